Source: an optimization exercise on an open RTL-to-GDS flow (aim: small area, a short achievable clock period and few clock cycles per item). Production flows keep margins and buffers that such runs may drop. Function was checked by simulation only, so behaviour that the tests miss may differ from the original. The runs stand in the order in which they began. Some may have run side by side, so a run need not build on the results above it, and the first need not be the original design. The series may have gaps, and a smaller design here may also do less where the tests do not look. Power figures rest on the tool's default switching activity, not on a simulated workload.

### design/flow/run.sh
#!/bin/bash
# synth_recipe.tcl (not shown) runs the flow's synth.tcl, then flattens the netlist and writes it again
# the make line also repeats each setting of config.mk as NAME=value (left out here)
make -C /OpenROAD-flow-scripts/flow DESIGN_CONFIG=/design/flow/config.mk WORK_HOME=/design/flow/orfs CLKGATE_MAP_FILE= SYNTH_SCRIPT=/design/flow/synth_recipe.tcl finish
### design/flow/config.mk
export PLATFORM = sky130hd
export DESIGN_NAME = div_recombine
export DESIGN_NICKNAME = div_recombine
export VERILOG_FILES = /design/flow/design.v
export SDC_FILE = /design/flow/constraint.sdc
export NUM_CORES = 4
export LEC_CHECK = 0
export CAP_MARGIN = 20
export CORE_MARGIN = 2
export CORE_UTILIZATION = 35
export PLACE_DENSITY = 0.5
export SLEW_MARGIN = 20
### design/flow/constraint.sdc
create_clock -name core_clock -period 8.0 [get_ports {clk}]
set_input_delay 1.6000 -clock core_clock [delete_from_list [all_inputs] [get_ports {clk}]]
set_output_delay 1.6000 -clock core_clock [all_outputs]
set_load 0.01 [all_outputs]
### design/flow/design.v
module div_recombine #(
  parameter int WIDTH = 64
) (
  input  logic               clk,
  input  logic               rstn,
  input  logic               vld_i,
  input  logic [WIDTH-1:0]   op1_i,
  input  logic [WIDTH-1:0]   op2_i,
  input  logic [WIDTH-1:0]   quo_i,
  input  logic [WIDTH-1:0]   rem_i,
  output logic               ready_o,
  output logic               vld_o,
  output logic [2*WIDTH-1:0] prod_o,
  output logic               ok_o,
  output logic               rng_o
);
  localparam int ITER = WIDTH / 2;
  localparam int CW   = $clog2(ITER + 1);
  localparam int PW   = 2 * WIDTH;
  typedef enum logic [1:0] {IDLE, BUSY, DONE} state_t;
  state_t           state;
  logic [WIDTH-1:0] op1_q;
  logic [WIDTH-1:0] op2_q;
  logic [WIDTH-1:0] rem_q;
  logic [WIDTH-1:0] quo_sh;
  logic             quo_ones_q;
  logic [CW-1:0]    cnt;
  logic [PW-1:0]    acc;
  logic [PW-1:0]    m1;
  logic [PW-1:0]    m3;
  logic [PW-1:0]    addend;
  logic [WIDTH+1:0] op2x3;
  logic             rng_next;
  logic             ok_next;
  assign op2x3 = {2'b00, op2_i} + {1'b0, op2_i, 1'b0};
  always_comb begin
    addend = '0;
    case (quo_sh[1:0])
      2'd1:    addend = m1;
      2'd2:    addend = m1 << 1;
      2'd3:    addend = m3;
      default: addend = '0;
    endcase
  end
  always_comb begin
    rng_next = 1'b0;
    ok_next  = 1'b0;
    if (op2_q != '0) begin
      rng_next = rem_q < op2_q;
      ok_next  = (acc == {{WIDTH{1'b0}}, op1_q}) && rng_next;
    end else begin
      rng_next = rem_q == op1_q;
      ok_next  = quo_ones_q && (rem_q == op1_q);
    end
  end
  always_ff @(posedge clk or negedge rstn) begin
    if (!rstn) begin
      state       <= IDLE;
      op1_q       <= '0;
      op2_q       <= '0;
      rem_q       <= '0;
      quo_sh      <= '0;
      quo_ones_q  <= 1'b0;
      cnt         <= '0;
      acc         <= '0;
      m1          <= '0;
      m3          <= '0;
      ready_o <= 1'b1;
      vld_o   <= 1'b0;
      prod_o  <= '0;
      ok_o    <= 1'b0;
      rng_o   <= 1'b0;
    end else begin
      case (state)
        IDLE: begin
          if (vld_i) begin
            op1_q       <= op1_i;
            op2_q       <= op2_i;
            rem_q       <= rem_i;
            quo_sh      <= quo_i;
            quo_ones_q  <= &quo_i;
            acc         <= {{WIDTH{1'b0}}, rem_i};
            m1          <= {{WIDTH{1'b0}}, op2_i};
            m3          <= {{(WIDTH-2){1'b0}}, op2x3};
            cnt         <= '0;
            ready_o <= 1'b0;
            state       <= BUSY;
          end
        end
        BUSY: begin
          if (cnt == CW'(ITER)) begin
            prod_o <= acc;
            ok_o   <= ok_next;
            rng_o  <= rng_next;
            vld_o  <= 1'b1;
            state      <= DONE;
          end else begin
            acc    <= acc + addend;
            m1     <= m1 << 2;
            m3     <= m3 << 2;
            quo_sh <= quo_sh >> 2;
            cnt    <= cnt + CW'(1);
          end
        end
        DONE: begin
          vld_o   <= 1'b0;
          ready_o <= 1'b1;
          state       <= IDLE;
        end
        default: begin
          vld_o   <= 1'b0;
          ready_o <= 1'b1;
          state       <= IDLE;
        end
      endcase
    end
  end
endmodule
==> summary.txt, run 1 <==
# TYPE chip_impl_metric gauge
chip_impl_info{name="critical_path_start_end_classification",value="reg -> reg"} 1
chip_impl_metric{name="finish.net_count",unit=""} 6422
chip_impl_metric{name="gr-usage-all-layers",unit="%"} 26.2
chip_impl_metric{name="post-route-period-util",unit="%"} 77.3
chip_impl_metric{name="post_cts_buffers",unit=""} 0
chip_impl_metric{name="io_buffer_count",unit=""} 390
chip_impl_metric{name="slew_violations",unit=""} 0
chip_impl_metric{name="via_count_of_the_first_global_routing_pass",unit=""} 41900
chip_impl_metric{name="timing_worst_slew_pin_value",unit="ns"} 1.09
chip_impl_metric{name="maxSlewHeadroom",unit="%"} 27.2
chip_impl_metric{name="cts_hold_repair.buffers",unit=""} 0
chip_impl_metric{name="detailed_place_hpwl",unit="um"} 143000
chip_impl_info{name="synth_ff_type",value="dfrtp_1"} 1
chip_impl_metric{name="fp.dieArea",unit="mm2"} 0.142
chip_impl_info{name="setup.worst_path.end_class",value="flip-flop"} 1
chip_impl_info{name="clock_tree_from_tritoncts",value="built"} 1
chip_impl_info{name="cpMaxStageDelayCell",value="o21ai_0"} 1
chip_impl_metric{name="worst_path_largest_cell_delay",unit="ns"} 0.91
chip_impl_metric{name="drt_first_iter_violations",unit=""} 4044
chip_impl_metric{name="die_height",unit="um"} 377
chip_impl_metric{name="postCtsResizedCells",unit=""} 0
chip_impl_metric{name="postSynthAreaPerCell",unit="um2"} 8.46
chip_impl_metric{name="clock_insertion_delay_at_the_later_pin_of_the_skew_report",unit="ns"} 0.72
chip_impl_metric{name="finalHoldViolations",unit=""} 0
chip_impl_metric{name="final.setup_skew",unit="ns"} 0.0352
chip_impl_metric{name="critical_path.n_buffers_inverters",unit=""} 1
chip_impl_metric{name="placement_rows",unit=""} 136
chip_impl_info{name="timing.hold.worst.class",value="reg -> reg"} 1
chip_impl_metric{name="synth-edff-count",unit=""} 0
chip_impl_metric{name="maxCapViolations",unit=""} 0
chip_impl_metric{name="routed_vias",unit=""} 43500
chip_impl_metric{name="final_layout_size_suffix_gt1_share",unit="%"} 7.87
chip_impl_metric{name="initial_core_util",unit="%"} 35.3
chip_impl_metric{name="fin_tns_setup",unit="ns"} 0
chip_impl_info{name="critical_path.top_delay_family",value="compound AO/OA/AOI/OAI gates"} 1
chip_impl_metric{name="finalSetupViolations",unit=""} 0
chip_impl_metric{name="path_max_fanout",unit=""} 45
chip_impl_metric{name="clk_pin_slew_worst_paths",unit="ns"} 0.06
chip_impl_metric{name="wl_per_cell",unit="um"} 24.4
chip_impl_metric{name="grt.overflow.total",unit=""} 0
chip_impl_metric{name="max_freq",unit="MHz"} 162
chip_impl_metric{name="number_of_antenna_violations_at_the_first_check_in_global_routing",unit=""} 13
chip_impl_info{name="outcome",value="no timing/DRC/antenna violations"} 1
chip_impl_info{name="grt_setup_unrepaired",value="no"} 1
chip_impl_metric{name="boundaryPins",unit=""} 391
chip_impl_metric{name="ys_warn_count",unit=""} 1
chip_impl_info{name="most_frequent_cells_in_the_layout",value="nand2_1, dfrtp_1, a21oi_1"} 1
chip_impl_metric{name="synth.cell_area",unit="mm2"} 0.0486
chip_impl_metric{name="detailedRoute.firstPassIterationCount",unit=""} 5
chip_impl_info{name="clock_tree.root_cell",value="clkbuf_16"} 1
chip_impl_info{name="final_common_cell",value="nand2_1"} 1
chip_impl_metric{name="n_antenna_cell",unit=""} 0
chip_impl_metric{name="fp.coreArea",unit="mm2"} 0.138
chip_impl_metric{name="syn_nets",unit=""} 6266
chip_impl_metric{name="htree_num_levels",unit=""} 3
chip_impl_info{name="crit_path_cell_trace",value="nor2b_4 > buf_4 > a22o_1 > ha_1 > a21o_1 > nand4_1 > a21oi_2 > o31ai_4 > nand2_1 > a31oi_1 > o21ai_0 > a21oi_1 > o41ai_1 > nor3b_1 > a21oi_1 > xor2_1 > o21ai_0"} 1
chip_impl_metric{name="synth.yosys.seq_area_share",unit="%"} 40.1
chip_impl_metric{name="area_of_the_multi_input_gates",unit="mm2"} 0.0273
chip_impl_metric{name="period_needed",unit="ns"} 6.18
chip_impl_metric{name="layout.core_utilization",unit="%"} 41.3
chip_impl_metric{name="postSynthRegisterBits",unit=""} 780
chip_impl_metric{name="ys_async_sr_fraction",unit="%"} 100
chip_impl_metric{name="numCtsBuffers",unit=""} 93
chip_impl_metric{name="die_w",unit="um"} 377
chip_impl_metric{name="worst_ep_required_time",unit="ns"} 8.61
chip_impl_metric{name="area_growth",unit="%"} 17.0
chip_impl_metric{name="detail_route.drc_violations",unit=""} 0
chip_impl_metric{name="gp_congestion",unit=""} 0.978
chip_impl_metric{name="remaining_antenna_violation_count",unit=""} 0
chip_impl_metric{name="grt_pass1_wl",unit="um"} 280000
chip_impl_metric{name="wirelength",unit="um"} 190000
chip_impl_metric{name="cts.path.max_buffers",unit=""} 3
chip_impl_metric{name="synthesis.instances",unit=""} 5748
chip_impl_metric{name="post_drt_via_cell_ratio",unit=""} 5.60
chip_impl_info{name="worst_setup_path_start_kind",value="flip-flop"} 1
chip_impl_metric{name="seqCellArea",unit="mm2"} 0.0195
chip_impl_metric{name="synth_cell_type_count",unit=""} 79
chip_impl_metric{name="largest_net_degree_at_the_start_of_global_routing",unit=""} 193
chip_impl_metric{name="filler_cells",unit=""} 13800
chip_impl_metric{name="clock_sinks",unit=""} 780
chip_impl_metric{name="critical_path_arrival",unit="ns"} 6.79
[Yosys cell counts (12+ instances only)]
library cell     n  area (um2)
and3_1          27         169
and2_1          13        81.3
o21a_1          13        97.6
nor2b_1         45         282
nor4_1          72         450
xor2_1         169        1480
a22o_1         127        1110
nand2b_1        32         200
nor3_1          40         200
inv_1          129         484
xnor2_1        138        1210
o21ai_0        356        1780
a31oi_1        151         945
or3_1           22         138
o21ai_1         26         130
o21bai_1        54         405
dfrtp_1        779       19500
mux2_2         254        2860
nand2_1       1265        4750
nand4_1        133         832
ha_1           257        3220
nand3_1        186         931
a211oi_1        16         120
clkbuf_1       339        1270
buf_1           20        75.1
a21oi_1        400        2000
a21o_1         157        1180
a21boi_0        12        90.1
nor2_1         384        1440
a221oi_1        13         114
[worst min-delay path, delay by kind of cell (launching register included)]
family / cells / cell delay (ns)
flip-flops: 1 / 0.34
AND/OR/NAND/NOR: 2 / 0.09
[flip-flops by register name, indices dropped and copies added (netlist names)]
name and flops:
acc 128, op1_q 64, rem_q 64, state 2, ok_o 1, ready_o 1, prod_o 128, m3 128
op2_q 64, vld_o 1, rng_o 1, m1 127, quo_sh 64, cnt 6, quo_ones_q 1
[stage by stage]
stage                     hold WS (ns)  instances  cell area, um2  setup slack [ns]
final                            0.465       7769           56900              1.82
after global routing             0.497       7769           56900              1.48
after CTS                        0.470       7769           56900              1.87
after detailed placement         0.458       7603           53900              1.62
after global placement           0.451       7603           53900              1.58
after floorplan                  0.433       5748           48600              3.14
[area by class of cell]
type / instances / share of cell area (%)
clock buffers: 132 / 4.61
clock inverters: 34 / 0.710
inverters: 131 / 0.877
multi-input cells: 4474 / 48.0
flip-flops and latches: 780 / 34.3
well taps: 1794 / 3.94
repair buffers: 424 / 7.54
[cell families after synthesis]
family / Yosys count / share of synthesized area (%)
adders and majority gates: 259 / 6.69
muxes: 258 / 5.96
xor gates and xnor gates: 307 / 5.53
and+or+nand+nor: 2237 / 19.8
AOI/OAI and AO/OA: 1413 / 18.1
DFF: 780 / 40.1
buffers and inverters: 494 / 3.82
[routing by layer]
metal  global-route usage, %  part of all wire, %  vias up  wire length, um
met5                       0                0.034        -               64
met4                    6.60                  2.3       10             4270
met3                    5.18                  7.9      193            14900
met2                    36.9                   41     1446            77300
met1                    40.5                   49    21400            93100
li1                        -                    -    20500                -
[worst paths after layout]
check | slack [ns] | to | depth (start not counted) | from
min reg2reg | 0.47 | m3[127]$_DFFE_PN0P_ | 2 | m3[127]$_DFFE_PN0P_
min | 0.47 | m3[127]$_DFFE_PN0P_ | 2 | m3[127]$_DFFE_PN0P_
min in group asynchronous | 0.89 | acc[26]$_DFFE_PN0P_ | 1 | rstn
max in group asynchronous | 5.24 | quo_sh[30]$_DFFE_PN0P_ | 3 | rstn
max | 1.82 | acc[97]$_DFFE_PN0P_ | 17 | quo_sh[1]$_DFFE_PN0P_
max reg2reg | 1.82 | acc[97]$_DFFE_PN0P_ | 17 | quo_sh[1]$_DFFE_PN0P_
Testbench counts, summed over its fixed seeds: cycles 33,600, items 960.
Power of run 1 is not shown: the default activity estimate is doubtful for this run.
==> inputs of run 2 (changes only) <==
==> design/flow/design.v (replaced) <==
module div_recombine #(
  parameter int WIDTH = 64
) (
  input  logic               clk,
  input  logic               rstn,
  input  logic               vld_i,
  input  logic [WIDTH-1:0]   op1_i,
  input  logic [WIDTH-1:0]   op2_i,
  input  logic [WIDTH-1:0]   quo_i,
  input  logic [WIDTH-1:0]   rem_i,
  output logic               ready_o,
  output logic               vld_o,
  output logic [2*WIDTH-1:0] prod_o,
  output logic               ok_o,
  output logic               rng_o
);
  typedef enum logic [1:0] {IDLE, BUSY, DONE} state_t;
  state_t        state;
  logic [2:0]    cnt;
  logic [63:0]   a_q;
  logic [63:0]   b_q;
  logic [65:0]   b3_q;
  logic [63:0]   q_sh;
  logic [64:0]   acc;       
  logic [63:0]   plo;       
  logic          lt_q, req_q, qones_q, bnz_q;
  logic [72:0]   x;
  logic [65:0]   pp [4];
  logic          accept;
  logic          eq;
  assign accept = vld_i && ready_o;
  always_comb begin
    for (int k = 0; k < 4; k++) begin
      case (q_sh[2*k +: 2])
        2'd1:    pp[k] = {2'b00, b_q};
        2'd2:    pp[k] = {1'b0, b_q, 1'b0};
        2'd3:    pp[k] = b3_q;
        default: pp[k] = '0;
      endcase
    end
  end
  assign x = {8'd0, acc} + {7'd0, pp[0]} + {5'd0, pp[1], 2'd0} + {3'd0, pp[2], 4'd0}
           + {1'd0, pp[3], 6'd0};
  assign eq = (acc == '0) && (plo == a_q);
  always_ff @(posedge clk or negedge rstn) begin
    if (!rstn) begin
      state   <= IDLE;
      cnt     <= '0;
      ready_o <= 1'b1;
      vld_o   <= 1'b0;
    end else begin
      vld_o <= 1'b0;
      case (state)
        BUSY: begin
          cnt <= cnt + 3'd1;
          if (cnt == 3'd7) begin
            state   <= DONE;
            ready_o <= 1'b1;
          end
        end
        DONE: begin
          vld_o <= 1'b1;
          if (accept) begin
            state   <= BUSY;
            cnt     <= '0;
            ready_o <= 1'b0;
          end else begin
            state   <= IDLE;
          end
        end
        default: begin
          if (accept) begin
            state   <= BUSY;
            cnt     <= '0;
            ready_o <= 1'b0;
          end
        end
      endcase
    end
  end
  always_ff @(posedge clk) begin
    if (accept) begin
      a_q     <= op1_i;
      b_q     <= op2_i;
      b3_q    <= {2'b00, op2_i} + {1'b0, op2_i, 1'b0};
      q_sh    <= quo_i;
      acc     <= {1'b0, rem_i};
      lt_q    <= rem_i < op2_i;
      req_q   <= rem_i == op1_i;
      qones_q <= &quo_i;
      bnz_q   <= |op2_i;
    end else if (state == BUSY) begin
      plo  <= {x[7:0], plo[63:8]};
      acc  <= x[72:8];
      q_sh <= q_sh >> 8;
    end
    if (state == DONE) begin
      prod_o <= {acc[63:0], plo};
      rng_o  <= bnz_q ? lt_q : req_q;
      ok_o   <= bnz_q ? (eq && lt_q) : (qones_q && req_q);
    end
  end
endmodule
==> design/flow/flow/run.sh (new file) <==
#!/bin/bash
set -euo pipefail
cat >> config.mk <<'CFG'
export DONT_USE_CELLS += sky130_fd_sc_hd__a222oi_1 sky130_fd_sc_hd__a21oi_2 sky130_fd_sc_hd__a22oi_2 sky130_fd_sc_hd__a21boi_1 sky130_fd_sc_hd__a21boi_2
export BUFFER_PORTS_ARGS = -buffer_cell sky130_fd_sc_hd__buf_2
CFG
bash standard.sh > standard.log 2>&1
==> design/flow/standard.sh (new file) <==
#!/bin/bash
# synth_recipe.tcl (not shown) runs the flow's synth.tcl, then flattens the netlist and writes it again
# the make line also repeats each setting of config.mk as NAME=value (left out here)
make -C /OpenROAD-flow-scripts/flow DESIGN_CONFIG=/design/flow/config.mk WORK_HOME=/design/flow/orfs CLKGATE_MAP_FILE= SYNTH_SCRIPT=/design/flow/synth_recipe.tcl "${@:-finish}"
--- a/design/flow/config.mk
+++ b/design/flow/config.mk
@@ -5,8 +5,14 @@
 export SDC_FILE = /design/flow/constraint.sdc
 export NUM_CORES = 4
 export LEC_CHECK = 0
+export ABC_AREA = 0
+export ABC_CLOCK_PERIOD_IN_PS = 4500
 export CAP_MARGIN = 20
 export CORE_MARGIN = 2
-export CORE_UTILIZATION = 35
-export PLACE_DENSITY = 0.5
+export CORE_UTILIZATION = 45
+export PLACE_DENSITY = 0.55
+export SETUP_SLACK_MARGIN = 3.5
 export SLEW_MARGIN = 20
+export TNS_END_PERCENT = 10
+export DONT_USE_CELLS += sky130_fd_sc_hd__a222oi_1 sky130_fd_sc_hd__a21oi_2 sky130_fd_sc_hd__a22oi_2 sky130_fd_sc_hd__a21boi_1 sky130_fd_sc_hd__a21boi_2
+export BUFFER_PORTS_ARGS = -buffer_cell sky130_fd_sc_hd__buf_2
removed: design/flow/run.sh
==> run 2 against run 1 <==
Against the previous run: critical path depth rose by 4; maximum frequency rose by 4.7%; final cell count fell by 31%; first-iteration DRC count fell by 15%; wire length fell by 20%; hold slack improved by 0.0061 ns; sequential share of layout area fell by 0.39 points; area after synthesis fell by 19%; via count fell by 27%; utilization rose by 12 points; register-to-register slack improved by 0.28 ns; critical path type unchanged.
==> summary.txt, run 2 <==
# TYPE chip_impl_metric gauge
chip_impl_metric{name="finish.net_count",unit=""} 4848
chip_impl_metric{name="finalHoldViolations",unit=""} 0
chip_impl_metric{name="drt_first_iter_violations",unit=""} 3431
chip_impl_metric{name="critical_path_arrival",unit="ns"} 6.26
chip_impl_info{name="clock_tree_from_tritoncts",value="built"} 1
chip_impl_metric{name="detail_route.drc_violations",unit=""} 0
chip_impl_metric{name="slew_violations",unit=""} 0
chip_impl_metric{name="cts_hold_repair.buffers",unit=""} 0
chip_impl_metric{name="dp_worst_setup_slack",unit="ns"} 1.04
chip_impl_metric{name="clock_sinks",unit=""} 527
chip_impl_metric{name="vdd.ir_drop.worst",unit="V"} 0.000139
chip_impl_metric{name="p_leak",unit="nW"} 20.2
chip_impl_metric{name="max_freq",unit="MHz"} 169
chip_impl_metric{name="area_of_the_multi_input_gates",unit="mm2"} 0.0220
chip_impl_metric{name="boundaryPins",unit=""} 391
chip_impl_info{name="final_common_cell",value="edfxtp_1"} 1
chip_impl_metric{name="final_layout_size_suffix_gt1_share",unit="%"} 23.5
chip_impl_metric{name="layoutNonFillerInstCount",unit=""} 5353
chip_impl_metric{name="postSynthAreaPerCell",unit="um2"} 10.6
chip_impl_metric{name="worst_ep_required_time",unit="ns"} 8.35
chip_impl_metric{name="via_count_of_the_first_global_routing_pass",unit=""} 30600
chip_impl_metric{name="period_needed",unit="ns"} 5.91
chip_impl_metric{name="path_max_fanout",unit=""} 12
chip_impl_info{name="synth.largest_area_cell",value="edfxtp_1"} 1
chip_impl_info{name="synth_ff_type",value="edfxtp_1"} 1
chip_impl_metric{name="syn_nets",unit=""} 4437
chip_impl_metric{name="synth_largest_type_area_fraction",unit="%"} 39.4
chip_impl_info{name="most_frequent_cells_in_the_layout",value="edfxtp_1, inv_1, buf_2"} 1
chip_impl_metric{name="synthesis.instances",unit=""} 3735
chip_impl_metric{name="post-route-period-util",unit="%"} 73.8
chip_impl_metric{name="detailed_place_hpwl",unit="um"} 116000
chip_impl_metric{name="finalSetupViolations",unit=""} 0
chip_impl_metric{name="fp.coreArea",unit="mm2"} 0.0869
chip_impl_metric{name="ys_async_sr_fraction",unit="%"} 1.33
chip_impl_metric{name="grt_pass1_wl",unit="um"} 216000
chip_impl_metric{name="die_w",unit="um"} 300
chip_impl_metric{name="filler_cells",unit=""} 7890
chip_impl_metric{name="synth.cell_area",unit="mm2"} 0.0396
chip_impl_metric{name="maxCapViolations",unit=""} 0
chip_impl_metric{name="detailedRoute.firstPassIterationCount",unit=""} 7
chip_impl_metric{name="timing_worst_slew_pin_value",unit="ns"} 1.23
chip_impl_metric{name="final.setup_skew",unit="ns"} 0.0376
chip_impl_metric{name="seqCellArea",unit="mm2"} 0.0158
chip_impl_metric{name="cellPowerDensity",unit="mW/mm2"} 140
chip_impl_metric{name="setup_ws",unit="ns"} 2.09
chip_impl_metric{name="clk_pin_slew_worst_paths",unit="ns"} 0.06
chip_impl_metric{name="initial_core_util",unit="%"} 45.5
chip_impl_metric{name="number_of_antenna_violations_at_the_first_check_in_global_routing",unit=""} 17
chip_impl_metric{name="grt.overflow.total",unit=""} 0
chip_impl_metric{name="wirelength",unit="um"} 152000
chip_impl_info{name="worst_setup_path_start_kind",value="flip-flop"} 1
chip_impl_metric{name="synth-edff-count",unit=""} 519
chip_impl_info{name="outcome",value="no timing/DRC/antenna violations"} 1
chip_impl_metric{name="fin_tns_setup",unit="ns"} 0
chip_impl_metric{name="post_drt_via_cell_ratio",unit=""} 5.97
chip_impl_info{name="largest_register",value="prod_o"} 1
chip_impl_info{name="timing.hold.worst.class",value="reg -> reg"} 1
chip_impl_metric{name="remaining_antenna_violation_count",unit=""} 0
chip_impl_info{name="setup.worst_path.end_class",value="flip-flop"} 1
chip_impl_metric{name="area_growth",unit="%"} 17.6
chip_impl_metric{name="gp_congestion",unit=""} 0.992
chip_impl_metric{name="numCtsBuffers",unit=""} 60
chip_impl_metric{name="largest_register_ffs",unit=""} 128
chip_impl_metric{name="htree_num_levels",unit=""} 2
chip_impl_metric{name="fp.dieArea",unit="mm2"} 0.0903
chip_impl_info{name="post_synth_most_frequent_cells",value="edfxtp_1, inv_1, nand2_1"} 1
chip_impl_metric{name="synth_cell_type_count",unit=""} 77
chip_impl_metric{name="ys_warn_count",unit=""} 2
chip_impl_info{name="synthTopCellsByArea",value="edfxtp_1, fa_1, ha_1"} 1
chip_impl_metric{name="placement_rows",unit=""} 108
chip_impl_info{name="clock_tree.root_cell",value="clkbuf_16"} 1
chip_impl_metric{name="wl_per_cell",unit="um"} 28.4
chip_impl_metric{name="maxSlewHeadroom",unit="%"} 17.5
chip_impl_metric{name="clock_insertion_delay_at_the_later_pin_of_the_skew_report",unit="ns"} 0.67
chip_impl_metric{name="io_buffer_count",unit=""} 390
chip_impl_metric{name="postSynthRegisterBits",unit=""} 527
chip_impl_metric{name="die_height",unit="um"} 300
chip_impl_info{name="critical_path_start_end_classification",value="reg -> reg"} 1
chip_impl_metric{name="place.detailed.instances",unit=""} 5156
chip_impl_metric{name="synth.yosys.seq_area_share",unit="%"} 39.9
chip_impl_metric{name="gr-usage-all-layers",unit="%"} 33.1
chip_impl_info{name="grt_setup_unrepaired",value="yes"} 1
chip_impl_info{name="layout_top_registers",value="prod_o: 128 flops, acc: 65 flops, b3_q: 65 flops"} 1
chip_impl_metric{name="routed_vias",unit=""} 31900
chip_impl_metric{name="largest_net_degree_at_the_start_of_global_routing",unit=""} 159
chip_impl_metric{name="cts.path.max_buffers",unit=""} 3
-- run 2: cell families after synthesis --
logic type	after synthesis	synth area share (%)
AND/OR/NAND/NOR	713	8.57
buffers and inverters	687	6.54
AO/OA/AOI/OAI	878	15.0
XOR/XNOR	229	5.07
flip-flops	527	39.9
multiplexers	258	7.33
adder cells (fa/ha/maj)	443	17.6
-- run 2: stage by stage --
stage	instance area, um2	hold slack, ns	power [mW]	utilization (%)
floorplan	39600	0.426	3.43	-
global placement	42700	0.453	3.74	49.2
detailed placement	42700	0.453	3.74	49.2
CTS	46200	0.468	6.52	53.2
global route	46500	0.486	6.68	53.5
finish	46500	0.471	6.50	53.5
-- run 2: cell type report --
class	count	share of cell area, %
antenna	2	0.0108
clock buffer	72	3.42
clock inverter	40	0.791
inverter	521	4.23
multi-input combinational	2523	47.3
sequential	527	33.9
tap	1155	3.11
timing repair buffer	513	7.21
-- run 2: where the power goes --
| part | switching (mW) | internal [mW] | total, mW |
|---|---|---|---|
| logic | 0.441 | 0.240 | 0.681 |
| registers | 0 | 3.02 | 3.02 |
| clock network | 1.22 | 1.58 | 2.80 |
| total | 1.66 | 4.84 | 6.50 |
-- run 2: path summary, 6_finish.rpt --
kind                       slack, ns             endpoint               from  cells after the start
min in group asynchronous       0.78      vld_o$_DFF_PN0_               rstn                      1
min                             0.47  prod_o[1]$_DFFE_PP_   plo[1]$_DFFE_PP_                      0
max                             2.09    acc[59]$_DFFE_PP_  q_sh[1]$_DFFE_PP_                     21
min reg2reg                     0.47  prod_o[1]$_DFFE_PP_   plo[1]$_DFFE_PP_                      0
max in group asynchronous       6.98  ready_o$_DFFE_PN1P_               rstn                      1
max reg2reg                     2.09    acc[59]$_DFFE_PP_  q_sh[1]$_DFFE_PP_                     21
-- run 2: repair_timing --
| item | CTS | global route |
|---|---|---|
| setup buffers | 60 | 11 |
| gates cloned | 12 | 0 |
| pin swaps | 32 | 17 |
| gates resized for setup | 144 | 46 |
| endpoints found under the setup margin | 126 | 131 |
-- run 2: layer usage --
layer | wire length, um | track usage (%)
met3 | 15000 | 7.09
met1 | 61300 | 44.4
met4 | 7970 | 14.0
met2 | 67700 | 51.8
met5 | 75 | 0
-- run 2: worst max-delay path, cell delays in order, from the launching register on --
cell	delay, ns
edfxtp_1	0.43
buf_6	0.17
bufbuf_16	0.30
mux2_2	0.23
a22oi_1	0.11
fa_1	0.53
inv_1	0.06
fa_1	0.52
inv_1	0.05
fa_1	0.52
inv_1	0.04
ha_1	0.41
a21oi_1	0.16
o21ai_2	0.30
or3b_4	0.42
o211ai_1	0.17
nand3b_1	0.23
o2111ai_4	0.16
o31a_1	0.38
o31ai_4	0.20
xnor2_1	0.14
a21oi_1	0.08
Testbench counts for the RTL of run 2, summed over its fixed seeds: cycles 8,656, items 960.
==> inputs of run 3 (changes only) <==
--- a/design/flow/design.v
+++ b/design/flow/design.v
@@ -16,7 +16,11 @@
 );
   typedef enum logic [1:0] {IDLE, BUSY, DONE} state_t;
   state_t        state;
-  logic [2:0]    cnt;
+  localparam int ND = 8;            
+  localparam int NB = 2 * ND;       
+  localparam int NI = 64 / NB;      
+  localparam int XW = 65 + NB;
+  logic [1:0]    cnt;
   logic [63:0]   a_q;
   logic [63:0]   b_q;
   logic [65:0]   b3_q;
@@ -24,13 +28,13 @@
   logic [64:0]   acc;       
   logic [63:0]   plo;       
   logic          lt_q, req_q, qones_q, bnz_q;
-  logic [72:0]   x;
-  logic [65:0]   pp [4];
+  logic [XW-1:0] x;
+  logic [65:0]   pp [ND];
   logic          accept;
   logic          eq;
   assign accept = vld_i && ready_o;
   always_comb begin
-    for (int k = 0; k < 4; k++) begin
+    for (int k = 0; k < ND; k++) begin
       case (q_sh[2*k +: 2])
         2'd1:    pp[k] = {2'b00, b_q};
         2'd2:    pp[k] = {1'b0, b_q, 1'b0};
@@ -39,8 +43,10 @@
       endcase
     end
   end
-  assign x = {8'd0, acc} + {7'd0, pp[0]} + {5'd0, pp[1], 2'd0} + {3'd0, pp[2], 4'd0}
-           + {1'd0, pp[3], 6'd0};
+  always_comb begin
+    x = XW'(acc);
+    for (int k = 0; k < ND; k++) x = x + (XW'(pp[k]) << (2 * k));
+  end
   assign eq = (acc == '0) && (plo == a_q);
   always_ff @(posedge clk or negedge rstn) begin
     if (!rstn) begin
@@ -52,8 +58,8 @@
       vld_o <= 1'b0;
       case (state)
         BUSY: begin
-          cnt <= cnt + 3'd1;
-          if (cnt == 3'd7) begin
+          cnt <= cnt + 2'd1;
+          if (cnt == 2'(NI - 1)) begin
             state   <= DONE;
             ready_o <= 1'b1;
           end
@@ -90,9 +96,9 @@
       qones_q <= &quo_i;
       bnz_q   <= |op2_i;
     end else if (state == BUSY) begin
-      plo  <= {x[7:0], plo[63:8]};
-      acc  <= x[72:8];
-      q_sh <= q_sh >> 8;
+      plo  <= {x[NB-1:0], plo[63:NB]};
+      acc  <= x[XW-1:NB];
+      q_sh <= q_sh >> NB;
     end
     if (state == DONE) begin
       prod_o <= {acc[63:0], plo};
--- a/design/flow/config.mk
+++ b/design/flow/config.mk
@@ -6,12 +6,12 @@
 export NUM_CORES = 4
 export LEC_CHECK = 0
 export ABC_AREA = 0
-export ABC_CLOCK_PERIOD_IN_PS = 4500
+export ABC_CLOCK_PERIOD_IN_PS = 5000
 export CAP_MARGIN = 20
 export CORE_MARGIN = 2
 export CORE_UTILIZATION = 45
 export PLACE_DENSITY = 0.55
-export SETUP_SLACK_MARGIN = 3.5
+export SETUP_SLACK_MARGIN = 3.0
 export SLEW_MARGIN = 20
 export TNS_END_PERCENT = 10
 export DONT_USE_CELLS += sky130_fd_sc_hd__a222oi_1 sky130_fd_sc_hd__a21oi_2 sky130_fd_sc_hd__a22oi_2 sky130_fd_sc_hd__a21boi_1 sky130_fd_sc_hd__a21boi_2
==> run 3 against run 2 <==
Against the previous run: cell area up 30%; largest cell class unchanged; die area up 31%; register-to-register slack worse by 0.62 ns; combinational power up 4.6%; area after synthesis up 31%; global-route usage up 4.1 points.
==> summary.txt, run 3 <==
# TYPE chip_impl_metric gauge
chip_impl_metric{name="detail_route.drc_violations",unit=""} 0
chip_impl_metric{name="slew_violations",unit=""} 0
chip_impl_metric{name="p_leak",unit="nW"} 26.9
chip_impl_metric{name="routed_vias",unit=""} 43400
chip_impl_metric{name="timing_worst_slew_pin_value",unit="ns"} 1.14
chip_impl_metric{name="synth.yosys.seq_area_share",unit="%"} 30.4
chip_impl_metric{name="final_layout_size_suffix_gt1_share",unit="%"} 25.2
chip_impl_metric{name="worst_path_largest_cell_delay",unit="ns"} 0.53
chip_impl_info{name="layout_top_registers",value="prod_o: 128 flops, acc: 65 flops, b3_q: 65 flops"} 1
chip_impl_metric{name="finalSetupViolations",unit=""} 0
chip_impl_metric{name="wl_per_cell",unit="um"} 32.1
chip_impl_metric{name="path_max_fanout",unit=""} 8
chip_impl_info{name="largest_register",value="prod_o"} 1
chip_impl_metric{name="clock_sinks",unit=""} 526
chip_impl_info{name="most_frequent_cells_in_the_layout",value="inv_1, edfxtp_1, mux2_2"} 1
chip_impl_info{name="setup.worst_path.end_class",value="flip-flop"} 1
chip_impl_metric{name="grt.overflow.total",unit=""} 0
chip_impl_metric{name="critical_path_arrival",unit="ns"} 6.96
chip_impl_metric{name="cellPowerDensity",unit="mW/mm2"} 110
chip_impl_info{name="timing.hold.worst.class",value="reg -> reg"} 1
chip_impl_metric{name="synth.cell_area",unit="mm2"} 0.0519
chip_impl_metric{name="syn_nets",unit=""} 5987
chip_impl_metric{name="htree_num_levels",unit=""} 2
chip_impl_metric{name="boundaryPins",unit=""} 391
chip_impl_metric{name="area_of_the_multi_input_gates",unit="mm2"} 0.0333
chip_impl_info{name="grt_setup_unrepaired",value="yes"} 1
chip_impl_metric{name="via_count_of_the_first_global_routing_pass",unit=""} 41900
chip_impl_metric{name="fp.coreArea",unit="mm2"} 0.114
chip_impl_metric{name="gp_congestion",unit=""} 0.969
chip_impl_metric{name="power.internal",unit="mW"} 4.95
chip_impl_info{name="critical_path_start_end_classification",value="reg -> reg"} 1
chip_impl_metric{name="finish.net_count",unit=""} 6310
chip_impl_metric{name="largest_register_ffs",unit=""} 128
chip_impl_metric{name="gr-usage-all-layers",unit="%"} 37.2
chip_impl_metric{name="portion_of_total_power_attributed_to_combinational_logic",unit="%"} 10.7
chip_impl_metric{name="cts.path.max_buffers",unit=""} 3
chip_impl_metric{name="fp.dieArea",unit="mm2"} 0.118
chip_impl_metric{name="power.sequential.fraction",unit="%"} 45.2
chip_impl_info{name="critical_path.top_delay_family",value="adder cells"} 1
chip_impl_metric{name="clock_insertion_delay_at_the_later_pin_of_the_skew_report",unit="ns"} 0.72
chip_impl_metric{name="seqCellArea",unit="mm2"} 0.0158
chip_impl_metric{name="synth_largest_type_area_fraction",unit="%"} 30.0
chip_impl_metric{name="ys_async_sr_fraction",unit="%"} 1.14
chip_impl_info{name="clock_tree_from_tritoncts",value="built"} 1
chip_impl_metric{name="worst_ep_required_time",unit="ns"} 8.43
chip_impl_metric{name="power_switching",unit="mW"} 1.72
chip_impl_metric{name="dp_worst_setup_slack",unit="ns"} 1.03
chip_impl_metric{name="finalHoldViolations",unit=""} 0
chip_impl_metric{name="post-route-cell-area",unit="mm2"} 0.0604
chip_impl_metric{name="max_freq",unit="MHz"} 153
chip_impl_info{name="crit_path_cell_trace",value="buf_12 > nor2b_4 > buf_12 > buf_16 > a22oi_1 > fa_1 > inv_2 > fa_2 > fa_1 > inv_1 > fa_1 > inv_2 > ha_4 > nand2_4 > nor2_4 > and4_4 > and3_4 > a2111oi_4 > buf_4 > a311o_2 > a2111oi_4 > nand2b_4 > xnor2_2 > a21oi_1"} 1
chip_impl_metric{name="clkPwrFrac",unit="%"} 44.1
chip_impl_metric{name="synth-edff-count",unit=""} 519
chip_impl_metric{name="layoutNonFillerInstCount",unit=""} 6897
chip_impl_metric{name="numCtsBuffers",unit=""} 61
chip_impl_metric{name="critical_path.n_buffers_inverters",unit=""} 7
chip_impl_metric{name="die_height",unit="um"} 344
chip_impl_metric{name="remaining_antenna_violation_count",unit=""} 0
chip_impl_info{name="worst_setup_path_start_kind",value="flip-flop"} 1
chip_impl_info{name="yosysMostFrequentCell",value="inv_1"} 1
chip_impl_metric{name="die_w",unit="um"} 344
chip_impl_metric{name="post_drt_via_cell_ratio",unit=""} 6.29
chip_impl_metric{name="detailed_place_hpwl",unit="um"} 159000
chip_impl_info{name="synth.largest_area_cell",value="edfxtp_1"} 1
chip_impl_metric{name="number_of_antenna_violations_at_the_first_check_in_global_routing",unit=""} 23
chip_impl_metric{name="ys_warn_count",unit=""} 2
chip_impl_metric{name="fin_tns_setup",unit="ns"} 0
chip_impl_metric{name="maxSlewHeadroom",unit="%"} 23.1
chip_impl_info{name="cpMaxStageDelayCell",value="a22oi_1"} 1
chip_impl_metric{name="sw_frac_of_total",unit="%"} 25.7
chip_impl_metric{name="io_buffer_count",unit=""} 390
chip_impl_info{name="final_common_cell",value="inv_1"} 1
chip_impl_info{name="outcome",value="no timing/DRC/antenna violations"} 1
chip_impl_metric{name="maxCapViolations",unit=""} 0
chip_impl_metric{name="initial_core_util",unit="%"} 45.4
chip_impl_info{name="post_synth_most_frequent_cells",value="inv_1, edfxtp_1, mux2_2"} 1
chip_impl_info{name="clock_tree.root_cell",value="clkbuf_16"} 1
chip_impl_metric{name="vdd.ir_drop.worst",unit="V"} 0.000190
chip_impl_metric{name="area_growth",unit="%"} 16.4
chip_impl_metric{name="post-route-period-util",unit="%"} 81.6
chip_impl_metric{name="design_power_total",unit="mW"} 6.67
chip_impl_info{name="synth_ff_type",value="edfxtp_1"} 1
chip_impl_metric{name="wirelength",unit="um"} 222000
chip_impl_metric{name="post_dp_cell_area",unit="mm2"} 0.0554
chip_impl_metric{name="largest_net_degree_at_the_start_of_global_routing",unit=""} 145
chip_impl_metric{name="layout.core_utilization",unit="%"} 52.9
chip_impl_metric{name="synthesis.instances",unit=""} 5001
chip_impl_metric{name="clk_pin_slew_worst_paths",unit="ns"} 0.06
chip_impl_metric{name="setup_ws",unit="ns"} 1.47
chip_impl_metric{name="postSynthAreaPerCell",unit="um2"} 10.4
chip_impl_metric{name="final.setup_skew",unit="ns"} 0.0574
chip_impl_metric{name="filler_cells",unit=""} 10400
chip_impl_metric{name="grt_pass1_wl",unit="um"} 313000
chip_impl_metric{name="detailedRoute.firstPassIterationCount",unit=""} 6
chip_impl_metric{name="period_needed",unit="ns"} 6.53
chip_impl_metric{name="drt_first_iter_violations",unit=""} 4558
chip_impl_info{name="synthTopCellsByArea",value="edfxtp_1, fa_1, mux2_2"} 1
chip_impl_metric{name="synth_cell_type_count",unit=""} 78
chip_impl_info{name="cp_common_cell",value="fa_1"} 1
chip_impl_metric{name="postSynthRegisterBits",unit=""} 526
chip_impl_metric{name="placement_rows",unit=""} 124
chip_impl_metric{name="place.detailed.instances",unit=""} 6653
chip_impl_metric{name="worst_hold_slack",unit="ns"} 0.472
==> run 3: cell types whose count changed after synthesis, sizes merged, moves of 9 or more <==
cell | before | now
a22o | 80 | 119
a22oi | 178 | 388
and2 | 11 | 21
and3 | 28 | 39
clkbuf | 154 | 304
fa | 189 | 438
ha | 254 | 289
inv | 520 | 740
mux2 | 253 | 509
nor2 | 125 | 135
nor2b | 19 | 30
nor3 | 21 | 35
o31ai | 6 | 15
xor2 | 126 | 148
==> run 3: worst register-to-register path, delay by kind of cell, from the launching register on <==
kind | cells | cell delay (ns)
flip-flops | 1 | 0.41
adder cells (fa/ha/maj) | 5 | 2.31
buffers and inverters | 7 | 0.85
AND/OR/NAND/NOR | 6 | 0.95
AO/OA/AOI/OAI | 5 | 1.63
XOR/XNOR | 1 | 0.11
==> run 3: cells by family after synthesis <==
logic type / share of synthesized area [%]
buf+inv: 7.64
simple gates: 7.36
compound gates: 15.4
mux: 11.2
fa+ha+maj: 23.9
xor+xnor: 4.17
flops: 30.4
==> run 3: power groups by stage <==
stage,clock [mW],combinational [mW],sequential [mW]
CTS,2.97,0.700,3.02
global placement,0,0.692,3.07
global route,3.07,0.760,3.01
floorplan,0,0.359,3.07
finish,2.94,0.712,3.02
detailed placement,0,0.696,3.07
==> run 3: final timing paths <==
kind | slack (ns) | from | endpoint | cells after the start
max in group asynchronous | 7.08 | rstn | ready_o$_DFFE_PN1P_ | 1
max | 1.47 | q_sh[15]$_DFFE_PP_ | acc[55]$_DFFE_PP_ | 24
min in group asynchronous | 0.70 | rstn | cnt[1]$_DFFE_PN0P_ | 1
max reg2reg | 1.47 | q_sh[15]$_DFFE_PP_ | acc[55]$_DFFE_PP_ | 24
min reg2reg | 0.47 | plo[8]$_DFFE_PP_ | prod_o[8]$_DFFE_PP_ | 0
min | 0.47 | plo[8]$_DFFE_PP_ | prod_o[8]$_DFFE_PP_ | 0
==> run 3: timing repair <==
action                     4_1_cts  5_1_grt
gates cloned                    25        1
setup endpoints to repair       75       83
gates resized for setup        230       42
pin swaps                      127       54
hold buffers                     0        0
setup buffers                   74       20
==> run 3: layout make-up <==
class | instances | area share (%)
clock buffers | 71 | 2.59
well taps | 1512 | 3.13
multi-input cells | 3421 | 55.1
flip-flops and latches | 526 | 26.1
inverters | 740 | 4.61
diodes | 15 | 0.0621
clock inverters | 38 | 0.805
repair buffers | 574 | 7.67
==> run 3: per-layer routing <==
layer / GRT usage (%) / routed length [um] / vias up
li1: - / - / 18400
met4: 25.6 / 19000 / 4
met2: 56.8 / 98200 / 2512
met5: 0 / 23 / -
met3: 7.48 / 20600 / 604
met1: 47.5 / 83800 / 21900
Testbench counts for the RTL of run 3, summed over its fixed seeds: cycles 4,816, items 960.
==> inputs of run 4 (changes only) <==
--- a/design/flow/design.v
+++ b/design/flow/design.v
@@ -16,7 +16,7 @@
 );
   typedef enum logic [1:0] {IDLE, BUSY, DONE} state_t;
   state_t        state;
-  localparam int ND = 8;            
+  localparam int ND = 16;           
   localparam int NB = 2 * ND;       
   localparam int NI = 64 / NB;      
   localparam int XW = 65 + NB;
--- a/design/flow/config.mk
+++ b/design/flow/config.mk
@@ -6,12 +6,12 @@
 export NUM_CORES = 4
 export LEC_CHECK = 0
 export ABC_AREA = 0
-export ABC_CLOCK_PERIOD_IN_PS = 5000
+export ABC_CLOCK_PERIOD_IN_PS = 6000
 export CAP_MARGIN = 20
 export CORE_MARGIN = 2
 export CORE_UTILIZATION = 45
 export PLACE_DENSITY = 0.55
-export SETUP_SLACK_MARGIN = 3.0
+export SETUP_SLACK_MARGIN = 2.0
 export SLEW_MARGIN = 20
 export TNS_END_PERCENT = 10
 export DONT_USE_CELLS += sky130_fd_sc_hd__a222oi_1 sky130_fd_sc_hd__a21oi_2 sky130_fd_sc_hd__a22oi_2 sky130_fd_sc_hd__a21boi_1 sky130_fd_sc_hd__a21boi_2
==> run 4 against run 3 <==
Against the previous run: non-clock buffer count increased by 534; hold slack got worse by 0.020 ns; sequential cell count unchanged; global-route usage increased by 5.1 points; setup slack got worse by 1.1 ns; sequential share of layout area decreased by 8.9 points; wire length increased by 73%; first-iteration DRC count increased by 100%; maximum frequency decreased by 14%.
==> summary.txt, run 4 <==
# TYPE chip_impl_metric gauge
chip_impl_info{name="outcome",value="no timing/DRC/antenna violations"} 1
chip_impl_metric{name="path_max_fanout",unit=""} 9
chip_impl_metric{name="synth_cell_type_count",unit=""} 69
chip_impl_metric{name="detailed_place_hpwl",unit="um"} 278000
chip_impl_metric{name="critical_path_arrival",unit="ns"} 8.02
chip_impl_metric{name="number_of_antenna_violations_at_the_first_check_in_global_routing",unit=""} 29
chip_impl_metric{name="largest_net_degree_at_the_start_of_global_routing",unit=""} 123
chip_impl_metric{name="die_height",unit="um"} 419
chip_impl_info{name="layout_top_registers",value="prod_o: 128 flops, b3_q: 66 flops, acc: 65 flops"} 1
chip_impl_metric{name="post_drt_via_cell_ratio",unit=""} 6.53
chip_impl_info{name="synthTopCellsByArea",value="fa_1, edfxtp_1, mux2_2"} 1
chip_impl_metric{name="post_dp_cell_area",unit="mm2"} 0.0852
chip_impl_metric{name="filler_cells",unit=""} 15800
chip_impl_metric{name="syn_nets",unit=""} 9413
chip_impl_metric{name="maxCapViolations",unit=""} 0
chip_impl_metric{name="wirelength",unit="um"} 383000
chip_impl_metric{name="drt_first_iter_violations",unit=""} 9163
chip_impl_metric{name="grt_pass1_wl",unit="um"} 527000
chip_impl_metric{name="fp.coreArea",unit="mm2"} 0.172
chip_impl_info{name="critical_path_start_end_classification",value="reg -> reg"} 1
chip_impl_metric{name="finalSetupViolations",unit=""} 0
chip_impl_info{name="most_frequent_cells_in_the_layout",value="inv_1, mux2_2, fa_1"} 1
chip_impl_info{name="cp_common_cell",value="fa_1"} 1
chip_impl_metric{name="clock_insertion_delay_at_the_later_pin_of_the_skew_report",unit="ns"} 0.74
chip_impl_metric{name="die_w",unit="um"} 419
chip_impl_metric{name="period_needed",unit="ns"} 7.61
chip_impl_info{name="grt_setup_unrepaired",value="yes"} 1
chip_impl_metric{name="initial_core_util",unit="%"} 45.2
chip_impl_metric{name="grt.overflow.total",unit=""} 0
chip_impl_metric{name="gr-usage-all-layers",unit="%"} 42.3
chip_impl_metric{name="postSynthAreaPerCell",unit="um2"} 9.94
chip_impl_metric{name="fp.dieArea",unit="mm2"} 0.176
chip_impl_metric{name="max_freq",unit="MHz"} 131
chip_impl_info{name="worst_setup_path_start_kind",value="flip-flop"} 1
chip_impl_info{name="cpMaxStageDelayCell",value="edfxtp_1"} 1
chip_impl_metric{name="area_growth",unit="%"} 18.3
chip_impl_metric{name="finalHoldViolations",unit=""} 0
chip_impl_metric{name="cts_hold_repair.buffers",unit=""} 0
chip_impl_metric{name="boundaryPins",unit=""} 391
chip_impl_info{name="synth_ff_type",value="edfxtp_1"} 1
chip_impl_metric{name="synthesis.instances",unit=""} 7810
chip_impl_metric{name="post-route-cell-area",unit="mm2"} 0.0918
chip_impl_metric{name="worst_path_largest_cell_delay",unit="ns"} 0.88
chip_impl_metric{name="synth_largest_type_area_fraction",unit="%"} 24.1
chip_impl_metric{name="via_count_of_the_first_global_routing_pass",unit=""} 68700
chip_impl_metric{name="detail_route.drc_violations",unit=""} 0
chip_impl_metric{name="ys_async_sr_fraction",unit="%"} 1.14
chip_impl_metric{name="wl_per_cell",unit="um"} 35.9
chip_impl_info{name="clock_tree_from_tritoncts",value="built"} 1
chip_impl_metric{name="io_buffer_count",unit=""} 390
chip_impl_metric{name="synth.cell_area",unit="mm2"} 0.0776
chip_impl_metric{name="timing_worst_slew_pin_value",unit="ns"} 1.15
chip_impl_metric{name="slew_violations",unit=""} 0
chip_impl_metric{name="gp_congestion",unit=""} 1.01
chip_impl_metric{name="worst_ep_required_time",unit="ns"} 8.41
chip_impl_metric{name="post-route-period-util",unit="%"} 95.1
chip_impl_metric{name="remaining_antenna_violation_count",unit=""} 0
chip_impl_metric{name="synth.yosys.seq_area_share",unit="%"} 20.3
chip_impl_metric{name="placement_rows",unit=""} 152
chip_impl_metric{name="postSynthRegisterBits",unit=""} 526
chip_impl_metric{name="clk_pin_slew_worst_paths",unit="ns"} 0.07
chip_impl_metric{name="final.setup_skew",unit="ns"} 0.0644
chip_impl_metric{name="synth-edff-count",unit=""} 519
chip_impl_metric{name="finish.net_count",unit=""} 9901
chip_impl_metric{name="htree_num_levels",unit=""} 3
chip_impl_metric{name="clock_sinks",unit=""} 526
chip_impl_metric{name="numCtsBuffers",unit=""} 71
chip_impl_metric{name="largest_register_ffs",unit=""} 128
chip_impl_metric{name="maxSlewHeadroom",unit="%"} 22.3
chip_impl_metric{name="final_layout_size_suffix_gt1_share",unit="%"} 29.1
chip_impl_info{name="yosysMostFrequentCell",value="inv_1"} 1
chip_impl_metric{name="routed_vias",unit=""} 69700
chip_impl_info{name="largest_register",value="prod_o"} 1
chip_impl_info{name="timing.hold.worst.class",value="reg -> reg"} 1
chip_impl_metric{name="detailedRoute.firstPassIterationCount",unit=""} 6
chip_impl_metric{name="ys_warn_count",unit=""} 2
chip_impl_info{name="setup.worst_path.end_class",value="flip-flop"} 1
chip_impl_info{name="clock_tree.root_cell",value="clkbuf_16"} 1
chip_impl_metric{name="cts.path.max_buffers",unit=""} 3
chip_impl_info{name="final_common_cell",value="inv_1"} 1
chip_impl_info{name="synth.largest_area_cell",value="fa_1"} 1
chip_impl_info{name="post_synth_most_frequent_cells",value="inv_1, mux2_2, fa_1"} 1
chip_impl_metric{name="fin_tns_setup",unit="ns"} 0
[run 4: cell type report]
cell class              count  area (um2)  area share, %
multi-input cells        5266       55500           60.5
flip-flops and latches    526       15800           17.2
repair buffers           1108       10200           11.1
inverters                1325        4980           5.43
well taps                2310        2890           3.15
clock buffers              78        1800           1.96
clock inverters            53         571          0.622
diodes                     12        30.0         0.0327
[run 4: repair_timing]
action | in CTS | in global routing
pin swaps | 62 | 101
endpoints found under the setup margin | 85 | 85
setup buffers | 64 | 102
gates resized for setup | 163 | 137
cloned | 18 | 17
[run 4: worst paths after layout]
kind / start / end / slack, ns / depth (start not counted)
worst max register to register: b3_q[45]$_DFFE_PP_ / acc[56]$_DFFE_PP_ / 0.39 / 28
min in group asynchronous: rstn / state[0]$_DFFE_PN0P_ / 0.72 / 1
max in group asynchronous: rstn / ready_o$_DFFE_PN1P_ / 7.05 / 1
worst max-delay path: b3_q[45]$_DFFE_PP_ / acc[56]$_DFFE_PP_ / 0.39 / 28
worst min-delay path: plo[30]$_DFFE_PP_ / prod_o[30]$_DFFE_PP_ / 0.45 / 0
worst min register to register: plo[30]$_DFFE_PP_ / prod_o[30]$_DFFE_PP_ / 0.45 / 0
[run 4: kinds of logic (layout without fill, tap and decap cells)]
logic type | Yosys count | in the layout | share of synthesized area [%]
compound gates | 1737 | 1737 | 15.9
xor+xnor | 247 | 247 | 2.79
fa+ha+maj | 1344 | 1344 | 30.7
buf+inv | 2018 | 2564 | 9.76
flops | 526 | 526 | 20.3
mux | 1031 | 1031 | 14.9
other cells | 0 | 12 | 0
simple gates | 907 | 907 | 5.65
[run 4: layer usage]
layer  vias to the layer above  global-route usage (%)  part of all wire (%)
met5                         -                   0.250                 0.058
met4                        22                    30.1                   9.2
met3                      1385                    12.6                    12
met2                      5122                    63.7                    43
met1                     35100                    51.8                    36
li1                      28100                       -                     -
[run 4: stage by stage]
stage / util, % / instances / hold WS [ns] / worst slack, ns
5_1_grt: 53.5 / 10700 / 0.472 / 0.246
3_3_place_gp: 49.6 / 10300 / 0.435 / -0.554
4_1_cts: 52.3 / 10500 / 0.453 / 0.488
6_report: 53.5 / 10700 / 0.451 / 0.390
2_1_floorplan: - / 7810 / 0.426 / 1.10
3_5_place_dp: 49.7 / 10300 / 0.437 / -0.548
[run 4: worst max-delay path, delay by kind of cell (launching register included)]
kind	cells	cell delay [ns]
adder cells (fa/ha/maj)	7	3.29
XOR/XNOR	1	0.13
buffers and inverters	9	1.12
flip-flops	1	0.88
AO/OA/AOI/OAI	9	1.50
multiplexers	1	0.18
AND/OR/NAND/NOR	1	0.19
Testbench counts for the RTL of run 4, summed over its fixed seeds: cycles 2,896, items 960.
Power of run 4 is not shown: default switching activity piles up to over one toggle a cycle in this logic, so the estimate is an artifact.
==> inputs of run 5 (changes only) <==
==> design/flow/design.v (replaced) <==
module div_recombine #(
  parameter int WIDTH = 64
) (
  input  logic               clk,
  input  logic               rstn,
  input  logic               vld_i,
  input  logic [WIDTH-1:0]   op1_i,
  input  logic [WIDTH-1:0]   op2_i,
  input  logic [WIDTH-1:0]   quo_i,
  input  logic [WIDTH-1:0]   rem_i,
  output logic               ready_o,
  output logic               vld_o,
  output logic [2*WIDTH-1:0] prod_o,
  output logic               ok_o,
  output logic               rng_o
);
  localparam int ND = 16;           
  localparam int NB = 2 * ND;       
  localparam int NI = 64 / NB;      
  localparam int XW = 65 + NB;
  logic          busy;
  logic [1:0]    cnt;
  logic          fin;               
  logic [63:0]   a_q, a_o;
  logic [63:0]   b_q;
  logic [65:0]   b3_q;
  logic [63:0]   q_sh;
  logic [64:0]   acc;               
  logic [63:0]   plo;               
  logic          lt_q, req_q, qones_q, bnz_q;
  logic          lt_o, req_o, qones_o, bnz_o;
  logic [XW-1:0] x;
  logic [65:0]   pp [ND];
  logic          accept;
  logic          last;
  logic          eq;
  assign accept = vld_i && ready_o;
  assign last   = busy && (cnt == 2'(NI - 1));
  always_comb begin
    for (int k = 0; k < ND; k++) begin
      case (q_sh[2*k +: 2])
        2'd1:    pp[k] = {2'b00, b_q};
        2'd2:    pp[k] = {1'b0, b_q, 1'b0};
        2'd3:    pp[k] = b3_q;
        default: pp[k] = '0;
      endcase
    end
  end
  always_comb begin
    x = XW'(acc);
    for (int k = 0; k < ND; k++) x = x + (XW'(pp[k]) << (2 * k));
  end
  assign eq = (prod_o[127:64] == '0) && (prod_o[63:0] == a_o);
  always_ff @(posedge clk or negedge rstn) begin
    if (!rstn) begin
      busy    <= 1'b0;
      cnt     <= '0;
      fin     <= 1'b0;
      ready_o <= 1'b1;
      vld_o   <= 1'b0;
    end else begin
      vld_o <= fin;
      fin   <= last;
      if (accept) begin
        busy    <= 1'b1;
        cnt     <= '0;
        ready_o <= (NI == 1);
      end else if (busy) begin
        cnt <= cnt + 2'd1;
        if (last) busy <= 1'b0;
        if (cnt == 2'(NI - 2)) ready_o <= 1'b1;
      end
    end
  end
  always_ff @(posedge clk) begin
    if (accept) begin
      a_q     <= op1_i;
      b_q     <= op2_i;
      b3_q    <= {2'b00, op2_i} + {1'b0, op2_i, 1'b0};
      q_sh    <= quo_i;
      acc     <= {1'b0, rem_i};
      lt_q    <= rem_i < op2_i;
      req_q   <= rem_i == op1_i;
      qones_q <= &quo_i;
      bnz_q   <= |op2_i;
    end else if (busy) begin
      plo  <= {x[NB-1:0], plo[63:NB]};
      acc  <= x[XW-1:NB];
      q_sh <= q_sh >> NB;
    end
    if (last) begin
      prod_o  <= {x[XW-2:NB], x[NB-1:0], plo[63:NB]};
      a_o     <= a_q;
      lt_o    <= lt_q;
      req_o   <= req_q;
      qones_o <= qones_q;
      bnz_o   <= bnz_q;
    end
    if (fin) begin
      rng_o <= bnz_o ? lt_o : req_o;
      ok_o  <= bnz_o ? (eq && lt_o) : (qones_o && req_o);
    end
  end
endmodule
==> run 5 against run 4 <==
Against the previous run: sequential share of layout area grew 0.87 points; cell area is 1.7% higher; still clean on timing, DRC and antenna; via count down 2.2%; setup slack worse by 0.23 ns.
==> summary.txt, run 5 <==
# TYPE chip_impl_metric gauge
chip_impl_info{name="timing.hold.worst.class",value="reg -> reg"} 1
chip_impl_metric{name="grt_pass1_wl",unit="um"} 524000
chip_impl_metric{name="worst_ep_required_time",unit="ns"} 8.44
chip_impl_metric{name="max_freq",unit="MHz"} 128
chip_impl_metric{name="remaining_antenna_violation_count",unit=""} 0
chip_impl_metric{name="number_of_antenna_violations_at_the_first_check_in_global_routing",unit=""} 26
chip_impl_metric{name="grt.overflow.total",unit=""} 0
chip_impl_metric{name="gp_congestion",unit=""} 1.01
chip_impl_info{name="crit_path_start",value="q_sh[11]$_DFFE_PP_"} 1
chip_impl_metric{name="r2r_slack",unit="ns"} 0.16
chip_impl_metric{name="fp.coreArea",unit="mm2"} 0.174
chip_impl_metric{name="timing_worst_slew_pin_value",unit="ns"} 1.05
chip_impl_metric{name="die_height",unit="um"} 422
chip_impl_metric{name="gr-usage-all-layers",unit="%"} 41.1
chip_impl_info{name="outcome",value="no timing/DRC/antenna violations"} 1
chip_impl_metric{name="area_growth",unit="%"} 18.8
chip_impl_metric{name="boundaryPins",unit=""} 391
chip_impl_metric{name="postSynthAreaPerCell",unit="um2"} 10.1
chip_impl_metric{name="largest_register_ffs",unit=""} 128
chip_impl_metric{name="clk_pin_slew_worst_paths",unit="ns"} 0.06
chip_impl_metric{name="dp_worst_setup_slack",unit="ns"} -0.701
chip_impl_info{name="worst_r2r_endpoint",value="acc[50]$_DFFE_PP_"} 1
chip_impl_info{name="critical_path_start_end_classification",value="reg -> reg"} 1
chip_impl_info{name="final_common_cell",value="inv_1"} 1
chip_impl_metric{name="period_needed",unit="ns"} 7.84
chip_impl_metric{name="syn_nets",unit=""} 9393
chip_impl_metric{name="drt_first_iter_violations",unit=""} 7885
chip_impl_metric{name="synth_cell_type_count",unit=""} 76
chip_impl_metric{name="fin_tns_setup",unit="ns"} 0
chip_impl_metric{name="initial_core_util",unit="%"} 45.3
chip_impl_metric{name="filler_cells",unit=""} 15900
chip_impl_metric{name="numCtsBuffers",unit=""} 70
chip_impl_metric{name="post-route-period-util",unit="%"} 98.0
chip_impl_info{name="grt_setup_unrepaired",value="yes"} 1
chip_impl_metric{name="path_max_fanout",unit=""} 11
chip_impl_metric{name="clock_sinks",unit=""} 562
chip_impl_info{name="yosysMostFrequentCell",value="inv_1"} 1
chip_impl_metric{name="critical_path_arrival",unit="ns"} 8.28
chip_impl_metric{name="setup_ws",unit="ns"} 0.160
chip_impl_metric{name="routed_vias",unit=""} 68100
chip_impl_metric{name="finalSetupViolations",unit=""} 0
chip_impl_metric{name="synth_largest_type_area_fraction",unit="%"} 23.8
chip_impl_info{name="largest_register",value="prod_o"} 1
chip_impl_metric{name="final_layout_size_suffix_gt1_share",unit="%"} 30.3
chip_impl_metric{name="synth-edff-count",unit=""} 555
chip_impl_metric{name="via_count_of_the_first_global_routing_pass",unit=""} 69000
chip_impl_metric{name="synth.yosys.seq_area_share",unit="%"} 21.4
chip_impl_metric{name="wirelength",unit="um"} 376000
chip_impl_metric{name="wl_per_cell",unit="um"} 35.0
chip_impl_info{name="worst_setup_path_start_kind",value="flip-flop"} 1
chip_impl_info{name="synth_ff_type",value="edfxtp_1"} 1
chip_impl_metric{name="detailed_place_hpwl",unit="um"} 287000
chip_impl_info{name="layout_top_registers",value="prod_o: 128 flops, b3_q: 66 flops, acc: 65 flops"} 1
chip_impl_metric{name="synth.cell_area",unit="mm2"} 0.0786
chip_impl_metric{name="fp.dieArea",unit="mm2"} 0.178
chip_impl_metric{name="detailedRoute.firstPassIterationCount",unit=""} 7
chip_impl_info{name="synth.largest_area_cell",value="fa_1"} 1
chip_impl_metric{name="maxCapViolations",unit=""} 0
chip_impl_metric{name="reg2reg_depth",unit=""} 27
chip_impl_metric{name="postSynthRegisterBits",unit=""} 562
chip_impl_info{name="synthTopCellsByArea",value="fa_1, edfxtp_1, mux2_2"} 1
chip_impl_metric{name="die_w",unit="um"} 422
chip_impl_metric{name="htree_num_levels",unit=""} 3
chip_impl_metric{name="io_buffer_count",unit=""} 390
chip_impl_metric{name="min_path_cells",unit=""} 0
chip_impl_info{name="clock_tree.root_cell",value="clkbuf_16"} 1
chip_impl_metric{name="post_drt_via_cell_ratio",unit=""} 6.35
chip_impl_metric{name="final.setup_skew",unit="ns"} 0.0345
chip_impl_metric{name="clock_insertion_delay_at_the_later_pin_of_the_skew_report",unit="ns"} 0.71
chip_impl_info{name="clock_tree_from_tritoncts",value="built"} 1
chip_impl_metric{name="detail_route.drc_violations",unit=""} 0
chip_impl_metric{name="slew_violations",unit=""} 0
chip_impl_info{name="reg2reg_from",value="q_sh[11]$_DFFE_PP_"} 1
chip_impl_metric{name="ys_warn_count",unit=""} 2
chip_impl_info{name="post_synth_most_frequent_cells",value="inv_1, mux2_2, fa_1"} 1
chip_impl_info{name="timing.hold.worst_endpoint",value="a_o[21]$_DFFE_PP_"} 1
chip_impl_info{name="setup.worst_path.end_class",value="flip-flop"} 1
chip_impl_metric{name="ys_async_sr_fraction",unit="%"} 1.07
chip_impl_info{name="worst_hold_startpoint",value="a_q[21]$_DFFE_PP_"} 1
chip_impl_metric{name="maxSlewHeadroom",unit="%"} 29.9
chip_impl_info{name="most_frequent_cells_in_the_layout",value="inv_1, mux2_2, fa_1"} 1
chip_impl_metric{name="cts.path.max_buffers",unit=""} 3
chip_impl_metric{name="placement_rows",unit=""} 153
chip_impl_metric{name="finish.net_count",unit=""} 9945
chip_impl_metric{name="largest_net_degree_at_the_start_of_global_routing",unit=""} 153
chip_impl_metric{name="finalHoldViolations",unit=""} 0
chip_impl_metric{name="synthesis.instances",unit=""} 7789
run 5: cell types whose count changed in the layout (fill, tap and decap cells not counted), moves of 19 or more:
| cell | change |
|---|---|
| mux2_2 | +27 |
| xor2_1 | +37 |
| xnor2_1 | -27 |
| nor2_1 | -44 |
| buf_12 | +39 |
| nand2_1 | +33 |
| buf_4 | +51 |
| a21oi_4 | -19 |
| edfxtp_1 | +36 |
| a21oi_1 | -35 |
run 5: final cells by class:
cell class / count / area [um2] / share of cell area (%)
diodes: 16 / 40.0 / 0.0429
clock buffers: 83 / 1820 / 1.95
clock inverters: 44 / 482 / 0.516
inverters: 1345 / 5060 / 5.42
multi-input cells: 5186 / 55300 / 59.2
flip-flops and latches: 562 / 16800 / 18.0
well taps: 2325 / 2910 / 3.12
repair buffers: 1176 / 11000 / 11.7
run 5: worst max-delay path by stage:
stage	endpoint	slack [ns]
2_1_floorplan	acc[60]$_DFFE_PP_	1.06
3_3_place_gp	acc[61]$_DFFE_PP_	-0.67
3_5_place_dp	acc[61]$_DFFE_PP_	-0.70
4_1_cts	acc[57]$_DFFE_PP_	0.21
5_1_grt	acc[50]$_DFFE_PP_	-0.04
6_report	acc[50]$_DFFE_PP_	0.16
run 5: per-layer routing:
metal / routed length [um] / track usage (%)
met2: 172000 / 65.4
met4: 33900 / 30.2
met3: 34400 / 8.61
met5: 143 / 0
met1: 136000 / 49.3
run 5: cell families (layout without fill, tap and decap cells):
group                    Yosys count  count (layout)  synth area share [%]
XOR/XNOR                         257             257                  2.87
adder cells (fa/ha/maj)         1345            1345                  30.3
AO/OA/AOI/OAI                   1661            1661                  15.1
AND/OR/NAND/NOR                  869             869                  5.37
multiplexers                    1054            1054                  15.1
buffers and inverters           2041            2648                  9.78
other                              0              16                     0
flip-flops                       562             562                  21.4
run 5: stage by stage:
step | utilization [%] | cell area, um2 | hold WS [ns] | cells
2_1_floorplan | - | 78900 | 0.391 | 7789
3_3_place_gp | 50.6 | 87900 | 0.401 | 10500
3_5_place_dp | 50.6 | 87900 | 0.405 | 10500
4_1_cts | 53.3 | 92500 | 0.389 | 10700
5_1_grt | 53.8 | 93300 | 0.420 | 10700
6_report | 53.8 | 93400 | 0.393 | 10700
run 5: critical path, cell delays in order, from the launching register on:
cell and delay, ns:
edfxtp_1 0.42, buf_4 0.22, clkbuf_16 0.23, mux2_2 0.34, a22oi_1 0.21, fa_2 0.55, inv_1 0.10, fa_1 0.47
fa_1 0.57, fa_1 0.42, fa_1 0.49, inv_1 0.05, fa_1 0.48, inv_1 0.08, ha_4 0.31, buf_4 0.10
nand4_1 0.14, or4_4 0.55, nor3_4 0.18, a2111oi_2 0.08, nor3_2 0.19, buf_4 0.16, a31o_4 0.22, a21oi_4 0.08
buf_12 0.16, o41ai_2 0.32, xnor2_1 0.16, mux2_2 0.28
run 5: what timing repair did:
| item | 4_1_cts | 5_1_grt |
|---|---|---|
| setup buffers | 70 | 32 |
| hold buffers | 0 | 0 |
| resized for setup | 202 | 68 |
| cloned | 23 | 9 |
| pin swaps | 71 | 39 |
| endpoints found under the setup margin | 163 | 167 |
| endpoints found under the hold margin | 0 | 0 |
Testbench counts for the RTL of run 5, summed over its fixed seeds: cycles 1,944, items 960.
Power of run 5 is left out for the same reason.
==> inputs of run 6 (changes only) <==
--- a/design/flow/design.v
+++ b/design/flow/design.v
@@ -14,10 +14,11 @@
   output logic               ok_o,
   output logic               rng_o
 );
-  localparam int ND = 16;           
-  localparam int NB = 2 * ND;       
-  localparam int NI = 64 / NB;      
-  localparam int XW = 65 + NB;
+  localparam int ND  = 11;                 
+  localparam int NB  = 2 * ND;             
+  localparam int NI  = (64 + NB - 1) / NB;  
+  localparam int PLW = NB * NI;            
+  localparam int XW  = 65 + NB;
   logic          busy;
   logic [1:0]    cnt;
   logic          fin;               
@@ -26,7 +27,8 @@
   logic [65:0]   b3_q;
   logic [63:0]   q_sh;
   logic [64:0]   acc;               
-  logic [63:0]   plo;               
+  logic [PLW-1:0] plo;              
+  logic [PLW+XW-NB-1:0] pfull;      
   logic          lt_q, req_q, qones_q, bnz_q;
   logic          lt_o, req_o, qones_o, bnz_o;
   logic [XW-1:0] x;
@@ -50,6 +52,7 @@
     x = XW'(acc);
     for (int k = 0; k < ND; k++) x = x + (XW'(pp[k]) << (2 * k));
   end
+  assign pfull = {x, plo[PLW-1:NB]};
   assign eq = (prod_o[127:64] == '0) && (prod_o[63:0] == a_o);
   always_ff @(posedge clk or negedge rstn) begin
     if (!rstn) begin
@@ -84,12 +87,12 @@
       qones_q <= &quo_i;
       bnz_q   <= |op2_i;
     end else if (busy) begin
-      plo  <= {x[NB-1:0], plo[63:NB]};
+      plo  <= {x[NB-1:0], plo[PLW-1:NB]};
       acc  <= x[XW-1:NB];
       q_sh <= q_sh >> NB;
     end
     if (last) begin
-      prod_o  <= {x[XW-2:NB], x[NB-1:0], plo[63:NB]};
+      prod_o  <= pfull[127:0];
       a_o     <= a_q;
       lt_o    <= lt_q;
       req_o   <= req_q;
==> run 6 against run 5 <==
Against the previous run: hold slack improved by 0.022 ns; die area shrank 20%; utilization shrank 0.080 points; global-route usage is 1.8 points lower; non-clock buffer count down 319; area after synthesis fell by 20%; clock skew fell by 0.010 ns; wire length decreased by 25%; register-to-register slack improved by 0.99 ns; maximum frequency rose by 14%; synthesized cell count shrank 22%; setup slack gained 0.99 ns.
==> summary.txt, run 6 <==
# TYPE chip_impl_metric gauge
chip_impl_metric{name="grt.overflow.total",unit=""} 0
chip_impl_metric{name="via_count_of_the_first_global_routing_pass",unit=""} 53200
chip_impl_metric{name="path_max_fanout",unit=""} 16
chip_impl_info{name="layout_top_registers",value="prod_o: 128 flops, acc: 65 flops, b3_q: 65 flops"} 1
chip_impl_info{name="synth.largest_area_cell",value="edfxtp_1"} 1
chip_impl_metric{name="die_w",unit="um"} 377
chip_impl_info{name="grt_setup_unrepaired",value="yes"} 1
chip_impl_metric{name="synth-edff-count",unit=""} 567
chip_impl_metric{name="wl_per_cell",unit="um"} 33.7
chip_impl_metric{name="maxCapViolations",unit=""} 0
chip_impl_info{name="synth_ff_type",value="edfxtp_1"} 1
chip_impl_metric{name="post_dp_cell_area",unit="mm2"} 0.0673
chip_impl_metric{name="fp.dieArea",unit="mm2"} 0.142
chip_impl_info{name="outcome",value="no timing/DRC/antenna violations"} 1
chip_impl_metric{name="clock_insertion_delay_at_the_later_pin_of_the_skew_report",unit="ns"} 0.67
chip_impl_info{name="post_synth_most_frequent_cells",value="inv_1, mux2_2, fa_1"} 1
chip_impl_metric{name="wirelength",unit="um"} 283000
chip_impl_metric{name="post-route-cell-area",unit="mm2"} 0.0746
chip_impl_metric{name="postSynthRegisterBits",unit=""} 574
chip_impl_metric{name="finish.net_count",unit=""} 7668
chip_impl_metric{name="clk_pin_slew_worst_paths",unit="ns"} 0.06
chip_impl_metric{name="maxSlewHeadroom",unit="%"} 27.5
chip_impl_info{name="crit_path_start",value="q_sh[5]$_DFFE_PP_"} 1
chip_impl_info{name="synthTopCellsByArea",value="edfxtp_1, fa_1, mux2_2"} 1
chip_impl_metric{name="cts.path.max_buffers",unit=""} 3
chip_impl_metric{name="finalHoldViolations",unit=""} 0
chip_impl_metric{name="syn_nets",unit=""} 7256
chip_impl_metric{name="worst_ep_required_time",unit="ns"} 8.41
chip_impl_metric{name="timing_worst_slew_pin_value",unit="ns"} 1.09
chip_impl_metric{name="ys_async_sr_fraction",unit="%"} 1.05
chip_impl_info{name="most_frequent_cells_in_the_layout",value="inv_1, mux2_2, a22oi_1"} 1
chip_impl_metric{name="htree_num_levels",unit=""} 2
chip_impl_info{name="setup.worst_path.end_class",value="flip-flop"} 1
chip_impl_metric{name="area_growth",unit="%"} 18.9
chip_impl_metric{name="detailedRoute.firstPassIterationCount",unit=""} 6
chip_impl_info{name="clock_tree.root_cell",value="clkbuf_16"} 1
chip_impl_info{name="yosysMostFrequentCell",value="inv_1"} 1
chip_impl_info{name="final_common_cell",value="inv_1"} 1
chip_impl_metric{name="grt_pass1_wl",unit="um"} 398000
chip_impl_metric{name="drt_first_iter_violations",unit=""} 5769
chip_impl_metric{name="fp.coreArea",unit="mm2"} 0.139
chip_impl_metric{name="fin_tns_setup",unit="ns"} 0
chip_impl_info{name="worst_setup_path_start_kind",value="flip-flop"} 1
chip_impl_metric{name="filler_cells",unit=""} 12500
chip_impl_metric{name="io_buffer_count",unit=""} 390
chip_impl_metric{name="cts_hold_repair.buffers",unit=""} 0
chip_impl_metric{name="gr-usage-all-layers",unit="%"} 39.4
chip_impl_metric{name="post_drt_via_cell_ratio",unit=""} 6.28
chip_impl_info{name="critical_path_start_end_classification",value="reg -> reg"} 1
chip_impl_metric{name="synth_largest_type_area_fraction",unit="%"} 27.1
chip_impl_metric{name="slew_violations",unit=""} 0
chip_impl_metric{name="boundaryPins",unit=""} 391
chip_impl_metric{name="final_layout_size_suffix_gt1_share",unit="%"} 29.9
chip_impl_metric{name="initial_core_util",unit="%"} 45.1
chip_impl_metric{name="remaining_antenna_violation_count",unit=""} 0
chip_impl_metric{name="final.setup_skew",unit="ns"} 0.0243
chip_impl_metric{name="gp_congestion",unit=""} 1.01
chip_impl_metric{name="largest_net_degree_at_the_start_of_global_routing",unit=""} 158
chip_impl_metric{name="detail_route.drc_violations",unit=""} 0
chip_impl_metric{name="number_of_antenna_violations_at_the_first_check_in_global_routing",unit=""} 23
chip_impl_metric{name="numCtsBuffers",unit=""} 60
chip_impl_metric{name="max_freq",unit="MHz"} 146
chip_impl_info{name="clock_tree_from_tritoncts",value="built"} 1
chip_impl_metric{name="period_needed",unit="ns"} 6.85
chip_impl_metric{name="critical_path_arrival",unit="ns"} 7.26
chip_impl_metric{name="clock_sinks",unit=""} 574
chip_impl_metric{name="largest_register_ffs",unit=""} 128
chip_impl_metric{name="synthesis.instances",unit=""} 6040
chip_impl_metric{name="finalSetupViolations",unit=""} 0
chip_impl_info{name="largest_register",value="prod_o"} 1
chip_impl_info{name="reg2reg_from",value="q_sh[5]$_DFFE_PP_"} 1
chip_impl_metric{name="synth.cell_area",unit="mm2"} 0.0628
chip_impl_metric{name="synth_cell_type_count",unit=""} 84
chip_impl_metric{name="detailed_place_hpwl",unit="um"} 208000
chip_impl_metric{name="postSynthAreaPerCell",unit="um2"} 10.4
chip_impl_metric{name="placement_rows",unit=""} 137
chip_impl_metric{name="routed_vias",unit=""} 52700
chip_impl_metric{name="die_height",unit="um"} 377
chip_impl_metric{name="post-route-period-util",unit="%"} 85.7
chip_impl_metric{name="ys_warn_count",unit=""} 2
chip_impl_info{name="worst_hold_startpoint",value="a_q[4]$_DFFE_PP_"} 1
chip_impl_metric{name="synth.yosys.seq_area_share",unit="%"} 27.4
chip_impl_info{name="timing.hold.worst.class",value="reg -> reg"} 1
-- run 6: cell count changes after synthesis, sizes merged, moves of 82 or more --
cell / before / now
inv: 1345 / 863
a22o: 179 / 97
fa: 934 / 624
a22oi: 833 / 599
mux2: 1048 / 717
clkbuf: 658 / 486
-- run 6: cells by family (layout without fill, tap and decap cells) --
kind of cell | Yosys count | after routing | synth area share [%]
AO/OA/AOI/OAI | 1286 | 1286 | 14.6
XOR/XNOR | 252 | 252 | 3.52
adder cells (fa/ha/maj) | 957 | 957 | 26.5
buffers and inverters | 1370 | 1834 | 8.20
flip-flops | 574 | 574 | 27.4
multiplexers | 723 | 723 | 13.0
other | 0 | 13 | 0
AND/OR/NAND/NOR | 878 | 878 | 6.79
-- run 6: final cells by class --
| class | instances | area, um2 | area share, % |
|---|---|---|---|
| multi-input cells | 4096 | 42200 | 56.6 |
| flip-flops and latches | 574 | 17200 | 23.0 |
| repair buffers | 857 | 7420 | 9.94 |
| inverters | 863 | 3250 | 4.35 |
| well taps | 1876 | 2350 | 3.14 |
| clock buffers | 68 | 1550 | 2.08 |
| clock inverters | 46 | 594 | 0.796 |
| diodes | 13 | 32.5 | 0.0436 |
-- run 6: worst max-delay path, cell delays in order, from the launching register on --
cell	delay, ns
edfxtp_1	0.37
buf_12	0.16
nor2b_4	0.23
buf_4	0.14
buf_4	0.13
buf_12	0.17
a22oi_1	0.12
fa_1	0.59
inv_2	0.05
fa_1	0.50
fa_1	0.51
fa_1	0.49
inv_1	0.05
fa_1	0.48
inv_1	0.07
ha_4	0.28
buf_6	0.12
and3_4	0.21
nand2_1	0.11
or3_4	0.42
a31o_1	0.21
a41oi_2	0.16
buf_6	0.15
nor2_4	0.05
o21ai_4	0.25
a21oi_4	0.09
xnor2_2	0.18
mux2_2	0.28
-- run 6: stage by stage --
step | worst slack [ns] | hold WS, ns | instances | util (%)
2_1_floorplan | 1.22 | 0.391 | 6040 | -
3_3_place_gp | 0.517 | 0.401 | 8003 | 48.4
3_5_place_dp | 0.509 | 0.405 | 8003 | 48.4
4_1_cts | 1.31 | 0.413 | 8356 | 53.3
5_1_grt | 1.03 | 0.416 | 8381 | 53.7
6_report | 1.15 | 0.415 | 8393 | 53.7
-- run 6: repair_timing --
item,CTS,global route
setup buffers,205,23
gates cloned,34,1
gates resized for setup,322,58
setup endpoints to repair,139,139
pin swaps,221,75
-- run 6: final timing paths --
| path | end | slack, ns | depth (start not counted) |
|---|---|---|---|
| max | acc[52]$_DFFE_PP_ | 1.15 | 27 |
| min | a_o[4]$_DFFE_PP_ | 0.41 | 0 |
| max reg2reg | acc[52]$_DFFE_PP_ | 1.15 | 27 |
| min reg2reg | a_o[4]$_DFFE_PP_ | 0.41 | 0 |
| max in group asynchronous | ready_o$_DFFE_PN1P_ | 7.00 | 1 |
| min in group asynchronous | cnt[0]$_DFFE_PN0P_ | 0.77 | 1 |
-- run 6: metal layers --
metal / GRT usage (%) / wire, um
met5: 0 / 92
met4: 28.2 / 25200
met3: 7.80 / 24800
met2: 62.5 / 129000
met1: 47.9 / 104000
Testbench counts for the RTL of run 6, summed over its fixed seeds: cycles 2,904, items 960.
Power of run 6 is left out for the same reason.
==> inputs of run 7 (changes only) <==
--- a/design/flow/design.v
+++ b/design/flow/design.v
@@ -14,7 +14,7 @@
   output logic               ok_o,
   output logic               rng_o
 );
-  localparam int ND  = 11;                 
+  localparam int ND  = 8;                  
   localparam int NB  = 2 * ND;             
   localparam int NI  = (64 + NB - 1) / NB;  
   localparam int PLW = NB * NI;            
--- a/design/flow/config.mk
+++ b/design/flow/config.mk
@@ -6,12 +6,12 @@
 export NUM_CORES = 4
 export LEC_CHECK = 0
 export ABC_AREA = 0
-export ABC_CLOCK_PERIOD_IN_PS = 6000
+export ABC_CLOCK_PERIOD_IN_PS = 5500
 export CAP_MARGIN = 20
 export CORE_MARGIN = 2
 export CORE_UTILIZATION = 45
 export PLACE_DENSITY = 0.55
-export SETUP_SLACK_MARGIN = 2.0
+export SETUP_SLACK_MARGIN = 2.5
 export SLEW_MARGIN = 20
 export TNS_END_PERCENT = 10
 export DONT_USE_CELLS += sky130_fd_sc_hd__a222oi_1 sky130_fd_sc_hd__a21oi_2 sky130_fd_sc_hd__a22oi_2 sky130_fd_sc_hd__a21boi_1 sky130_fd_sc_hd__a21boi_2
==> run 7 against run 6 <==
Against the previous run: still clean; critical path depth fell by 5; register-to-register slack improved by 0.30 ns; clock-buffer cell count rose by 12; critical endpoint is now acc[62]$_DFFE_PP_.
==> summary.txt, run 7 <==
# TYPE chip_impl_metric gauge
chip_impl_metric{name="synthesis.instances",unit=""} 5131
chip_impl_metric{name="finalSetupViolations",unit=""} 0
chip_impl_metric{name="numCtsBuffers",unit=""} 70
chip_impl_metric{name="die_w",unit="um"} 350
chip_impl_metric{name="gr-usage-all-layers",unit="%"} 35.2
chip_impl_info{name="worst_setup_path_start_kind",value="flip-flop"} 1
chip_impl_metric{name="clock_insertion_delay_at_the_later_pin_of_the_skew_report",unit="ns"} 0.68
chip_impl_metric{name="grt_pass1_wl",unit="um"} 310000
chip_impl_metric{name="worst_ep_required_time",unit="ns"} 8.41
chip_impl_metric{name="via_count_of_the_first_global_routing_pass",unit=""} 43200
chip_impl_info{name="setup.worst_path.end_class",value="flip-flop"} 1
chip_impl_info{name="layout_top_registers",value="prod_o: 128 flops, acc: 65 flops, b3_q: 65 flops"} 1
chip_impl_metric{name="post-route-period-util",unit="%"} 81.9
chip_impl_metric{name="maxCapViolations",unit=""} 0
chip_impl_metric{name="max_freq",unit="MHz"} 153
chip_impl_metric{name="clk_pin_slew_worst_paths",unit="ns"} 0.06
chip_impl_info{name="final_common_cell",value="inv_1"} 1
chip_impl_metric{name="worst_path_largest_cell_delay",unit="ns"} 0.58
chip_impl_info{name="crit_path_start",value="q_sh[13]$_DFFE_PP_"} 1
chip_impl_metric{name="remaining_antenna_violation_count",unit=""} 0
chip_impl_metric{name="boundaryPins",unit=""} 391
chip_impl_info{name="grt_setup_unrepaired",value="yes"} 1
chip_impl_metric{name="number_of_antenna_violations_at_the_first_check_in_global_routing",unit=""} 22
chip_impl_info{name="clock_tree.root_cell",value="clkbuf_16"} 1
chip_impl_info{name="cp_common_cell",value="fa_1"} 1
chip_impl_metric{name="ys_warn_count",unit=""} 2
chip_impl_metric{name="postSynthRegisterBits",unit=""} 578
chip_impl_metric{name="routed_vias",unit=""} 43700
chip_impl_metric{name="seqCellArea",unit="mm2"} 0.0173
chip_impl_metric{name="post-route-cell-area",unit="mm2"} 0.0640
chip_impl_metric{name="slew_violations",unit=""} 0
chip_impl_info{name="cpMaxStageDelayCell",value="fa_1"} 1
chip_impl_metric{name="final_layout_size_suffix_gt1_share",unit="%"} 27.3
chip_impl_info{name="yosysMostFrequentCell",value="inv_1"} 1
chip_impl_info{name="worst_hold_startpoint",value="a_q[39]$_DFFE_PP_"} 1
chip_impl_metric{name="fp.coreArea",unit="mm2"} 0.118
chip_impl_info{name="synthTopCellsByArea",value="edfxtp_1, fa_1, mux2_2"} 1
chip_impl_metric{name="cts.path.max_buffers",unit=""} 3
chip_impl_metric{name="setup_ws",unit="ns"} 1.45
chip_impl_info{name="largest_register",value="prod_o"} 1
chip_impl_info{name="reg2reg_from",value="q_sh[13]$_DFFE_PP_"} 1
chip_impl_metric{name="area_of_the_multi_input_gates",unit="mm2"} 0.0339
chip_impl_metric{name="syn_nets",unit=""} 6118
chip_impl_info{name="synth.largest_area_cell",value="edfxtp_1"} 1
chip_impl_info{name="critical_path_start_end_classification",value="reg -> reg"} 1
chip_impl_metric{name="timing_worst_slew_pin_value",unit="ns"} 1.17
chip_impl_metric{name="reg2reg_depth",unit=""} 22
chip_impl_metric{name="synth.cell_area",unit="mm2"} 0.0539
chip_impl_metric{name="final.setup_skew",unit="ns"} 0.0445
chip_impl_info{name="post_synth_most_frequent_cells",value="inv_1, edfxtp_1, mux2_2"} 1
chip_impl_metric{name="placement_rows",unit=""} 126
chip_impl_metric{name="synth-edff-count",unit=""} 571
chip_impl_info{name="clock_tree_from_tritoncts",value="built"} 1
chip_impl_metric{name="synth_largest_type_area_fraction",unit="%"} 31.8
chip_impl_metric{name="min_path_cells",unit=""} 0
chip_impl_metric{name="wirelength",unit="um"} 220000
chip_impl_metric{name="area_growth",unit="%"} 18.7
chip_impl_info{name="worst_r2r_endpoint",value="acc[62]$_DFFE_PP_"} 1
chip_impl_metric{name="gp_congestion",unit=""} 0.927
chip_impl_metric{name="layout.core_utilization",unit="%"} 54.1
chip_impl_metric{name="period_needed",unit="ns"} 6.55
chip_impl_metric{name="finish.net_count",unit=""} 6535
chip_impl_metric{name="largest_net_degree_at_the_start_of_global_routing",unit=""} 161
chip_impl_metric{name="initial_core_util",unit="%"} 45.5
chip_impl_metric{name="filler_cells",unit=""} 10500
chip_impl_info{name="most_frequent_cells_in_the_layout",value="inv_1, edfxtp_1, mux2_2"} 1
chip_impl_metric{name="detailed_place_hpwl",unit="um"} 162000
chip_impl_info{name="synth_ff_type",value="edfxtp_1"} 1
chip_impl_metric{name="grt.overflow.total",unit=""} 0
chip_impl_metric{name="largest_register_ffs",unit=""} 128
chip_impl_metric{name="io_buffer_count",unit=""} 390
chip_impl_metric{name="synth.yosys.seq_area_share",unit="%"} 32.1
chip_impl_info{name="outcome",value="no timing/DRC/antenna violations"} 1
chip_impl_info{name="critical_path.top_delay_family",value="adder cells"} 1
chip_impl_metric{name="post_dp_cell_area",unit="mm2"} 0.0574
chip_impl_metric{name="path_max_fanout",unit=""} 8
chip_impl_metric{name="wl_per_cell",unit="um"} 30.5
chip_impl_info{name="timing.hold.worst_endpoint",value="a_o[39]$_DFFE_PP_"} 1
chip_impl_info{name="timing.hold.worst.class",value="reg -> reg"} 1
chip_impl_metric{name="post_drt_via_cell_ratio",unit=""} 6.06
chip_impl_metric{name="maxSlewHeadroom",unit="%"} 21.3
chip_impl_info{name="crit_path_cell_trace",value="buf_6 > nor2b_4 > buf_4 > buf_6 > a22oi_1 > fa_1 > inv_2 > fa_1 > fa_1 > inv_1 > fa_1 > inv_1 > ha_4 > nand2_4 > or3_4 > or4_4 > a31oi_4 > or4_4 > a311oi_4 > o41a_2 > xnor2_2 > mux2_4"} 1
chip_impl_metric{name="detail_route.drc_violations",unit=""} 0
chip_impl_metric{name="fp.dieArea",unit="mm2"} 0.123
chip_impl_metric{name="critical_path.n_buffers_inverters",unit=""} 6
chip_impl_metric{name="finalHoldViolations",unit=""} 0
chip_impl_metric{name="postSynthAreaPerCell",unit="um2"} 10.5
chip_impl_metric{name="dp_worst_setup_slack",unit="ns"} 0.721
chip_impl_metric{name="ys_async_sr_fraction",unit="%"} 1.04
chip_impl_metric{name="r2r_slack",unit="ns"} 1.45
chip_impl_metric{name="drt_first_iter_violations",unit=""} 4782
chip_impl_metric{name="htree_num_levels",unit=""} 3
chip_impl_metric{name="synth_cell_type_count",unit=""} 86
chip_impl_metric{name="clock_sinks",unit=""} 578
chip_impl_metric{name="critical_path_arrival",unit="ns"} 6.96
chip_impl_metric{name="detailedRoute.firstPassIterationCount",unit=""} 8
chip_impl_metric{name="die_height",unit="um"} 350
chip_impl_metric{name="fin_tns_setup",unit="ns"} 0
run 7: routing by layer:
| layer | global-route usage (%) | share of wire, % | vias to the layer above |
|---|---|---|---|
| li1 | - | - | 19000 |
| met1 | 47.6 | 41 | 21800 |
| met2 | 50.5 | 41 | 2448 |
| met3 | 13.4 | 13 | 446 |
| met4 | 14.3 | 5.2 | 6 |
| met5 | 0 | 0.015 | - |
run 7: cell families (layout without fill, tap and decap cells):
| group | Yosys count | after routing | synth area share, % |
|---|---|---|---|
| flip-flops | 578 | 578 | 32.1 |
| buffers and inverters | 1096 | 1569 | 7.69 |
| AND/OR/NAND/NOR | 861 | 861 | 7.57 |
| adder cells (fa/ha/maj) | 728 | 728 | 23.0 |
| XOR/XNOR | 231 | 231 | 3.77 |
| other | 0 | 14 | 0 |
| AO/OA/AOI/OAI | 1096 | 1096 | 14.6 |
| multiplexers | 541 | 541 | 11.3 |
run 7: through the flow:
stage               hold slack, ns  cells
finish                       0.406   7218
global route                 0.419   7211
global placement             0.400   6870
detailed placement           0.405   6870
floorplan                    0.391   5131
CTS                          0.404   7148
run 7: cell type report:
cell class | instances | share of cell area (%)
multi-input combinational | 3457 | 52.9
clock inverter | 48 | 0.895
timing repair buffer | 661 | 8.50
tap | 1600 | 3.13
sequential | 578 | 27.1
inverter | 780 | 4.59
clock buffer | 80 | 2.83
antenna | 14 | 0.0547
run 7: repair_timing:
item / 4_1_cts / 5_1_grt
gates resized for setup: 264 / 76
pin swaps: 115 / 80
endpoints found under the setup margin: 135 / 133
setup buffers: 117 / 50
hold endpoints to repair: 0 / 0
gates cloned: 33 / 6
hold buffers: 0 / 0
run 7: how the worst max path moves through the flow:
stage / to / cells past startpoint
6_report: acc[62]$_DFFE_PP_ / 22
5_1_grt: acc[57]$_DFFE_PP_ / 23
4_1_cts: acc[60]$_DFFE_PP_ / 20
3_5_place_dp: acc[62]$_DFFE_PP_ / 19
3_3_place_gp: acc[35]$_DFFE_PP_ / 20
2_1_floorplan: acc[62]$_DFFE_PP_ / 22
Testbench counts for the RTL of run 7, summed over its fixed seeds: cycles 3,864, items 960.
Power of run 7 is left out for the same reason.
==> inputs of run 8 (changes only) <==
==> design/flow/design.v (replaced) <==
module div_recombine #(
  parameter int WIDTH = 64
) (
  input  logic               clk,
  input  logic               rstn,
  input  logic               vld_i,
  input  logic [WIDTH-1:0]   op1_i,
  input  logic [WIDTH-1:0]   op2_i,
  input  logic [WIDTH-1:0]   quo_i,
  input  logic [WIDTH-1:0]   rem_i,
  output logic               ready_o,
  output logic               vld_o,
  output logic [2*WIDTH-1:0] prod_o,
  output logic               ok_o,
  output logic               rng_o
);
  localparam int ND = 16;          
  localparam int NB = 32;          
  localparam int NI = 2;           
  localparam int XW = 97;          
  logic          busy;
  logic [1:0]    cnt;
  logic          fin1, fin2;        
  logic [63:0]   a_q, a_o;
  logic [63:0]   b_q;
  logic [65:0]   b3_q;
  logic [63:0]   q_sh;
  logic [64:0]   acc_s, acc_c;      
  logic [63:0]   plo_s, plo_c;      
  logic [127:0]  fs, fc;            
  logic          lt_q, req_q, qones_q, bnz_q;
  logic          lt_o, req_o, qones_o, bnz_o;
  logic [65:0]   pp [ND];
  logic [XW-1:0] ppx [ND];
  logic [XW-1:0] sum_s, sum_c;
  logic          accept;
  logic          last;
  logic          eq;
  logic [XW-1:0] cs_s0, cs_c0;
  logic [XW-1:0] cs_s1, cs_c1;
  logic [XW-1:0] cs_s2, cs_c2;
  logic [XW-1:0] cs_s3, cs_c3;
  logic [XW-1:0] cs_s4, cs_c4;
  logic [XW-1:0] cs_s5, cs_c5;
  logic [XW-1:0] cs_s6, cs_c6;
  logic [XW-1:0] cs_s7, cs_c7;
  logic [XW-1:0] cs_s8, cs_c8;
  logic [XW-1:0] cs_s9, cs_c9;
  logic [XW-1:0] cs_s10, cs_c10;
  logic [XW-1:0] cs_s11, cs_c11;
  logic [XW-1:0] cs_s12, cs_c12;
  logic [XW-1:0] cs_s13, cs_c13;
  logic [XW-1:0] cs_s14, cs_c14;
  logic [XW-1:0] cs_s15, cs_c15;
  assign accept = vld_i && ready_o;
  assign last   = busy && (cnt == 2'(NI - 1));
  always_comb begin
    for (int k = 0; k < ND; k++) begin
      case (q_sh[2*k +: 2])
        2'd1:    pp[k] = {2'b00, b_q};
        2'd2:    pp[k] = {1'b0, b_q, 1'b0};
        2'd3:    pp[k] = b3_q;
        default: pp[k] = '0;
      endcase
      ppx[k] = XW'(pp[k]) << (2 * k);
    end
  end
  assign cs_s0 = acc_s ^ acc_c ^ ppx[0];
  assign cs_c0 = ((acc_s & acc_c) | (acc_s & ppx[0]) | (acc_c & ppx[0])) << 1;
  assign cs_s1 = ppx[1] ^ ppx[2] ^ ppx[3];
  assign cs_c1 = ((ppx[1] & ppx[2]) | (ppx[1] & ppx[3]) | (ppx[2] & ppx[3])) << 1;
  assign cs_s2 = ppx[4] ^ ppx[5] ^ ppx[6];
  assign cs_c2 = ((ppx[4] & ppx[5]) | (ppx[4] & ppx[6]) | (ppx[5] & ppx[6])) << 1;
  assign cs_s3 = ppx[7] ^ ppx[8] ^ ppx[9];
  assign cs_c3 = ((ppx[7] & ppx[8]) | (ppx[7] & ppx[9]) | (ppx[8] & ppx[9])) << 1;
  assign cs_s4 = ppx[10] ^ ppx[11] ^ ppx[12];
  assign cs_c4 = ((ppx[10] & ppx[11]) | (ppx[10] & ppx[12]) | (ppx[11] & ppx[12])) << 1;
  assign cs_s5 = ppx[13] ^ ppx[14] ^ ppx[15];
  assign cs_c5 = ((ppx[13] & ppx[14]) | (ppx[13] & ppx[15]) | (ppx[14] & ppx[15])) << 1;
  assign cs_s6 = cs_s0 ^ cs_c0 ^ cs_s1;
  assign cs_c6 = ((cs_s0 & cs_c0) | (cs_s0 & cs_s1) | (cs_c0 & cs_s1)) << 1;
  assign cs_s7 = cs_c1 ^ cs_s2 ^ cs_c2;
  assign cs_c7 = ((cs_c1 & cs_s2) | (cs_c1 & cs_c2) | (cs_s2 & cs_c2)) << 1;
  assign cs_s8 = cs_s3 ^ cs_c3 ^ cs_s4;
  assign cs_c8 = ((cs_s3 & cs_c3) | (cs_s3 & cs_s4) | (cs_c3 & cs_s4)) << 1;
  assign cs_s9 = cs_c4 ^ cs_s5 ^ cs_c5;
  assign cs_c9 = ((cs_c4 & cs_s5) | (cs_c4 & cs_c5) | (cs_s5 & cs_c5)) << 1;
  assign cs_s10 = cs_s6 ^ cs_c6 ^ cs_s7;
  assign cs_c10 = ((cs_s6 & cs_c6) | (cs_s6 & cs_s7) | (cs_c6 & cs_s7)) << 1;
  assign cs_s11 = cs_c7 ^ cs_s8 ^ cs_c8;
  assign cs_c11 = ((cs_c7 & cs_s8) | (cs_c7 & cs_c8) | (cs_s8 & cs_c8)) << 1;
  assign cs_s12 = cs_s10 ^ cs_c10 ^ cs_s11;
  assign cs_c12 = ((cs_s10 & cs_c10) | (cs_s10 & cs_s11) | (cs_c10 & cs_s11)) << 1;
  assign cs_s13 = cs_c11 ^ cs_s9 ^ cs_c9;
  assign cs_c13 = ((cs_c11 & cs_s9) | (cs_c11 & cs_c9) | (cs_s9 & cs_c9)) << 1;
  assign cs_s14 = cs_s12 ^ cs_c12 ^ cs_s13;
  assign cs_c14 = ((cs_s12 & cs_c12) | (cs_s12 & cs_s13) | (cs_c12 & cs_s13)) << 1;
  assign cs_s15 = cs_s14 ^ cs_c14 ^ cs_c13;
  assign cs_c15 = ((cs_s14 & cs_c14) | (cs_s14 & cs_c13) | (cs_c14 & cs_c13)) << 1;
  assign sum_s = cs_s15;
  assign sum_c = cs_c15;
  assign eq = (prod_o[127:64] == '0) && (prod_o[63:0] == a_o);
  always_ff @(posedge clk or negedge rstn) begin
    if (!rstn) begin
      busy    <= 1'b0;
      cnt     <= '0;
      fin1    <= 1'b0;
      fin2    <= 1'b0;
      ready_o <= 1'b1;
      vld_o   <= 1'b0;
    end else begin
      fin1  <= last;
      fin2  <= fin1;
      vld_o <= fin2;
      if (accept) begin
        busy    <= 1'b1;
        cnt     <= '0;
        ready_o <= (NI == 1);
      end else if (busy) begin
        cnt <= cnt + 2'd1;
        if (last) busy <= 1'b0;
        if (cnt == 2'(NI - 2)) ready_o <= 1'b1;
      end
    end
  end
  always_ff @(posedge clk) begin
    if (accept) begin
      a_q     <= op1_i;
      b_q     <= op2_i;
      b3_q    <= {2'b00, op2_i} + {1'b0, op2_i, 1'b0};
      q_sh    <= quo_i;
      acc_s   <= {1'b0, rem_i};
      acc_c   <= '0;
      plo_s   <= '0;
      plo_c   <= '0;
      lt_q    <= rem_i < op2_i;
      req_q   <= rem_i == op1_i;
      qones_q <= &quo_i;
      bnz_q   <= |op2_i;
    end else if (busy) begin
      plo_s <= {sum_s[NB-1:0], plo_s[63:NB]};
      plo_c <= {sum_c[NB-1:0], plo_c[63:NB]};
      acc_s <= sum_s[XW-1:NB];
      acc_c <= sum_c[XW-1:NB];
      q_sh  <= q_sh >> NB;
    end
    if (last) begin
      fs      <= {sum_s[XW-2:0], plo_s[63:NB]};
      fc      <= {sum_c[XW-2:0], plo_c[63:NB]};
      a_o     <= a_q;
      lt_o    <= lt_q;
      req_o   <= req_q;
      qones_o <= qones_q;
      bnz_o   <= bnz_q;
    end
    if (fin1) prod_o <= fs + fc;
    if (fin2) begin
      rng_o <= bnz_o ? lt_o : req_o;
      ok_o  <= bnz_o ? (eq && lt_o) : (qones_o && req_o);
    end
  end
endmodule
--- a/design/flow/config.mk
+++ b/design/flow/config.mk
@@ -6,12 +6,12 @@
 export NUM_CORES = 4
 export LEC_CHECK = 0
 export ABC_AREA = 0
-export ABC_CLOCK_PERIOD_IN_PS = 5500
+export ABC_CLOCK_PERIOD_IN_PS = 5000
 export CAP_MARGIN = 20
 export CORE_MARGIN = 2
 export CORE_UTILIZATION = 45
 export PLACE_DENSITY = 0.55
-export SETUP_SLACK_MARGIN = 2.5
+export SETUP_SLACK_MARGIN = 3.0
 export SLEW_MARGIN = 20
 export TNS_END_PERCENT = 10
 export DONT_USE_CELLS += sky130_fd_sc_hd__a222oi_1 sky130_fd_sc_hd__a21oi_2 sky130_fd_sc_hd__a22oi_2 sky130_fd_sc_hd__a21boi_1 sky130_fd_sc_hd__a21boi_2
==> run 8 against run 7 <==
Against the previous run: via count increased by 79%; highest routed layer unchanged; largest cell class unchanged; final cell count increased by 63%; cell area increased by 64%.
==> summary.txt, run 8 <==
# TYPE chip_impl_metric gauge
chip_impl_info{name="synth_ff_type",value="edfxtp_1"} 1
chip_impl_metric{name="use_met1",unit="%"} 54.2
chip_impl_info{name="grt_setup_unrepaired",value="yes"} 1
chip_impl_metric{name="detailedRoute.firstPassIterationCount",unit=""} 9
chip_impl_metric{name="via_count_of_the_first_global_routing_pass",unit=""} 76400
chip_impl_info{name="critical_path.endpoint",value="acc_s[12]$_DFFE_PP_"} 1
chip_impl_metric{name="clk_pin_slew_worst_paths",unit="ns"} 0.06
chip_impl_metric{name="syn_nets",unit=""} 10400
chip_impl_metric{name="finalHoldViolations",unit=""} 0
chip_impl_info{name="layout_top_registers",value="fs: 128 flops, prod_o: 128 flops, fc: 116 flops"} 1
chip_impl_metric{name="post-route-period-util",unit="%"} 66.4
chip_impl_info{name="outcome",value="no timing/DRC/antenna violations"} 1
chip_impl_metric{name="place.detailed.instances",unit=""} 11200
chip_impl_metric{name="postSynthAreaPerCell",unit="um2"} 10.6
chip_impl_info{name="worst_r2r_endpoint",value="acc_s[12]$_DFFE_PP_"} 1
chip_impl_metric{name="numCtsBuffers",unit=""} 105
chip_impl_info{name="reg2reg_from",value="q_sh[6]$_DFFE_PP_"} 1
chip_impl_info{name="synth.largest_area_cell",value="edfxtp_1"} 1
chip_impl_metric{name="postSynthRegisterBits",unit=""} 898
chip_impl_info{name="post_synth_most_frequent_cells",value="inv_1, mux2_2, fa_1"} 1
chip_impl_metric{name="die_w",unit="um"} 456
chip_impl_info{name="yosysMostFrequentCell",value="inv_1"} 1
chip_impl_metric{name="number_of_antenna_violations_at_the_first_check_in_global_routing",unit=""} 79
chip_impl_metric{name="cts_hold_repair.buffers",unit=""} 0
chip_impl_metric{name="io_buffer_count",unit=""} 390
chip_impl_metric{name="period_needed",unit="ns"} 5.31
chip_impl_metric{name="synth_cell_type_count",unit=""} 82
chip_impl_metric{name="maxCapViolations",unit=""} 0
chip_impl_info{name="clock_tree_from_tritoncts",value="built"} 1
chip_impl_metric{name="max_freq",unit="MHz"} 188
chip_impl_info{name="clock_tree.root_cell",value="clkbuf_16"} 1
chip_impl_metric{name="drt_first_iter_violations",unit=""} 12000
chip_impl_metric{name="ys_warn_count",unit=""} 3
chip_impl_metric{name="placement_rows",unit=""} 166
chip_impl_metric{name="finish.net_count",unit=""} 10600
chip_impl_info{name="most_frequent_cells_in_the_layout",value="inv_1, mux2_2, fa_1"} 1
chip_impl_info{name="synthTopCellsByArea",value="edfxtp_1, fa_1, mux2_2"} 1
chip_impl_metric{name="synthesis.instances",unit=""} 8704
chip_impl_metric{name="fin_tns_setup",unit="ns"} 0
chip_impl_metric{name="slew_violations",unit=""} 0
chip_impl_metric{name="setup_ws",unit="ns"} 2.69
chip_impl_info{name="timing.hold.worst.class",value="reg -> reg"} 1
chip_impl_metric{name="final_layout_size_suffix_gt1_share",unit="%"} 24.4
chip_impl_metric{name="timing_worst_slew_pin_value",unit="ns"} 1.19
chip_impl_info{name="grt_busiest_layer",value="met2"} 1
chip_impl_metric{name="worst_ep_required_time",unit="ns"} 8.70
chip_impl_metric{name="r2r_slack",unit="ns"} 2.69
chip_impl_metric{name="grt.overflow.total",unit=""} 0
chip_impl_metric{name="reg2reg_depth",unit=""} 14
chip_impl_metric{name="wl_per_cell",unit="um"} 40.3
chip_impl_metric{name="routed_vias",unit=""} 78500
chip_impl_metric{name="detailed_place_hpwl",unit="um"} 307000
chip_impl_metric{name="synth-edff-count",unit=""} 767
chip_impl_metric{name="synth.yosys.seq_area_share",unit="%"} 27.9
chip_impl_info{name="worst_hold_startpoint",value="plo_c[58]$_SDFFE_PP0P_"} 1
chip_impl_metric{name="grt_util_met2",unit="%"} 60.1
chip_impl_metric{name="die_height",unit="um"} 456
chip_impl_metric{name="finalSetupViolations",unit=""} 0
chip_impl_metric{name="grt_use_met3",unit="%"} 18.7
chip_impl_metric{name="clock_sinks",unit=""} 898
chip_impl_metric{name="critical_path_arrival",unit="ns"} 6.01
chip_impl_metric{name="htree_num_levels",unit=""} 3
chip_impl_metric{name="layout.core_utilization",unit="%"} 51.5
chip_impl_metric{name="detail_route.drc_violations",unit=""} 0
chip_impl_info{name="crit_path_start",value="q_sh[6]$_DFFE_PP_"} 1
chip_impl_info{name="final_common_cell",value="inv_1"} 1
chip_impl_info{name="worst_setup_path_start_kind",value="flip-flop"} 1
chip_impl_metric{name="wirelength",unit="um"} 472000
chip_impl_metric{name="synth_largest_type_area_fraction",unit="%"} 25.0
chip_impl_metric{name="final.setup_skew",unit="ns"} 0.0784
chip_impl_info{name="critical_path_start_end_classification",value="reg -> reg"} 1
chip_impl_metric{name="area_growth",unit="%"} 14.2
chip_impl_metric{name="path_max_fanout",unit=""} 63
chip_impl_metric{name="dp_worst_setup_slack",unit="ns"} 1.30
chip_impl_metric{name="gr-usage-all-layers",unit="%"} 44.1
chip_impl_metric{name="layoutNonFillerInstCount",unit=""} 11700
chip_impl_metric{name="post_drt_via_cell_ratio",unit=""} 6.69
chip_impl_metric{name="fp.dieArea",unit="mm2"} 0.208
chip_impl_metric{name="clock_insertion_delay_at_the_later_pin_of_the_skew_report",unit="ns"} 0.84
chip_impl_metric{name="cts.path.max_buffers",unit=""} 3
chip_impl_metric{name="remaining_antenna_violation_count",unit=""} 0
chip_impl_metric{name="initial_core_util",unit="%"} 45.1
chip_impl_metric{name="largest_net_degree_at_the_start_of_global_routing",unit=""} 142
chip_impl_metric{name="ys_async_sr_fraction",unit="%"} 0.780
chip_impl_info{name="setup.worst_path.end_class",value="flip-flop"} 1
chip_impl_metric{name="fp.coreArea",unit="mm2"} 0.204
chip_impl_metric{name="gp_congestion",unit=""} 0.997
chip_impl_metric{name="maxSlewHeadroom",unit="%"} 19.8
chip_impl_metric{name="synth.cell_area",unit="mm2"} 0.0920
chip_impl_metric{name="grt_pass1_wl",unit="um"} 636000
chip_impl_metric{name="boundaryPins",unit=""} 391
-- run 8: cell types whose count changed in the layout (fill, tap and decap cells not counted), sizes merged, moves of 120 or more --
cell    delta
a22o     +345
nor2     +147
a22oi    +156
inv      +582
fa       +562
buf      +151
edfxtp   +196
dfxtp    +123
ha       +120
mux2     +475
mux2i    +131
-- run 8: final cells by class --
class / count / area [um2]
sequential: 898 / 25700
clock inverter: 58 / 744
multi-input combinational: 5716 / 59000
fill: 18200 / 98800
antenna: 55 / 138
inverter: 1359 / 5110
tap: 2688 / 3360
clock buffer: 135 / 2850
timing repair buffer: 823 / 8200
-- run 8: repair_timing --
item / in CTS / in global routing
endpoints found under the setup margin: 310 / 269
gates cloned: 63 / 5
setup buffers: 146 / 54
gates resized for setup: 179 / 109
pin swaps: 47 / 106
-- run 8: worst min path at each step --
stage | to | slack, ns | cells after the start
6_report | fc[26]$_DFFE_PP_ | 0.40 | 0
5_1_grt | a_o[51]$_DFFE_PP_ | 0.42 | 0
4_1_cts | a_o[51]$_DFFE_PP_ | 0.41 | 0
3_5_place_dp | a_o[35]$_DFFE_PP_ | 0.40 | 0
3_3_place_gp | vld_o$_DFF_PN0_ | 0.40 | 0
2_1_floorplan | vld_o$_DFF_PN0_ | 0.39 | 0
-- run 8: worst max-delay path: stages (launching register included) --
cell and delay [ns]:
edfxtp_1 0.39, buf_12 0.22, nor2b_4 0.08, buf_12 0.19, a22o_1 0.35, fa_1 0.55
inv_1 0.06, fa_1 0.52, fa_2 0.67, fa_1 0.45, fa_1 0.51, inv_1 0.06
fa_2 0.68, nand2_1 0.10, nand2_1 0.10
-- run 8: kinds of logic (layout without fill, tap and decap cells) --
kind of cell,Yosys count,after routing,synth area share (%)
DFF,898,898,27.9
muxes,1147,1147,13.8
adders and majority gates,1410,1410,27.3
other,0,55,0
buffers and inverters,2090,2375,8.54
AOI/OAI and AO/OA,1721,1721,13.8
and+or+nand+nor,1151,1151,5.87
xor gates and xnor gates,287,287,2.73
-- run 8: metrics by stage --
stage          cell area [um2]  hold slack, ns
3_3_place_gp             96500           0.395
2_1_floorplan            92100           0.391
3_5_place_dp             96500           0.405
6_report                105000           0.400
4_1_cts                 104000           0.406
5_1_grt                 105000           0.418
-- run 8: metal layers --
metal,share of wire [%],routed length [um]
met5,0.10,470
met4,10,47100
met3,15,68900
met2,40,187000
met1,36,169000
Testbench counts for the RTL of run 8, summed over its fixed seeds: cycles 1,952, items 960.
Power of run 8 is left out for the same reason.
==> inputs of run 9 (changes only) <==
--- a/design/flow/design.v
+++ b/design/flow/design.v
@@ -14,10 +14,10 @@
   output logic               ok_o,
   output logic               rng_o
 );
-  localparam int ND = 16;          
-  localparam int NB = 32;          
-  localparam int NI = 2;           
-  localparam int XW = 97;          
+  localparam int ND = 8;          
+  localparam int NB = 16;          
+  localparam int NI = 4;           
+  localparam int XW = 81;          
   logic          busy;
   logic [1:0]    cnt;
   logic          fin1, fin2;        
@@ -44,14 +44,6 @@
   logic [XW-1:0] cs_s5, cs_c5;
   logic [XW-1:0] cs_s6, cs_c6;
   logic [XW-1:0] cs_s7, cs_c7;
-  logic [XW-1:0] cs_s8, cs_c8;
-  logic [XW-1:0] cs_s9, cs_c9;
-  logic [XW-1:0] cs_s10, cs_c10;
-  logic [XW-1:0] cs_s11, cs_c11;
-  logic [XW-1:0] cs_s12, cs_c12;
-  logic [XW-1:0] cs_s13, cs_c13;
-  logic [XW-1:0] cs_s14, cs_c14;
-  logic [XW-1:0] cs_s15, cs_c15;
   assign accept = vld_i && ready_o;
   assign last   = busy && (cnt == 2'(NI - 1));
   always_comb begin
@@ -71,34 +63,18 @@
   assign cs_c1 = ((ppx[1] & ppx[2]) | (ppx[1] & ppx[3]) | (ppx[2] & ppx[3])) << 1;
   assign cs_s2 = ppx[4] ^ ppx[5] ^ ppx[6];
   assign cs_c2 = ((ppx[4] & ppx[5]) | (ppx[4] & ppx[6]) | (ppx[5] & ppx[6])) << 1;
-  assign cs_s3 = ppx[7] ^ ppx[8] ^ ppx[9];
-  assign cs_c3 = ((ppx[7] & ppx[8]) | (ppx[7] & ppx[9]) | (ppx[8] & ppx[9])) << 1;
-  assign cs_s4 = ppx[10] ^ ppx[11] ^ ppx[12];
-  assign cs_c4 = ((ppx[10] & ppx[11]) | (ppx[10] & ppx[12]) | (ppx[11] & ppx[12])) << 1;
-  assign cs_s5 = ppx[13] ^ ppx[14] ^ ppx[15];
-  assign cs_c5 = ((ppx[13] & ppx[14]) | (ppx[13] & ppx[15]) | (ppx[14] & ppx[15])) << 1;
-  assign cs_s6 = cs_s0 ^ cs_c0 ^ cs_s1;
-  assign cs_c6 = ((cs_s0 & cs_c0) | (cs_s0 & cs_s1) | (cs_c0 & cs_s1)) << 1;
-  assign cs_s7 = cs_c1 ^ cs_s2 ^ cs_c2;
-  assign cs_c7 = ((cs_c1 & cs_s2) | (cs_c1 & cs_c2) | (cs_s2 & cs_c2)) << 1;
-  assign cs_s8 = cs_s3 ^ cs_c3 ^ cs_s4;
-  assign cs_c8 = ((cs_s3 & cs_c3) | (cs_s3 & cs_s4) | (cs_c3 & cs_s4)) << 1;
-  assign cs_s9 = cs_c4 ^ cs_s5 ^ cs_c5;
-  assign cs_c9 = ((cs_c4 & cs_s5) | (cs_c4 & cs_c5) | (cs_s5 & cs_c5)) << 1;
-  assign cs_s10 = cs_s6 ^ cs_c6 ^ cs_s7;
-  assign cs_c10 = ((cs_s6 & cs_c6) | (cs_s6 & cs_s7) | (cs_c6 & cs_s7)) << 1;
-  assign cs_s11 = cs_c7 ^ cs_s8 ^ cs_c8;
-  assign cs_c11 = ((cs_c7 & cs_s8) | (cs_c7 & cs_c8) | (cs_s8 & cs_c8)) << 1;
-  assign cs_s12 = cs_s10 ^ cs_c10 ^ cs_s11;
-  assign cs_c12 = ((cs_s10 & cs_c10) | (cs_s10 & cs_s11) | (cs_c10 & cs_s11)) << 1;
-  assign cs_s13 = cs_c11 ^ cs_s9 ^ cs_c9;
-  assign cs_c13 = ((cs_c11 & cs_s9) | (cs_c11 & cs_c9) | (cs_s9 & cs_c9)) << 1;
-  assign cs_s14 = cs_s12 ^ cs_c12 ^ cs_s13;
-  assign cs_c14 = ((cs_s12 & cs_c12) | (cs_s12 & cs_s13) | (cs_c12 & cs_s13)) << 1;
-  assign cs_s15 = cs_s14 ^ cs_c14 ^ cs_c13;
-  assign cs_c15 = ((cs_s14 & cs_c14) | (cs_s14 & cs_c13) | (cs_c14 & cs_c13)) << 1;
-  assign sum_s = cs_s15;
-  assign sum_c = cs_c15;
+  assign cs_s3 = cs_s0 ^ cs_c0 ^ cs_s1;
+  assign cs_c3 = ((cs_s0 & cs_c0) | (cs_s0 & cs_s1) | (cs_c0 & cs_s1)) << 1;
+  assign cs_s4 = cs_c1 ^ cs_s2 ^ cs_c2;
+  assign cs_c4 = ((cs_c1 & cs_s2) | (cs_c1 & cs_c2) | (cs_s2 & cs_c2)) << 1;
+  assign cs_s5 = cs_s3 ^ cs_c3 ^ cs_s4;
+  assign cs_c5 = ((cs_s3 & cs_c3) | (cs_s3 & cs_s4) | (cs_c3 & cs_s4)) << 1;
+  assign cs_s6 = cs_s5 ^ cs_c5 ^ cs_c4;
+  assign cs_c6 = ((cs_s5 & cs_c5) | (cs_s5 & cs_c4) | (cs_c5 & cs_c4)) << 1;
+  assign cs_s7 = cs_s6 ^ cs_c6 ^ ppx[7];
+  assign cs_c7 = ((cs_s6 & cs_c6) | (cs_s6 & ppx[7]) | (cs_c6 & ppx[7])) << 1;
+  assign sum_s = cs_s7;
+  assign sum_c = cs_c7;
   assign eq = (prod_o[127:64] == '0) && (prod_o[63:0] == a_o);
   always_ff @(posedge clk or negedge rstn) begin
     if (!rstn) begin
--- a/design/flow/config.mk
+++ b/design/flow/config.mk
@@ -6,12 +6,12 @@
 export NUM_CORES = 4
 export LEC_CHECK = 0
 export ABC_AREA = 0
-export ABC_CLOCK_PERIOD_IN_PS = 5000
+export ABC_CLOCK_PERIOD_IN_PS = 4000
 export CAP_MARGIN = 20
 export CORE_MARGIN = 2
 export CORE_UTILIZATION = 45
 export PLACE_DENSITY = 0.55
-export SETUP_SLACK_MARGIN = 3.0
+export SETUP_SLACK_MARGIN = 4.0
 export SLEW_MARGIN = 20
 export TNS_END_PERCENT = 10
 export DONT_USE_CELLS += sky130_fd_sc_hd__a222oi_1 sky130_fd_sc_hd__a21oi_2 sky130_fd_sc_hd__a22oi_2 sky130_fd_sc_hd__a21boi_1 sky130_fd_sc_hd__a21boi_2
==> run 9 against run 8 <==
Against the previous run: hold slack improved by 0.010 ns; still clean on timing, DRC and antenna; critical path depth is 1 lower; cell area shrank 26%; wire length decreased by 41%; maximum frequency up 15%.
==> summary.txt, run 9 <==
# TYPE chip_impl_metric gauge
chip_impl_info{name="outcome",value="no timing/DRC/antenna violations"} 1
chip_impl_metric{name="synth-xor-area-share",unit="%"} 3.40
chip_impl_metric{name="finalHoldViolations",unit=""} 0
chip_impl_metric{name="via_count_of_the_first_global_routing_pass",unit=""} 51000
chip_impl_metric{name="gp_congestion",unit=""} 0.953
chip_impl_info{name="synth_ff_type",value="edfxtp_1"} 1
chip_impl_metric{name="setup_ws",unit="ns"} 3.39
chip_impl_metric{name="period_needed",unit="ns"} 4.61
chip_impl_info{name="critical_path_start_end_classification",value="reg -> reg"} 1
chip_impl_metric{name="post-route-period-util",unit="%"} 57.6
chip_impl_info{name="layout_top_registers",value="fs: 128 flops, prod_o: 128 flops, fc: 108 flops"} 1
chip_impl_metric{name="clk_pin_slew_worst_paths",unit="ns"} 0.06
chip_impl_metric{name="synth-simple-area-share",unit="%"} 7.70
chip_impl_info{name="grt_busiest_layer",value="met2"} 1
chip_impl_info{name="synth.largest_area_cell",value="edfxtp_1"} 1
chip_impl_info{name="dominant_combinational_cell_family_by_area_after_synthesis",value="adder cells"} 1
chip_impl_metric{name="gr-usage-all-layers",unit="%"} 35.1
chip_impl_metric{name="wirelength",unit="um"} 278000
chip_impl_metric{name="ys_warn_count",unit=""} 3
chip_impl_metric{name="path_max_fanout",unit=""} 14
chip_impl_metric{name="synth_cell_type_count",unit=""} 90
chip_impl_info{name="setup.worst_path.end_class",value="flip-flop"} 1
chip_impl_metric{name="wl_per_cell",unit="um"} 32.7
chip_impl_metric{name="yosys.area_share.adder",unit="%"} 20.7
chip_impl_metric{name="worst_hold_slack",unit="ns"} 0.410
chip_impl_metric{name="remaining_antenna_violation_count",unit=""} 0
chip_impl_metric{name="synth.yosys.seq_area_share",unit="%"} 38.0
chip_impl_metric{name="fp.dieArea",unit="mm2"} 0.154
chip_impl_metric{name="cts_hold_repair.buffers",unit=""} 0
chip_impl_metric{name="grt_use_met3",unit="%"} 9.41
chip_impl_metric{name="grt_util_met2",unit="%"} 52.1
chip_impl_metric{name="initial_core_util",unit="%"} 45.3
chip_impl_metric{name="max_freq",unit="MHz"} 217
chip_impl_metric{name="fp.coreArea",unit="mm2"} 0.150
chip_impl_metric{name="postSynthAreaPerCell",unit="um2"} 11.2
chip_impl_metric{name="synth.cell_area",unit="mm2"} 0.0680
chip_impl_metric{name="critical_path_arrival",unit="ns"} 5.07
chip_impl_metric{name="finalSetupViolations",unit=""} 0
chip_impl_metric{name="detailedRoute.firstPassIterationCount",unit=""} 6
chip_impl_metric{name="io_buffer_count",unit=""} 390
chip_impl_info{name="post_synth_most_frequent_cells",value="edfxtp_1, inv_1, mux2_2"} 1
chip_impl_metric{name="yosys-mux-area-fraction",unit="%"} 9.77
chip_impl_info{name="synthTopCellsByArea",value="edfxtp_1, fa_1, mux2_2"} 1
chip_impl_metric{name="largest_net_degree_at_the_start_of_global_routing",unit=""} 132
chip_impl_metric{name="maxSlewHeadroom",unit="%"} 25.8
chip_impl_info{name="final_common_cell",value="edfxtp_1"} 1
chip_impl_metric{name="synthesis.instances",unit=""} 6089
chip_impl_metric{name="routed_vias",unit=""} 52500
chip_impl_metric{name="synth-compound-area-share",unit="%"} 14.8
chip_impl_metric{name="die_height",unit="um"} 393
chip_impl_metric{name="timing_worst_slew_pin_value",unit="ns"} 1.10
chip_impl_metric{name="postSynthRegisterBits",unit=""} 911
chip_impl_metric{name="fin_tns_setup",unit="ns"} 0
chip_impl_metric{name="drt_first_iter_violations",unit=""} 5393
chip_impl_metric{name="worst_ep_required_time",unit="ns"} 8.47
chip_impl_metric{name="synth_largest_type_area_fraction",unit="%"} 33.5
chip_impl_metric{name="detail_route.drc_violations",unit=""} 0
chip_impl_metric{name="clock_sinks",unit=""} 911
chip_impl_metric{name="maxCapViolations",unit=""} 0
chip_impl_metric{name="final_layout_size_suffix_gt1_share",unit="%"} 22.0
chip_impl_metric{name="syn_nets",unit=""} 7169
chip_impl_metric{name="grt.overflow.total",unit=""} 0
chip_impl_metric{name="detailed_place_hpwl",unit="um"} 201000
chip_impl_metric{name="die_w",unit="um"} 393
chip_impl_info{name="clock_tree_from_tritoncts",value="built"} 1
chip_impl_metric{name="use_met1",unit="%"} 48.5
chip_impl_metric{name="dp_worst_setup_slack",unit="ns"} 2.41
chip_impl_metric{name="clock_insertion_delay_at_the_later_pin_of_the_skew_report",unit="ns"} 0.74
chip_impl_metric{name="ys_async_sr_fraction",unit="%"} 0.768
chip_impl_metric{name="placement_rows",unit=""} 142
chip_impl_metric{name="htree_num_levels",unit=""} 3
chip_impl_info{name="worst_setup_path_start_kind",value="flip-flop"} 1
chip_impl_metric{name="boundaryPins",unit=""} 391
chip_impl_metric{name="slew_violations",unit=""} 0
chip_impl_info{name="grt_setup_unrepaired",value="yes"} 1
chip_impl_metric{name="grt_pass1_wl",unit="um"} 384000
chip_impl_metric{name="post_drt_via_cell_ratio",unit=""} 6.18
chip_impl_metric{name="synth-edff-count",unit=""} 759
chip_impl_metric{name="final.setup_skew",unit="ns"} 0.0495
chip_impl_info{name="yosysMostFrequentCell",value="edfxtp_1"} 1
chip_impl_metric{name="area_growth",unit="%"} 15.1
chip_impl_metric{name="cts.path.max_buffers",unit=""} 3
chip_impl_metric{name="number_of_antenna_violations_at_the_first_check_in_global_routing",unit=""} 16
chip_impl_info{name="most_frequent_cells_in_the_layout",value="edfxtp_1, inv_1, mux2_2"} 1
chip_impl_metric{name="numCtsBuffers",unit=""} 104
chip_impl_info{name="timing.hold.worst.class",value="reg -> reg"} 1
chip_impl_metric{name="finish.net_count",unit=""} 7461
chip_impl_info{name="clock_tree.root_cell",value="clkbuf_16"} 1
==> run 9: cell count changes in the layout (fill, tap and decap cells not counted), sizes merged, moves of 92 or more <==
| cell | previous run | this run |
|---|---|---|
| buf | 797 | 566 |
| ha | 410 | 318 |
| mux2 | 1010 | 508 |
| nand2 | 444 | 332 |
| inv | 1369 | 621 |
| fa | 1000 | 503 |
| a22oi | 544 | 77 |
==> run 9: routing by layer <==
| layer | routed length (um) | vias up |
|---|---|---|
| li1 | - | 22600 |
| met1 | 115000 | 26500 |
| met2 | 119000 | 2930 |
| met3 | 30100 | 532 |
| met4 | 13500 | 12 |
| met5 | 254 | - |
==> run 9: critical path: stages, from the launching register on <==
cell,delay (ns)
edfxtp_1,0.41
buf_6,0.16
buf_16,0.15
nor2b_4,0.18
buf_12,0.16
buf_16,0.16
a22o_1,0.27
fa_2,0.56
inv_1,0.05
fa_1,0.47
fa_1,0.57
fa_1,0.44
fa_1,0.65
inv_1,0.06
==> run 9: metrics by stage <==
| stage | cell area [um2] | std cells | utilization, % |
|---|---|---|---|
| floorplan | 68000 | 6089 | - |
| global placement | 71600 | 8154 | 47.7 |
| detailed placement | 71600 | 8155 | 47.8 |
| CTS | 77200 | 8449 | 51.5 |
| global route | 78200 | 8490 | 52.2 |
| finish | 78200 | 8502 | 52.2 |
==> run 9: kinds of logic after synthesis <==
| family | count (synthesis) |
|---|---|
| muxes | 600 |
| xor gates and xnor gates | 264 |
| buffers and inverters | 1008 |
| AOI/OAI and AO/OA | 1367 |
| adders and majority gates | 821 |
| DFF | 911 |
| and+or+nand+nor | 1118 |
==> run 9: final cells by class <==
class	instances	area (um2)
Antenna cell	14	35.0
Clock buffer	145	2900
Clock inverter	52	514
Fill cell	13400	71700
Inverter	616	2330
Multi-Input combinational cell	4170	39000
Sequential cell	911	25900
Tap cell	2016	2520
Timing Repair Buffer	578	5020
==> run 9: path summary, 6_finish.rpt <==
| kind | from | end | slack [ns] | depth (start not counted) |
|---|---|---|---|---|
| max | q_sh[3]$_DFFE_PP_ | fs[63]$_DFFE_PP_ | 3.39 | 13 |
| min | fs[3]$_DFFE_PP_ | prod_o[3]$_DFFE_PP_ | 0.41 | 0 |
| max reg2reg | q_sh[3]$_DFFE_PP_ | fs[63]$_DFFE_PP_ | 3.39 | 13 |
| min reg2reg | fs[3]$_DFFE_PP_ | prod_o[3]$_DFFE_PP_ | 0.41 | 0 |
| max in group asynchronous | rstn | ready_o$_DFFE_PN1P_ | 7.04 | 1 |
| min in group asynchronous | rstn | busy$_DFF_PN0_ | 0.72 | 1 |
==> run 9: timing repair <==
item / in CTS / in global routing
resized for setup: 153 / 145
setup buffers: 61 / 29
cloned: 36 / 10
pin swaps: 56 / 68
endpoints found under the setup margin: 344 / 345
Testbench counts for the RTL of run 9, summed over its fixed seeds: cycles 3,872, items 960.
Power of run 9 is left out for the same reason.
==> inputs of run 10 (changes only) <==
==> design/flow/design.v: back to that of run 8 <==
--- a/design/flow/config.mk
+++ b/design/flow/config.mk
@@ -6,12 +6,12 @@
 export NUM_CORES = 4
 export LEC_CHECK = 0
 export ABC_AREA = 0
-export ABC_CLOCK_PERIOD_IN_PS = 4000
+export ABC_CLOCK_PERIOD_IN_PS = 4500
 export CAP_MARGIN = 20
 export CORE_MARGIN = 2
 export CORE_UTILIZATION = 45
 export PLACE_DENSITY = 0.55
-export SETUP_SLACK_MARGIN = 4.0
+export SETUP_SLACK_MARGIN = 3.6
 export SLEW_MARGIN = 20
 export TNS_END_PERCENT = 10
 export DONT_USE_CELLS += sky130_fd_sc_hd__a222oi_1 sky130_fd_sc_hd__a21oi_2 sky130_fd_sc_hd__a22oi_2 sky130_fd_sc_hd__a21boi_1 sky130_fd_sc_hd__a21boi_2
==> run 10 against run 9 <==
Against the previous run: cell area rose by 36%; hold slack worse by 0.0036 ns; via count increased by 51%; final cell count is 39% higher; setup slack got worse by 0.69 ns; utilization increased by 0.14 points; still clean on timing, DRC and antenna; maximum frequency fell by 13%; synthesized cell count up 43%; critical endpoint is now acc_s[20]$_DFFE_PP_; sequential cell count decreased by 13; non-clock buffer count is 332 higher; largest cell class unchanged.
==> summary.txt, run 10 <==
# TYPE chip_impl_metric gauge
chip_impl_info{name="outcome",value="no timing/DRC/antenna violations"} 1
chip_impl_metric{name="final_layout_size_suffix_gt1_share",unit="%"} 26.1
chip_impl_metric{name="syn_nets",unit=""} 10400
chip_impl_info{name="layout_top_registers",value="fs: 128 flops, prod_o: 128 flops, fc: 116 flops"} 1
chip_impl_metric{name="worst_path_largest_cell_delay",unit="ns"} 0.55
chip_impl_info{name="setup.worst_path.end_class",value="flip-flop"} 1
chip_impl_metric{name="maxSlewHeadroom",unit="%"} 15.7
chip_impl_info{name="yosysMostFrequentCell",value="inv_1"} 1
chip_impl_metric{name="grt_pass1_wl",unit="um"} 649000
chip_impl_metric{name="finalHoldViolations",unit=""} 0
chip_impl_metric{name="clk_pin_slew_worst_paths",unit="ns"} 0.07
chip_impl_metric{name="detailed_place_hpwl",unit="um"} 307000
chip_impl_metric{name="period_needed",unit="ns"} 5.30
chip_impl_metric{name="remaining_antenna_violation_count",unit=""} 0
chip_impl_metric{name="drt_first_iter_violations",unit=""} 11700
chip_impl_metric{name="postSynthAreaPerCell",unit="um2"} 10.6
chip_impl_metric{name="fp.dieArea",unit="mm2"} 0.208
chip_impl_metric{name="routed_vias",unit=""} 79400
chip_impl_metric{name="die_height",unit="um"} 456
chip_impl_metric{name="max_freq",unit="MHz"} 189
chip_impl_metric{name="fin_tns_setup",unit="ns"} 0
chip_impl_metric{name="detail_route.drc_violations",unit=""} 0
chip_impl_info{name="reg2reg_from",value="q_sh[17]$_DFFE_PP_"} 1
chip_impl_metric{name="worst_ep_required_time",unit="ns"} 8.56
chip_impl_metric{name="maxCapViolations",unit=""} 0
chip_impl_metric{name="cts.path.max_buffers",unit=""} 3
chip_impl_metric{name="placement_rows",unit=""} 166
chip_impl_metric{name="critical_path_arrival",unit="ns"} 5.86
chip_impl_info{name="worst_hold_startpoint",value="a_q[51]$_DFFE_PP_"} 1
chip_impl_metric{name="synth_cell_type_count",unit=""} 82
chip_impl_metric{name="timing_worst_slew_pin_value",unit="ns"} 1.26
chip_impl_metric{name="slew_violations",unit=""} 0
chip_impl_info{name="cpMaxStageDelayCell",value="fa_1"} 1
chip_impl_metric{name="initial_core_util",unit="%"} 45.1
chip_impl_metric{name="worst_hold_slack",unit="ns"} 0.407
chip_impl_metric{name="die_w",unit="um"} 456
chip_impl_info{name="post_synth_most_frequent_cells",value="inv_1, mux2_2, fa_1"} 1
chip_impl_metric{name="synth-edff-count",unit=""} 767
chip_impl_info{name="worst_r2r_endpoint",value="acc_s[20]$_DFFE_PP_"} 1
chip_impl_metric{name="numCtsBuffers",unit=""} 105
chip_impl_info{name="critical_path_start_end_classification",value="reg -> reg"} 1
chip_impl_metric{name="postSynthRegisterBits",unit=""} 898
chip_impl_metric{name="ys_async_sr_fraction",unit="%"} 0.780
chip_impl_metric{name="layout.core_utilization",unit="%"} 52.3
chip_impl_metric{name="post_drt_via_cell_ratio",unit=""} 6.71
chip_impl_info{name="grt_setup_unrepaired",value="yes"} 1
chip_impl_info{name="crit_path_start",value="q_sh[17]$_DFFE_PP_"} 1
chip_impl_metric{name="gr-usage-all-layers",unit="%"} 45.2
chip_impl_metric{name="htree_num_levels",unit=""} 3
chip_impl_info{name="worst_setup_path_start_kind",value="flip-flop"} 1
chip_impl_metric{name="synth.cell_area",unit="mm2"} 0.0920
chip_impl_metric{name="synth.yosys.seq_area_share",unit="%"} 27.9
chip_impl_metric{name="ys_warn_count",unit=""} 3
chip_impl_metric{name="gp_congestion",unit=""} 0.997
chip_impl_metric{name="largest_net_degree_at_the_start_of_global_routing",unit=""} 142
chip_impl_info{name="crit_path_cell_trace",value="buf_12 > nor2b_4 > buf_12 > buf_16 > buf_12 > a22oi_1 > fa_1 > inv_1 > fa_1 > fa_1 > inv_2 > fa_1 > fa_1 > inv_2 > fa_1 > nand2_2 > nand2_1"} 1
chip_impl_metric{name="final.setup_skew",unit="ns"} 0.0840
chip_impl_info{name="most_frequent_cells_in_the_layout",value="inv_1, mux2_2, fa_1"} 1
chip_impl_info{name="final_common_cell",value="inv_1"} 1
chip_impl_metric{name="detailedRoute.firstPassIterationCount",unit=""} 7
chip_impl_metric{name="clock_sinks",unit=""} 898
chip_impl_info{name="clock_tree.root_cell",value="clkbuf_16"} 1
chip_impl_metric{name="wirelength",unit="um"} 485000
chip_impl_metric{name="path_max_fanout",unit=""} 8
chip_impl_metric{name="clock_insertion_delay_at_the_later_pin_of_the_skew_report",unit="ns"} 0.85
chip_impl_info{name="clock_tree_from_tritoncts",value="built"} 1
chip_impl_metric{name="synth_largest_type_area_fraction",unit="%"} 25.0
chip_impl_info{name="synth.largest_area_cell",value="edfxtp_1"} 1
chip_impl_metric{name="finish.net_count",unit=""} 10700
chip_impl_info{name="synth_ff_type",value="edfxtp_1"} 1
chip_impl_metric{name="reg2reg_depth",unit=""} 17
chip_impl_metric{name="wl_per_cell",unit="um"} 41.0
chip_impl_metric{name="r2r_slack",unit="ns"} 2.70
chip_impl_metric{name="grt.overflow.total",unit=""} 0
chip_impl_metric{name="area_growth",unit="%"} 15.9
chip_impl_info{name="cp_common_cell",value="fa_1"} 1
chip_impl_metric{name="number_of_antenna_violations_at_the_first_check_in_global_routing",unit=""} 71
chip_impl_metric{name="critical_path.n_buffers_inverters",unit=""} 7
chip_impl_metric{name="io_buffer_count",unit=""} 390
chip_impl_metric{name="finalSetupViolations",unit=""} 0
chip_impl_metric{name="via_count_of_the_first_global_routing_pass",unit=""} 77000
chip_impl_info{name="synthTopCellsByArea",value="edfxtp_1, fa_1, mux2_2"} 1
chip_impl_metric{name="boundaryPins",unit=""} 391
chip_impl_info{name="timing.hold.worst_endpoint",value="a_o[51]$_DFFE_PP_"} 1
chip_impl_metric{name="synthesis.instances",unit=""} 8704
chip_impl_metric{name="min_path_cells",unit=""} 0
chip_impl_metric{name="fp.coreArea",unit="mm2"} 0.204
chip_impl_info{name="critical_path.top_delay_family",value="adder cells"} 1
chip_impl_metric{name="post-route-period-util",unit="%"} 66.2
chip_impl_info{name="timing.hold.worst.class",value="reg -> reg"} 1
-- run 10: cell types whose count changed in the layout (fill, tap and decap cells not counted), sizes merged, moves of 92 or more --
cell and delta:
ha +92, inv +747, buf +314, mux2 +502, a22oi +467, fa +497, nand2 +112
-- run 10: layout make-up --
type                            count  area [um2]
Inverter                         1359        5110
Antenna cell                       66         165
Tap cell                         2688        3360
Sequential cell                   898       25700
Clock inverter                     58         744
Clock buffer                      135        2850
Fill cell                       18000       97300
Multi-Input combinational cell   5716       59200
Timing Repair Buffer              910        9540
-- run 10: timing repair --
action	in CTS	in global routing
gates resized for setup	304	109
pin swaps	164	166
endpoints found under the setup margin	390	402
setup buffers	186	83
hold buffers	0	0
endpoints found under the hold margin	0	0
gates cloned	77	9
-- run 10: routing by layer --
| layer | GRT usage (%) | routed length (um) | vias to the layer above |
|---|---|---|---|
| met2 | 61.3 | 191000 | 6796 |
| met4 | 37.1 | 51000 | 52 |
| li1 | - | - | 30800 |
| met1 | 54.5 | 171000 | 39800 |
| met3 | 20.4 | 72000 | 1952 |
| met5 | 2.09 | 882 | - |
-- run 10: stage by stage --
stage | setup slack (ns) | cells | cell area (um2)
floorplan | 2.78 | 8704 | 92100
global placement | 1.26 | 11200 | 96500
detailed placement | 1.30 | 11200 | 96500
CTS | 2.86 | 11700 | 105000
global route | 2.66 | 11800 | 107000
finish | 2.70 | 11800 | 107000
-- run 10: logic make-up (layout without fill, tap and decap cells) --
kind of cell	after synthesis	in the layout	synth area share, %
flops	898	898	27.9
xor+xnor	287	287	2.73
compound gates	1721	1721	13.8
simple gates	1151	1151	5.87
buf+inv	2090	2462	8.54
mux	1147	1147	13.8
other cells	0	66	0
fa+ha+maj	1410	1410	27.3
-- run 10: worst max path at each step --
stage                             endpoint  cells past startpoint  slack [ns]
floorplan                 a_q[0]$_DFFE_PP_                      4        2.78
global placement        b3_q[65]$_DFFE_PP_                     17        1.26
detailed placement      b3_q[65]$_DFFE_PP_                     16        1.30
CTS                 plo_s[63]$_SDFFE_PP0P_                     15        2.86
global route           acc_s[20]$_DFFE_PP_                     18        2.66
finish                 acc_s[20]$_DFFE_PP_                     17        2.70
Testbench counts for the RTL of run 10, summed over its fixed seeds: cycles 1,952, items 960.
Power of run 10 is left out for the same reason.
==> inputs of run 11 (changes only) <==
--- a/design/flow/config.mk
+++ b/design/flow/config.mk
@@ -6,12 +6,12 @@
 export NUM_CORES = 4
 export LEC_CHECK = 0
 export ABC_AREA = 0
-export ABC_CLOCK_PERIOD_IN_PS = 4500
+export ABC_CLOCK_PERIOD_IN_PS = 5000
 export CAP_MARGIN = 20
 export CORE_MARGIN = 2
-export CORE_UTILIZATION = 45
-export PLACE_DENSITY = 0.55
-export SETUP_SLACK_MARGIN = 3.6
+export CORE_UTILIZATION = 55
+export PLACE_DENSITY = 0.65
+export SETUP_SLACK_MARGIN = 3.0
 export SLEW_MARGIN = 20
 export TNS_END_PERCENT = 10
 export DONT_USE_CELLS += sky130_fd_sc_hd__a222oi_1 sky130_fd_sc_hd__a21oi_2 sky130_fd_sc_hd__a22oi_2 sky130_fd_sc_hd__a21boi_1 sky130_fd_sc_hd__a21boi_2
==> run 11 against run 10 <==
Against the previous run: still clean on timing, DRC and antenna; global-route usage increased by 5.6 points; clock-buffer cell count down 16; setup slack lost 0.094 ns; final cell count decreased by 5.0%; cell area shrank 2.4%; area after synthesis stayed put; critical path depth grew 1; maximum frequency is 1.7% lower; hold slack better by 0.0062 ns; synthesized cell count unchanged; die area decreased by 18%; utilization up 10 points; critical path type unchanged; largest cell class unchanged.
==> summary.txt, run 11 <==
# TYPE chip_impl_metric gauge
chip_impl_metric{name="grt.overflow.total",unit=""} 0
chip_impl_metric{name="reg2reg_depth",unit=""} 18
chip_impl_metric{name="die_height",unit="um"} 413
chip_impl_metric{name="postSynthAreaPerCell",unit="um2"} 10.6
chip_impl_metric{name="detailed_place_hpwl",unit="um"} 296000
chip_impl_metric{name="numCtsBuffers",unit=""} 99
chip_impl_metric{name="post_drt_via_cell_ratio",unit=""} 7.06
chip_impl_metric{name="period_needed",unit="ns"} 5.39
chip_impl_metric{name="remaining_antenna_violation_count",unit=""} 0
chip_impl_metric{name="initial_core_util",unit="%"} 55.2
chip_impl_info{name="synthTopCellsByArea",value="edfxtp_1, fa_1, mux2_2"} 1
chip_impl_info{name="worst_setup_path_start_kind",value="flip-flop"} 1
chip_impl_info{name="critical_path_start_end_classification",value="reg -> reg"} 1
chip_impl_metric{name="io_buffer_count",unit=""} 390
chip_impl_metric{name="wirelength",unit="um"} 447000
chip_impl_info{name="final_common_cell",value="inv_1"} 1
chip_impl_metric{name="grt_pass1_wl",unit="um"} 599000
chip_impl_metric{name="place.detailed.instances",unit=""} 10700
chip_impl_metric{name="cts_hold_repair.buffers",unit=""} 0
chip_impl_info{name="layout_top_registers",value="fs: 128 flops, prod_o: 128 flops, fc: 116 flops"} 1
chip_impl_metric{name="synthesis.instances",unit=""} 8704
chip_impl_metric{name="gp_congestion",unit=""} 1.03
chip_impl_info{name="synth_ff_type",value="edfxtp_1"} 1
chip_impl_info{name="clock_tree.root_cell",value="clkbuf_16"} 1
chip_impl_metric{name="maxSlewHeadroom",unit="%"} 8.52
chip_impl_metric{name="critical_path_arrival",unit="ns"} 5.90
chip_impl_metric{name="wl_per_cell",unit="um"} 39.8
chip_impl_metric{name="gr-usage-all-layers",unit="%"} 50.7
chip_impl_metric{name="timing_worst_slew_pin_value",unit="ns"} 1.37
chip_impl_metric{name="area_growth",unit="%"} 13.2
chip_impl_metric{name="layoutNonFillerInstCount",unit=""} 11200
chip_impl_metric{name="clock_insertion_delay_at_the_later_pin_of_the_skew_report",unit="ns"} 0.81
chip_impl_metric{name="post-route-period-util",unit="%"} 67.4
chip_impl_metric{name="fp.coreArea",unit="mm2"} 0.167
chip_impl_metric{name="synth_cell_type_count",unit=""} 82
chip_impl_info{name="crit_path_start",value="q_sh[23]$_DFFE_PP_"} 1
chip_impl_metric{name="final_layout_size_suffix_gt1_share",unit="%"} 24.3
chip_impl_metric{name="synth.cell_area",unit="mm2"} 0.0920
chip_impl_info{name="clock_tree_from_tritoncts",value="built"} 1
chip_impl_metric{name="final.setup_skew",unit="ns"} 0.0634
chip_impl_metric{name="clk_pin_slew_worst_paths",unit="ns"} 0.07
chip_impl_metric{name="routed_vias",unit=""} 79300
chip_impl_info{name="post_synth_most_frequent_cells",value="inv_1, mux2_2, fa_1"} 1
chip_impl_info{name="worst_hold_startpoint",value="a_q[57]$_DFFE_PP_"} 1
chip_impl_info{name="outcome",value="no timing/DRC/antenna violations"} 1
chip_impl_metric{name="placement_rows",unit=""} 150
chip_impl_metric{name="maxCapViolations",unit=""} 0
chip_impl_metric{name="worst_ep_required_time",unit="ns"} 8.51
chip_impl_metric{name="die_w",unit="um"} 413
chip_impl_metric{name="clock_sinks",unit=""} 898
chip_impl_metric{name="postSynthRegisterBits",unit=""} 898
chip_impl_metric{name="detailedRoute.firstPassIterationCount",unit=""} 9
chip_impl_metric{name="min_path_cells",unit=""} 0
chip_impl_metric{name="ys_warn_count",unit=""} 3
chip_impl_metric{name="syn_nets",unit=""} 10400
chip_impl_metric{name="largest_net_degree_at_the_start_of_global_routing",unit=""} 151
chip_impl_metric{name="synth.yosys.seq_area_share",unit="%"} 27.9
chip_impl_metric{name="layout.core_utilization",unit="%"} 62.5
chip_impl_metric{name="finish.net_count",unit=""} 10600
chip_impl_metric{name="detail_route.drc_violations",unit=""} 0
chip_impl_metric{name="number_of_antenna_violations_at_the_first_check_in_global_routing",unit=""} 41
chip_impl_metric{name="finalSetupViolations",unit=""} 0
chip_impl_metric{name="finalHoldViolations",unit=""} 0
chip_impl_metric{name="slew_violations",unit=""} 0
chip_impl_metric{name="fp.dieArea",unit="mm2"} 0.171
chip_impl_metric{name="max_freq",unit="MHz"} 186
chip_impl_info{name="most_frequent_cells_in_the_layout",value="inv_1, mux2_2, fa_1"} 1
chip_impl_metric{name="fin_tns_setup",unit="ns"} 0
chip_impl_metric{name="ys_async_sr_fraction",unit="%"} 0.780
chip_impl_metric{name="drt_first_iter_violations",unit=""} 13400
chip_impl_metric{name="synth_largest_type_area_fraction",unit="%"} 25.0
chip_impl_metric{name="cts.path.max_buffers",unit=""} 3
chip_impl_metric{name="worst_hold_slack",unit="ns"} 0.413
chip_impl_metric{name="path_max_fanout",unit=""} 7
chip_impl_info{name="grt_setup_unrepaired",value="yes"} 1
chip_impl_info{name="reg2reg_from",value="q_sh[23]$_DFFE_PP_"} 1
chip_impl_metric{name="synth-edff-count",unit=""} 767
chip_impl_info{name="yosysMostFrequentCell",value="inv_1"} 1
chip_impl_metric{name="htree_num_levels",unit=""} 3
chip_impl_info{name="setup.worst_path.end_class",value="flip-flop"} 1
chip_impl_metric{name="via_count_of_the_first_global_routing_pass",unit=""} 75400
chip_impl_info{name="synth.largest_area_cell",value="edfxtp_1"} 1
chip_impl_metric{name="boundaryPins",unit=""} 391
chip_impl_info{name="timing.hold.worst.class",value="reg -> reg"} 1
==> run 11: worst paths after layout <==
kind	to	slack (ns)
min	a_o[57]$_DFFE_PP_	0.41
min reg2reg	a_o[57]$_DFFE_PP_	0.41
max	acc_s[32]$_DFFE_PP_	2.61
min in group asynchronous	cnt[0]$_DFFE_PN0P_	0.75
max reg2reg	acc_s[32]$_DFFE_PP_	2.61
max in group asynchronous	busy$_DFF_PN0_	6.90
==> run 11: through the flow <==
stage,area (um2),worst slack (ns)
finish,104000,2.61
global route,104000,2.58
CTS,103000,2.75
detailed placement,95900,1.62
global placement,95900,1.60
floorplan,92100,2.78
==> run 11: layout make-up <==
type / instances / area [um2]
Antenna cell: 45 / 113
Clock buffer: 119 / 2660
Clock inverter: 67 / 897
Fill cell: 13700 / 62500
Inverter: 1359 / 5120
Multi-Input combinational cell: 5716 / 58900
Sequential cell: 898 / 25700
Tap cell: 2204 / 2760
Timing Repair Buffer: 825 / 8000
==> run 11: metal layers <==
layer	wire length (um)	part of all wire, %	global-route usage [%]	vias to the layer above
met5	1580	0.35	4.49	-
met4	44100	9.9	37.4	51
li1	-	-	-	30600
met3	79100	18	28.6	2076
met1	152000	34	60.7	39200
met2	170000	38	66.9	7374
==> run 11: kinds of logic after synthesis <==
| kind of cell | count (synthesis) | share of synthesized area, % |
|---|---|---|
| muxes | 1147 | 13.8 |
| xor gates and xnor gates | 287 | 2.73 |
| and+or+nand+nor | 1151 | 5.87 |
| AOI/OAI and AO/OA | 1721 | 13.8 |
| DFF | 898 | 27.9 |
| buffers and inverters | 2090 | 8.54 |
| adders and majority gates | 1410 | 27.3 |
==> run 11: repair_timing <==
action / in CTS / in global routing
endpoints found under the hold margin: 0 / 0
gates cloned: 49 / 15
pin swaps: 47 / 92
resized for setup: 193 / 76
setup buffers: 119 / 81
endpoints found under the setup margin: 292 / 268
==> run 11: critical path: stages (launching register included) <==
cell and delay (ns):
edfxtp_1 0.39, buf_4 0.17, buf_12 0.12, nor2b_4 0.12
buf_12 0.17, buf_16 0.19, buf_4 0.18, a22oi_1 0.27
fa_1 0.55, inv_2 0.11, fa_2 0.43, fa_1 0.55
inv_1 0.08, fa_1 0.55, fa_1 0.41, inv_1 0.10
fa_2 0.53, nand2_1 0.10, nand2_1 0.06
Power of run 11 is left out for the same reason.

## port drivers added, routing unchanged
No port has a modelled driver above. Below, the same layouts with a new extraction and two added sets of constraints.
Step 1, drivers: a clkbuf_16 drives clk and a buf_2 each remaining input, both assumed.
Step 2 adds t to the input delays and takes it off the output delays; t is the mean of the earliest and latest rising clock arrival at the registers after step 1. Input paths then give back, and output paths get back, about the clock's delay inside the block.
a / b / c = no drivers / after step 1 / after step 2; a / b = the first two.
run	t (ns)	slack for setup (ns)	clock arrival spread, ns
run 1	0.787	1.817 / 1.817 / 1.499	0.036 / 0.036
run 2	0.713	2.095 / 2.095 / 1.796	0.038 / 0.038
run 3	0.774	1.473 / 1.473 / 1.473	0.059 / 0.060
run 4	0.808	0.390 / 0.390 / 0.390	0.068 / 0.067
run 5	0.784	0.160 / 0.160 / 0.160	0.035 / 0.035
run 6	0.736	1.147 / 1.147 / 1.147	0.027 / 0.026
run 7	0.738	1.451 / 1.451 / 1.451	0.044 / 0.045
run 8	0.898	2.690 / 2.690 / 1.892	0.082 / 0.081
run 9	0.789	3.394 / 3.394 / 3.037	0.050 / 0.050
run 10	0.901	2.704 / 2.676 / 1.775	0.088 / 0.088
run 11	0.864	2.610 / 2.610 / 2.003	0.064 / 0.064
After both steps setup and hold are still met in every run listed. For run 10, which loses most, drivers alone change the setup slack by -0.028 ns; drivers and shift together by -0.929 ns.
